Background: an optimization exercise with open tools, aiming at small area, a short achievable clock period and few clock cycles per item. Do not read the settings as production practice. The RTL was checked by simulation tests, not by an equivalence proof against the original design. The runs stand in the order in which they began. Some may have run side by side, so a run need not build on the results above it, and the first need not be the original design. The series may have gaps, and a smaller design here may also do less where the tests do not look. Power is estimated from default activity; no workload was simulated.

File: flow/config.mk
export PLATFORM = sky130hd
export DESIGN_NAME = exu_top
export DESIGN_NICKNAME = exu_top
export VERILOG_FILES = /design/flow/design.v
export SDC_FILE = /design/flow/constraint.sdc
export NUM_CORES = 4
export LEC_CHECK = 0
export CAP_MARGIN = 20
export CORE_MARGIN = 2
export CORE_UTILIZATION = 40
export SLEW_MARGIN = 20
File: flow/constraint.sdc
create_clock -name core_clock -period 24.0 [get_ports {clk}]
set_input_delay 4.8000 -clock core_clock [delete_from_list [all_inputs] [get_ports {clk}]]
set_output_delay 4.8000 -clock core_clock [all_outputs]
set_load 0.01 [all_outputs]
File: flow/design.v
package exu_pkg;
	typedef enum logic [5-1:0]
	{
		OP_NOP, OP_OR, OP_AND, OP_XOR, OP_NOR, OP_LUI,
		OP_SLL, OP_SRL, OP_SRA, OP_SLLV, OP_SRLV, OP_SRAV,
		OP_ADD, OP_ADDU, OP_SUB, OP_SUBU, OP_SLT, OP_SLTU,
		OP_CLZ, OP_CLO, OP_MOV, OP_MFHI, OP_MFLO, OP_MTHI, OP_MTLO,
		OP_MUL, OP_MULT, OP_MULTU, OP_DIV, OP_DIVU
	} exu_op_e;
	typedef struct packed
	{
		exu_op_e                 op;
		logic [32-1:0]    opa;
		logic [32-1:0]    opb;
		logic [5-1:0]  rd;
	} exu_req_t;
	typedef struct packed
	{
		logic [5-1:0]  rd;
		logic                    we;
		logic [32-1:0]    data;
	} exu_wb_t;
	typedef struct packed
	{
		logic [32-1:0]    hi;
		logic [32-1:0]    lo;
	} exu_hilo_t;
	typedef struct packed
	{
		logic       we;
		exu_hilo_t  hilo;
	} exu_hilo_wr_t;
endpackage
import exu_pkg::*;
module exu_hilo
(
	input  logic          clk,
	input  logic          arst_n_i,
	input  exu_pkg::exu_hilo_wr_t  alu_wr_i,
	input  exu_pkg::exu_hilo_wr_t  div_wr_i,
	output exu_pkg::exu_hilo_t     hilo_o
);
	exu_pkg::exu_hilo_t hilo_q;
	always_ff @(posedge clk or negedge arst_n_i)
	begin
		if (!arst_n_i)
		begin
			hilo_q <= '0;
		end
		else if (div_wr_i.we)
		begin
			hilo_q <= div_wr_i.hilo;
		end
		else if (alu_wr_i.we)
		begin
			hilo_q <= alu_wr_i.hilo;
		end
	end
	assign hilo_o = hilo_q;
endmodule
import exu_pkg::*;
module exu_alu
(
	input  logic          clk,
	input  logic          arst_n_i,
	input  logic          req_valid_i,
	input  exu_pkg::exu_req_t      req_i,
	input  exu_pkg::exu_hilo_t     hilo_i,
	output logic          wb_valid_o,
	output exu_pkg::exu_wb_t       wb_o,
	output exu_pkg::exu_hilo_wr_t  hilo_wr_o
);
	function automatic logic [6-1:0] exu_clz(input logic [32-1:0] v);
		logic [6-1:0] n;
		logic                  hit;
		n = '0;
		hit = 1'b0;
		for (int i = 32 - 1; i >= 0; i--)
		begin
			if (v[i])
				hit = 1'b1;
			else if (!hit)
				n = n + 1'b1;
		end
		exu_clz = n;
	endfunction
	localparam int XLEN = 32;
	localparam int SHW  = $clog2(32);
	exu_pkg::exu_op_e             op;
	logic [XLEN-1:0]     opa;
	logic [XLEN-1:0]     opb;
	logic [XLEN-1:0]     logic_res;
	logic [XLEN-1:0]     shift_res;
	logic [XLEN-1:0]     move_res;
	logic [XLEN-1:0]     math_res;
	logic [SHW-1:0]      sa;
	logic [SHW-1:0]      sv;
	logic                sub;
	logic [XLEN-1:0]     opb_mux;
	logic [XLEN-1:0]     sum;
	logic                ovf;
	logic                lt;
	logic [6-1:0] lead_cnt;
	logic                mul_signed;
	logic [XLEN-1:0]     mul_a;
	logic [XLEN-1:0]     mul_b;
	logic [2*XLEN-1:0]   mul_mag;
	logic [2*XLEN-1:0]   mul_res;
	logic                gpr_op;
	logic                hilo_op;
	logic [XLEN-1:0]     wb_data;
	exu_pkg::exu_wb_t             wb_d;
	exu_pkg::exu_hilo_t           hilo_cur;
	exu_pkg::exu_hilo_t           hilo_nx;
	logic                hilo_we_q;
	exu_pkg::exu_hilo_t           hilo_q;
	assign op  = req_i.op;
	assign opa = req_i.opa;
	assign opb = req_i.opb;
	assign hilo_cur = hilo_we_q ? hilo_q : hilo_i;
	always_comb
	begin
		case (op)
			OP_OR:   logic_res = opa | opb;
			OP_AND:  logic_res = opa & opb;
			OP_XOR:  logic_res = opa ^ opb;
			OP_NOR:  logic_res = ~(opa | opb);
			OP_LUI:  logic_res = {opb[XLEN/2-1:0], {(XLEN/2){1'b0}}};
			default: logic_res = '0;
		endcase
	end
	assign sa = opa[6 +: SHW];
	assign sv = opa[SHW-1:0];
	always_comb
	begin
		case (op)
			OP_SLL:  shift_res = opb << sa;
			OP_SRL:  shift_res = opb >> sa;
			OP_SRA:  shift_res = $signed(opb) >>> sa;
			OP_SLLV: shift_res = opb << sv;
			OP_SRLV: shift_res = opb >> sv;
			OP_SRAV: shift_res = $signed(opb) >>> sv;
			default: shift_res = '0;
		endcase
	end
	always_comb
	begin
		case (op)
			OP_MOV:  move_res = opa;
			OP_MFHI: move_res = hilo_cur.hi;
			OP_MFLO: move_res = hilo_cur.lo;
			default: move_res = '0;
		endcase
	end
	assign sub     = (op == OP_SUB) || (op == OP_SUBU) || (op == OP_SLT);
	assign opb_mux = sub ? ~opb + 1'b1 : opb;
	assign sum     = opa + opb_mux;
	assign ovf = sub ? (opa[XLEN-1] != opb[XLEN-1]) && (sum[XLEN-1] != opa[XLEN-1])
			 : (opa[XLEN-1] == opb[XLEN-1]) && (sum[XLEN-1] != opa[XLEN-1]);
	assign lt = (op == OP_SLT) ?
			((opa[XLEN-1] != opb[XLEN-1]) ? opa[XLEN-1] : sum[XLEN-1]) :
			(opa < opb);
	assign lead_cnt = exu_clz((op == OP_CLO) ? ~opa : opa);
	assign mul_signed = (op == OP_MUL) || (op == OP_MULT);
	assign mul_a      = (mul_signed && opa[XLEN-1]) ? -opa : opa;
	assign mul_b      = (mul_signed && opb[XLEN-1]) ? -opb : opb;
	assign mul_mag    = mul_a * mul_b;
	assign mul_res    = (mul_signed && (opa[XLEN-1] ^ opb[XLEN-1])) ? -mul_mag : mul_mag;
	always_comb
	begin
		case (op)
			OP_ADD, OP_ADDU, OP_SUB, OP_SUBU: math_res = sum;
			OP_SLT, OP_SLTU:                  math_res = {{(XLEN-1){1'b0}}, lt};
			OP_CLZ, OP_CLO:                   math_res = {{(XLEN-6){1'b0}}, lead_cnt};
			OP_MUL:                           math_res = mul_res[XLEN-1:0];
			default:                          math_res = '0;
		endcase
	end
	always_comb
	begin
		gpr_op  = 1'b1;
		hilo_op = 1'b0;
		case (op)
			OP_OR, OP_AND, OP_XOR, OP_NOR, OP_LUI:
				wb_data = logic_res;
			OP_SLL, OP_SRL, OP_SRA, OP_SLLV, OP_SRLV, OP_SRAV:
				wb_data = shift_res;
			OP_MOV, OP_MFHI, OP_MFLO:
				wb_data = move_res;
			OP_MTHI, OP_MTLO, OP_MULT, OP_MULTU:
			begin
				wb_data = '0;
				gpr_op  = 1'b0;
				hilo_op = 1'b1;
			end
			OP_NOP, OP_DIV, OP_DIVU:
			begin
				wb_data = '0;
				gpr_op  = 1'b0;
			end
			default:
				wb_data = math_res;
		endcase
	end
	assign wb_d.rd   = req_i.rd;
	assign wb_d.we   = !(ovf && ((op == OP_ADD) || (op == OP_SUB)));
	assign wb_d.data = wb_data;
	always_comb
	begin
		case (op)
			OP_MTHI: hilo_nx = {opa, hilo_cur.lo};
			OP_MTLO: hilo_nx = {hilo_cur.hi, opa};
			default: hilo_nx = mul_res;
		endcase
	end
	always_ff @(posedge clk or negedge arst_n_i)
	begin
		if (!arst_n_i)
		begin
			wb_valid_o <= 1'b0;
			hilo_we_q  <= 1'b0;
		end
		else
		begin
			wb_valid_o <= req_valid_i && gpr_op;
			hilo_we_q  <= req_valid_i && hilo_op;
		end
	end
	always_ff @(posedge clk)
	begin
		if (req_valid_i && gpr_op)
			wb_o <= wb_d;
		if (req_valid_i && hilo_op)
			hilo_q <= hilo_nx;
	end
	assign hilo_wr_o.we   = hilo_we_q;
	assign hilo_wr_o.hilo = hilo_q;
endmodule
import exu_pkg::*;
module exu_div
(
	input  logic          clk,
	input  logic          arst_n_i,
	input  logic          start_i,
	input  exu_pkg::exu_req_t      req_i,
	output logic          busy_o,
	output exu_pkg::exu_hilo_wr_t  hilo_wr_o
);
	function automatic logic [6-1:0] exu_clz(input logic [32-1:0] v);
		logic [6-1:0] n;
		logic                  hit;
		n = '0;
		hit = 1'b0;
		for (int i = 32 - 1; i >= 0; i--)
		begin
			if (v[i])
				hit = 1'b1;
			else if (!hit)
				n = n + 1'b1;
		end
		exu_clz = n;
	endfunction
	localparam int XLEN = 32;
	logic                   is_signed;
	logic [XLEN-1:0]        a_mag;
	logic [XLEN-1:0]        b_mag;
	logic [6-1:0]  cnt_q;
	logic                   running;
	logic                   last;
	logic                   wr_we_q;
	exu_pkg::exu_hilo_t              wr_hilo_q;
	logic [XLEN-1:0]        rem_q;
	logic [XLEN-1:0]        quo_q;
	logic [XLEN-1:0]        dsr_q;
	logic                   q_neg_q;
	logic                   r_neg_q;
	logic                   dz_q;
	logic [XLEN-1:0]        dsr_sh;
	logic [XLEN-1:0]        rem_d;
	logic [XLEN-1:0]        quo_d;
	assign is_signed = (req_i.op == OP_DIV);
	assign a_mag     = (is_signed && req_i.opa[XLEN-1]) ? -req_i.opa : req_i.opa;
	assign b_mag     = (is_signed && req_i.opb[XLEN-1]) ? -req_i.opb : req_i.opb;
	assign running = (cnt_q != {6{1'b1}});
	assign last    = running && (cnt_q == '0);
	assign busy_o = running || wr_we_q;
	assign dsr_sh = dsr_q << cnt_q;
	always_comb
	begin
		rem_d = rem_q;
		quo_d = quo_q;
		if (rem_q >= dsr_sh)
		begin
			rem_d = rem_q - dsr_sh;
			quo_d = quo_q | ({{(XLEN-1){1'b0}}, 1'b1} << cnt_q);
		end
	end
	always_ff @(posedge clk or negedge arst_n_i)
	begin
		if (!arst_n_i)
		begin
			cnt_q   <= {6{1'b1}};
			wr_we_q <= 1'b0;
		end
		else
		begin
			wr_we_q <= last;
			if (start_i)
				cnt_q <= exu_clz(b_mag);
			else if (last)
				cnt_q <= {6{1'b1}};
			else if (running)
				cnt_q <= cnt_q - 1'b1;
		end
	end
	always_ff @(posedge clk)
	begin
		if (start_i)
		begin
			rem_q   <= a_mag;
			quo_q   <= '0;
			dsr_q   <= b_mag;
			q_neg_q <= is_signed && (req_i.opa[XLEN-1] ^ req_i.opb[XLEN-1]);
			r_neg_q <= is_signed && req_i.opa[XLEN-1];
			dz_q    <= (req_i.opb == '0);
		end
		else if (running)
		begin
			rem_q <= rem_d;
			quo_q <= quo_d;
		end
		if (last)
		begin
			wr_hilo_q.hi <= r_neg_q ? -rem_d : rem_d;
			wr_hilo_q.lo <= dz_q ? '1 : (q_neg_q ? -quo_d : quo_d);
		end
	end
	assign hilo_wr_o.we   = wr_we_q;
	assign hilo_wr_o.hilo = wr_hilo_q;
endmodule
import exu_pkg::*;
module exu_top
(
	input  logic                    clk,
	input  logic                    arst_n_i,
	input  logic                    req_valid_i,
	input  logic [5-1:0]    req_op_i,
	input  logic [32-1:0]    req_opa_i,
	input  logic [32-1:0]    req_opb_i,
	input  logic [5-1:0]  req_rd_i,
	output logic                    wb_valid_o,
	output logic [5-1:0]  wb_rd_o,
	output logic                    wb_we_o,
	output logic [32-1:0]    wb_data_o,
	output logic                    busy_o
);
	exu_pkg::exu_req_t      req_i;
	exu_pkg::exu_wb_t       wb_o;
	logic          accept;
	logic          is_div;
	exu_pkg::exu_hilo_t     hilo;
	exu_pkg::exu_hilo_wr_t  alu_hilo_wr;
	exu_pkg::exu_hilo_wr_t  div_hilo_wr;
	assign req_i.op  = exu_pkg::exu_op_e'(req_op_i);
	assign req_i.opa = req_opa_i;
	assign req_i.opb = req_opb_i;
	assign req_i.rd  = req_rd_i;
	assign wb_rd_o   = wb_o.rd;
	assign wb_we_o   = wb_o.we;
	assign wb_data_o = wb_o.data;
	assign accept = req_valid_i && !busy_o;
	assign is_div = (req_i.op == OP_DIV) || (req_i.op == OP_DIVU);
	exu_alu i_exu_alu
	(
		.clk         (clk),
		.arst_n_i    (arst_n_i),
		.req_valid_i (accept && !is_div),
		.req_i       (req_i),
		.hilo_i      (hilo),
		.wb_valid_o  (wb_valid_o),
		.wb_o        (wb_o),
		.hilo_wr_o   (alu_hilo_wr)
	);
	exu_div i_exu_div
	(
		.clk        (clk),
		.arst_n_i   (arst_n_i),
		.start_i    (accept && is_div),
		.req_i      (req_i),
		.busy_o     (busy_o),
		.hilo_wr_o  (div_hilo_wr)
	);
	exu_hilo i_exu_hilo
	(
		.clk       (clk),
		.arst_n_i  (arst_n_i),
		.alu_wr_i  (alu_hilo_wr),
		.div_wr_i  (div_hilo_wr),
		.hilo_o    (hilo)
	);
endmodule
File: flow/run.sh
#!/bin/bash
# synth_recipe.tcl (not shown) runs the flow's synth.tcl, then flattens the netlist and writes it again
# the make line also repeats each setting of config.mk as NAME=value (left out here)
make -C /OpenROAD-flow-scripts/flow DESIGN_CONFIG=/design/flow/config.mk WORK_HOME=/design/flow/orfs CLKGATE_MAP_FILE= SYNTH_SCRIPT=/design/flow/synth_recipe.tcl finish
==> results of run 1 <==
[worst reg2reg max path, stage by stage, from the launching register on]
cell      delay (ns)
dfstp_2         0.85
clkinv_1        0.95
nor3_1          0.44
a21oi_1         0.15
or3_1           0.47
ha_1            0.36
a21oi_1         0.25
o21ai_0         0.12
a21oi_1         0.23
o21ai_0         0.12
a21oi_1         0.22
o21ai_0         0.10
a21oi_1         0.23
o21bai_1        0.12
a21o_1          0.23
a211oi_1        0.35
o211ai_1        0.17
a21o_2          0.34
o21ai_0         0.45
ha_1            0.29
nand3_1         0.08
o21ai_0         0.49
nand2_1         0.29
nor4_1          0.50
nand3_1         0.22
o21ai_0         0.30
xor2_1          0.38
[worst max-delay path by stage]
stage	from	endpoint	slack, ns	cells after the start
2_1_floorplan	req_op_i[2]	i_exu_alu.wb_o[5]	0.05	110
3_3_place_gp	req_opb_i[1]	i_exu_div.cnt_q[5]	-0.43	107
3_5_place_dp	req_opb_i[1]	i_exu_div.cnt_q[5]	-0.72	108
4_1_cts	req_opb_i[1]	i_exu_div.cnt_q[5]	0.06	107
5_1_grt	req_opb_i[12]	i_exu_div.cnt_q[5]	-0.20	109
6_report	req_opb_i[14]	i_exu_div.cnt_q[5]	0.97	107
[synth_stat cells, types with 46 or more instances]
library cell	number	area share [%]
or3_1	46	0.40
nand2b_1	61	0.53
nand3_1	140	0.97
xnor2_1	377	4.6
a211oi_1	79	0.82
ha_1	489	8.5
a31oi_1	66	0.57
and3_1	65	0.57
nor2_1	691	3.6
dfrtp_1	67	2.3
clkbuf_1	433	2.3
o21ai_0	390	2.7
nor3_1	109	0.76
nor2b_1	57	0.50
a22oi_1	72	0.75
fa_1	898	25
a21o_1	51	0.53
or2_2	48	0.42
nand4_1	46	0.40
inv_1	1178	6.1
xor2_1	110	1.3
mux2i_1	237	3.3
a21oi_1	417	2.9
edfxtp_1	233	9.7
nand2_1	1339	7.0
mux2_2	131	2.1
and2_1	109	0.95
[through the flow]
stage	TNS, ns	utilization, %
after floorplan	0	-
after global placement	-0.541	43.8
after detailed placement	-1.46	43.8
after CTS	0	44.6
after global routing	-0.236	44.8
final	0	44.9
[registers in the layout, indices dropped and copies added, names as in the netlist]
signal / flops
i_exu_div.dz_q: 1
i_exu_div.wr_hilo_q: 64
i_exu_div.quo_q: 32
i_exu_div.wr_we_q: 1
i_exu_div.r_neg_q: 1
i_exu_div.q_neg_q: 1
i_exu_div.cnt_q: 6
i_exu_div.rem_q: 32
i_exu_alu.hilo_we_q: 1
i_exu_hilo.hilo_q: 64
i_exu_alu.wb_valid_o: 1
i_exu_alu.hilo_q: 64
i_exu_div.dsr_q: 32
i_exu_alu.wb_o: 38
[cell type report]
type,instances,area (um^2),share of cell area (%)
multi-input combinational,6669,57000,71.2
clock buffer,53,1120,1.40
inverter,1204,4520,5.64
timing repair buffer,594,4780,5.96
tap,2355,2950,3.68
sequential,338,9470,11.8
antenna,18,45.0,0.0562
clock inverter,23,193,0.240
[routing by layer]
| metal | wire length [um] | part of all wire [%] | vias up | global-route usage [%] |
|---|---|---|---|---|
| met3 | 30500 | 9.0 | 916 | 7.35 |
| met2 | 144000 | 43 | 3552 | 54.7 |
| met4 | 30300 | 9.0 | 16 | 25.7 |
| li1 | - | - | 29117 | - |
| met1 | 133000 | 39 | 33787 | 46.3 |
| met5 | 93 | 0.028 | - | 0 |
[logic make-up after synthesis]
| group | Yosys count | synth area share (%) |
|---|---|---|
| adders and majority gates | 1387 | 33.5 |
| DFF | 338 | 13.2 |
| and+or+nand+nor | 2851 | 17.8 |
| xor gates and xnor gates | 512 | 6.62 |
| muxes | 407 | 6.57 |
| AOI/OAI and AO/OA | 1512 | 13.4 |
| buffers and inverters | 1692 | 8.96 |
[repair_timing]
action | CTS | global route
gates cloned | 0 | 0
pin swaps | 0 | 52
gates resized for setup | 5 | 73
hold buffers | 0 | 0
setup endpoints to repair | 1 | 10
setup buffers | 1 | 20
==> impl_results.md, run 1 <==
- Fin area: 0.0801 mm^2
- Max Clock Freq: 43.4 MHz
- Max-Cap Viols: 0
- Vias: 67,388
- Skew-Pair Late Insertion Delay: 0.64 ns
- DPL Wire Length: 270,000 um
- CTS Sinks: 338
- Reg-to-Reg End: i_exu_div.wr_hilo_q[60]
- Area grow syn2layout: 11.4%
- # rows: 155
- Drt first pass iters: 6
- Hold Fails Final Rpt: 0
- Commonest non-fill, non-tap cell in the layout: nand2_1
- Worst setup margin: 0.972 ns
- Critical path's most frequent cell: ha_1
- Largest delay share family, worst path: adder cells
- Setup crit start kind: input port
- IO buf count: 116
- Fin crit period: 23.03 ns
- Synth Instances: 8,699
- H-tree lvl count: 2
- Vias in the first global route: 66,592
- I/O pins: 117
- Synth Warn #: 3
- Final nets: 10,312
- Placed Area: 0.0783 mm^2
- Initial Utilization: 40.3%
- GPL Wtd Cong: 1.08
- Fraction of layout cells with a size suffix above 1: 11.3%
- Total Die Area: 0.183 mm^2
- CORE AREA: 0.179 mm^2
- Crit-path max cell delay: 0.59 ns
- First-pass GRT wire length: 483,000 um
- Drt total wl: 338,000 um
- Post-route DRC: 0
- FF-to-FF path depth: 26
- Status: no timing/DRC/antenna violations
- Gr usage total: 36.2%
- Layout Cells excl Fill: 11,254
- Worst path required time: 24.54 ns
- Clock buffer depth: 3
- CTS tree: done
- Worst hold path cell count: 2
- Slew @ Worst Pin: 1.25 ns
- Die width: 428 um
- Syn avg cell area: 8.27 um^2
- Syn Nets: 10,163
- EDFF count, synth: 233
- Sequential share of the synthesized area: 13.2%
- Largest net degree at the start of global routing: 66
- CP Max Fanout: 3
- Antenna viol nets, final: 0
- Final slew viol count: 0
- Critical Path Slowest Stage Cell: clkdlybuf4s50_1
- Type of the worst setup path: in2reg
- Num CTS Buffers: 41
- Antenna violations before repair: 27
- Clk_skew: 0.0490 ns
- WHS: 0.475 ns
- Filler cells: 17,748
- Slew margin rel.: 16.1%
- Period utilization: 96.0%
- Crit. End Element: flip-flop
- #FFs+latches synth: 338
- Worst reg2reg path startpoint: i_exu_div.cnt_q[2]
- Die Ht: 428 um
- Root Buffer Master: clkbuf_16
- Placed Cells: 11,139
- Post-Syn Area: 0.0719 mm^2
- Commonest non-fill, non-tap cells in the layout: nand2_1 (1,335), inv_1 (1,173), fa_1 (898)
- Via density: 5.99
- Asr flop ratio synth: 21.6%
- Initial DRC Count: 7,285
- Critical hold path startpoint: i_exu_div.quo_q[31]
- Final setup vio count: 0
- Reg clk slew, reported paths: 0.06 ns
- GRT overflow: 0
- Dpl ws: -0.719 ns
- Buf/Inv on CP: 12
- HP Class: reg2reg
- Hold EP: i_exu_div.quo_q[31]
- Worst path arrival time: 23.57 ns
- Reg2reg setup slack: 15.11 ns
- Synth Flop Type: edfxtp_1
- Cell variety after synth: 114
- WL/cell: 30.0 um
Testbench counts, summed over its fixed seeds: cycles 45,791, ops 24,016.
Power of run 1 is left out: the tool's default activity adds up to more than one toggle a clock period on the data nets, which glitch-free logic cannot reach.
==> inputs of run 2 (changes only) <==
==> flow/design.v (replaced) <==
package exu_pkg;
	typedef enum logic [5-1:0]
	{
		OP_NOP, OP_OR, OP_AND, OP_XOR, OP_NOR, OP_LUI,
		OP_SLL, OP_SRL, OP_SRA, OP_SLLV, OP_SRLV, OP_SRAV,
		OP_ADD, OP_ADDU, OP_SUB, OP_SUBU, OP_SLT, OP_SLTU,
		OP_CLZ, OP_CLO, OP_MOV, OP_MFHI, OP_MFLO, OP_MTHI, OP_MTLO,
		OP_MUL, OP_MULT, OP_MULTU, OP_DIV, OP_DIVU
	} exu_op_e;
	typedef struct packed
	{
		exu_op_e                 op;
		logic [32-1:0]    opa;
		logic [32-1:0]    opb;
		logic [5-1:0]  rd;
	} exu_req_t;
	typedef struct packed
	{
		logic [5-1:0]  rd;
		logic                    we;
		logic [32-1:0]    data;
	} exu_wb_t;
	typedef struct packed
	{
		logic [32-1:0]    hi;
		logic [32-1:0]    lo;
	} exu_hilo_t;
	typedef struct packed
	{
		logic       we;
		exu_hilo_t  hilo;
	} exu_hilo_wr_t;
endpackage
import exu_pkg::*;
module exu_hilo
(
	input  logic          clk,
	input  logic          arst_n_i,
	input  logic          div_wr_i,
	input  logic [31:0]   div_hi_i,
	input  logic [31:0]   div_lo_i,
	input  logic          hi_we_i,
	input  logic          lo_we_i,
	input  logic [31:0]   hi_i,
	input  logic [31:0]   lo_i,
	output exu_pkg::exu_hilo_t     hilo_o
);
	exu_pkg::exu_hilo_t hilo_q;
	always_ff @(posedge clk or negedge arst_n_i)
	begin
		if (!arst_n_i)
		begin
			hilo_q <= '0;
		end
		else if (div_wr_i)
		begin
			hilo_q <= {div_hi_i, div_lo_i};
		end
		else
		begin
			if (hi_we_i)
				hilo_q.hi <= hi_i;
			if (lo_we_i)
				hilo_q.lo <= lo_i;
		end
	end
	assign hilo_o = hilo_q;
endmodule
import exu_pkg::*;
module exu_alu
(
	input  exu_pkg::exu_op_e       op_i,
	input  logic [32-1:0]   opa_i,
	input  logic [32-1:0]   opb_i,
	output logic [32-1:0]   res_o,
	output logic                   ovf_o
);
	localparam int XLEN = 32;
	function automatic logic [5:0] clz32(input logic [31:0] v);
		logic        z16, z8, z4, z2, z1;
		logic [15:0] h16;
		logic [7:0]  h8;
		logic [3:0]  h4;
		logic [1:0]  h2;
		z16 = (v[31:16] == 16'h0);
		h16 = z16 ? v[15:0] : v[31:16];
		z8  = (h16[15:8] == 8'h0);
		h8  = z8 ? h16[7:0] : h16[15:8];
		z4  = (h8[7:4] == 4'h0);
		h4  = z4 ? h8[3:0] : h8[7:4];
		z2  = (h4[3:2] == 2'h0);
		h2  = z2 ? h4[1:0] : h4[3:2];
		z1  = !h2[1];
		if (v == 32'h0)
			clz32 = 6'd32;
		else
			clz32 = {1'b0, z16, z8, z4, z2, z1};
	endfunction
	function automatic logic [31:0] rev32(input logic [31:0] v);
		for (int i = 0; i < 32; i++)
			rev32[i] = v[31-i];
	endfunction
	exu_pkg::exu_op_e op;
	logic [XLEN-1:0]  a;
	logic [XLEN-1:0]  b;
	assign op = op_i;
	assign a  = opa_i;
	assign b  = opb_i;
	logic [XLEN-1:0] logic_res;
	always_comb
	begin
		case (op)
			OP_OR:   logic_res = a | b;
			OP_AND:  logic_res = a & b;
			OP_XOR:  logic_res = a ^ b;
			OP_NOR:  logic_res = ~(a | b);
			default: logic_res = {b[XLEN/2-1:0], {(XLEN/2){1'b0}}};
		endcase
	end
	logic [4:0]      shamt;
	logic            sh_left;
	logic            sh_arith;
	logic [XLEN-1:0] sh_in;
	logic [XLEN:0]   sh_ext;
	logic [XLEN-1:0] sh_out;
	logic [XLEN-1:0] shift_res;
	assign shamt    = ((op == OP_SLLV) || (op == OP_SRLV) || (op == OP_SRAV)) ?
			  a[4:0] : a[6 +: 5];
	assign sh_left  = (op == OP_SLL) || (op == OP_SLLV);
	assign sh_arith = (op == OP_SRA) || (op == OP_SRAV);
	assign sh_in    = sh_left ? rev32(b) : b;
	assign sh_ext   = {sh_arith & b[XLEN-1], sh_in};
	assign sh_out   = XLEN'($signed(sh_ext) >>> shamt);
	assign shift_res = sh_left ? rev32(sh_out) : sh_out;
	logic            sub;
	logic [XLEN:0]   sum;
	logic            lt;
	logic            ltu;
	assign sub = (op == OP_SUB) || (op == OP_SUBU) || (op == OP_SLT) || (op == OP_SLTU);
	assign sum = {1'b0, a} + {1'b0, sub ? ~b : b} + {{XLEN{1'b0}}, sub};
	assign ltu = !sum[XLEN];
	assign lt  = (a[XLEN-1] != b[XLEN-1]) ? a[XLEN-1] : sum[XLEN-1];
	assign ovf_o = sub ? (a[XLEN-1] != b[XLEN-1]) && (sum[XLEN-1] != a[XLEN-1])
			   : (a[XLEN-1] == b[XLEN-1]) && (sum[XLEN-1] != a[XLEN-1]);
	logic [5:0] lead_cnt;
	assign lead_cnt = clz32((op == OP_CLO) ? ~a : a);
	always_comb
	begin
		case (op)
			OP_OR, OP_AND, OP_XOR, OP_NOR, OP_LUI:
				res_o = logic_res;
			OP_SLL, OP_SRL, OP_SRA, OP_SLLV, OP_SRLV, OP_SRAV:
				res_o = shift_res;
			OP_ADD, OP_ADDU, OP_SUB, OP_SUBU:
				res_o = sum[XLEN-1:0];
			OP_SLT:
				res_o = {{(XLEN-1){1'b0}}, lt};
			OP_SLTU:
				res_o = {{(XLEN-1){1'b0}}, ltu};
			OP_CLZ, OP_CLO:
				res_o = {{(XLEN-6){1'b0}}, lead_cnt};
			default:
				res_o = a;
		endcase
	end
endmodule
module exu_mul
(
	input  logic          sgn_i,
	input  logic [31:0]   a_i,
	input  logic [31:0]   b_i,
	output logic [63:0]   s_o,
	output logic [63:0]   c_o
);
	localparam int NPP = 17;
	logic [32:0] ax;
	logic [34:0] by;    
	assign ax = {sgn_i & a_i[31], a_i};
	assign by = {sgn_i & b_i[31], sgn_i & b_i[31], b_i, 1'b0};
	function automatic logic [63:0] sext_const();
		logic [63:0] k;
		k = '0;
		for (int i = 0; i < NPP; i++)
			k = k - (64'd1 << (33 + 2*i));
		sext_const = k;
	endfunction
	logic [NPP-1:0]       neg;
	logic [NPP-1:0][33:0] pp;
	logic [17:0][63:0]    l0;
	always_comb
	begin
		for (int i = 0; i < NPP; i++)
		begin
			logic y2, y1, y0, one, two;
			y2 = by[2*i+2];
			y1 = by[2*i+1];
			y0 = by[2*i];
			one    = y1 ^ y0;
			two    = (y2 & !y1 & !y0) | (!y2 & y1 & y0);
			neg[i] = y2;
			for (int j = 0; j < 34; j++)
			begin
				logic aj, ajm;
				aj  = (j == 33) ? ax[32] : ax[j];
				ajm = (j == 0) ? 1'b0 : ax[j-1];
				pp[i][j] = ((one & aj) | (two & ajm)) ^ y2;
			end
		end
		for (int r = 0; r < 18; r++)
			l0[r] = '0;
		for (int i = 0; i < NPP; i++)
		begin
			l0[i] = 64'({~pp[i][33], pp[i][32:0]}) << (2*i);
			if (i > 0)
				l0[i][2*i-2] = neg[i-1];
		end
		l0[17] = sext_const();
		l0[17][32] = neg[NPP-1];
	end
	function automatic logic [63:0] csa_s(input logic [63:0] x, input logic [63:0] y,
		input logic [63:0] z);
		csa_s = x ^ y ^ z;
	endfunction
	function automatic logic [63:0] csa_c(input logic [63:0] x, input logic [63:0] y,
		input logic [63:0] z);
		csa_c = ((x & y) | (x & z) | (y & z)) << 1;
	endfunction
	logic [11:0][63:0] l1;
	logic [7:0][63:0]  l2;
	logic [5:0][63:0]  l3;
	logic [3:0][63:0]  l4;
	logic [2:0][63:0]  l5;
	logic [1:0][63:0]  l6;
	always_comb
	begin
		for (int g = 0; g < 6; g++)
			begin
				l1[2*g] = csa_s(l0[3*g], l0[3*g+1], l0[3*g+2]);
				l1[2*g+1] = csa_c(l0[3*g], l0[3*g+1], l0[3*g+2]);
			end
		for (int g = 0; g < 4; g++)
			begin
				l2[2*g] = csa_s(l1[3*g], l1[3*g+1], l1[3*g+2]);
				l2[2*g+1] = csa_c(l1[3*g], l1[3*g+1], l1[3*g+2]);
			end
		for (int g = 0; g < 2; g++)
			begin
				l3[2*g] = csa_s(l2[3*g], l2[3*g+1], l2[3*g+2]);
				l3[2*g+1] = csa_c(l2[3*g], l2[3*g+1], l2[3*g+2]);
			end
		l3[4] = l2[6];
		l3[5] = l2[7];
		for (int g = 0; g < 2; g++)
			begin
				l4[2*g] = csa_s(l3[3*g], l3[3*g+1], l3[3*g+2]);
				l4[2*g+1] = csa_c(l3[3*g], l3[3*g+1], l3[3*g+2]);
			end
		begin
			l5[0] = csa_s(l4[0], l4[1], l4[2]);
			l5[1] = csa_c(l4[0], l4[1], l4[2]);
		end
		l5[2] = l4[3];
		begin
			l6[0] = csa_s(l5[0], l5[1], l5[2]);
			l6[1] = csa_c(l5[0], l5[1], l5[2]);
		end
	end
	assign s_o = l6[0];
	assign c_o = l6[1];
endmodule
import exu_pkg::*;
module exu_div
(
	input  logic          clk,
	input  logic          arst_n_i,
	input  logic          start_i,
	input  logic          signed_i,
	input  logic [31:0]   opa_i,
	input  logic [31:0]   opb_i,
	output logic          busy_o,
	output logic          busy_nx_o,
	output logic          wr_o,
	output logic [31:0]   wr_hi_o,
	output logic [31:0]   wr_lo_o
);
	localparam int G  = 1;
	localparam int M  = 2 * G;
	localparam int LM = $clog2(M);
	localparam int XW = 36;
	function automatic logic [5:0] clz32(input logic [31:0] v);
		logic        z16, z8, z4, z2, z1;
		logic [15:0] h16;
		logic [7:0]  h8;
		logic [3:0]  h4;
		logic [1:0]  h2;
		z16 = (v[31:16] == 16'h0);
		h16 = z16 ? v[15:0] : v[31:16];
		z8  = (h16[15:8] == 8'h0);
		h8  = z8 ? h16[7:0] : h16[15:8];
		z4  = (h8[7:4] == 4'h0);
		h4  = z4 ? h8[3:0] : h8[7:4];
		z2  = (h4[3:2] == 2'h0);
		h2  = z2 ? h4[1:0] : h4[3:2];
		z1  = !h2[1];
		if (v == 32'h0)
			clz32 = 6'd32;
		else
			clz32 = {1'b0, z16, z8, z4, z2, z1};
	endfunction
	typedef enum logic [1:0] {S_IDLE, S_SETUP, S_ITER, S_FIN} st_e;
	st_e               st_q;
	st_e               st_d;
	logic [31:0]       a_mag;
	logic [31:0]       b_mag;
	logic [6:0]        k_d;
	logic [31:0]       rem_q;
	logic [31:0]       dsr_q;
	logic [XW-1:0]     x1_q;
	logic [XW-1:0]     x3_q;
	logic [31:0]       quo_q;
	logic [6:0]        k_q;
	logic [4:0]        cnt_q;
	logic              q_neg_q;
	logic              r_neg_q;
	logic              dz_q;
	assign a_mag = (signed_i && opa_i[31]) ? -opa_i : opa_i;
	assign b_mag = (signed_i && opb_i[31]) ? -opb_i : opb_i;
	assign k_d   = {1'b0, clz32(b_mag)} - {1'b0, clz32(a_mag)};
	logic [31:0]   rem_it;
	logic [31:0]   quo_it;
	logic [XW-1:0] x1_it;
	logic [XW-1:0] x3_it;
	always_comb
	begin
		rem_it = rem_q;
		quo_it = quo_q;
		x1_it  = x1_q;
		x3_it  = x3_q;
		for (int j = 0; j < G; j++)
		begin
			logic [XW:0] d1, d2, d3;
			logic        ge1, ge2, ge3;
			d1 = {1'b0, {(XW-32){1'b0}}, rem_it} - {1'b0, x1_it};
			d2 = {1'b0, {(XW-32){1'b0}}, rem_it} - {x1_it, 1'b0};
			d3 = {1'b0, {(XW-32){1'b0}}, rem_it} - {1'b0, x3_it};
			ge1 = !d1[XW];
			ge2 = !d2[XW];
			ge3 = !d3[XW];
			quo_it = {quo_it[29:0], ge2, ge3 | (ge1 & !ge2)};
			if (ge3)
				rem_it = d3[31:0];
			else if (ge2)
				rem_it = d2[31:0];
			else if (ge1)
				rem_it = d1[31:0];
			x1_it = x1_it >> 2;
			x3_it = x3_it >> 2;
		end
	end
	logic [4:0]    kk;
	logic [XW-1:0] x1_al;
	assign kk    = k_q[4:0] | 5'(M - 1);
	assign x1_al = XW'(dsr_q) << (kk - 1'b1);
	always_comb
	begin
		st_d = st_q;
		case (st_q)
			S_SETUP: st_d = (dz_q || k_q[6]) ? S_FIN : S_ITER;
			S_ITER:  st_d = (cnt_q == '0) ? S_FIN : S_ITER;
			default: st_d = S_IDLE;
		endcase
		if (start_i)
			st_d = S_SETUP;
	end
	always_ff @(posedge clk or negedge arst_n_i)
	begin
		if (!arst_n_i)
			st_q <= S_IDLE;
		else
			st_q <= st_d;
	end
	always_ff @(posedge clk)
	begin
		if (start_i)
		begin
			rem_q   <= a_mag;
			dsr_q <= b_mag;
			k_q     <= k_d;
			q_neg_q <= signed_i && (opa_i[31] ^ opb_i[31]);
			r_neg_q <= signed_i && opa_i[31];
			dz_q    <= (opb_i == '0);
		end
		else if (st_q == S_SETUP)
		begin
			x1_q  <= x1_al;
			x3_q  <= x1_al + (x1_al << 1);
			quo_q <= '0;
			cnt_q <= kk >> LM;
		end
		else if (st_q == S_ITER)
		begin
			rem_q <= rem_it;
			quo_q <= quo_it;
			x1_q  <= x1_it;
			x3_q  <= x3_it;
			cnt_q <= cnt_q - 1'b1;
		end
	end
	assign busy_o    = (st_q == S_SETUP) || (st_q == S_ITER);
	assign busy_nx_o = (st_d == S_SETUP) || (st_d == S_ITER);
	assign wr_o    = (st_q == S_FIN);
	assign wr_hi_o = r_neg_q ? -rem_q : rem_q;
	assign wr_lo_o = dz_q ? '1 : (q_neg_q ? -quo_q : quo_q);
endmodule
import exu_pkg::*;
module exu_top
(
	input  logic                    clk,
	input  logic                    arst_n_i,
	input  logic                    req_valid_i,
	input  logic [5-1:0]    req_op_i,
	input  logic [32-1:0]    req_opa_i,
	input  logic [32-1:0]    req_opb_i,
	input  logic [5-1:0]  req_rd_i,
	output logic                    wb_valid_o,
	output logic [5-1:0]  wb_rd_o,
	output logic                    wb_we_o,
	output logic [32-1:0]    wb_data_o,
	output logic                    busy_o
);
	localparam int XLEN = 32;
	function automatic logic uses_hilo(input logic [5-1:0] op);
		case (op)
			OP_MFHI, OP_MFLO, OP_MTHI, OP_MTLO, OP_MULT, OP_MULTU, OP_DIV, OP_DIVU:
				uses_hilo = 1'b1;
			default:
				uses_hilo = 1'b0;
		endcase
	endfunction
	logic                   busy_q;
	logic                   v1_q;
	logic                   hl1_q;
	exu_pkg::exu_op_e       op1_q;
	logic [XLEN-1:0]        a1_q;
	logic [XLEN-1:0]        b1_q;
	logic [5-1:0] rd1_q;
	logic                   div_busy_nx;
	logic                   v1_nx;
	logic                   hl1_nx;
	assign busy_o = busy_q;
	assign v1_nx  = busy_q ? v1_q  : req_valid_i;
	assign hl1_nx = busy_q ? hl1_q : uses_hilo(req_op_i);
	always_ff @(posedge clk or negedge arst_n_i)
	begin
		if (!arst_n_i)
		begin
			v1_q   <= 1'b0;
			busy_q <= 1'b0;
		end
		else
		begin
			v1_q   <= v1_nx;
			busy_q <= v1_nx && hl1_nx && div_busy_nx;
		end
	end
	always_ff @(posedge clk)
	begin
		if (!busy_q)
		begin
			hl1_q <= uses_hilo(req_op_i);
			op1_q <= exu_pkg::exu_op_e'(req_op_i);
			a1_q  <= req_opa_i;
			b1_q  <= req_opb_i;
			rd1_q <= req_rd_i;
		end
	end
	logic            go1;
	logic [XLEN-1:0] alu_res;
	logic            alu_ovf;
	logic [63:0]     mul_s;
	logic [63:0]     mul_c;
	assign go1 = v1_q && !busy_q;
	exu_alu i_exu_alu
	(
		.op_i   (op1_q),
		.opa_i  (a1_q),
		.opb_i  (b1_q),
		.res_o  (alu_res),
		.ovf_o  (alu_ovf)
	);
	exu_mul i_exu_mul
	(
		.sgn_i  ((op1_q == OP_MUL) || (op1_q == OP_MULT)),
		.a_i    (a1_q),
		.b_i    (b1_q),
		.s_o    (mul_s),
		.c_o    (mul_c)
	);
	logic        div_busy;
	logic        div_wr;
	logic [31:0] div_hi;
	logic [31:0] div_lo;
	exu_div i_exu_div
	(
		.clk        (clk),
		.arst_n_i   (arst_n_i),
		.start_i    (go1 && ((op1_q == OP_DIV) || (op1_q == OP_DIVU))),
		.signed_i   (op1_q == OP_DIV),
		.opa_i      (a1_q),
		.opb_i      (b1_q),
		.busy_o     (div_busy),
		.busy_nx_o  (div_busy_nx),
		.wr_o       (div_wr),
		.wr_hi_o    (div_hi),
		.wr_lo_o    (div_lo)
	);
	logic                   v2_q;
	logic                   gpr2_q;
	logic [5-1:0] rd2_q;
	logic                   we2_q;
	logic [XLEN-1:0]        res2_q;
	logic                   mul2_q;
	logic                   mfhi2_q;
	logic                   mflo2_q;
	logic                   mult2_q;
	logic                   mthi2_q;
	logic                   mtlo2_q;
	logic [63:0]            ms2_q;
	logic [63:0]            mc2_q;
	always_ff @(posedge clk or negedge arst_n_i)
	begin
		if (!arst_n_i)
			v2_q <= 1'b0;
		else
			v2_q <= go1;
	end
	always_ff @(posedge clk)
	begin
		gpr2_q  <= !((op1_q == OP_NOP) || (op1_q == OP_MTHI) || (op1_q == OP_MTLO) ||
			     (op1_q == OP_MULT) || (op1_q == OP_MULTU) ||
			     (op1_q == OP_DIV) || (op1_q == OP_DIVU));
		rd2_q   <= rd1_q;
		we2_q   <= !(alu_ovf && ((op1_q == OP_ADD) || (op1_q == OP_SUB)));
		res2_q  <= alu_res;
		mul2_q  <= (op1_q == OP_MUL);
		mfhi2_q <= (op1_q == OP_MFHI);
		mflo2_q <= (op1_q == OP_MFLO);
		mult2_q <= (op1_q == OP_MULT) || (op1_q == OP_MULTU);
		mthi2_q <= (op1_q == OP_MTHI);
		mtlo2_q <= (op1_q == OP_MTLO);
		ms2_q   <= mul_s;
		mc2_q   <= mul_c;
	end
	exu_pkg::exu_hilo_t hilo;
	logic [63:0]        prod;
	logic [XLEN-1:0]    wb_data_d;
	assign prod = ms2_q + mc2_q;
	always_comb
	begin
		if (mul2_q)
			wb_data_d = prod[XLEN-1:0];
		else if (mfhi2_q)
			wb_data_d = hilo.hi;
		else if (mflo2_q)
			wb_data_d = hilo.lo;
		else
			wb_data_d = res2_q;
	end
	exu_hilo i_exu_hilo
	(
		.clk       (clk),
		.arst_n_i  (arst_n_i),
		.div_wr_i  (div_wr),
		.div_hi_i  (div_hi),
		.div_lo_i  (div_lo),
		.hi_we_i   (v2_q && (mult2_q || mthi2_q)),
		.lo_we_i   (v2_q && (mult2_q || mtlo2_q)),
		.hi_i      (mult2_q ? prod[63:32] : res2_q),
		.lo_i      (mult2_q ? prod[31:0] : res2_q),
		.hilo_o    (hilo)
	);
	always_ff @(posedge clk or negedge arst_n_i)
	begin
		if (!arst_n_i)
			wb_valid_o <= 1'b0;
		else
			wb_valid_o <= v2_q && gpr2_q;
	end
	always_ff @(posedge clk)
	begin
		wb_rd_o   <= rd2_q;
		wb_we_o   <= we2_q;
		wb_data_o <= wb_data_d;
	end
	logic unused;
	assign unused = div_busy;
endmodule
==> impl_results.md, run 2 <==
- Status: no timing/DRC/antenna violations (unchanged)
- Initial DRC Count: 6,972 (was 7,285)
- Post-Syn Area: 0.0649 mm^2 (was 0.0719 mm^2)
- # rows: 147 (was 155)
- Max Clock Freq: 147 MHz (was 43.4 MHz)
- Type of the worst setup path: reg2out (was in2reg)
- Reg2reg setup slack: 17.32 ns (was 15.11 ns)
- CTS tree: done (unchanged)
- Post-synth top area cell: fa_1 (unchanged)
- Clk_skew: 0.0499 ns (was 0.0490 ns)
- Syn Nets: 8,378 (was 10,163)
- Fraction of layout cells with a size suffix above 1: 6.60% (was 11.3%)
- Max-Cap Viols: 0 (unchanged)
- CORE AREA: 0.161 mm^2 (was 0.179 mm^2)
- Post-route DRC: 0 (unchanged)
- WL/cell: 28.5 um (was 30.0 um)
- Total Die Area: 0.165 mm^2 (was 0.183 mm^2)
- Worst hold path cell count: 0 (was 2)
- Final nets: 8,171 (was 10,312)
- First-pass GRT wire length: 387,000 um (was 483,000 um)
- Slew margin rel.: 9.56% (was 16.1%)
- EDFF count, synth: 256 (was 233)
- Num CTS Buffers: 71 (was 41)
- Syn avg cell area: 8.81 um^2 (was 8.27 um^2)
- Vias: 58,573 (was 67,388)
- Sequential share of the synthesized area: 20.8% (was 13.2%)
- GRT overflow: 0 (unchanged)
- Via density: 6.25 (was 5.99)
- Skew-Pair Late Insertion Delay: 0.72 ns (was 0.64 ns)
- Asr flop ratio synth: 13.2% (was 21.6%)
- CTS Sinks: 530 (was 338)
- FF-to-FF path depth: 14 (was 26)
- Top cells by count, synth: xnor2_1 (782), inv_1 (661), a22oi_1 (510) (was nand2_1 (1,339), inv_1 (1,178), fa_1 (898))
- Reg-to-Reg End: ms2_q[33] (was i_exu_div.wr_hilo_q[60])
- Crit. End Element: primary output (was flip-flop)
- Setup TNS: 0 ns (unchanged)
- Slew @ Worst Pin: 1.34 ns (was 1.25 ns)
- Hold Fails Final Rpt: 0 (unchanged)
- Synth Instances: 7,362 (was 8,699)
- Root Buffer Master: clkbuf_16 (unchanged)
- I/O pins: 117 (unchanged)
- IO buf count: 116 (unchanged)
- WHS: 0.324 ns (was 0.475 ns)
- Most numerous cell in the Yosys netlist: xnor2_1 (was nand2_1)
- Fin crit period: 6.81 ns (was 23.03 ns)
- Buf/Inv on CP: 1 (was 12)
- Setup Fix Bufs, Post-CTS: 0 (was 1)
- Drt first pass iters: 9 (was 6)
- Final slew viol count: 0 (unchanged)
- Cell variety after synth: 107 (was 114)
- Top flop regs: i_exu_hilo.hilo_q x64, ms2_q x64, mc2_q x57 (was i_exu_alu.hilo_q x64, i_exu_div.wr_hilo_q x64, i_exu_hilo.hilo_q x64)
- Worst reg2reg path startpoint: a1_q[31] (was i_exu_div.cnt_q[2])
- Commonest non-fill, non-tap cells in the layout: xnor2_1 (782), inv_1 (659), a22oi_1 (510) (was nand2_1 (1,335), inv_1 (1,173), fa_1 (898))
- Hold buffers post-CTS: 0 (unchanged)
- Critical Path Slowest Stage Cell: clkdlybuf4s50_1 (unchanged)
- Synth Warn #: 5 (was 3)
- Worst path required time: 19.20 ns (was 24.54 ns)
- Critical hold path startpoint: rd2_q[3] (was i_exu_div.quo_q[31])
- Antenna violations before repair: 21 (was 27)
- Share of the synthesized area in the top cell type: 14.4% (was 25.0%)
- Antenna viol nets, final: 0 (unchanged)
- Worst setup path start: busy_q (was req_opb_i[14])
- CP Max Fanout: 5 (was 3)
- Initial Utilization: 40.3% (about the same)
- DPL Wire Length: 194,000 um (was 270,000 um)
- Die Ht: 407 um (was 428 um)
- HP Class: reg2reg (unchanged)
- Crit-path max cell delay: 0.84 ns (was 0.59 ns)
- Area grow syn2layout: 8.68% (was 11.4%)
- Synth area leaders: fa_1 (14%), edfxtp_1 (12%), xnor2_1 (11%) (was fa_1 (25%), edfxtp_1 (9.7%), ha_1 (8.5%))
- Period utilization: 28.4% (was 96.0%)
- Final setup vio count: 0 (unchanged)
- Largest delay share family, worst path: buffers and inverters (was adder cells)
- Drt total wl: 267,000 um (was 338,000 um)
- Setup crit start kind: flip-flop (was input port)
- Commonest non-fill, non-tap cell in the layout: xnor2_1 (was nand2_1)
- Gr usage total: 31.6% (was 36.2%)
- GPL Wtd Cong: 1.03 (was 1.08)
- Vias in the first global route: 56,637 (was 66,592)
- H-tree lvl count: 3 (was 2)
- Die width: 407 um (was 428 um)
- RSZ-0062 raised after global routing: false
- Largest net degree at the start of global routing: 94 (was 66)
- Filler cells: 15,862 (was 17,748)
- Hold EP: wb_rd_o[3] (was i_exu_div.quo_q[31])
- #FFs+latches synth: 530 (was 338)
- Clock buffer depth: 3 (unchanged)
- Crit-path cells: clkdlybuf4s50_1
- Worst path arrival time: 2.01 ns (was 23.57 ns)
- Total of cells resized after clock tree synthesis: 0 (was 5)
- Synth Flop Type: edfxtp_1 (unchanged)
- Reg clk slew, reported paths: 0.06 ns (about the same)
==> run 2: cell count changes in the layout (fill, tap and decap cells not counted), moves of 81 or more <==
cell     before  now
buf_4       474  171
and2_1      108   25
mux2_2      129   34
nor2_1      678  401
dfxtp_1      32  200
inv_1      1173  659
xnor2_2      82    1
fa_1        898  468
nand2_1    1335  447
xnor2_1     304  782
a22oi_1      71  510
==> run 2: metal layers <==
layer	global-route usage, %	vias to the layer above	part of all wire (%)
li1	-	25506	-
met3	9.80	855	12
met4	15.6	26	5.7
met1	41.8	28593	40
met2	46.6	3593	42
met5	0	-	0.073
==> run 2: layout make-up <==
class | instances | area (um^2) | area share (%)
diodes | 4 | 10.0 | 0.0142
clock inverters | 44 | 527 | 0.747
clock buffers | 88 | 1880 | 2.67
flip-flops and latches | 530 | 13500 | 19.2
well taps | 2160 | 2700 | 3.83
multi-input cells | 5587 | 46800 | 66.4
inverters | 678 | 2550 | 3.61
repair buffers | 287 | 2460 | 3.49
==> run 2: per-stage QoR <==
stage / instances / util, % / worst slack, ns / area, um^2
6_report: 9378 / 43.9 / 17.19 / 70500
5_1_grt: 9374 / 43.8 / 16.89 / 70500
2_1_floorplan: 7362 / - / 16.35 / 64900
3_3_place_gp: 9241 / 42.3 / 17.39 / 68000
3_5_place_dp: 9241 / 42.3 / 17.46 / 68000
4_1_cts: 9373 / 43.8 / 17.15 / 70500
==> run 2: logic make-up after synthesis <==
family / count (synthesis) / share of synthesized area [%]
buf+inv: 1245 / 7.30
xor+xnor: 884 / 11.9
compound gates: 2033 / 20.6
flops: 530 / 20.8
mux: 251 / 4.73
simple gates: 1480 / 11.0
fa+ha+maj: 939 / 23.5
==> run 2: how the worst max path moves through the flow <==
stage                        end  depth (start not counted)  slack (ns)
6_report                  busy_o                          1       17.19
5_1_grt         i_exu_div.k_q[6]                         18       16.89
4_1_cts                   busy_o                          1       17.15
3_5_place_dp    i_exu_div.k_q[6]                         18       17.46
3_3_place_gp    i_exu_div.k_q[6]                         18       17.39
2_1_floorplan  i_exu_div.st_q[1]                          7       16.35
Testbench counts for the RTL of run 2, summed over its fixed seeds: cycles 28,605, ops 24,016.
Power of run 2 is not shown: the default activity estimate is doubtful for this run.
==> run 3: too many edits to list; what changed since run 2 <==
flow/design.v: 597 -> 1862 lines; modules unchanged: 1
  exu_hilo: edited, 34 -> 34 lines
  exu_mul: edited, 104 -> 1350 lines, shown in part
  exu_div: edited, 143 -> 157 lines
  exu_top: edited, 182 -> 187 lines
==> module exu_hilo, changes in run 3 <==
@@ -19,14 +19,14 @@
 			hilo_q <= '0;
 		end
-		else if (div_wr_i)
-		begin
-			hilo_q <= {div_hi_i, div_lo_i};
-		end
 		else
 		begin
 			if (hi_we_i)
 				hilo_q.hi <= hi_i;
+			else if (div_wr_i)
+				hilo_q.hi <= div_hi_i;
 			if (lo_we_i)
 				hilo_q.lo <= lo_i;
+			else if (div_wr_i)
+				hilo_q.lo <= div_lo_i;
 		end
 	end
==> module exu_mul as of run 3, first 54 of 1350 lines <==
module exu_mul
(
	input  logic          sgn_i,
	input  logic [31:0]   a_i,
	input  logic [31:0]   b_i,
	output logic [63:0]   s_o,
	output logic [63:0]   c_o
);
	localparam int NPP = 17;
	logic [32:0] ax;
	logic [34:0] by;    
	assign ax = {sgn_i & a_i[31], a_i};
	assign by = {sgn_i & b_i[31], sgn_i & b_i[31], b_i, 1'b0};
	logic [NPP-1:0]       neg;
	logic [NPP-1:0][33:0] pp;
	always_comb
	begin
		for (int i = 0; i < NPP; i++)
		begin
			logic y2, y1, y0, one, two;
			y2 = by[2*i+2];
			y1 = by[2*i+1];
			y0 = by[2*i];
			one    = y1 ^ y0;
			two    = (y2 & !y1 & !y0) | (!y2 & y1 & y0);
			neg[i] = y2;
			for (int j = 0; j < 34; j++)
			begin
				logic aj, ajm;
				aj  = (j == 33) ? ax[32] : ax[j];
				ajm = (j == 0) ? 1'b0 : ax[j-1];
				pp[i][j] = ((one & aj) | (two & ajm)) ^ y2;
			end
		end
	end
	logic s1, c2, s3, c4, s5, c6, s7, c8;
	logic s9, c10, s11, c12, s13, c14, s15, c16;
	logic s17, c18, s19, c20, s21, c22, s23, c24;
	logic s25, c26, s27, c28, s29, c30, s31, c32;
	logic s33, c34, s35, c36, s37, c38, s39, c40;
	logic s41, c42, s43, c44, s45, c46, s47, c48;
	logic s49, c50, s51, c52, s53, c54, s55, c56;
	logic s57, c58, s59, c60, s61, c62, s63, c64;
	logic s65, c66, s67, c68, s69, c70, s71, c72;
	logic s73, c74, s75, c76, s77, c78, s79, c80;
	logic s81, c82, s83, c84, s85, c86, s87, c88;
	logic s89, c90, s91, c92, s93, c94, s95, c96;
	logic s97, c98, s99, c100, s101, c102, s103, c104;
	logic s105, c106, s107, c108, s109, c110, s111, c112;
	logic s113, c114, s115, c116, s117, c118, s119, c120;
	logic s121, c122, s123, c124, s125, c126, s127, c128;
	logic s129, c130, s131, c132, s133, c134, s135, c136;
	logic s137, c138, s139, c140, s141, c142, s143, c144;
	logic s145, c146, s147, c148, s149, c150, s151, c152;
==> module exu_div as of run 3 <==
module exu_div
(
	input  logic          clk,
	input  logic          arst_n_i,
	input  logic          start_i,
	input  logic          signed_i,
	input  logic [31:0]   opa_i,
	input  logic [31:0]   opb_i,
	output logic          run_nx_o,
	output logic          run_more_nx_o,
	output logic          wr_o,
	output logic [31:0]   wr_hi_o,
	output logic [31:0]   wr_lo_o
);
	localparam int G  = 1;
	localparam int M  = 2 * G;
	localparam int LM = $clog2(M);
	localparam int XB = 32 + M;
	localparam int W  = XB + 3;
	function automatic logic [5:0] clz32(input logic [31:0] v);
		logic        z16, z8, z4, z2, z1;
		logic [15:0] h16;
		logic [7:0]  h8;
		logic [3:0]  h4;
		logic [1:0]  h2;
		z16 = (v[31:16] == 16'h0);
		h16 = z16 ? v[15:0] : v[31:16];
		z8  = (h16[15:8] == 8'h0);
		h8  = z8 ? h16[7:0] : h16[15:8];
		z4  = (h8[7:4] == 4'h0);
		h4  = z4 ? h8[3:0] : h8[7:4];
		z2  = (h4[3:2] == 2'h0);
		h2  = z2 ? h4[1:0] : h4[3:2];
		z1  = !h2[1];
		if (v == 32'h0)
			clz32 = 6'd32;
		else
			clz32 = {1'b0, z16, z8, z4, z2, z1};
	endfunction
	typedef enum logic [1:0] {S_IDLE, S_ITER, S_FIN} st_e;
	st_e               st_q;
	st_e               st_d;
	logic [4:0]        cnt_q;
	logic [4:0]        cnt_d;
	logic              a_neg;
	logic              b_neg;
	logic [31:0]       a_mag;
	logic [31:0]       b_mag;
	logic [5:0]        clza;
	logic [5:0]        clzb;
	logic [5:0]        clzb_raw;
	logic [6:0]        k;
	logic [4:0]        kk;
	logic [XB-1:0]     x_al;
	logic              short;
	logic [31:0]       rem_q;
	logic [XB-1:0]     x_q;
	logic [31:0]       quo_q;
	logic              q_neg_q;
	logic              r_neg_q;
	logic              dz_q;
	assign a_neg = signed_i && opa_i[31];
	assign b_neg = signed_i && opb_i[31];
	assign a_mag = a_neg ? -opa_i : opa_i;
	assign b_mag = b_neg ? -opb_i : opb_i;
	assign clzb_raw = clz32(b_neg ? ~opb_i : opb_i);
	assign clzb     = clzb_raw[5] ? 6'd31 : clzb_raw;
	assign clza = a_neg ? (clz32(~opa_i) - 1'b1) : clz32(opa_i);
	assign k     = {1'b0, clzb} - {1'b0, clza};
	assign kk    = k[4:0] | 5'(M - 1);
	assign short = k[6] || (opb_i == '0);
	assign x_al  = XB'(b_mag) << (kk - 1'b1);
	logic [31:0]   rem_it;
	logic [31:0]   quo_it;
	logic [XB-1:0] x_it;
	always_comb
	begin
		rem_it = rem_q;
		quo_it = quo_q;
		x_it   = x_q;
		for (int j = 0; j < G; j++)
		begin
			logic [W-1:0] r, x1, x2, d1, d2, d3, s3, c3;
			logic         ge1, ge2, ge3;
			r  = W'(rem_it);
			x1 = W'(x_it);
			x2 = W'(x_it) << 1;
			d1 = r - x1;
			d2 = r - x2;
			s3 = r ^ ~x1 ^ ~x2;
			c3 = (((r & ~x1) | (r & ~x2) | (~x1 & ~x2)) << 1) | W'(1);
			d3 = s3 + c3 + W'(1);
			ge1 = !d1[W-1];
			ge2 = !d2[W-1];
			ge3 = !d3[W-1];
			quo_it = {quo_it[29:0], ge2, ge3 | (ge1 & !ge2)};
			if (ge3)
				rem_it = d3[31:0];
			else if (ge2)
				rem_it = d2[31:0];
			else if (ge1)
				rem_it = d1[31:0];
			x_it = x_it >> 2;
		end
	end
	always_comb
	begin
		st_d  = st_q;
		cnt_d = cnt_q;
		case (st_q)
			S_ITER:
			begin
				cnt_d = cnt_q - 1'b1;
				if (cnt_q == '0)
					st_d = S_FIN;
			end
			default:
				st_d = S_IDLE;
		endcase
		if (start_i)
		begin
			st_d  = short ? S_FIN : S_ITER;
			cnt_d = kk >> LM;
		end
	end
	always_ff @(posedge clk or negedge arst_n_i)
	begin
		if (!arst_n_i)
			st_q <= S_IDLE;
		else
			st_q <= st_d;
	end
	always_ff @(posedge clk)
	begin
		cnt_q <= cnt_d;
		if (start_i)
		begin
			rem_q   <= a_mag;
			x_q     <= x_al;
			quo_q   <= '0;
			q_neg_q <= signed_i && (opa_i[31] ^ opb_i[31]);
			r_neg_q <= a_neg;
			dz_q    <= (opb_i == '0);
		end
		else if (st_q == S_ITER)
		begin
			rem_q <= rem_it;
			quo_q <= quo_it;
			x_q   <= x_it;
		end
	end
	assign run_nx_o      = (st_d == S_ITER);
	assign run_more_nx_o = (st_d == S_ITER) && (cnt_d != '0);
	assign wr_o    = (st_q == S_FIN);
	assign wr_hi_o = r_neg_q ? -rem_q : rem_q;
	assign wr_lo_o = dz_q ? '1 : (q_neg_q ? -quo_q : quo_q);
endmodule
==> module exu_top, changes in run 3 <==
@@ -30,10 +30,14 @@
 	logic [XLEN-1:0]        b1_q;
 	logic [5-1:0] rd1_q;
-	logic                   div_busy_nx;
+	logic                   dv1_q;
+	logic                   div_run_nx;
+	logic                   div_more_nx;
 	logic                   v1_nx;
 	logic                   hl1_nx;
+	logic                   dv1_nx;
 	assign busy_o = busy_q;
 	assign v1_nx  = busy_q ? v1_q  : req_valid_i;
 	assign hl1_nx = busy_q ? hl1_q : uses_hilo(req_op_i);
+	assign dv1_nx = busy_q ? dv1_q : ((req_op_i == OP_DIV) || (req_op_i == OP_DIVU));
 	always_ff @(posedge clk or negedge arst_n_i)
 	begin
@@ -46,5 +50,5 @@
 		begin
 			v1_q   <= v1_nx;
-			busy_q <= v1_nx && hl1_nx && div_busy_nx;
+			busy_q <= v1_nx && hl1_nx && (dv1_nx ? div_run_nx : div_more_nx);
 		end
 	end
@@ -54,4 +58,5 @@
 		begin
 			hl1_q <= uses_hilo(req_op_i);
+			dv1_q <= (req_op_i == OP_DIV) || (req_op_i == OP_DIVU);
 			op1_q <= exu_pkg::exu_op_e'(req_op_i);
 			a1_q  <= req_opa_i;
@@ -82,5 +87,4 @@
 		.c_o    (mul_c)
 	);
-	logic        div_busy;
 	logic        div_wr;
 	logic [31:0] div_hi;
@@ -90,10 +94,10 @@
 		.clk        (clk),
 		.arst_n_i   (arst_n_i),
-		.start_i    (go1 && ((op1_q == OP_DIV) || (op1_q == OP_DIVU))),
+		.start_i    (go1 && dv1_q),
 		.signed_i   (op1_q == OP_DIV),
 		.opa_i      (a1_q),
 		.opb_i      (b1_q),
-		.busy_o     (div_busy),
-		.busy_nx_o  (div_busy_nx),
+		.run_nx_o       (div_run_nx),
+		.run_more_nx_o  (div_more_nx),
 		.wr_o       (div_wr),
 		.wr_hi_o    (div_hi),
@@ -138,7 +142,10 @@
 	end
 	exu_pkg::exu_hilo_t hilo;
+	exu_pkg::exu_hilo_t hilo_cur;
 	logic [63:0]        prod;
 	logic [XLEN-1:0]    wb_data_d;
 	assign prod = ms2_q + mc2_q;
+	assign hilo_cur.hi = div_wr ? div_hi : hilo.hi;
+	assign hilo_cur.lo = div_wr ? div_lo : hilo.lo;
 	always_comb
 	begin
@@ -146,7 +153,7 @@
 			wb_data_d = prod[XLEN-1:0];
 		else if (mfhi2_q)
-			wb_data_d = hilo.hi;
+			wb_data_d = hilo_cur.hi;
 		else if (mflo2_q)
-			wb_data_d = hilo.lo;
+			wb_data_d = hilo_cur.lo;
 		else
 			wb_data_d = res2_q;
@@ -178,5 +185,3 @@
 		wb_data_o <= wb_data_d;
 	end
-	logic unused;
-	assign unused = div_busy;
 endmodule
==> impl_results.md, run 3 <==
- DPL Wire Length: 197,000 um (was 194,000 um)
- Synth Flop Type: dfxtp_1 (was edfxtp_1)
- Final setup vio count: 0 (unchanged)
- Synth Instances: 7,093 (was 7,362)
- Crit-path max cell delay: 0.79 ns (was 0.84 ns)
- Commonest non-fill, non-tap cells in the layout: xnor2_1 (728), inv_1 (692), a22oi_1 (517) (was xnor2_1 (782), inv_1 (659), a22oi_1 (510))
- CTS Sinks: 462 (was 530)
- Final slew viol count: 0 (unchanged)
- Setup crit start kind: flip-flop (unchanged)
- Crit-path cells: or2_1 -> nor3_2 -> nor2_1 -> o21ai_0 -> a311oi_1 -> o21bai_1 -> a2111oi_0 -> o32a_1 -> fa_2 -> buf_4 -> inv_1 -> nor2_1 -> o41ai_1 -> nor2_1 -> a21oi_1 -> nor2_1 -> a21o_1 -> a22oi_1 -> o31ai_1 (was clkdlybuf4s50_1)
- Total Die Area: 0.154 mm^2 (was 0.165 mm^2)
- # rows: 142 (was 147)
- Vias: 56,599 (was 58,573)
- Worst path arrival time: 7.62 ns (was 2.01 ns)
- Post-synth top area cell: fa_1 (unchanged)
- Reg-to-Reg End: i_exu_div.x_q[20] (was ms2_q[33])
- I/O pins: 117 (unchanged)
- Hold buffers post-CTS: 0 (unchanged)
- GRT overflow: 0 (unchanged)
- CP Max Fanout: 51 (was 5)
- Worst hold path cell count: 0 (unchanged)
- Area grow syn2layout: 8.77% (was 8.68%)
- Top cells by count, synth: xnor2_1 (730), inv_1 (694), a22oi_1 (517) (was xnor2_1 (782), inv_1 (661), a22oi_1 (510))
- Type of the worst setup path: reg2reg (was reg2out)
- Crit. End Element: flip-flop (was primary output)
- Hold Fails Final Rpt: 0 (unchanged)
- Asr flop ratio synth: 15.2% (was 13.2%)
- Root Buffer Master: clkbuf_16 (unchanged)
- Status: no timing/DRC/antenna violations (unchanged)
- Num CTS Buffers: 59 (was 71)
- EDFF count, synth: 144 (was 256)
- Final nets: 7,799 (was 8,171)
- Via density: 6.32 (was 6.25)
- Cell variety after synth: 109 (was 107)
- DR top layer: met5 (unchanged)
- CTS tree: done (unchanged)
- Skew-Pair Late Insertion Delay: 0.75 ns (was 0.72 ns)
- Synth area leaders: fa_1 (16%), xnor2_1 (11%), dfxtp_1 (8.3%) (was fa_1 (14%), edfxtp_1 (12%), xnor2_1 (11%))
- Top flop regs: i_exu_hilo.hilo_q x64, ms2_q x64, mc2_q x63 (was i_exu_hilo.hilo_q x64, ms2_q x64, mc2_q x57)
- #FFs+latches synth: 462 (was 530)
- Clk_skew: 0.0617 ns (was 0.0499 ns)
- Total of cells resized after clock tree synthesis: 0 (unchanged)
- Fin area: 0.0654 mm^2 (was 0.0705 mm^2)
- WL/cell: 30.7 um (was 28.5 um)
- Most numerous cell in the Yosys netlist: xnor2_1 (unchanged)
- Max-Cap Viols: 0 (unchanged)
- First-pass GRT wire length: 392,000 um (was 387,000 um)
- CORE AREA: 0.150 mm^2 (was 0.161 mm^2)
- H-tree lvl count: 2 (was 3)
- Worst path required time: 24.46 ns (was 19.20 ns)
- GPL Wtd Cong: 1.02 (was 1.03)
- Period utilization: 29.8% (was 28.4%)
- Setup TNS: 0 ns (unchanged)
- Max Clock Freq: 140 MHz (was 147 MHz)
- Antenna violations before repair: 33 (was 21)
- Drt first pass iters: 11 (was 9)
- FF-to-FF path depth: 19 (was 14)
- Filler cells: 14,863 (was 15,862)
- Critical path's most frequent cell: nor2_1
- Hold EP: wb_rd_o[1] (was wb_rd_o[3])
- Initial Utilization: 40.2% (was 40.3%)
- Syn Nets: 8,007 (was 8,378)
- Synth Warn #: 5 (unchanged)
- Post-route DRC: 0 (unchanged)
- Fin crit period: 7.16 ns (was 6.81 ns)
- Share of the synthesized area in the top cell type: 16.5% (was 14.4%)
- Gr usage total: 35.1% (was 31.6%)
- Largest net degree at the start of global routing: 70 (was 94)
- Setup Fix Bufs, Post-CTS: 0 (unchanged)
- Clock buffer depth: 3 (unchanged)
- Reg2reg setup slack: 16.84 ns (was 17.32 ns)
- Die Ht: 392 um (was 407 um)
- RSZ-0062 raised after global routing: false (unchanged)
- Reg clk slew, reported paths: 0.06 ns (about the same)
- Sequential Area: 0.0110 mm^2 (was 0.0135 mm^2)
- Fraction of layout cells with a size suffix above 1: 6.85% (was 6.60%)
- HP Class: reg2reg (unchanged)
- Vias in the first global route: 54,247 (was 56,637)
- Syn avg cell area: 8.48 um^2 (was 8.81 um^2)
- Placed Area: 0.0633 mm^2 (was 0.0680 mm^2)
- M1 WL: 113,000 um (was 108,000 um)
- Drt total wl: 275,000 um (was 267,000 um)
- Critical hold path startpoint: rd2_q[1] (was rd2_q[3])
- Die width: 392 um (was 407 um)
- Largest delay share family, worst path: compound AO/OA/AOI/OAI gates (was buffers and inverters)
- Initial DRC Count: 7,450 (was 6,972)
- Critical Path Slowest Stage Cell: edfxtp_1 (was clkdlybuf4s50_1)
- Sequential share of the synthesized area: 18.4% (was 20.8%)
- Routed wl met2: 113,000 um (was 112,000 um)
- WHS: 0.326 ns (was 0.324 ns)
- Area occupied by multi-input gates: 0.0445 mm^2 (was 0.0468 mm^2)
- Buf/Inv on CP: 2 (was 1)
- Commonest non-fill, non-tap cell in the layout: xnor2_1 (unchanged)
- Slew @ Worst Pin: 1.25 ns (was 1.34 ns)
- Met3 WL: 35,500 um (was 32,200 um)
- Antenna viol nets, final: 0 (unchanged)
- Worst reg2reg path startpoint: op1_q[1] (was a1_q[31])
- Slew margin rel.: 15.8% (was 9.56%)
- Post-Syn Area: 0.0602 mm^2 (was 0.0649 mm^2)
- IO buf count: 116 (unchanged)
-- run 3: cell count changes after synthesis, moves of 36 or more --
cell / change
mux2i_1: -38
a21oi_1: +60
ha_1: -129
nor2_1: -36
nor2b_1: -53
edfxtp_1: -112
nand2_1: +58
xnor2_1: -52
dfxtp_1: +44
-- run 3: worst max path at each step --
stage          slack [ns]        startpoint  cells after the start             endpoint
6_report            16.84          op1_q[1]                     19    i_exu_div.x_q[20]
5_1_grt             16.43          op1_q[1]                     19    i_exu_div.x_q[20]
4_1_cts             16.99          a1_q[16]                     21    i_exu_div.x_q[30]
3_5_place_dp        16.98          a1_q[16]                     22    i_exu_div.x_q[26]
3_3_place_gp        17.06          a1_q[16]                     22    i_exu_div.x_q[26]
2_1_floorplan       17.98  i_exu_div.x_q[1]                     16  i_exu_div.rem_q[10]
-- run 3: metal layers --
| metal | global-route usage (%) | vias to the layer above |
|---|---|---|
| li1 | - | 24230 |
| met1 | 47.6 | 27932 |
| met2 | 50.6 | 3674 |
| met3 | 11.6 | 745 |
| met4 | 14.7 | 18 |
| met5 | 0.191 | - |
-- run 3: cell type report --
class	count	area share (%)
multi-input combinational	5349	68.0
sequential	462	16.9
inverter	708	4.07
timing repair buffer	305	3.99
tap	2016	3.86
clock buffer	77	2.50
clock inverter	35	0.730
antenna	6	0.0229
-- run 3: metrics by stage --
step	utilization, %	instances	setup slack (ns)
6_report	43.7	8958	16.84
2_1_floorplan	-	7093	17.98
5_1_grt	43.7	8953	16.43
3_5_place_dp	42.3	8839	16.98
3_3_place_gp	42.3	8839	17.06
4_1_cts	43.7	8951	16.99
-- run 3: cells by family (layout without fill, tap and decap cells) --
logic type,Yosys count,count (layout),synth area share [%]
XOR/XNOR,864,864,12.6
flip-flops,462,462,18.4
buffers and inverters,1282,1125,8.13
AND/OR/NAND/NOR,1353,1353,10.4
multiplexers,213,213,4.23
AO/OA/AOI/OAI,2082,2082,22.7
other,0,6,0
adder cells (fa/ha/maj),837,837,23.6
Testbench counts for the RTL of run 3, summed over its fixed seeds: cycles 27,450, ops 24,016.
Power of run 3 is not shown: the default activity estimate is doubtful for this run.
==> inputs of run 4 (changes only) <==
==> flow/design.v (replaced) <==
package exu_pkg;
	typedef enum logic [5-1:0]
	{
		OP_NOP, OP_OR, OP_AND, OP_XOR, OP_NOR, OP_LUI,
		OP_SLL, OP_SRL, OP_SRA, OP_SLLV, OP_SRLV, OP_SRAV,
		OP_ADD, OP_ADDU, OP_SUB, OP_SUBU, OP_SLT, OP_SLTU,
		OP_CLZ, OP_CLO, OP_MOV, OP_MFHI, OP_MFLO, OP_MTHI, OP_MTLO,
		OP_MUL, OP_MULT, OP_MULTU, OP_DIV, OP_DIVU
	} exu_op_e;
	typedef struct packed
	{
		exu_op_e                 op;
		logic [32-1:0]    opa;
		logic [32-1:0]    opb;
		logic [5-1:0]  rd;
	} exu_req_t;
	typedef struct packed
	{
		logic [5-1:0]  rd;
		logic                    we;
		logic [32-1:0]    data;
	} exu_wb_t;
	typedef struct packed
	{
		logic [32-1:0]    hi;
		logic [32-1:0]    lo;
	} exu_hilo_t;
	typedef struct packed
	{
		logic       we;
		exu_hilo_t  hilo;
	} exu_hilo_wr_t;
endpackage
import exu_pkg::*;
module exu_hilo
(
	input  logic          clk,
	input  logic          arst_n_i,
	input  logic          div_wr_i,
	input  logic [31:0]   div_hi_i,
	input  logic [31:0]   div_lo_i,
	input  logic          mul_wr_i,
	input  logic [31:0]   mul_hi_i,
	input  logic [31:0]   mul_lo_i,
	input  logic          hi_we_i,
	input  logic          lo_we_i,
	input  logic [31:0]   hi_i,
	input  logic [31:0]   lo_i,
	output exu_pkg::exu_hilo_t     hilo_o
);
	exu_pkg::exu_hilo_t hilo_q;
	always_ff @(posedge clk or negedge arst_n_i)
	begin
		if (!arst_n_i)
		begin
			hilo_q <= '0;
		end
		else
		begin
			if (hi_we_i)
				hilo_q.hi <= hi_i;
			else if (div_wr_i)
				hilo_q.hi <= div_hi_i;
			else if (mul_wr_i)
				hilo_q.hi <= mul_hi_i;
			if (lo_we_i)
				hilo_q.lo <= lo_i;
			else if (div_wr_i)
				hilo_q.lo <= div_lo_i;
			else if (mul_wr_i)
				hilo_q.lo <= mul_lo_i;
		end
	end
	assign hilo_o = hilo_q;
endmodule
import exu_pkg::*;
module exu_alu
(
	input  exu_pkg::exu_op_e       op_i,
	input  logic [32-1:0]   opa_i,
	input  logic [32-1:0]   opb_i,
	output logic [32-1:0]   res_o,
	output logic                   ovf_o
);
	localparam int XLEN = 32;
	function automatic logic [5:0] clz32(input logic [31:0] v);
		logic        z16, z8, z4, z2, z1;
		logic [15:0] h16;
		logic [7:0]  h8;
		logic [3:0]  h4;
		logic [1:0]  h2;
		z16 = (v[31:16] == 16'h0);
		h16 = z16 ? v[15:0] : v[31:16];
		z8  = (h16[15:8] == 8'h0);
		h8  = z8 ? h16[7:0] : h16[15:8];
		z4  = (h8[7:4] == 4'h0);
		h4  = z4 ? h8[3:0] : h8[7:4];
		z2  = (h4[3:2] == 2'h0);
		h2  = z2 ? h4[1:0] : h4[3:2];
		z1  = !h2[1];
		if (v == 32'h0)
			clz32 = 6'd32;
		else
			clz32 = {1'b0, z16, z8, z4, z2, z1};
	endfunction
	function automatic logic [31:0] rev32(input logic [31:0] v);
		for (int i = 0; i < 32; i++)
			rev32[i] = v[31-i];
	endfunction
	exu_pkg::exu_op_e op;
	logic [XLEN-1:0]  a;
	logic [XLEN-1:0]  b;
	assign op = op_i;
	assign a  = opa_i;
	assign b  = opb_i;
	logic [XLEN-1:0] logic_res;
	always_comb
	begin
		case (op)
			OP_OR:   logic_res = a | b;
			OP_AND:  logic_res = a & b;
			OP_XOR:  logic_res = a ^ b;
			OP_NOR:  logic_res = ~(a | b);
			default: logic_res = {b[XLEN/2-1:0], {(XLEN/2){1'b0}}};
		endcase
	end
	logic [4:0]      shamt;
	logic            sh_left;
	logic            sh_arith;
	logic [XLEN-1:0] sh_in;
	logic [XLEN:0]   sh_ext;
	logic [XLEN-1:0] sh_out;
	logic [XLEN-1:0] shift_res;
	assign shamt    = ((op == OP_SLLV) || (op == OP_SRLV) || (op == OP_SRAV)) ?
			  a[4:0] : a[6 +: 5];
	assign sh_left  = (op == OP_SLL) || (op == OP_SLLV);
	assign sh_arith = (op == OP_SRA) || (op == OP_SRAV);
	assign sh_in    = sh_left ? rev32(b) : b;
	assign sh_ext   = {sh_arith & b[XLEN-1], sh_in};
	assign sh_out   = XLEN'($signed(sh_ext) >>> shamt);
	assign shift_res = sh_left ? rev32(sh_out) : sh_out;
	logic            sub;
	logic [XLEN:0]   sum;
	logic            lt;
	logic            ltu;
	assign sub = (op == OP_SUB) || (op == OP_SUBU) || (op == OP_SLT) || (op == OP_SLTU);
	assign sum = {1'b0, a} + {1'b0, sub ? ~b : b} + {{XLEN{1'b0}}, sub};
	assign ltu = !sum[XLEN];
	assign lt  = (a[XLEN-1] != b[XLEN-1]) ? a[XLEN-1] : sum[XLEN-1];
	assign ovf_o = sub ? (a[XLEN-1] != b[XLEN-1]) && (sum[XLEN-1] != a[XLEN-1])
			   : (a[XLEN-1] == b[XLEN-1]) && (sum[XLEN-1] != a[XLEN-1]);
	logic [5:0] lead_cnt;
	assign lead_cnt = clz32((op == OP_CLO) ? ~a : a);
	always_comb
	begin
		case (op)
			OP_OR, OP_AND, OP_XOR, OP_NOR, OP_LUI:
				res_o = logic_res;
			OP_SLL, OP_SRL, OP_SRA, OP_SLLV, OP_SRLV, OP_SRAV:
				res_o = shift_res;
			OP_ADD, OP_ADDU, OP_SUB, OP_SUBU:
				res_o = sum[XLEN-1:0];
			OP_SLT:
				res_o = {{(XLEN-1){1'b0}}, lt};
			OP_SLTU:
				res_o = {{(XLEN-1){1'b0}}, ltu};
			OP_CLZ, OP_CLO:
				res_o = {{(XLEN-6){1'b0}}, lead_cnt};
			default:
				res_o = a;
		endcase
	end
endmodule
module exu_mul
(
	input  logic [32:0]   ax_i,
	input  logic [18:0]   by_i,
	input  logic [45:0]   cs_s_i,
	input  logic [45:0]   cs_c_i,
	output logic [63:0]   s_o,
	output logic [63:0]   c_o
);
	localparam int NPP = 9;
	logic [32:0] ax;
	logic [18:0] by;    
	assign ax = ax_i;
	assign by = by_i;
	logic [NPP-1:0]       neg;
	logic [NPP-1:0][33:0] pp;
	always_comb
	begin
		for (int i = 0; i < NPP; i++)
		begin
			logic y2, y1, y0, one, two;
			y2 = by[2*i+2];
			y1 = by[2*i+1];
			y0 = by[2*i];
			one    = y1 ^ y0;
			two    = (y2 & !y1 & !y0) | (!y2 & y1 & y0);
			neg[i] = y2;
			for (int j = 0; j < 34; j++)
			begin
				logic aj, ajm;
				aj  = (j == 33) ? ax[32] : ax[j];
				ajm = (j == 0) ? 1'b0 : ax[j-1];
				pp[i][j] = ((one & aj) | (two & ajm)) ^ y2;
			end
		end
	end
	logic s1, c2, s3, c4, s5, c6, s7, c8;
	logic s9, c10, s11, c12, s13, c14, s15, c16;
	logic s17, c18, s19, c20, s21, c22, s23, c24;
	logic s25, c26, s27, c28, s29, c30, s31, c32;
	logic s33, c34, s35, c36, s37, c38, s39, c40;
	logic s41, c42, s43, c44, s45, c46, s47, c48;
	logic s49, c50, s51, c52, s53, c54, s55, c56;
	logic s57, c58, s59, c60, s61, c62, s63, c64;
	logic s65, c66, s67, c68, s69, c70, s71, c72;
	logic s73, c74, s75, c76, s77, c78, s79, c80;
	logic s81, c82, s83, c84, s85, c86, s87, c88;
	logic s89, c90, s91, c92, s93, c94, s95, c96;
	logic s97, c98, s99, c100, s101, c102, s103, c104;
	logic s105, c106, s107, c108, s109, c110, s111, c112;
	logic s113, c114, s115, c116, s117, c118, s119, c120;
	logic s121, c122, s123, c124, s125, c126, s127, c128;
	logic s129, c130, s131, c132, s133, c134, s135, c136;
	logic s137, c138, s139, c140, s141, c142, s143, c144;
	logic s145, c146, s147, c148, s149, c150, s151, c152;
	logic s153, c154, s155, c156, s157, c158, s159, c160;
	logic s161, c162, s163, c164, s165, c166, s167, c168;
	logic s169, c170, s171, c172, s173, c174, s175, c176;
	logic s177, c178, s179, c180, s181, c182, s183, c184;
	logic s185, c186, s187, c188, s189, c190, s191, c192;
	logic s193, c194, s195, c196, s197, c198, s199, c200;
	logic s201, c202, s203, c204, s205, c206, s207, c208;
	logic s209, c210, s211, c212, s213, c214, s215, c216;
	logic s217, c218, s219, c220, s221, c222, s223, c224;
	logic s225, c226, s227, c228, s229, c230, s231, c232;
	logic s233, c234, s235, c236, s237, c238, s239, c240;
	logic s241, c242, s243, c244, s245, c246, s247, c248;
	logic s249, c250, s251, c252, s253, c254, s255, c256;
	logic s257, c258, s259, c260, s261, c262, s263, c264;
	logic s265, c266, s267, c268, s269, c270, s271, c272;
	logic s273, c274, s275, c276, s277, c278, s279, c280;
	logic s281, c282, s283, c284, s285, c286, s287, c288;
	logic s289, c290, s291, c292, s293, c294, s295, c296;
	logic s297, c298, s299, c300, s301, c302, s303, c304;
	logic s305, c306, s307, c308, s309, c310, s311, c312;
	logic s313, c314, s315, c316, s317, c318, s319, c320;
	logic s321, c322, s323, c324, s325, c326, s327, c328;
	logic s329, c330, s331, c332, s333, c334, s335, c336;
	logic s337, c338, s339, c340, s341, c342, s343, c344;
	logic s345, c346, s347, c348, s349, c350, s351, c352;
	logic s353, c354, s355, c356, s357, c358, s359, c360;
	logic s361, c362, s363, c364, s365, c366, s367, c368;
	logic s369, c370, s371, c372, s373, c374, s375, c376;
	logic s377, c378, s379, c380, s381, c382, s383, c384;
	logic s385, c386, s387, c388, s389, c390, s391, c392;
	logic s393, c394, s395, c396, s397, c398, s399, c400;
	logic s401, c402, s403, c404, s405, c406, s407, c408;
	logic s409, c410, s411, c412, s413, c414, s415, c416;
	logic s417, c418, s419, c420, s421, c422, s423, c424;
	logic s425, c426, s427, c428, s429, c430, s431, c432;
	logic s433, c434, s435, c436, s437, c438, s439, c440;
	logic s441, c442, s443, c444, s445, c446, s447, c448;
	logic s449, c450, s451, c452, s453, c454, s455, c456;
	logic s457, c458, s459, c460, s461, c462, s463, c464;
	logic s465, c466, s467, c468, s469, c470, s471, c472;
	logic s473, c474, s475, c476, s477, c478, s479, c480;
	logic s481, c482, s483, c484, s485, c486, s487, c488;
	logic s489, c490, s491, c492, s493, c494, s495, c496;
	logic s497, c498, s499, c500, s501, c502, s503, c504;
	logic s505, c506, s507, c508, s509, c510, s511, c512;
	logic s513, c514, s515, c516, s517, c518, s519, c520;
	logic s521, c522, s523, c524, s525, c526, s527, c528;
	logic s529, c530, s531, c532, s533, c534, s535, c536;
	logic s537, c538, s539, c540, s541, c542, s543, c544;
	logic s545, c546, s547, c548, s549, c550, s551, c552;
	logic s553, c554, s555, c556, s557, c558, s559, c560;
	logic s561, c562, s563, c564, s565, c566, s567, c568;
	logic s569, c570, s571, c572, s573, c574, s575, c576;
	logic s577, c578, s579, c580, s581, c582, s583, c584;
	logic s585, c586, s587, c588, s589, c590, s591, c592;
	logic s593, c594, s595, c596, s597, c598, s599, c600;
	logic s601, c602, s603, c604, s605, c606, s607, c608;
	logic s609, c610, s611, c612, s613, c614, s615, c616;
	logic s617, c618, s619, c620, s621, c622, s623, c624;
	logic s625, c626, s627, c628, s629, c630, s631, c632;
	logic s633, c634, s635, c636, s637, c638, s639, c640;
	logic s641, c642, s643, c644, s645, c646, s647, c648;
	logic s649, c650, s651, c652, s653, c654, s655, c656;
	logic s657, c658, s659, c660, s661, c662, s663, c664;
	logic s665, c666, s667, c668, s669, c670, s671, c672;
	logic s673, c674, s675, c676, s677, c678, s679, c680;
	logic s681, c682, s683, c684, s685, c686, s687, c688;
	logic s689, c690, s691, c692, s693, c694, s695, c696;
	logic s697, c698, s699, c700, s701, c702, s703, c704;
	logic s705, c706, s707, c708, s709, c710, s711, c712;
	logic s713, c714, s715, c716;
	assign s1 = pp[0][12] ^ pp[1][10];
	assign c2 = pp[0][12] & pp[1][10];
	assign s3 = pp[0][13] ^ pp[1][11];
	assign c4 = pp[0][13] & pp[1][11];
	assign s5 = pp[0][14] ^ pp[1][12] ^ pp[2][10];
	assign c6 = (pp[0][14] & pp[1][12]) | (pp[0][14] & pp[2][10]) | (pp[1][12] & pp[2][10]);
	assign s7 = pp[3][8] ^ pp[4][6];
	assign c8 = pp[3][8] & pp[4][6];
	assign s9 = pp[0][15] ^ pp[1][13] ^ pp[2][11];
	assign c10 = (pp[0][15] & pp[1][13]) | (pp[0][15] & pp[2][11]) | (pp[1][13] & pp[2][11]);
	assign s11 = pp[3][9] ^ pp[4][7];
	assign c12 = pp[3][9] & pp[4][7];
	assign s13 = pp[0][16] ^ pp[1][14] ^ pp[2][12];
	assign c14 = (pp[0][16] & pp[1][14]) | (pp[0][16] & pp[2][12]) | (pp[1][14] & pp[2][12]);
	assign s15 = pp[3][10] ^ pp[4][8] ^ pp[5][6];
	assign c16 = (pp[3][10] & pp[4][8]) | (pp[3][10] & pp[5][6]) | (pp[4][8] & pp[5][6]);
	assign s17 = pp[6][4] ^ pp[7][2];
	assign c18 = pp[6][4] & pp[7][2];
	assign s19 = pp[0][17] ^ pp[1][15] ^ pp[2][13];
	assign c20 = (pp[0][17] & pp[1][15]) | (pp[0][17] & pp[2][13]) | (pp[1][15] & pp[2][13]);
	assign s21 = pp[3][11] ^ pp[4][9] ^ pp[5][7];
	assign c22 = (pp[3][11] & pp[4][9]) | (pp[3][11] & pp[5][7]) | (pp[4][9] & pp[5][7]);
	assign s23 = pp[6][5] ^ pp[7][3];
	assign c24 = pp[6][5] & pp[7][3];
	assign s25 = pp[0][18] ^ pp[1][16] ^ pp[2][14];
	assign c26 = (pp[0][18] & pp[1][16]) | (pp[0][18] & pp[2][14]) | (pp[1][16] & pp[2][14]);
	assign s27 = pp[3][12] ^ pp[4][10] ^ pp[5][8];
	assign c28 = (pp[3][12] & pp[4][10]) | (pp[3][12] & pp[5][8]) | (pp[4][10] & pp[5][8]);
	assign s29 = pp[6][6] ^ pp[7][4];
	assign c30 = pp[6][6] & pp[7][4];
	assign s31 = pp[0][19] ^ pp[1][17] ^ pp[2][15];
	assign c32 = (pp[0][19] & pp[1][17]) | (pp[0][19] & pp[2][15]) | (pp[1][17] & pp[2][15]);
	assign s33 = pp[3][13] ^ pp[4][11] ^ pp[5][9];
	assign c34 = (pp[3][13] & pp[4][11]) | (pp[3][13] & pp[5][9]) | (pp[4][11] & pp[5][9]);
	assign s35 = pp[6][7] ^ pp[7][5];
	assign c36 = pp[6][7] & pp[7][5];
	assign s37 = pp[0][20] ^ pp[1][18] ^ pp[2][16];
	assign c38 = (pp[0][20] & pp[1][18]) | (pp[0][20] & pp[2][16]) | (pp[1][18] & pp[2][16]);
	assign s39 = pp[3][14] ^ pp[4][12] ^ pp[5][10];
	assign c40 = (pp[3][14] & pp[4][12]) | (pp[3][14] & pp[5][10]) | (pp[4][12] & pp[5][10]);
	assign s41 = pp[6][8] ^ pp[7][6];
	assign c42 = pp[6][8] & pp[7][6];
	assign s43 = pp[0][21] ^ pp[1][19] ^ pp[2][17];
	assign c44 = (pp[0][21] & pp[1][19]) | (pp[0][21] & pp[2][17]) | (pp[1][19] & pp[2][17]);
	assign s45 = pp[3][15] ^ pp[4][13] ^ pp[5][11];
	assign c46 = (pp[3][15] & pp[4][13]) | (pp[3][15] & pp[5][11]) | (pp[4][13] & pp[5][11]);
	assign s47 = pp[6][9] ^ pp[7][7];
	assign c48 = pp[6][9] & pp[7][7];
	assign s49 = pp[0][22] ^ pp[1][20] ^ pp[2][18];
	assign c50 = (pp[0][22] & pp[1][20]) | (pp[0][22] & pp[2][18]) | (pp[1][20] & pp[2][18]);
	assign s51 = pp[3][16] ^ pp[4][14] ^ pp[5][12];
	assign c52 = (pp[3][16] & pp[4][14]) | (pp[3][16] & pp[5][12]) | (pp[4][14] & pp[5][12]);
	assign s53 = pp[6][10] ^ pp[7][8];
	assign c54 = pp[6][10] & pp[7][8];
	assign s55 = pp[0][23] ^ pp[1][21] ^ pp[2][19];
	assign c56 = (pp[0][23] & pp[1][21]) | (pp[0][23] & pp[2][19]) | (pp[1][21] & pp[2][19]);
	assign s57 = pp[3][17] ^ pp[4][15] ^ pp[5][13];
	assign c58 = (pp[3][17] & pp[4][15]) | (pp[3][17] & pp[5][13]) | (pp[4][15] & pp[5][13]);
	assign s59 = pp[6][11] ^ pp[7][9];
	assign c60 = pp[6][11] & pp[7][9];
	assign s61 = pp[0][24] ^ pp[1][22] ^ pp[2][20];
	assign c62 = (pp[0][24] & pp[1][22]) | (pp[0][24] & pp[2][20]) | (pp[1][22] & pp[2][20]);
	assign s63 = pp[3][18] ^ pp[4][16] ^ pp[5][14];
	assign c64 = (pp[3][18] & pp[4][16]) | (pp[3][18] & pp[5][14]) | (pp[4][16] & pp[5][14]);
	assign s65 = pp[6][12] ^ pp[7][10];
	assign c66 = pp[6][12] & pp[7][10];
	assign s67 = pp[0][25] ^ pp[1][23] ^ pp[2][21];
	assign c68 = (pp[0][25] & pp[1][23]) | (pp[0][25] & pp[2][21]) | (pp[1][23] & pp[2][21]);
	assign s69 = pp[3][19] ^ pp[4][17] ^ pp[5][15];
	assign c70 = (pp[3][19] & pp[4][17]) | (pp[3][19] & pp[5][15]) | (pp[4][17] & pp[5][15]);
	assign s71 = pp[6][13] ^ pp[7][11];
	assign c72 = pp[6][13] & pp[7][11];
	assign s73 = pp[0][26] ^ pp[1][24] ^ pp[2][22];
	assign c74 = (pp[0][26] & pp[1][24]) | (pp[0][26] & pp[2][22]) | (pp[1][24] & pp[2][22]);
	assign s75 = pp[3][20] ^ pp[4][18] ^ pp[5][16];
	assign c76 = (pp[3][20] & pp[4][18]) | (pp[3][20] & pp[5][16]) | (pp[4][18] & pp[5][16]);
	assign s77 = pp[6][14] ^ pp[7][12];
	assign c78 = pp[6][14] & pp[7][12];
	assign s79 = pp[0][27] ^ pp[1][25] ^ pp[2][23];
	assign c80 = (pp[0][27] & pp[1][25]) | (pp[0][27] & pp[2][23]) | (pp[1][25] & pp[2][23]);
	assign s81 = pp[3][21] ^ pp[4][19] ^ pp[5][17];
	assign c82 = (pp[3][21] & pp[4][19]) | (pp[3][21] & pp[5][17]) | (pp[4][19] & pp[5][17]);
	assign s83 = pp[6][15] ^ pp[7][13];
	assign c84 = pp[6][15] & pp[7][13];
	assign s85 = pp[0][28] ^ pp[1][26] ^ pp[2][24];
	assign c86 = (pp[0][28] & pp[1][26]) | (pp[0][28] & pp[2][24]) | (pp[1][26] & pp[2][24]);
	assign s87 = pp[3][22] ^ pp[4][20] ^ pp[5][18];
	assign c88 = (pp[3][22] & pp[4][20]) | (pp[3][22] & pp[5][18]) | (pp[4][20] & pp[5][18]);
	assign s89 = pp[6][16] ^ pp[7][14];
	assign c90 = pp[6][16] & pp[7][14];
	assign s91 = pp[0][29] ^ pp[1][27] ^ pp[2][25];
	assign c92 = (pp[0][29] & pp[1][27]) | (pp[0][29] & pp[2][25]) | (pp[1][27] & pp[2][25]);
	assign s93 = pp[3][23] ^ pp[4][21] ^ pp[5][19];
	assign c94 = (pp[3][23] & pp[4][21]) | (pp[3][23] & pp[5][19]) | (pp[4][21] & pp[5][19]);
	assign s95 = pp[6][17] ^ pp[7][15];
	assign c96 = pp[6][17] & pp[7][15];
	assign s97 = pp[0][30] ^ pp[1][28] ^ pp[2][26];
	assign c98 = (pp[0][30] & pp[1][28]) | (pp[0][30] & pp[2][26]) | (pp[1][28] & pp[2][26]);
	assign s99 = pp[3][24] ^ pp[4][22] ^ pp[5][20];
	assign c100 = (pp[3][24] & pp[4][22]) | (pp[3][24] & pp[5][20]) | (pp[4][22] & pp[5][20]);
	assign s101 = pp[6][18] ^ pp[7][16];
	assign c102 = pp[6][18] & pp[7][16];
	assign s103 = pp[0][31] ^ pp[1][29] ^ pp[2][27];
	assign c104 = (pp[0][31] & pp[1][29]) | (pp[0][31] & pp[2][27]) | (pp[1][29] & pp[2][27]);
	assign s105 = pp[3][25] ^ pp[4][23] ^ pp[5][21];
	assign c106 = (pp[3][25] & pp[4][23]) | (pp[3][25] & pp[5][21]) | (pp[4][23] & pp[5][21]);
	assign s107 = pp[6][19] ^ pp[7][17];
	assign c108 = pp[6][19] & pp[7][17];
	assign s109 = pp[0][32] ^ pp[1][30] ^ pp[2][28];
	assign c110 = (pp[0][32] & pp[1][30]) | (pp[0][32] & pp[2][28]) | (pp[1][30] & pp[2][28]);
	assign s111 = pp[3][26] ^ pp[4][24] ^ pp[5][22];
	assign c112 = (pp[3][26] & pp[4][24]) | (pp[3][26] & pp[5][22]) | (pp[4][24] & pp[5][22]);
	assign s113 = pp[6][20] ^ pp[7][18];
	assign c114 = pp[6][20] & pp[7][18];
	assign s115 = ~pp[0][33] ^ pp[1][31] ^ pp[2][29];
	assign c116 = (~pp[0][33] & pp[1][31]) | (~pp[0][33] & pp[2][29]) | (pp[1][31] & pp[2][29]);
	assign s117 = pp[3][27] ^ pp[4][25] ^ pp[5][23];
	assign c118 = (pp[3][27] & pp[4][25]) | (pp[3][27] & pp[5][23]) | (pp[4][25] & pp[5][23]);
	assign s119 = pp[6][21] ^ pp[7][19] ^ pp[8][17];
	assign c120 = (pp[6][21] & pp[7][19]) | (pp[6][21] & pp[8][17]) | (pp[7][19] & pp[8][17]);
	assign s121 = pp[1][32] ^ pp[2][30] ^ pp[3][28];
	assign c122 = (pp[1][32] & pp[2][30]) | (pp[1][32] & pp[3][28]) | (pp[2][30] & pp[3][28]);
	assign s123 = pp[4][26] ^ pp[5][24] ^ pp[6][22];
	assign c124 = (pp[4][26] & pp[5][24]) | (pp[4][26] & pp[6][22]) | (pp[5][24] & pp[6][22]);
	assign s125 = pp[7][20] ^ pp[8][18];
	assign c126 = pp[7][20] & pp[8][18];
	assign s127 = ~pp[1][33] ^ pp[2][31] ^ pp[3][29];
	assign c128 = (~pp[1][33] & pp[2][31]) | (~pp[1][33] & pp[3][29]) | (pp[2][31] & pp[3][29]);
	assign s129 = pp[4][27] ^ pp[5][25] ^ pp[6][23];
	assign c130 = (pp[4][27] & pp[5][25]) | (pp[4][27] & pp[6][23]) | (pp[5][25] & pp[6][23]);
	assign s131 = pp[2][32] ^ pp[3][30] ^ pp[4][28];
	assign c132 = (pp[2][32] & pp[3][30]) | (pp[2][32] & pp[4][28]) | (pp[3][30] & pp[4][28]);
	assign s133 = pp[5][26] ^ pp[6][24];
	assign c134 = pp[5][26] & pp[6][24];
	assign s135 = ~pp[2][33] ^ pp[3][31] ^ pp[4][29];
	assign c136 = (~pp[2][33] & pp[3][31]) | (~pp[2][33] & pp[4][29]) | (pp[3][31] & pp[4][29]);
	assign s137 = pp[3][32] ^ pp[4][30];
	assign c138 = pp[3][32] & pp[4][30];
	assign s139 = pp[0][6] ^ pp[1][4];
	assign c140 = pp[0][6] & pp[1][4];
	assign s141 = pp[0][7] ^ pp[1][5];
	assign c142 = pp[0][7] & pp[1][5];
	assign s143 = pp[0][8] ^ pp[1][6] ^ pp[2][4];
	assign c144 = (pp[0][8] & pp[1][6]) | (pp[0][8] & pp[2][4]) | (pp[1][6] & pp[2][4]);
	assign s145 = pp[3][2] ^ pp[4][0];
	assign c146 = pp[3][2] & pp[4][0];
	assign s147 = pp[0][9] ^ pp[1][7] ^ pp[2][5];
	assign c148 = (pp[0][9] & pp[1][7]) | (pp[0][9] & pp[2][5]) | (pp[1][7] & pp[2][5]);
	assign s149 = pp[3][3] ^ pp[4][1];
	assign c150 = pp[3][3] & pp[4][1];
	assign s151 = pp[0][10] ^ pp[1][8] ^ pp[2][6];
	assign c152 = (pp[0][10] & pp[1][8]) | (pp[0][10] & pp[2][6]) | (pp[1][8] & pp[2][6]);
	assign s153 = pp[3][4] ^ pp[4][2] ^ pp[5][0];
	assign c154 = (pp[3][4] & pp[4][2]) | (pp[3][4] & pp[5][0]) | (pp[4][2] & pp[5][0]);
	assign s155 = neg[5] ^ cs_s_i[10];
	assign c156 = neg[5] & cs_s_i[10];
	assign s157 = pp[0][11] ^ pp[1][9] ^ pp[2][7];
	assign c158 = (pp[0][11] & pp[1][9]) | (pp[0][11] & pp[2][7]) | (pp[1][9] & pp[2][7]);
	assign s159 = pp[3][5] ^ pp[4][3] ^ pp[5][1];
	assign c160 = (pp[3][5] & pp[4][3]) | (pp[3][5] & pp[5][1]) | (pp[4][3] & pp[5][1]);
	assign s161 = cs_s_i[11] ^ cs_c_i[11];
	assign c162 = cs_s_i[11] & cs_c_i[11];
	assign s163 = s1 ^ pp[2][8] ^ pp[3][6];
	assign c164 = (s1 & pp[2][8]) | (s1 & pp[3][6]) | (pp[2][8] & pp[3][6]);
	assign s165 = pp[4][4] ^ pp[5][2] ^ pp[6][0];
	assign c166 = (pp[4][4] & pp[5][2]) | (pp[4][4] & pp[6][0]) | (pp[5][2] & pp[6][0]);
	assign s167 = neg[6] ^ cs_s_i[12] ^ cs_c_i[12];
	assign c168 = (neg[6] & cs_s_i[12]) | (neg[6] & cs_c_i[12]) | (cs_s_i[12] & cs_c_i[12]);
	assign s169 = c2 ^ s3 ^ pp[2][9];
	assign c170 = (c2 & s3) | (c2 & pp[2][9]) | (s3 & pp[2][9]);
	assign s171 = pp[3][7] ^ pp[4][5] ^ pp[5][3];
	assign c172 = (pp[3][7] & pp[4][5]) | (pp[3][7] & pp[5][3]) | (pp[4][5] & pp[5][3]);
	assign s173 = pp[6][1] ^ cs_s_i[13] ^ cs_c_i[13];
	assign c174 = (pp[6][1] & cs_s_i[13]) | (pp[6][1] & cs_c_i[13]) | (cs_s_i[13] & cs_c_i[13]);
	assign s175 = c4 ^ s5 ^ s7;
	assign c176 = (c4 & s5) | (c4 & s7) | (s5 & s7);
	assign s177 = pp[5][4] ^ pp[6][2] ^ pp[7][0];
	assign c178 = (pp[5][4] & pp[6][2]) | (pp[5][4] & pp[7][0]) | (pp[6][2] & pp[7][0]);
	assign s179 = neg[7] ^ cs_s_i[14] ^ cs_c_i[14];
	assign c180 = (neg[7] & cs_s_i[14]) | (neg[7] & cs_c_i[14]) | (cs_s_i[14] & cs_c_i[14]);
	assign s181 = c6 ^ c8 ^ s9;
	assign c182 = (c6 & c8) | (c6 & s9) | (c8 & s9);
	assign s183 = s11 ^ pp[5][5] ^ pp[6][3];
	assign c184 = (s11 & pp[5][5]) | (s11 & pp[6][3]) | (pp[5][5] & pp[6][3]);
	assign s185 = pp[7][1] ^ cs_s_i[15] ^ cs_c_i[15];
	assign c186 = (pp[7][1] & cs_s_i[15]) | (pp[7][1] & cs_c_i[15]) | (cs_s_i[15] & cs_c_i[15]);
	assign s187 = c10 ^ c12 ^ s13;
	assign c188 = (c10 & c12) | (c10 & s13) | (c12 & s13);
	assign s189 = s15 ^ s17 ^ pp[8][0];
	assign c190 = (s15 & s17) | (s15 & pp[8][0]) | (s17 & pp[8][0]);
	assign s191 = neg[8] ^ cs_s_i[16] ^ cs_c_i[16];
	assign c192 = (neg[8] & cs_s_i[16]) | (neg[8] & cs_c_i[16]) | (cs_s_i[16] & cs_c_i[16]);
	assign s193 = c14 ^ c16 ^ c18;
	assign c194 = (c14 & c16) | (c14 & c18) | (c16 & c18);
	assign s195 = s19 ^ s21 ^ s23;
	assign c196 = (s19 & s21) | (s19 & s23) | (s21 & s23);
	assign s197 = pp[8][1] ^ cs_s_i[17] ^ cs_c_i[17];
	assign c198 = (pp[8][1] & cs_s_i[17]) | (pp[8][1] & cs_c_i[17]) | (cs_s_i[17] & cs_c_i[17]);
	assign s199 = c20 ^ c22 ^ c24;
	assign c200 = (c20 & c22) | (c20 & c24) | (c22 & c24);
	assign s201 = s25 ^ s27 ^ s29;
	assign c202 = (s25 & s27) | (s25 & s29) | (s27 & s29);
	assign s203 = pp[8][2] ^ cs_s_i[18] ^ cs_c_i[18];
	assign c204 = (pp[8][2] & cs_s_i[18]) | (pp[8][2] & cs_c_i[18]) | (cs_s_i[18] & cs_c_i[18]);
	assign s205 = c26 ^ c28 ^ c30;
	assign c206 = (c26 & c28) | (c26 & c30) | (c28 & c30);
	assign s207 = s31 ^ s33 ^ s35;
	assign c208 = (s31 & s33) | (s31 & s35) | (s33 & s35);
	assign s209 = pp[8][3] ^ cs_s_i[19] ^ cs_c_i[19];
	assign c210 = (pp[8][3] & cs_s_i[19]) | (pp[8][3] & cs_c_i[19]) | (cs_s_i[19] & cs_c_i[19]);
	assign s211 = c32 ^ c34 ^ c36;
	assign c212 = (c32 & c34) | (c32 & c36) | (c34 & c36);
	assign s213 = s37 ^ s39 ^ s41;
	assign c214 = (s37 & s39) | (s37 & s41) | (s39 & s41);
	assign s215 = pp[8][4] ^ cs_s_i[20] ^ cs_c_i[20];
	assign c216 = (pp[8][4] & cs_s_i[20]) | (pp[8][4] & cs_c_i[20]) | (cs_s_i[20] & cs_c_i[20]);
	assign s217 = c38 ^ c40 ^ c42;
	assign c218 = (c38 & c40) | (c38 & c42) | (c40 & c42);
	assign s219 = s43 ^ s45 ^ s47;
	assign c220 = (s43 & s45) | (s43 & s47) | (s45 & s47);
	assign s221 = pp[8][5] ^ cs_s_i[21] ^ cs_c_i[21];
	assign c222 = (pp[8][5] & cs_s_i[21]) | (pp[8][5] & cs_c_i[21]) | (cs_s_i[21] & cs_c_i[21]);
	assign s223 = c44 ^ c46 ^ c48;
	assign c224 = (c44 & c46) | (c44 & c48) | (c46 & c48);
	assign s225 = s49 ^ s51 ^ s53;
	assign c226 = (s49 & s51) | (s49 & s53) | (s51 & s53);
	assign s227 = pp[8][6] ^ cs_s_i[22] ^ cs_c_i[22];
	assign c228 = (pp[8][6] & cs_s_i[22]) | (pp[8][6] & cs_c_i[22]) | (cs_s_i[22] & cs_c_i[22]);
	assign s229 = c50 ^ c52 ^ c54;
	assign c230 = (c50 & c52) | (c50 & c54) | (c52 & c54);
	assign s231 = s55 ^ s57 ^ s59;
	assign c232 = (s55 & s57) | (s55 & s59) | (s57 & s59);
	assign s233 = pp[8][7] ^ cs_s_i[23] ^ cs_c_i[23];
	assign c234 = (pp[8][7] & cs_s_i[23]) | (pp[8][7] & cs_c_i[23]) | (cs_s_i[23] & cs_c_i[23]);
	assign s235 = c56 ^ c58 ^ c60;
	assign c236 = (c56 & c58) | (c56 & c60) | (c58 & c60);
	assign s237 = s61 ^ s63 ^ s65;
	assign c238 = (s61 & s63) | (s61 & s65) | (s63 & s65);
	assign s239 = pp[8][8] ^ cs_s_i[24] ^ cs_c_i[24];
	assign c240 = (pp[8][8] & cs_s_i[24]) | (pp[8][8] & cs_c_i[24]) | (cs_s_i[24] & cs_c_i[24]);
	assign s241 = c62 ^ c64 ^ c66;
	assign c242 = (c62 & c64) | (c62 & c66) | (c64 & c66);
	assign s243 = s67 ^ s69 ^ s71;
	assign c244 = (s67 & s69) | (s67 & s71) | (s69 & s71);
	assign s245 = pp[8][9] ^ cs_s_i[25] ^ cs_c_i[25];
	assign c246 = (pp[8][9] & cs_s_i[25]) | (pp[8][9] & cs_c_i[25]) | (cs_s_i[25] & cs_c_i[25]);
	assign s247 = c68 ^ c70 ^ c72;
	assign c248 = (c68 & c70) | (c68 & c72) | (c70 & c72);
	assign s249 = s73 ^ s75 ^ s77;
	assign c250 = (s73 & s75) | (s73 & s77) | (s75 & s77);
	assign s251 = pp[8][10] ^ cs_s_i[26] ^ cs_c_i[26];
	assign c252 = (pp[8][10] & cs_s_i[26]) | (pp[8][10] & cs_c_i[26]) | (cs_s_i[26] & cs_c_i[26]);
	assign s253 = c74 ^ c76 ^ c78;
	assign c254 = (c74 & c76) | (c74 & c78) | (c76 & c78);
	assign s255 = s79 ^ s81 ^ s83;
	assign c256 = (s79 & s81) | (s79 & s83) | (s81 & s83);
	assign s257 = pp[8][11] ^ cs_s_i[27] ^ cs_c_i[27];
	assign c258 = (pp[8][11] & cs_s_i[27]) | (pp[8][11] & cs_c_i[27]) | (cs_s_i[27] & cs_c_i[27]);
	assign s259 = c80 ^ c82 ^ c84;
	assign c260 = (c80 & c82) | (c80 & c84) | (c82 & c84);
	assign s261 = s85 ^ s87 ^ s89;
	assign c262 = (s85 & s87) | (s85 & s89) | (s87 & s89);
	assign s263 = pp[8][12] ^ cs_s_i[28] ^ cs_c_i[28];
	assign c264 = (pp[8][12] & cs_s_i[28]) | (pp[8][12] & cs_c_i[28]) | (cs_s_i[28] & cs_c_i[28]);
	assign s265 = c86 ^ c88 ^ c90;
	assign c266 = (c86 & c88) | (c86 & c90) | (c88 & c90);
	assign s267 = s91 ^ s93 ^ s95;
	assign c268 = (s91 & s93) | (s91 & s95) | (s93 & s95);
	assign s269 = pp[8][13] ^ cs_s_i[29] ^ cs_c_i[29];
	assign c270 = (pp[8][13] & cs_s_i[29]) | (pp[8][13] & cs_c_i[29]) | (cs_s_i[29] & cs_c_i[29]);
	assign s271 = c92 ^ c94 ^ c96;
	assign c272 = (c92 & c94) | (c92 & c96) | (c94 & c96);
	assign s273 = s97 ^ s99 ^ s101;
	assign c274 = (s97 & s99) | (s97 & s101) | (s99 & s101);
	assign s275 = pp[8][14] ^ cs_s_i[30] ^ cs_c_i[30];
	assign c276 = (pp[8][14] & cs_s_i[30]) | (pp[8][14] & cs_c_i[30]) | (cs_s_i[30] & cs_c_i[30]);
	assign s277 = c98 ^ c100 ^ c102;
	assign c278 = (c98 & c100) | (c98 & c102) | (c100 & c102);
	assign s279 = s103 ^ s105 ^ s107;
	assign c280 = (s103 & s105) | (s103 & s107) | (s105 & s107);
	assign s281 = pp[8][15] ^ cs_s_i[31] ^ cs_c_i[31];
	assign c282 = (pp[8][15] & cs_s_i[31]) | (pp[8][15] & cs_c_i[31]) | (cs_s_i[31] & cs_c_i[31]);
	assign s283 = c104 ^ c106 ^ c108;
	assign c284 = (c104 & c106) | (c104 & c108) | (c106 & c108);
	assign s285 = s109 ^ s111 ^ s113;
	assign c286 = (s109 & s111) | (s109 & s113) | (s111 & s113);
	assign s287 = pp[8][16] ^ cs_s_i[32] ^ cs_c_i[32];
	assign c288 = (pp[8][16] & cs_s_i[32]) | (pp[8][16] & cs_c_i[32]) | (cs_s_i[32] & cs_c_i[32]);
	assign s289 = c110 ^ c112 ^ c114;
	assign c290 = (c110 & c112) | (c110 & c114) | (c112 & c114);
	assign s291 = s115 ^ s117 ^ s119;
	assign c292 = (s115 & s117) | (s115 & s119) | (s117 & s119);
	assign s293 = cs_s_i[33] ^ cs_c_i[33] ^ 1'b1;
	assign c294 = (cs_s_i[33] & cs_c_i[33]) | (cs_s_i[33] & 1'b1) | (cs_c_i[33] & 1'b1);
	assign s295 = c116 ^ c118 ^ c120;
	assign c296 = (c116 & c118) | (c116 & c120) | (c118 & c120);
	assign s297 = s121 ^ s123 ^ s125;
	assign c298 = (s121 & s123) | (s121 & s125) | (s123 & s125);
	assign s299 = cs_s_i[34] ^ cs_c_i[34] ^ 1'b1;
	assign c300 = (cs_s_i[34] & cs_c_i[34]) | (cs_s_i[34] & 1'b1) | (cs_c_i[34] & 1'b1);
	assign s301 = c122 ^ c124 ^ c126;
	assign c302 = (c122 & c124) | (c122 & c126) | (c124 & c126);
	assign s303 = s127 ^ s129 ^ pp[7][21];
	assign c304 = (s127 & s129) | (s127 & pp[7][21]) | (s129 & pp[7][21]);
	assign s305 = pp[8][19] ^ cs_s_i[35] ^ cs_c_i[35];
	assign c306 = (pp[8][19] & cs_s_i[35]) | (pp[8][19] & cs_c_i[35]) | (cs_s_i[35] & cs_c_i[35]);
	assign s307 = c128 ^ c130 ^ s131;
	assign c308 = (c128 & c130) | (c128 & s131) | (c130 & s131);
	assign s309 = s133 ^ pp[7][22] ^ pp[8][20];
	assign c310 = (s133 & pp[7][22]) | (s133 & pp[8][20]) | (pp[7][22] & pp[8][20]);
	assign s311 = cs_s_i[36] ^ cs_c_i[36] ^ 1'b1;
	assign c312 = (cs_s_i[36] & cs_c_i[36]) | (cs_s_i[36] & 1'b1) | (cs_c_i[36] & 1'b1);
	assign s313 = c132 ^ c134 ^ s135;
	assign c314 = (c132 & c134) | (c132 & s135) | (c134 & s135);
	assign s315 = pp[5][27] ^ pp[6][25] ^ pp[7][23];
	assign c316 = (pp[5][27] & pp[6][25]) | (pp[5][27] & pp[7][23]) | (pp[6][25] & pp[7][23]);
	assign s317 = pp[8][21] ^ cs_s_i[37] ^ cs_c_i[37];
	assign c318 = (pp[8][21] & cs_s_i[37]) | (pp[8][21] & cs_c_i[37]) | (cs_s_i[37] & cs_c_i[37]);
	assign s319 = c136 ^ s137 ^ pp[5][28];
	assign c320 = (c136 & s137) | (c136 & pp[5][28]) | (s137 & pp[5][28]);
	assign s321 = pp[6][26] ^ pp[7][24] ^ pp[8][22];
	assign c322 = (pp[6][26] & pp[7][24]) | (pp[6][26] & pp[8][22]) | (pp[7][24] & pp[8][22]);
	assign s323 = cs_s_i[38] ^ cs_c_i[38] ^ 1'b1;
	assign c324 = (cs_s_i[38] & cs_c_i[38]) | (cs_s_i[38] & 1'b1) | (cs_c_i[38] & 1'b1);
	assign s325 = c138 ^ ~pp[3][33] ^ pp[4][31];
	assign c326 = (c138 & ~pp[3][33]) | (c138 & pp[4][31]) | (~pp[3][33] & pp[4][31]);
	assign s327 = pp[5][29] ^ pp[6][27] ^ pp[7][25];
	assign c328 = (pp[5][29] & pp[6][27]) | (pp[5][29] & pp[7][25]) | (pp[6][27] & pp[7][25]);
	assign s329 = pp[8][23] ^ cs_s_i[39] ^ cs_c_i[39];
	assign c330 = (pp[8][23] & cs_s_i[39]) | (pp[8][23] & cs_c_i[39]) | (cs_s_i[39] & cs_c_i[39]);
	assign s331 = pp[4][32] ^ pp[5][30] ^ pp[6][28];
	assign c332 = (pp[4][32] & pp[5][30]) | (pp[4][32] & pp[6][28]) | (pp[5][30] & pp[6][28]);
	assign s333 = pp[7][26] ^ pp[8][24] ^ cs_s_i[40];
	assign c334 = (pp[7][26] & pp[8][24]) | (pp[7][26] & cs_s_i[40]) | (pp[8][24] & cs_s_i[40]);
	assign s335 = cs_c_i[40] ^ 1'b1;
	assign c336 = cs_c_i[40] & 1'b1;
	assign s337 = ~pp[4][33] ^ pp[5][31] ^ pp[6][29];
	assign c338 = (~pp[4][33] & pp[5][31]) | (~pp[4][33] & pp[6][29]) | (pp[5][31] & pp[6][29]);
	assign s339 = pp[7][27] ^ pp[8][25] ^ cs_s_i[41];
	assign c340 = (pp[7][27] & pp[8][25]) | (pp[7][27] & cs_s_i[41]) | (pp[8][25] & cs_s_i[41]);
	assign s341 = pp[5][32] ^ pp[6][30] ^ pp[7][28];
	assign c342 = (pp[5][32] & pp[6][30]) | (pp[5][32] & pp[7][28]) | (pp[6][30] & pp[7][28]);
	assign s343 = pp[8][26] ^ cs_s_i[42];
	assign c344 = pp[8][26] & cs_s_i[42];
	assign s345 = ~pp[5][33] ^ pp[6][31] ^ pp[7][29];
	assign c346 = (~pp[5][33] & pp[6][31]) | (~pp[5][33] & pp[7][29]) | (pp[6][31] & pp[7][29]);
	assign s347 = pp[6][32] ^ pp[7][30];
	assign c348 = pp[6][32] & pp[7][30];
	assign s349 = pp[0][2] ^ pp[1][0];
	assign c350 = pp[0][2] & pp[1][0];
	assign s351 = pp[0][3] ^ pp[1][1];
	assign c352 = pp[0][3] & pp[1][1];
	assign s353 = pp[0][4] ^ pp[1][2] ^ pp[2][0];
	assign c354 = (pp[0][4] & pp[1][2]) | (pp[0][4] & pp[2][0]) | (pp[1][2] & pp[2][0]);
	assign s355 = neg[2] ^ cs_s_i[4];
	assign c356 = neg[2] & cs_s_i[4];
	assign s357 = pp[0][5] ^ pp[1][3] ^ pp[2][1];
	assign c358 = (pp[0][5] & pp[1][3]) | (pp[0][5] & pp[2][1]) | (pp[1][3] & pp[2][1]);
	assign s359 = cs_s_i[5] ^ cs_c_i[5];
	assign c360 = cs_s_i[5] & cs_c_i[5];
	assign s361 = s139 ^ pp[2][2] ^ pp[3][0];
	assign c362 = (s139 & pp[2][2]) | (s139 & pp[3][0]) | (pp[2][2] & pp[3][0]);
	assign s363 = neg[3] ^ cs_s_i[6] ^ cs_c_i[6];
	assign c364 = (neg[3] & cs_s_i[6]) | (neg[3] & cs_c_i[6]) | (cs_s_i[6] & cs_c_i[6]);
	assign s365 = c140 ^ s141 ^ pp[2][3];
	assign c366 = (c140 & s141) | (c140 & pp[2][3]) | (s141 & pp[2][3]);
	assign s367 = pp[3][1] ^ cs_s_i[7] ^ cs_c_i[7];
	assign c368 = (pp[3][1] & cs_s_i[7]) | (pp[3][1] & cs_c_i[7]) | (cs_s_i[7] & cs_c_i[7]);
	assign s369 = c142 ^ s143 ^ s145;
	assign c370 = (c142 & s143) | (c142 & s145) | (s143 & s145);
	assign s371 = neg[4] ^ cs_s_i[8] ^ cs_c_i[8];
	assign c372 = (neg[4] & cs_s_i[8]) | (neg[4] & cs_c_i[8]) | (cs_s_i[8] & cs_c_i[8]);
	assign s373 = c144 ^ c146 ^ s147;
	assign c374 = (c144 & c146) | (c144 & s147) | (c146 & s147);
	assign s375 = s149 ^ cs_s_i[9] ^ cs_c_i[9];
	assign c376 = (s149 & cs_s_i[9]) | (s149 & cs_c_i[9]) | (cs_s_i[9] & cs_c_i[9]);
	assign s377 = c148 ^ c150 ^ s151;
	assign c378 = (c148 & c150) | (c148 & s151) | (c150 & s151);
	assign s379 = s153 ^ s155 ^ cs_c_i[10];
	assign c380 = (s153 & s155) | (s153 & cs_c_i[10]) | (s155 & cs_c_i[10]);
	assign s381 = c152 ^ c154 ^ c156;
	assign c382 = (c152 & c154) | (c152 & c156) | (c154 & c156);
	assign s383 = s157 ^ s159 ^ s161;
	assign c384 = (s157 & s159) | (s157 & s161) | (s159 & s161);
	assign s385 = c158 ^ c160 ^ c162;
	assign c386 = (c158 & c160) | (c158 & c162) | (c160 & c162);
	assign s387 = s163 ^ s165 ^ s167;
	assign c388 = (s163 & s165) | (s163 & s167) | (s165 & s167);
	assign s389 = c164 ^ c166 ^ c168;
	assign c390 = (c164 & c166) | (c164 & c168) | (c166 & c168);
	assign s391 = s169 ^ s171 ^ s173;
	assign c392 = (s169 & s171) | (s169 & s173) | (s171 & s173);
	assign s393 = c170 ^ c172 ^ c174;
	assign c394 = (c170 & c172) | (c170 & c174) | (c172 & c174);
	assign s395 = s175 ^ s177 ^ s179;
	assign c396 = (s175 & s177) | (s175 & s179) | (s177 & s179);
	assign s397 = c176 ^ c178 ^ c180;
	assign c398 = (c176 & c178) | (c176 & c180) | (c178 & c180);
	assign s399 = s181 ^ s183 ^ s185;
	assign c400 = (s181 & s183) | (s181 & s185) | (s183 & s185);
	assign s401 = c182 ^ c184 ^ c186;
	assign c402 = (c182 & c184) | (c182 & c186) | (c184 & c186);
	assign s403 = s187 ^ s189 ^ s191;
	assign c404 = (s187 & s189) | (s187 & s191) | (s189 & s191);
	assign s405 = c188 ^ c190 ^ c192;
	assign c406 = (c188 & c190) | (c188 & c192) | (c190 & c192);
	assign s407 = s193 ^ s195 ^ s197;
	assign c408 = (s193 & s195) | (s193 & s197) | (s195 & s197);
	assign s409 = c194 ^ c196 ^ c198;
	assign c410 = (c194 & c196) | (c194 & c198) | (c196 & c198);
	assign s411 = s199 ^ s201 ^ s203;
	assign c412 = (s199 & s201) | (s199 & s203) | (s201 & s203);
	assign s413 = c200 ^ c202 ^ c204;
	assign c414 = (c200 & c202) | (c200 & c204) | (c202 & c204);
	assign s415 = s205 ^ s207 ^ s209;
	assign c416 = (s205 & s207) | (s205 & s209) | (s207 & s209);
	assign s417 = c206 ^ c208 ^ c210;
	assign c418 = (c206 & c208) | (c206 & c210) | (c208 & c210);
	assign s419 = s211 ^ s213 ^ s215;
	assign c420 = (s211 & s213) | (s211 & s215) | (s213 & s215);
	assign s421 = c212 ^ c214 ^ c216;
	assign c422 = (c212 & c214) | (c212 & c216) | (c214 & c216);
	assign s423 = s217 ^ s219 ^ s221;
	assign c424 = (s217 & s219) | (s217 & s221) | (s219 & s221);
	assign s425 = c218 ^ c220 ^ c222;
	assign c426 = (c218 & c220) | (c218 & c222) | (c220 & c222);
	assign s427 = s223 ^ s225 ^ s227;
	assign c428 = (s223 & s225) | (s223 & s227) | (s225 & s227);
	assign s429 = c224 ^ c226 ^ c228;
	assign c430 = (c224 & c226) | (c224 & c228) | (c226 & c228);
	assign s431 = s229 ^ s231 ^ s233;
	assign c432 = (s229 & s231) | (s229 & s233) | (s231 & s233);
	assign s433 = c230 ^ c232 ^ c234;
	assign c434 = (c230 & c232) | (c230 & c234) | (c232 & c234);
	assign s435 = s235 ^ s237 ^ s239;
	assign c436 = (s235 & s237) | (s235 & s239) | (s237 & s239);
	assign s437 = c236 ^ c238 ^ c240;
	assign c438 = (c236 & c238) | (c236 & c240) | (c238 & c240);
	assign s439 = s241 ^ s243 ^ s245;
	assign c440 = (s241 & s243) | (s241 & s245) | (s243 & s245);
	assign s441 = c242 ^ c244 ^ c246;
	assign c442 = (c242 & c244) | (c242 & c246) | (c244 & c246);
	assign s443 = s247 ^ s249 ^ s251;
	assign c444 = (s247 & s249) | (s247 & s251) | (s249 & s251);
	assign s445 = c248 ^ c250 ^ c252;
	assign c446 = (c248 & c250) | (c248 & c252) | (c250 & c252);
	assign s447 = s253 ^ s255 ^ s257;
	assign c448 = (s253 & s255) | (s253 & s257) | (s255 & s257);
	assign s449 = c254 ^ c256 ^ c258;
	assign c450 = (c254 & c256) | (c254 & c258) | (c256 & c258);
	assign s451 = s259 ^ s261 ^ s263;
	assign c452 = (s259 & s261) | (s259 & s263) | (s261 & s263);
	assign s453 = c260 ^ c262 ^ c264;
	assign c454 = (c260 & c262) | (c260 & c264) | (c262 & c264);
	assign s455 = s265 ^ s267 ^ s269;
	assign c456 = (s265 & s267) | (s265 & s269) | (s267 & s269);
	assign s457 = c266 ^ c268 ^ c270;
	assign c458 = (c266 & c268) | (c266 & c270) | (c268 & c270);
	assign s459 = s271 ^ s273 ^ s275;
	assign c460 = (s271 & s273) | (s271 & s275) | (s273 & s275);
	assign s461 = c272 ^ c274 ^ c276;
	assign c462 = (c272 & c274) | (c272 & c276) | (c274 & c276);
	assign s463 = s277 ^ s279 ^ s281;
	assign c464 = (s277 & s279) | (s277 & s281) | (s279 & s281);
	assign s465 = c278 ^ c280 ^ c282;
	assign c466 = (c278 & c280) | (c278 & c282) | (c280 & c282);
	assign s467 = s283 ^ s285 ^ s287;
	assign c468 = (s283 & s285) | (s283 & s287) | (s285 & s287);
	assign s469 = c284 ^ c286 ^ c288;
	assign c470 = (c284 & c286) | (c284 & c288) | (c286 & c288);
	assign s471 = s289 ^ s291 ^ s293;
	assign c472 = (s289 & s291) | (s289 & s293) | (s291 & s293);
	assign s473 = c290 ^ c292 ^ c294;
	assign c474 = (c290 & c292) | (c290 & c294) | (c292 & c294);
	assign s475 = s295 ^ s297 ^ s299;
	assign c476 = (s295 & s297) | (s295 & s299) | (s297 & s299);
	assign s477 = c296 ^ c298 ^ c300;
	assign c478 = (c296 & c298) | (c296 & c300) | (c298 & c300);
	assign s479 = s301 ^ s303 ^ s305;
	assign c480 = (s301 & s303) | (s301 & s305) | (s303 & s305);
	assign s481 = c302 ^ c304 ^ c306;
	assign c482 = (c302 & c304) | (c302 & c306) | (c304 & c306);
	assign s483 = s307 ^ s309 ^ s311;
	assign c484 = (s307 & s309) | (s307 & s311) | (s309 & s311);
	assign s485 = c308 ^ c310 ^ c312;
	assign c486 = (c308 & c310) | (c308 & c312) | (c310 & c312);
	assign s487 = s313 ^ s315 ^ s317;
	assign c488 = (s313 & s315) | (s313 & s317) | (s315 & s317);
	assign s489 = c314 ^ c316 ^ c318;
	assign c490 = (c314 & c316) | (c314 & c318) | (c316 & c318);
	assign s491 = s319 ^ s321 ^ s323;
	assign c492 = (s319 & s321) | (s319 & s323) | (s321 & s323);
	assign s493 = c320 ^ c322 ^ c324;
	assign c494 = (c320 & c322) | (c320 & c324) | (c322 & c324);
	assign s495 = s325 ^ s327 ^ s329;
	assign c496 = (s325 & s327) | (s325 & s329) | (s327 & s329);
	assign s497 = c326 ^ c328 ^ c330;
	assign c498 = (c326 & c328) | (c326 & c330) | (c328 & c330);
	assign s499 = s331 ^ s333 ^ s335;
	assign c500 = (s331 & s333) | (s331 & s335) | (s333 & s335);
	assign s501 = c332 ^ c334 ^ c336;
	assign c502 = (c332 & c334) | (c332 & c336) | (c334 & c336);
	assign s503 = s337 ^ s339 ^ cs_c_i[41];
	assign c504 = (s337 & s339) | (s337 & cs_c_i[41]) | (s339 & cs_c_i[41]);
	assign s505 = c338 ^ c340 ^ s341;
	assign c506 = (c338 & c340) | (c338 & s341) | (c340 & s341);
	assign s507 = s343 ^ cs_c_i[42] ^ 1'b1;
	assign c508 = (s343 & cs_c_i[42]) | (s343 & 1'b1) | (cs_c_i[42] & 1'b1);
	assign s509 = c342 ^ c344 ^ s345;
	assign c510 = (c342 & c344) | (c342 & s345) | (c344 & s345);
	assign s511 = pp[8][27] ^ cs_s_i[43] ^ cs_c_i[43];
	assign c512 = (pp[8][27] & cs_s_i[43]) | (pp[8][27] & cs_c_i[43]) | (cs_s_i[43] & cs_c_i[43]);
	assign s513 = c346 ^ s347 ^ pp[8][28];
	assign c514 = (c346 & s347) | (c346 & pp[8][28]) | (s347 & pp[8][28]);
	assign s515 = cs_s_i[44] ^ cs_c_i[44] ^ 1'b1;
	assign c516 = (cs_s_i[44] & cs_c_i[44]) | (cs_s_i[44] & 1'b1) | (cs_c_i[44] & 1'b1);
	assign s517 = c348 ^ ~pp[6][33] ^ pp[7][31];
	assign c518 = (c348 & ~pp[6][33]) | (c348 & pp[7][31]) | (~pp[6][33] & pp[7][31]);
	assign s519 = pp[8][29] ^ cs_s_i[45] ^ cs_c_i[45];
	assign c520 = (pp[8][29] & cs_s_i[45]) | (pp[8][29] & cs_c_i[45]) | (cs_s_i[45] & cs_c_i[45]);
	assign s521 = pp[7][32] ^ pp[8][30];
	assign c522 = pp[7][32] & pp[8][30];
	assign s523 = pp[0][0] ^ neg[0];
	assign c524 = pp[0][0] & neg[0];
	assign s525 = pp[0][1] ^ cs_s_i[1];
	assign c526 = pp[0][1] & cs_s_i[1];
	assign s527 = s349 ^ neg[1] ^ cs_s_i[2];
	assign c528 = (s349 & neg[1]) | (s349 & cs_s_i[2]) | (neg[1] & cs_s_i[2]);
	assign s529 = c350 ^ s351 ^ cs_s_i[3];
	assign c530 = (c350 & s351) | (c350 & cs_s_i[3]) | (s351 & cs_s_i[3]);
	assign s531 = c352 ^ s353 ^ s355;
	assign c532 = (c352 & s353) | (c352 & s355) | (s353 & s355);
	assign s533 = c354 ^ c356 ^ s357;
	assign c534 = (c354 & c356) | (c354 & s357) | (c356 & s357);
	assign s535 = c358 ^ c360 ^ s361;
	assign c536 = (c358 & c360) | (c358 & s361) | (c360 & s361);
	assign s537 = c362 ^ c364 ^ s365;
	assign c538 = (c362 & c364) | (c362 & s365) | (c364 & s365);
	assign s539 = c366 ^ c368 ^ s369;
	assign c540 = (c366 & c368) | (c366 & s369) | (c368 & s369);
	assign s541 = c370 ^ c372 ^ s373;
	assign c542 = (c370 & c372) | (c370 & s373) | (c372 & s373);
	assign s543 = c374 ^ c376 ^ s377;
	assign c544 = (c374 & c376) | (c374 & s377) | (c376 & s377);
	assign s545 = c378 ^ c380 ^ s381;
	assign c546 = (c378 & c380) | (c378 & s381) | (c380 & s381);
	assign s547 = c382 ^ c384 ^ s385;
	assign c548 = (c382 & c384) | (c382 & s385) | (c384 & s385);
	assign s549 = c386 ^ c388 ^ s389;
	assign c550 = (c386 & c388) | (c386 & s389) | (c388 & s389);
	assign s551 = c390 ^ c392 ^ s393;
	assign c552 = (c390 & c392) | (c390 & s393) | (c392 & s393);
	assign s553 = c394 ^ c396 ^ s397;
	assign c554 = (c394 & c396) | (c394 & s397) | (c396 & s397);
	assign s555 = c398 ^ c400 ^ s401;
	assign c556 = (c398 & c400) | (c398 & s401) | (c400 & s401);
	assign s557 = c402 ^ c404 ^ s405;
	assign c558 = (c402 & c404) | (c402 & s405) | (c404 & s405);
	assign s559 = c406 ^ c408 ^ s409;
	assign c560 = (c406 & c408) | (c406 & s409) | (c408 & s409);
	assign s561 = c410 ^ c412 ^ s413;
	assign c562 = (c410 & c412) | (c410 & s413) | (c412 & s413);
	assign s563 = c414 ^ c416 ^ s417;
	assign c564 = (c414 & c416) | (c414 & s417) | (c416 & s417);
	assign s565 = c418 ^ c420 ^ s421;
	assign c566 = (c418 & c420) | (c418 & s421) | (c420 & s421);
	assign s567 = c422 ^ c424 ^ s425;
	assign c568 = (c422 & c424) | (c422 & s425) | (c424 & s425);
	assign s569 = c426 ^ c428 ^ s429;
	assign c570 = (c426 & c428) | (c426 & s429) | (c428 & s429);
	assign s571 = c430 ^ c432 ^ s433;
	assign c572 = (c430 & c432) | (c430 & s433) | (c432 & s433);
	assign s573 = c434 ^ c436 ^ s437;
	assign c574 = (c434 & c436) | (c434 & s437) | (c436 & s437);
	assign s575 = c438 ^ c440 ^ s441;
	assign c576 = (c438 & c440) | (c438 & s441) | (c440 & s441);
	assign s577 = c442 ^ c444 ^ s445;
	assign c578 = (c442 & c444) | (c442 & s445) | (c444 & s445);
	assign s579 = c446 ^ c448 ^ s449;
	assign c580 = (c446 & c448) | (c446 & s449) | (c448 & s449);
	assign s581 = c450 ^ c452 ^ s453;
	assign c582 = (c450 & c452) | (c450 & s453) | (c452 & s453);
	assign s583 = c454 ^ c456 ^ s457;
	assign c584 = (c454 & c456) | (c454 & s457) | (c456 & s457);
	assign s585 = c458 ^ c460 ^ s461;
	assign c586 = (c458 & c460) | (c458 & s461) | (c460 & s461);
	assign s587 = c462 ^ c464 ^ s465;
	assign c588 = (c462 & c464) | (c462 & s465) | (c464 & s465);
	assign s589 = c466 ^ c468 ^ s469;
	assign c590 = (c466 & c468) | (c466 & s469) | (c468 & s469);
	assign s591 = c470 ^ c472 ^ s473;
	assign c592 = (c470 & c472) | (c470 & s473) | (c472 & s473);
	assign s593 = c474 ^ c476 ^ s477;
	assign c594 = (c474 & c476) | (c474 & s477) | (c476 & s477);
	assign s595 = c478 ^ c480 ^ s481;
	assign c596 = (c478 & c480) | (c478 & s481) | (c480 & s481);
	assign s597 = c482 ^ c484 ^ s485;
	assign c598 = (c482 & c484) | (c482 & s485) | (c484 & s485);
	assign s599 = c486 ^ c488 ^ s489;
	assign c600 = (c486 & c488) | (c486 & s489) | (c488 & s489);
	assign s601 = c490 ^ c492 ^ s493;
	assign c602 = (c490 & c492) | (c490 & s493) | (c492 & s493);
	assign s603 = c494 ^ c496 ^ s497;
	assign c604 = (c494 & c496) | (c494 & s497) | (c496 & s497);
	assign s605 = c498 ^ c500 ^ s501;
	assign c606 = (c498 & c500) | (c498 & s501) | (c500 & s501);
	assign s607 = c502 ^ c504 ^ s505;
	assign c608 = (c502 & c504) | (c502 & s505) | (c504 & s505);
	assign s609 = c506 ^ c508 ^ s509;
	assign c610 = (c506 & c508) | (c506 & s509) | (c508 & s509);
	assign s611 = c510 ^ c512 ^ s513;
	assign c612 = (c510 & c512) | (c510 & s513) | (c512 & s513);
	assign s613 = c514 ^ c516 ^ s517;
	assign c614 = (c514 & c516) | (c514 & s517) | (c516 & s517);
	assign s615 = c518 ^ c520 ^ s521;
	assign c616 = (c518 & c520) | (c518 & s521) | (c520 & s521);
	assign s617 = c522 ^ ~pp[7][33];
	assign c618 = c522 & ~pp[7][33];
	assign s619 = s523 ^ cs_s_i[0];
	assign c620 = s523 & cs_s_i[0];
	assign s621 = c524 ^ s525 ^ cs_c_i[1];
	assign c622 = (c524 & s525) | (c524 & cs_c_i[1]) | (s525 & cs_c_i[1]);
	assign s623 = c526 ^ s527 ^ cs_c_i[2];
	assign c624 = (c526 & s527) | (c526 & cs_c_i[2]) | (s527 & cs_c_i[2]);
	assign s625 = c528 ^ s529 ^ cs_c_i[3];
	assign c626 = (c528 & s529) | (c528 & cs_c_i[3]) | (s529 & cs_c_i[3]);
	assign s627 = c530 ^ s531 ^ cs_c_i[4];
	assign c628 = (c530 & s531) | (c530 & cs_c_i[4]) | (s531 & cs_c_i[4]);
	assign s629 = c532 ^ s533 ^ s359;
	assign c630 = (c532 & s533) | (c532 & s359) | (s533 & s359);
	assign s631 = c534 ^ s535 ^ s363;
	assign c632 = (c534 & s535) | (c534 & s363) | (s535 & s363);
	assign s633 = c536 ^ s537 ^ s367;
	assign c634 = (c536 & s537) | (c536 & s367) | (s537 & s367);
	assign s635 = c538 ^ s539 ^ s371;
	assign c636 = (c538 & s539) | (c538 & s371) | (s539 & s371);
	assign s637 = c540 ^ s541 ^ s375;
	assign c638 = (c540 & s541) | (c540 & s375) | (s541 & s375);
	assign s639 = c542 ^ s543 ^ s379;
	assign c640 = (c542 & s543) | (c542 & s379) | (s543 & s379);
	assign s641 = c544 ^ s545 ^ s383;
	assign c642 = (c544 & s545) | (c544 & s383) | (s545 & s383);
	assign s643 = c546 ^ s547 ^ s387;
	assign c644 = (c546 & s547) | (c546 & s387) | (s547 & s387);
	assign s645 = c548 ^ s549 ^ s391;
	assign c646 = (c548 & s549) | (c548 & s391) | (s549 & s391);
	assign s647 = c550 ^ s551 ^ s395;
	assign c648 = (c550 & s551) | (c550 & s395) | (s551 & s395);
	assign s649 = c552 ^ s553 ^ s399;
	assign c650 = (c552 & s553) | (c552 & s399) | (s553 & s399);
	assign s651 = c554 ^ s555 ^ s403;
	assign c652 = (c554 & s555) | (c554 & s403) | (s555 & s403);
	assign s653 = c556 ^ s557 ^ s407;
	assign c654 = (c556 & s557) | (c556 & s407) | (s557 & s407);
	assign s655 = c558 ^ s559 ^ s411;
	assign c656 = (c558 & s559) | (c558 & s411) | (s559 & s411);
	assign s657 = c560 ^ s561 ^ s415;
	assign c658 = (c560 & s561) | (c560 & s415) | (s561 & s415);
	assign s659 = c562 ^ s563 ^ s419;
	assign c660 = (c562 & s563) | (c562 & s419) | (s563 & s419);
	assign s661 = c564 ^ s565 ^ s423;
	assign c662 = (c564 & s565) | (c564 & s423) | (s565 & s423);
	assign s663 = c566 ^ s567 ^ s427;
	assign c664 = (c566 & s567) | (c566 & s427) | (s567 & s427);
	assign s665 = c568 ^ s569 ^ s431;
	assign c666 = (c568 & s569) | (c568 & s431) | (s569 & s431);
	assign s667 = c570 ^ s571 ^ s435;
	assign c668 = (c570 & s571) | (c570 & s435) | (s571 & s435);
	assign s669 = c572 ^ s573 ^ s439;
	assign c670 = (c572 & s573) | (c572 & s439) | (s573 & s439);
	assign s671 = c574 ^ s575 ^ s443;
	assign c672 = (c574 & s575) | (c574 & s443) | (s575 & s443);
	assign s673 = c576 ^ s577 ^ s447;
	assign c674 = (c576 & s577) | (c576 & s447) | (s577 & s447);
	assign s675 = c578 ^ s579 ^ s451;
	assign c676 = (c578 & s579) | (c578 & s451) | (s579 & s451);
	assign s677 = c580 ^ s581 ^ s455;
	assign c678 = (c580 & s581) | (c580 & s455) | (s581 & s455);
	assign s679 = c582 ^ s583 ^ s459;
	assign c680 = (c582 & s583) | (c582 & s459) | (s583 & s459);
	assign s681 = c584 ^ s585 ^ s463;
	assign c682 = (c584 & s585) | (c584 & s463) | (s585 & s463);
	assign s683 = c586 ^ s587 ^ s467;
	assign c684 = (c586 & s587) | (c586 & s467) | (s587 & s467);
	assign s685 = c588 ^ s589 ^ s471;
	assign c686 = (c588 & s589) | (c588 & s471) | (s589 & s471);
	assign s687 = c590 ^ s591 ^ s475;
	assign c688 = (c590 & s591) | (c590 & s475) | (s591 & s475);
	assign s689 = c592 ^ s593 ^ s479;
	assign c690 = (c592 & s593) | (c592 & s479) | (s593 & s479);
	assign s691 = c594 ^ s595 ^ s483;
	assign c692 = (c594 & s595) | (c594 & s483) | (s595 & s483);
	assign s693 = c596 ^ s597 ^ s487;
	assign c694 = (c596 & s597) | (c596 & s487) | (s597 & s487);
	assign s695 = c598 ^ s599 ^ s491;
	assign c696 = (c598 & s599) | (c598 & s491) | (s599 & s491);
	assign s697 = c600 ^ s601 ^ s495;
	assign c698 = (c600 & s601) | (c600 & s495) | (s601 & s495);
	assign s699 = c602 ^ s603 ^ s499;
	assign c700 = (c602 & s603) | (c602 & s499) | (s603 & s499);
	assign s701 = c604 ^ s605 ^ s503;
	assign c702 = (c604 & s605) | (c604 & s503) | (s605 & s503);
	assign s703 = c606 ^ s607 ^ s507;
	assign c704 = (c606 & s607) | (c606 & s507) | (s607 & s507);
	assign s705 = c608 ^ s609 ^ s511;
	assign c706 = (c608 & s609) | (c608 & s511) | (s609 & s511);
	assign s707 = c610 ^ s611 ^ s515;
	assign c708 = (c610 & s611) | (c610 & s515) | (s611 & s515);
	assign s709 = c612 ^ s613 ^ s519;
	assign c710 = (c612 & s613) | (c612 & s519) | (s613 & s519);
	assign s711 = c614 ^ s615 ^ 1'b1;
	assign c712 = (c614 & s615) | (c614 & 1'b1) | (s615 & 1'b1);
	assign s713 = c616 ^ s617 ^ pp[8][31];
	assign c714 = (c616 & s617) | (c616 & pp[8][31]) | (s617 & pp[8][31]);
	assign s715 = c618 ^ pp[8][32] ^ 1'b1;
	assign c716 = (c618 & pp[8][32]) | (c618 & 1'b1) | (pp[8][32] & 1'b1);
	assign s_o[0] = s619;
	assign c_o[0] = cs_c_i[0];
	assign s_o[1] = c620;
	assign c_o[1] = s621;
	assign s_o[2] = c622;
	assign c_o[2] = s623;
	assign s_o[3] = c624;
	assign c_o[3] = s625;
	assign s_o[4] = c626;
	assign c_o[4] = s627;
	assign s_o[5] = c628;
	assign c_o[5] = s629;
	assign s_o[6] = c630;
	assign c_o[6] = s631;
	assign s_o[7] = c632;
	assign c_o[7] = s633;
	assign s_o[8] = c634;
	assign c_o[8] = s635;
	assign s_o[9] = c636;
	assign c_o[9] = s637;
	assign s_o[10] = c638;
	assign c_o[10] = s639;
	assign s_o[11] = c640;
	assign c_o[11] = s641;
	assign s_o[12] = c642;
	assign c_o[12] = s643;
	assign s_o[13] = c644;
	assign c_o[13] = s645;
	assign s_o[14] = c646;
	assign c_o[14] = s647;
	assign s_o[15] = c648;
	assign c_o[15] = s649;
	assign s_o[16] = c650;
	assign c_o[16] = s651;
	assign s_o[17] = c652;
	assign c_o[17] = s653;
	assign s_o[18] = c654;
	assign c_o[18] = s655;
	assign s_o[19] = c656;
	assign c_o[19] = s657;
	assign s_o[20] = c658;
	assign c_o[20] = s659;
	assign s_o[21] = c660;
	assign c_o[21] = s661;
	assign s_o[22] = c662;
	assign c_o[22] = s663;
	assign s_o[23] = c664;
	assign c_o[23] = s665;
	assign s_o[24] = c666;
	assign c_o[24] = s667;
	assign s_o[25] = c668;
	assign c_o[25] = s669;
	assign s_o[26] = c670;
	assign c_o[26] = s671;
	assign s_o[27] = c672;
	assign c_o[27] = s673;
	assign s_o[28] = c674;
	assign c_o[28] = s675;
	assign s_o[29] = c676;
	assign c_o[29] = s677;
	assign s_o[30] = c678;
	assign c_o[30] = s679;
	assign s_o[31] = c680;
	assign c_o[31] = s681;
	assign s_o[32] = c682;
	assign c_o[32] = s683;
	assign s_o[33] = c684;
	assign c_o[33] = s685;
	assign s_o[34] = c686;
	assign c_o[34] = s687;
	assign s_o[35] = c688;
	assign c_o[35] = s689;
	assign s_o[36] = c690;
	assign c_o[36] = s691;
	assign s_o[37] = c692;
	assign c_o[37] = s693;
	assign s_o[38] = c694;
	assign c_o[38] = s695;
	assign s_o[39] = c696;
	assign c_o[39] = s697;
	assign s_o[40] = c698;
	assign c_o[40] = s699;
	assign s_o[41] = c700;
	assign c_o[41] = s701;
	assign s_o[42] = c702;
	assign c_o[42] = s703;
	assign s_o[43] = c704;
	assign c_o[43] = s705;
	assign s_o[44] = c706;
	assign c_o[44] = s707;
	assign s_o[45] = c708;
	assign c_o[45] = s709;
	assign s_o[46] = c710;
	assign c_o[46] = s711;
	assign s_o[47] = c712;
	assign c_o[47] = s713;
	assign s_o[48] = c714;
	assign c_o[48] = s715;
	assign s_o[49] = c716;
	assign c_o[49] = ~pp[8][33];
	assign s_o[50] = 1'b1;
	assign c_o[50] = 1'b0;
	assign s_o[51] = 1'b1;
	assign c_o[51] = 1'b0;
	assign s_o[52] = 1'b1;
	assign c_o[52] = 1'b0;
	assign s_o[53] = 1'b1;
	assign c_o[53] = 1'b0;
	assign s_o[54] = 1'b1;
	assign c_o[54] = 1'b0;
	assign s_o[55] = 1'b1;
	assign c_o[55] = 1'b0;
	assign s_o[56] = 1'b1;
	assign c_o[56] = 1'b0;
	assign s_o[57] = 1'b1;
	assign c_o[57] = 1'b0;
	assign s_o[58] = 1'b1;
	assign c_o[58] = 1'b0;
	assign s_o[59] = 1'b1;
	assign c_o[59] = 1'b0;
	assign s_o[60] = 1'b1;
	assign c_o[60] = 1'b0;
	assign s_o[61] = 1'b1;
	assign c_o[61] = 1'b0;
	assign s_o[62] = 1'b1;
	assign c_o[62] = 1'b0;
	assign s_o[63] = 1'b1;
	assign c_o[63] = 1'b0;
endmodule
import exu_pkg::*;
module exu_div
(
	input  logic          clk,
	input  logic          arst_n_i,
	input  logic          start_i,
	input  logic          signed_i,
	input  logic [31:0]   opa_i,
	input  logic [31:0]   opb_i,
	output logic          run_nx_o,
	output logic          run_more_nx_o,
	output logic          wr_o,
	output logic [31:0]   wr_hi_o,
	output logic [31:0]   wr_lo_o
);
	localparam int G  = 1;
	localparam int M  = 2 * G;
	localparam int LM = $clog2(M);
	localparam int XB = 32 + M;
	localparam int W  = XB + 3;
	function automatic logic [5:0] clz32(input logic [31:0] v);
		logic        z16, z8, z4, z2, z1;
		logic [15:0] h16;
		logic [7:0]  h8;
		logic [3:0]  h4;
		logic [1:0]  h2;
		z16 = (v[31:16] == 16'h0);
		h16 = z16 ? v[15:0] : v[31:16];
		z8  = (h16[15:8] == 8'h0);
		h8  = z8 ? h16[7:0] : h16[15:8];
		z4  = (h8[7:4] == 4'h0);
		h4  = z4 ? h8[3:0] : h8[7:4];
		z2  = (h4[3:2] == 2'h0);
		h2  = z2 ? h4[1:0] : h4[3:2];
		z1  = !h2[1];
		if (v == 32'h0)
			clz32 = 6'd32;
		else
			clz32 = {1'b0, z16, z8, z4, z2, z1};
	endfunction
	typedef enum logic [1:0] {S_IDLE, S_ITER, S_FIN} st_e;
	st_e               st_q;
	st_e               st_d;
	logic [4:0]        cnt_q;
	logic [4:0]        cnt_d;
	logic              a_neg;
	logic              b_neg;
	logic [31:0]       a_mag;
	logic [31:0]       b_mag;
	logic [5:0]        clza;
	logic [5:0]        clzb;
	logic [5:0]        clzb_raw;
	logic [6:0]        k;
	logic [4:0]        kk;
	logic [XB-1:0]     x_al;
	logic              short;
	logic [31:0]       rem_q;
	logic [XB-1:0]     x_q;
	logic [31:0]       quo_q;
	logic              q_neg_q;
	logic              r_neg_q;
	logic              dz_q;
	assign a_neg = signed_i && opa_i[31];
	assign b_neg = signed_i && opb_i[31];
	assign a_mag = a_neg ? -opa_i : opa_i;
	assign b_mag = b_neg ? -opb_i : opb_i;
	assign clzb_raw = clz32(b_neg ? ~opb_i : opb_i);
	assign clzb     = clzb_raw[5] ? 6'd31 : clzb_raw;
	assign clza = a_neg ? (clz32(~opa_i) - 1'b1) : clz32(opa_i);
	assign k     = {1'b0, clzb} - {1'b0, clza};
	assign kk    = k[4:0] | 5'(M - 1);
	assign short = k[6] || (opb_i == '0);
	assign x_al  = XB'(b_mag) << (kk - 1'b1);
	logic [31:0]   rem_it;
	logic [31:0]   quo_it;
	logic [XB-1:0] x_it;
	always_comb
	begin
		rem_it = rem_q;
		quo_it = quo_q;
		x_it   = x_q;
		for (int j = 0; j < G; j++)
		begin
			logic [W-1:0] r, x1, x2, d1, d2, d3, s3, c3;
			logic         ge1, ge2, ge3;
			r  = W'(rem_it);
			x1 = W'(x_it);
			x2 = W'(x_it) << 1;
			d1 = r - x1;
			d2 = r - x2;
			s3 = r ^ ~x1 ^ ~x2;
			c3 = (((r & ~x1) | (r & ~x2) | (~x1 & ~x2)) << 1) | W'(1);
			d3 = s3 + c3 + W'(1);
			ge1 = !d1[W-1];
			ge2 = !d2[W-1];
			ge3 = !d3[W-1];
			quo_it = {quo_it[29:0], ge2, ge3 | (ge1 & !ge2)};
			if (ge3)
				rem_it = d3[31:0];
			else if (ge2)
				rem_it = d2[31:0];
			else if (ge1)
				rem_it = d1[31:0];
			x_it = x_it >> 2;
		end
	end
	always_comb
	begin
		st_d  = st_q;
		cnt_d = cnt_q;
		case (st_q)
			S_ITER:
			begin
				cnt_d = cnt_q - 1'b1;
				if (cnt_q == '0)
					st_d = S_FIN;
			end
			default:
				st_d = S_IDLE;
		endcase
		if (start_i)
		begin
			st_d  = short ? S_FIN : S_ITER;
			cnt_d = kk >> LM;
		end
	end
	always_ff @(posedge clk or negedge arst_n_i)
	begin
		if (!arst_n_i)
			st_q <= S_IDLE;
		else
			st_q <= st_d;
	end
	always_ff @(posedge clk)
	begin
		cnt_q <= cnt_d;
		if (start_i)
		begin
			rem_q   <= a_mag;
			x_q     <= x_al;
			quo_q   <= '0;
			q_neg_q <= signed_i && (opa_i[31] ^ opb_i[31]);
			r_neg_q <= a_neg;
			dz_q    <= (opb_i == '0);
		end
		else if (st_q == S_ITER)
		begin
			rem_q <= rem_it;
			quo_q <= quo_it;
			x_q   <= x_it;
		end
	end
	assign run_nx_o      = (st_d == S_ITER);
	assign run_more_nx_o = (st_d == S_ITER) && (cnt_d != '0);
	assign wr_o    = (st_q == S_FIN);
	assign wr_hi_o = r_neg_q ? -rem_q : rem_q;
	assign wr_lo_o = dz_q ? '1 : (q_neg_q ? -quo_q : quo_q);
endmodule
import exu_pkg::*;
module exu_top
(
	input  logic                    clk,
	input  logic                    arst_n_i,
	input  logic                    req_valid_i,
	input  logic [5-1:0]    req_op_i,
	input  logic [32-1:0]    req_opa_i,
	input  logic [32-1:0]    req_opb_i,
	input  logic [5-1:0]  req_rd_i,
	output logic                    wb_valid_o,
	output logic [5-1:0]  wb_rd_o,
	output logic                    wb_we_o,
	output logic [32-1:0]    wb_data_o,
	output logic                    busy_o
);
	localparam int XLEN = 32;
	function automatic logic uses_mul(input logic [5-1:0] op);
		uses_mul = (op == OP_MUL) || (op == OP_MULT) || (op == OP_MULTU);
	endfunction
	function automatic logic uses_hilo(input logic [5-1:0] op);
		case (op)
			OP_MFHI, OP_MFLO, OP_MTHI, OP_MTLO, OP_MULT, OP_MULTU, OP_DIV, OP_DIVU:
				uses_hilo = 1'b1;
			default:
				uses_hilo = 1'b0;
		endcase
	endfunction
	logic                   busy_q;
	logic                   v1_q;
	logic                   hl1_q;
	exu_pkg::exu_op_e       op1_q;
	logic [XLEN-1:0]        a1_q;
	logic [XLEN-1:0]        b1_q;
	logic [5-1:0] rd1_q;
	logic                   dv1_q;
	logic                   ml1_q;
	logic                   ml2_q;
	logic                   div_run_nx;
	logic                   div_more_nx;
	logic                   v1_nx;
	logic                   hl1_nx;
	logic                   dv1_nx;
	logic                   ml1_nx;
	logic                   mf1_nx;
	logic                   mf1_q;
	assign busy_o = busy_q;
	assign v1_nx  = busy_q ? v1_q  : req_valid_i;
	assign hl1_nx = busy_q ? hl1_q : uses_hilo(req_op_i);
	assign dv1_nx = busy_q ? dv1_q : ((req_op_i == OP_DIV) || (req_op_i == OP_DIVU));
	assign ml1_nx = busy_q ? ml1_q : uses_mul(req_op_i);
	assign mf1_nx = busy_q ? mf1_q : ((req_op_i == OP_MFHI) || (req_op_i == OP_MFLO));
	always_ff @(posedge clk or negedge arst_n_i)
	begin
		if (!arst_n_i)
		begin
			v1_q   <= 1'b0;
			busy_q <= 1'b0;
		end
		else
		begin
			v1_q   <= v1_nx;
			busy_q <= (v1_nx && hl1_nx && (dv1_nx ? div_run_nx : div_more_nx)) ||
				  (v1_nx && ml1_nx && go1 && ml1_q) ||
				  (v1_nx && mf1_nx && go1 && (op1_q == OP_MULT || op1_q == OP_MULTU));
		end
	end
	always_ff @(posedge clk)
	begin
		if (!busy_q)
		begin
			hl1_q <= uses_hilo(req_op_i);
			dv1_q <= (req_op_i == OP_DIV) || (req_op_i == OP_DIVU);
			ml1_q <= uses_mul(req_op_i);
			mf1_q <= (req_op_i == OP_MFHI) || (req_op_i == OP_MFLO);
			op1_q <= exu_pkg::exu_op_e'(req_op_i);
			a1_q  <= req_opa_i;
			b1_q  <= req_opb_i;
			rd1_q <= req_rd_i;
		end
	end
	logic                   v2_q;
	logic [63:0]            ms2_q;
	logic [63:0]            mc2_q;
	logic            go1;
	logic [XLEN-1:0] alu_res;
	logic            alu_ovf;
	logic [63:0]     mul_s;
	logic [63:0]     mul_c;
	assign go1 = v1_q && !busy_q;
	logic        p2;
	logic [32:0] ax1;
	logic [18:0] by1;
	logic [32:0] ax2_q;
	logic [18:0] by2_q;
	logic        sgn1;
	assign p2   = v2_q && ml2_q;
	assign sgn1 = (op1_q == OP_MUL) || (op1_q == OP_MULT);
	assign ax1  = {sgn1 && a1_q[XLEN-1], a1_q};
	assign by1  = {b1_q[17:0], 1'b0};
	exu_alu i_exu_alu
	(
		.op_i   (op1_q),
		.opa_i  (a1_q),
		.opb_i  (b1_q),
		.res_o  (alu_res),
		.ovf_o  (alu_ovf)
	);
	exu_mul i_exu_mul
	(
		.ax_i    (p2 ? ax2_q : ax1),
		.by_i    (p2 ? by2_q : by1),
		.cs_s_i  (p2 ? ms2_q[63:18] : '0),
		.cs_c_i  (p2 ? mc2_q[63:18] : '0),
		.s_o     (mul_s),
		.c_o     (mul_c)
	);
	logic        div_wr;
	logic [31:0] div_hi;
	logic [31:0] div_lo;
	exu_div i_exu_div
	(
		.clk        (clk),
		.arst_n_i   (arst_n_i),
		.start_i    (go1 && dv1_q),
		.signed_i   (op1_q == OP_DIV),
		.opa_i      (a1_q),
		.opb_i      (b1_q),
		.run_nx_o       (div_run_nx),
		.run_more_nx_o  (div_more_nx),
		.wr_o       (div_wr),
		.wr_hi_o    (div_hi),
		.wr_lo_o    (div_lo)
	);
	logic                   gpr2_q;
	logic [5-1:0] rd2_q;
	logic                   we2_q;
	logic [XLEN-1:0]        res2_q;
	logic                   mul2_q;
	logic                   mfhi2_q;
	logic                   mflo2_q;
	logic                   mult2_q;
	logic                   mthi2_q;
	logic                   mtlo2_q;
	always_ff @(posedge clk or negedge arst_n_i)
	begin
		if (!arst_n_i)
			v2_q <= 1'b0;
		else
			v2_q <= go1;
	end
	always_ff @(posedge clk)
	begin
		gpr2_q  <= !((op1_q == OP_NOP) || (op1_q == OP_MTHI) || (op1_q == OP_MTLO) ||
			     (op1_q == OP_MULT) || (op1_q == OP_MULTU) ||
			     (op1_q == OP_DIV) || (op1_q == OP_DIVU));
		rd2_q   <= rd1_q;
		we2_q   <= !(alu_ovf && ((op1_q == OP_ADD) || (op1_q == OP_SUB)));
		res2_q  <= alu_res;
		mul2_q  <= (op1_q == OP_MUL);
		ml2_q   <= ml1_q;
		ax2_q   <= ax1;
		by2_q   <= {{4{sgn1 && b1_q[XLEN-1]}}, b1_q[31:17]};
		mfhi2_q <= (op1_q == OP_MFHI);
		mflo2_q <= (op1_q == OP_MFLO);
		mult2_q <= (op1_q == OP_MULT) || (op1_q == OP_MULTU);
		mthi2_q <= (op1_q == OP_MTHI);
		mtlo2_q <= (op1_q == OP_MTLO);
		ms2_q   <= mul_s;
		mc2_q   <= mul_c;
	end
	exu_pkg::exu_hilo_t hilo;
	exu_pkg::exu_hilo_t hilo_cur;
	logic [XLEN:0]      prod_lo;
	logic [XLEN-1:0]    wb_data_d;
	assign prod_lo = {1'b0, mul_s[13:0], ms2_q[17:0]} + {1'b0, mul_c[13:0], mc2_q[17:0]};
	logic               mlt3_q;
	logic [XLEN-1:0]    hs3_q;
	logic [XLEN-1:0]    hc3_q;
	logic               cy3_q;
	logic [XLEN-1:0]    lo3_q;
	always_ff @(posedge clk or negedge arst_n_i)
	begin
		if (!arst_n_i)
			mlt3_q <= 1'b0;
		else
			mlt3_q <= v2_q && mult2_q;
	end
	always_ff @(posedge clk)
	begin
		hs3_q <= mul_s[45:14];
		hc3_q <= mul_c[45:14];
		cy3_q <= prod_lo[XLEN];
		lo3_q <= prod_lo[XLEN-1:0];
	end
	assign hilo_cur.hi = div_wr ? div_hi : hilo.hi;
	assign hilo_cur.lo = div_wr ? div_lo : hilo.lo;
	always_comb
	begin
		if (mul2_q)
			wb_data_d = prod_lo[XLEN-1:0];
		else if (mfhi2_q)
			wb_data_d = hilo_cur.hi;
		else if (mflo2_q)
			wb_data_d = hilo_cur.lo;
		else
			wb_data_d = res2_q;
	end
	exu_hilo i_exu_hilo
	(
		.clk       (clk),
		.arst_n_i  (arst_n_i),
		.div_wr_i  (div_wr),
		.div_hi_i  (div_hi),
		.div_lo_i  (div_lo),
		.mul_wr_i  (mlt3_q),
		.mul_hi_i  (hs3_q + hc3_q + {{(XLEN-1){1'b0}}, cy3_q}),
		.mul_lo_i  (lo3_q),
		.hi_we_i   (v2_q && mthi2_q),
		.lo_we_i   (v2_q && mtlo2_q),
		.hi_i      (res2_q),
		.lo_i      (res2_q),
		.hilo_o    (hilo)
	);
	always_ff @(posedge clk or negedge arst_n_i)
	begin
		if (!arst_n_i)
			wb_valid_o <= 1'b0;
		else
			wb_valid_o <= v2_q && gpr2_q;
	end
	always_ff @(posedge clk)
	begin
		wb_rd_o   <= rd2_q;
		wb_we_o   <= we2_q;
		wb_data_o <= wb_data_d;
	end
endmodule
==> flow/flow/run.sh (new file) <==
#!/bin/bash
# Layout flow: the standard layout (standard.sh, which runs the standard
# synthesis unchanged), except that the input and output port buffers are a
# plain sky130_fd_sc_hd__buf_4 rather than the delay buffer buffer_ports picks
# by itself. Every port still gets its own buffer.
set -euo pipefail
cd "$(dirname "$0")/.."
bash standard.sh BUFFER_PORTS_ARGS="-buffer_cell sky130_fd_sc_hd__buf_4" finish > standard.log 2>&1
==> flow/standard.sh (new file) <==
#!/bin/bash
# synth_recipe.tcl (not shown) runs the flow's synth.tcl, then flattens the netlist and writes it again
# the make line also repeats each setting of config.mk as NAME=value (left out here)
make -C /OpenROAD-flow-scripts/flow DESIGN_CONFIG=/design/flow/config.mk WORK_HOME=/design/flow/orfs CLKGATE_MAP_FILE= SYNTH_SCRIPT=/design/flow/synth_recipe.tcl "${@:-finish}"
--- a/flow/config.mk
+++ b/flow/config.mk
@@ -6,4 +6,5 @@
 export NUM_CORES = 4
 export LEC_CHECK = 0
+export ABC_AREA = 1
 export CAP_MARGIN = 20
 export CORE_MARGIN = 2
removed: flow/run.sh
==> impl_results.md, run 4 <==
- Hold Fails Final Rpt: 0 (unchanged)
- Type of the worst setup path: reg2reg (unchanged)
- Fin crit period: 6.95 ns (was 7.16 ns)
- Slew @ Worst Pin: 1.14 ns (was 1.25 ns)
- Slew margin rel.: 23.4% (was 15.8%)
- Synth Flop Type: dfxtp_1 (unchanged)
- Routed wl met2: 91,500 um (was 113,000 um)
- Via density: 5.84 (was 6.32)
- Asr flop ratio synth: 13.6% (was 15.2%)
- Synth Instances: 7,192 (was 7,093)
- Synth Warn #: 5 (unchanged)
- Largest net degree at the start of global routing: 97 (was 70)
- #FFs+latches synth: 521 (was 462)
- Worst path arrival time: 7.60 ns (was 7.62 ns)
- Drt total wl: 219,000 um (was 275,000 um)
- Setup crit start kind: flip-flop (unchanged)
- Post-route DRC: 0 (unchanged)
- Clock buffer depth: 3 (unchanged)
- Initial DRC Count: 6,659 (was 7,450)
- Share of the synthesized area in the top cell type: 12.8% (was 16.5%)
- Final setup vio count: 0 (unchanged)
- WL/cell: 24.4 um (was 30.7 um)
- CTS tree: done (unchanged)
- Drt first pass iters: 7 (was 11)
- Max-Cap Viols: 0 (unchanged)
- CP Max Fanout: 44 (was 51)
- Commonest non-fill, non-tap cells in the layout: nand2_1 (1,303), inv_1 (974), o21ai_0 (667) (was xnor2_1 (728), inv_1 (692), a22oi_1 (517))
- Final slew viol count: 0 (unchanged)
- Reg clk slew, reported paths: 0.06 ns (about the same)
- Die width: 368 um (was 392 um)
- Status: no timing/DRC/antenna violations (unchanged)
- Crit. End Element: flip-flop (unchanged)
- Vias in the first global route: 49,488 (was 54,247)
- Hold buffers post-CTS: 0 (unchanged)
- Cell variety after synth: 69 (was 109)
- Total Die Area: 0.135 mm^2 (was 0.154 mm^2)
- Sequential share of the synthesized area: 23.1% (was 18.4%)
- Syn Nets: 7,923 (was 8,007)
- First-pass GRT wire length: 323,000 um (was 392,000 um)
- Total of cells resized after clock tree synthesis: 0 (unchanged)
- Period utilization: 29.0% (was 29.8%)
- Area grow syn2layout: 9.95% (was 8.77%)
- Post-synth top area cell: fa_1 (unchanged)
- GRT overflow: 0 (unchanged)
- Final nets: 7,891 (was 7,799)
- Initial Utilization: 40.3% (was 40.2%)
- Worst path required time: 24.66 ns (was 24.46 ns)
- CTS Sinks: 521 (was 462)
- Clk_skew: 0.0629 ns (was 0.0617 ns)
- I/O pins: 117 (unchanged)
- Setup Fix Bufs, Post-CTS: 0 (unchanged)
- Commonest non-fill, non-tap cell in the layout: nand2_1 (was xnor2_1)
- Fraction of layout cells with a size suffix above 1: 6.67% (was 6.85%)
- HP Class: reg2reg (unchanged)
- Die Ht: 368 um (was 392 um)
- Max FFs per register: 64
- Max Clock Freq: 144 MHz (was 140 MHz)
- Syn avg cell area: 7.36 um^2 (was 8.48 um^2)
- H-tree lvl count: 3 (was 2)
- Antenna viol nets, final: 0 (unchanged)
- GPL Wtd Cong: 1.05 (was 1.02)
- Setup TNS: 0 ns (unchanged)
- Num CTS Buffers: 68 (was 59)
- DR top layer: met5 (unchanged)
- FF-to-FF path depth: 24 (was 19)
- Antenna violations before repair: 15 (was 33)
- M1 WL: 90,300 um (was 113,000 um)
- Post-Syn Area: 0.0529 mm^2 (was 0.0602 mm^2)
- IO buf count: 116 (unchanged)
- Top flop regs: i_exu_hilo.hilo_q x64, i_exu_div.x_q x34, ax2_q x33 (was i_exu_hilo.hilo_q x64, ms2_q x64, mc2_q x63)
- Vias: 52,385 (was 56,599)
- RSZ-0062 raised after global routing: false (unchanged)
- # rows: 133 (was 142)
- Met3 WL: 23,500 um (was 35,500 um)
- Most numerous cell in the Yosys netlist: nand2_1 (was xnor2_1)
- Synth area leaders: fa_1 (13%), dfxtp_1 (12%), nand2_1 (9.3%) (was fa_1 (16%), xnor2_1 (11%), dfxtp_1 (8.3%))
- DPL Wire Length: 165,000 um (was 197,000 um)
- Gr usage total: 31.7% (was 35.1%)
- Most flops, register: i_exu_hilo.hilo_q
- Worst hold path cell count: 0 (unchanged)
- Skew-Pair Late Insertion Delay: 0.72 ns (was 0.75 ns)
- EDFF count, synth: 144 (unchanged)
- Root Buffer Master: clkbuf_16 (unchanged)
- Top cells by count, synth: nand2_1 (1,309), inv_1 (978), o21ai_0 (670) (was xnor2_1 (730), inv_1 (694), a22oi_1 (517))
- CORE AREA: 0.131 mm^2 (was 0.150 mm^2)
run 4: changes by cell type after synthesis, sizes merged, moves of 75 or more:
cell and delta:
a211oi -75, a21o -98, a21oi -84, a22oi -508
clkbuf -129, fa -157, inv +288, mux2i -124
nand2 +810, nand3 +265, o21ai +326, o22ai +276
xnor2 -678, xor2 +346
run 4: kinds of logic (layout without fill, tap and decap cells):
group | Yosys count | count (layout) | share of synthesized area (%)
compound gates | 1800 | 1800 | 19.5
fa+ha+maj | 654 | 654 | 20.3
buf+inv | 1386 | 1409 | 9.99
xor+xnor | 532 | 532 | 8.81
mux | 15 | 15 | 0.284
other cells | 0 | 1 | 0
simple gates | 2284 | 2284 | 18.0
flops | 521 | 521 | 23.1
run 4: area by class of cell:
type                            instances  area [um^2]
Multi-Input combinational cell       5285        35500
Antenna cell                            1         2.50
Sequential cell                       521        12200
Fill cell                           13334        73100
Tap cell                             1755         2200
Clock inverter                         28          419
Timing Repair Buffer                  277         2080
Inverter                             1007         3780
Clock buffer                           97         1940
run 4: worst max-delay path: stages (launching register included):
cell and delay, ns:
dfrtp_1 0.45, nand2_4 0.50, nand2_1 0.20, o21ai_4 0.10, buf_4 0.55, nand2_1 0.20, nand2_1 0.84, buf_4 0.36
nor2_1 0.07, xor2_1 0.19, fa_1 0.56, inv_1 0.05, fa_1 0.35, inv_1 0.08, fa_1 0.42, inv_1 0.09
fa_1 0.44, ha_1 0.36, nand2_1 0.12, nor3_1 0.34, nand3b_1 0.14, nand2_1 0.09, xor2_1 0.17, nand2_1 0.07
nand2_1 0.09
run 4: per-stage QoR:
step                      setup WS (ns)  instance area (um^2)  cells  hold slack [ns]  utilization (%)
final                             17.05                 58200   8971            0.323             44.3
after global routing              16.40                 58200   8970            0.333             44.3
after CTS                         17.11                 58200   8970            0.328             44.3
after detailed placement          17.12                 55800   8845            0.315             42.5
after global placement            17.26                 55800   8845            0.312             42.5
after floorplan                   18.41                 52900   7192            0.310                -
run 4: final timing paths:
kind | from | to | slack (ns)
worst max-delay path | v2_q | wb_data_o[30] | 17.05
worst min-delay path | rd2_q[1] | wb_rd_o[1] | 0.32
worst min register to register | rd2_q[1] | wb_rd_o[1] | 0.32
max in group asynchronous | arst_n_i | wb_valid_o | 18.79
min in group asynchronous | arst_n_i | i_exu_hilo.hilo_q[8] | 3.92
worst max register to register | v2_q | wb_data_o[30] | 17.05
run 4: routing by layer:
layer / track usage (%) / up-vias
met5: 0 / -
li1: - / 23868
met1: 43.2 / 24885
met2: 47.1 / 3007
met4: 16.6 / 12
met3: 6.44 / 613
Testbench counts for the RTL of run 4, summed over its fixed seeds: cycles 27,892, ops 24,016.
Power of run 4 is not shown: the default activity estimate is doubtful for this run.
==> inputs of run 5 (changes only) <==
==> flow/run.sh (new file) <==
#!/bin/bash
# synth_recipe.tcl (not shown) runs the flow's synth.tcl, then flattens the netlist and writes it again
# the make line also repeats each setting of config.mk as NAME=value (left out here)
make -C /OpenROAD-flow-scripts/flow DESIGN_CONFIG=/design/flow/config.mk WORK_HOME=/design/flow/orfs CLKGATE_MAP_FILE= SYNTH_SCRIPT=/design/flow/synth_recipe.tcl finish
removed: flow/flow/run.sh
removed: flow/standard.sh
==> impl_results.md, run 5 <==
- Crit-path max cell delay: 1.23 ns (was 0.84 ns)
- FF-to-FF path depth: 31 (was 24)
- Critical Path Slowest Stage Cell: fa_1 (was nand2_1)
- Gr usage total: 32.1% (was 31.7%)
- Type of the worst setup path: reg2reg (unchanged)
- Syn Nets: 7,923 (unchanged)
- Largest net degree at the start of global routing: 97 (unchanged)
- Fin crit period: 7.06 ns (was 6.95 ns)
- First-pass GRT wire length: 327,000 um (was 323,000 um)
- Most numerous cell in the Yosys netlist: nand2_1 (unchanged)
- Sequential share of the synthesized area: 23.1% (unchanged)
- Post-synth top area cell: fa_1 (unchanged)
- HP Class: reg2reg (unchanged)
- Max Clock Freq: 142 MHz (was 144 MHz)
- CTS tree: done (unchanged)
- Drt total wl: 222,000 um (was 219,000 um)
- Final nets: 7,898 (was 7,891)
- Commonest non-fill, non-tap cell in the layout: nand2_1 (unchanged)
- I/O pins: 117 (unchanged)
- Hold buffers post-CTS: 0 (unchanged)
- Reg2reg setup slack: 16.94 ns (was 17.05 ns)
- Max FFs per register: 64 (unchanged)
- IO buf count: 116 (unchanged)
- Most flops, register: i_exu_hilo.hilo_q (unchanged)
- CORE AREA: 0.131 mm^2 (unchanged)
- Initial DRC Count: 6,605 (was 6,659)
- Total of cells resized after clock tree synthesis: 0 (unchanged)
- Drt first pass iters: 8 (was 7)
- Via density: 5.81 (was 5.84)
- Worst path arrival time: 7.61 ns (was 7.60 ns)
- RSZ-0062 raised after global routing: false (unchanged)
- WL/cell: 24.7 um (was 24.4 um)
- Total Die Area: 0.135 mm^2 (unchanged)
- Fraction of layout cells with a size suffix above 1: 5.25% (was 6.67%)
- Num CTS Buffers: 68 (unchanged)
- Setup Fix Bufs, Post-CTS: 0 (unchanged)
- Top flop regs: i_exu_hilo.hilo_q x64, i_exu_div.x_q x34, ax2_q x33 (unchanged)
- Asr flop ratio synth: 13.6% (unchanged)
- Clk_skew: 0.0612 ns (was 0.0629 ns)
- Crit. End Element: flip-flop (unchanged)
- Reg clk slew, reported paths: 0.06 ns (about the same)
- Crit path to: i_exu_div.x_q[14] (was wb_data_o[30])
- Setup crit start kind: flip-flop (unchanged)
- Area grow syn2layout: 10.7% (was 9.95%)
- Antenna viol nets, final: 0 (unchanged)
- H-tree lvl count: 3 (unchanged)
- Max-Cap Viols: 0 (unchanged)
- Clock buffer depth: 3 (unchanged)
- Slew @ Worst Pin: 1.05 ns (was 1.14 ns)
- Top cells by count, synth: nand2_1 (1,309), inv_1 (978), o21ai_0 (670) (unchanged)
- Syn avg cell area: 7.36 um^2 (unchanged)
- Die Ht: 368 um (unchanged)
- Post-route DRC: 0 (unchanged)
- Critical path's most frequent cell: nand2_1 (unchanged)
- Die width: 368 um (unchanged)
- Setup TNS: 0 ns (unchanged)
- Synth Instances: 7,192 (unchanged)
- Commonest non-fill, non-tap cells in the layout: nand2_1 (1,303), inv_1 (973), o21ai_0 (667) (was nand2_1 (1,303), inv_1 (974), o21ai_0 (667))
- Synth Warn #: 5 (unchanged)
- Final setup vio count: 0 (unchanged)
- Root Buffer Master: clkbuf_16 (unchanged)
- Reg-to-Reg End: i_exu_div.x_q[14] (was wb_data_o[30])
- Antenna violations before repair: 12 (was 15)
- Worst path required time: 24.55 ns (was 24.66 ns)
- # rows: 133 (unchanged)
- Initial Utilization: 40.3% (unchanged)
- Worst setup path start: op1_q[4] (was v2_q)
- Skew-Pair Late Insertion Delay: 0.71 ns (was 0.72 ns)
- Worst reg2reg path startpoint: op1_q[4] (was v2_q)
- Util after Layout: 44.6% (was 44.3%)
- DPL Wire Length: 167,000 um (was 165,000 um)
- #FFs+latches synth: 521 (unchanged)
- GRT overflow: 0 (unchanged)
- Vias in the first global route: 49,452 (was 49,488)
- Vias: 52,169 (was 52,385)
- Status: no timing/DRC/antenna violations (unchanged)
- Slew margin rel.: 29.2% (was 23.4%)
- Synth Flop Type: dfxtp_1 (unchanged)
- Share of the synthesized area in the top cell type: 12.8% (unchanged)
- Period utilization: 29.4% (was 29.0%)
- Cell variety after synth: 69 (unchanged)
- CTS Sinks: 521 (unchanged)
- GPL Wtd Cong: 1.03 (was 1.05)
- Final slew viol count: 0 (unchanged)
- EDFF count, synth: 144 (unchanged)
- CP Max Fanout: 37 (was 44)
- Synth area leaders: fa_1 (13%), dfxtp_1 (12%), nand2_1 (9.3%) (unchanged)
- Post-Syn Area: 0.0529 mm^2 (unchanged)
- Hold Fails Final Rpt: 0 (unchanged)
==> run 5: cell count changes in the layout (fill, tap and decap cells not counted), moves of 2 or more <==
cell / before / now
bufinv_16: 5 / 7
clkbuf_16: 70 / 68
clkbuf_1: 17 / 7
clkbuf_8: 9 / 5
clkinvlp_4: 2 / 6
clkinv_16: 4 / 6
clkinv_4: 2 / 6
buf_4: 277 / 169
clkinv_1: 15 / 20
clkdlybuf4s50_1: 0 / 115
clkinv_2: 10 / 14
inv_16: 2 / 0
inv_6: 3 / 1
==> run 5: cell families (layout without fill, tap and decap cells) <==
family	count (synthesis)	in the layout	share of synthesized area, %
and+or+nand+nor	2284	2284	18.0
AOI/OAI and AO/OA	1800	1800	19.5
buffers and inverters	1386	1416	9.99
adders and majority gates	654	654	20.3
xor gates and xnor gates	532	532	8.81
DFF	521	521	23.1
muxes	15	15	0.284
other	0	1	0
==> run 5: worst min path at each step <==
stage	cells after the start	slack (ns)	end	from
3_5_place_dp	0	0.31	wb_rd_o[3]	rd2_q[3]
4_1_cts	0	0.33	wb_we_o	we2_q
5_1_grt	0	0.33	wb_we_o	we2_q
3_3_place_gp	0	0.31	wb_we_o	we2_q
2_1_floorplan	0	0.31	wb_rd_o[0]	rd2_q[0]
6_report	0	0.32	wb_we_o	we2_q
==> run 5: area by class of cell <==
cell class	instances	area [um^2]
clock inverter	44	592
tap	1755	2200
multi-input combinational	5285	35500
timing repair buffer	284	2420
clock buffer	81	1800
fill	13371	72800
antenna	1	2.50
sequential	521	12200
inverter	1007	3780
==> run 5: critical path, delay by kind of cell (launching register included) <==
family                   cells  cell delay (ns)
flip-flops                   1             0.55
buffers and inverters        7             1.72
adder cells (fa/ha/maj)      1             1.23
AND/OR/NAND/NOR             19             2.41
AO/OA/AOI/OAI                4             1.00
==> run 5: metrics by stage <==
stage	cell area, um^2	instances	hold slack, ns	setup slack [ns]
after CTS	58500	8977	0.326	16.92
after floorplan	52900	7192	0.310	18.41
after global placement	56100	8852	0.311	16.95
after global routing	58500	8977	0.328	16.26
after detailed placement	56100	8852	0.314	16.92
final	58500	8978	0.320	16.94
==> run 5: routing by layer <==
| metal | GRT usage (%) | wire length, um |
|---|---|---|
| met5 | 0 | 106 |
| met4 | 14.6 | 11500 |
| met3 | 6.50 | 22800 |
| met1 | 44.6 | 93400 |
| met2 | 47.9 | 93900 |
Power of run 5 is not shown: the default activity estimate is doubtful for this run.
==> inputs of run 6 (changes only) <==
--- a/flow/design.v
+++ b/flow/design.v
@@ -175,5 +175,7 @@
 (
 	input  logic [32:0]   ax_i,
-	input  logic [18:0]   by_i,
+	input  logic [8:0]    one_i,
+	input  logic [8:0]    two_i,
+	input  logic [8:0]    neg_i,
 	input  logic [45:0]   cs_s_i,
 	input  logic [45:0]   cs_c_i,
@@ -183,7 +185,5 @@
 	localparam int NPP = 9;
 	logic [32:0] ax;
-	logic [18:0] by;    
 	assign ax = ax_i;
-	assign by = by_i;
 	logic [NPP-1:0]       neg;
 	logic [NPP-1:0][33:0] pp;
@@ -192,11 +192,5 @@
 		for (int i = 0; i < NPP; i++)
 		begin
-			logic y2, y1, y0, one, two;
-			y2 = by[2*i+2];
-			y1 = by[2*i+1];
-			y0 = by[2*i];
-			one    = y1 ^ y0;
-			two    = (y2 & !y1 & !y0) | (!y2 & y1 & y0);
-			neg[i] = y2;
+			neg[i] = neg_i[i];
 			for (int j = 0; j < 34; j++)
 			begin
@@ -204,5 +198,5 @@
 				aj  = (j == 33) ? ax[32] : ax[j];
 				ajm = (j == 0) ? 1'b0 : ax[j-1];
-				pp[i][j] = ((one & aj) | (two & ajm)) ^ y2;
+				pp[i][j] = ((one_i[i] & aj) | (two_i[i] & ajm)) ^ neg_i[i];
 			end
 		end
@@ -1318,4 +1312,14 @@
 );
 	localparam int XLEN = 32;
+	function automatic logic [26:0] booth9(input logic [18:0] by);
+		logic [8:0] one, two, neg;
+		for (int i = 0; i < 9; i++)
+		begin
+			one[i] = by[2*i+1] ^ by[2*i];
+			two[i] = (by[2*i+2] & !by[2*i+1] & !by[2*i]) | (!by[2*i+2] & by[2*i+1] & by[2*i]);
+			neg[i] = by[2*i+2];
+		end
+		booth9 = {neg, two, one};
+	endfunction
 	function automatic logic uses_mul(input logic [5-1:0] op);
 		uses_mul = (op == OP_MUL) || (op == OP_MULT) || (op == OP_MULTU);
@@ -1337,6 +1341,8 @@
 	logic [5-1:0] rd1_q;
 	logic                   dv1_q;
+	logic                   sd1_q;
+	logic                   ms1_q;
+	logic [26:0]            bd1_q;
 	logic                   ml1_q;
-	logic                   ml2_q;
 	logic                   div_run_nx;
 	logic                   div_more_nx;
@@ -1374,4 +1380,7 @@
 			hl1_q <= uses_hilo(req_op_i);
 			dv1_q <= (req_op_i == OP_DIV) || (req_op_i == OP_DIVU);
+			sd1_q <= (req_op_i == OP_DIV);
+			ms1_q <= (req_op_i == OP_MUL) || (req_op_i == OP_MULT);
+			bd1_q <= booth9({req_opb_i[17:0], 1'b0});
 			ml1_q <= uses_mul(req_op_i);
 			mf1_q <= (req_op_i == OP_MFHI) || (req_op_i == OP_MFLO);
@@ -1391,14 +1400,11 @@
 	logic [63:0]     mul_c;
 	assign go1 = v1_q && !busy_q;
-	logic        p2;
+	logic        p2_q;
 	logic [32:0] ax1;
-	logic [18:0] by1;
 	logic [32:0] ax2_q;
-	logic [18:0] by2_q;
+	logic [26:0] bd2_q;
 	logic        sgn1;
-	assign p2   = v2_q && ml2_q;
-	assign sgn1 = (op1_q == OP_MUL) || (op1_q == OP_MULT);
+	assign sgn1 = ms1_q;
 	assign ax1  = {sgn1 && a1_q[XLEN-1], a1_q};
-	assign by1  = {b1_q[17:0], 1'b0};
 	exu_alu i_exu_alu
 	(
@@ -1411,8 +1417,10 @@
 	exu_mul i_exu_mul
 	(
-		.ax_i    (p2 ? ax2_q : ax1),
-		.by_i    (p2 ? by2_q : by1),
-		.cs_s_i  (p2 ? ms2_q[63:18] : '0),
-		.cs_c_i  (p2 ? mc2_q[63:18] : '0),
+		.ax_i    (p2_q ? ax2_q : ax1),
+		.one_i   (p2_q ? bd2_q[8:0] : bd1_q[8:0]),
+		.two_i   (p2_q ? bd2_q[17:9] : bd1_q[17:9]),
+		.neg_i   (p2_q ? bd2_q[26:18] : bd1_q[26:18]),
+		.cs_s_i  (p2_q ? ms2_q[63:18] : '0),
+		.cs_c_i  (p2_q ? mc2_q[63:18] : '0),
 		.s_o     (mul_s),
 		.c_o     (mul_c)
@@ -1426,5 +1434,5 @@
 		.arst_n_i   (arst_n_i),
 		.start_i    (go1 && dv1_q),
-		.signed_i   (op1_q == OP_DIV),
+		.signed_i   (sd1_q),
 		.opa_i      (a1_q),
 		.opb_i      (b1_q),
@@ -1448,7 +1456,13 @@
 	begin
 		if (!arst_n_i)
+		begin
 			v2_q <= 1'b0;
+			p2_q <= 1'b0;
+		end
 		else
+		begin
 			v2_q <= go1;
+			p2_q <= go1 && ml1_q;
+		end
 	end
 	always_ff @(posedge clk)
@@ -1461,7 +1475,6 @@
 		res2_q  <= alu_res;
 		mul2_q  <= (op1_q == OP_MUL);
-		ml2_q   <= ml1_q;
 		ax2_q   <= ax1;
-		by2_q   <= {{4{sgn1 && b1_q[XLEN-1]}}, b1_q[31:17]};
+		bd2_q   <= booth9({{4{sgn1 && b1_q[XLEN-1]}}, b1_q[31:17]});
 		mfhi2_q <= (op1_q == OP_MFHI);
 		mflo2_q <= (op1_q == OP_MFLO);
==> flow/flow/run.sh (new file) <==
#!/bin/bash
# Layout flow: the standard layout (standard.sh, which runs the standard
# synthesis unchanged) at the design's clock and constraints, with two
# changes to how the layout is optimised:
#  - the input and output port buffers are a plain sky130_fd_sc_hd__buf_4
#    rather than the delay buffer buffer_ports picks by itself (every port
#    still gets its own buffer);
#  - repair_timing keeps working until the setup slack is 18 ns, that is
#    until paths fit in about 6 ns, instead of stopping at any positive slack.
set -euo pipefail
cd "$(dirname "$0")/.."
bash standard.sh \
	"BUFFER_PORTS_ARGS=-buffer_cell sky130_fd_sc_hd__buf_4" \
	SETUP_SLACK_MARGIN=18 \
	finish > standard.log 2>&1
==> flow/standard.sh (new file) <==
#!/bin/bash
# synth_recipe.tcl (not shown) runs the flow's synth.tcl, then flattens the netlist and writes it again
# the make line also repeats each setting of config.mk as NAME=value (left out here)
make -C /OpenROAD-flow-scripts/flow DESIGN_CONFIG=/design/flow/config.mk WORK_HOME=/design/flow/orfs CLKGATE_MAP_FILE= SYNTH_SCRIPT=/design/flow/synth_recipe.tcl "${@:-finish}"
removed: flow/run.sh
==> impl_results.md, run 6 <==
- Type of the worst setup path: reg2out (was reg2reg)
- Buf/Inv on CP: 1 (was 7)
- Syn Nets: 8,027 (was 7,923)
- Sequential share of the synthesized area: 23.9% (was 23.1%)
- Critical Path Slowest Stage Cell: dfxtp_1 (was fa_1)
- CTS tree: done (unchanged)
- #FFs+latches synth: 547 (was 521)
- Num CTS Buffers: 68 (unchanged)
- Via density: 5.89 (was 5.81)
- Worst path arrival time: 1.19 ns (was 7.61 ns)
- Root Buffer Master: clkbuf_16 (unchanged)
- Reg clk slew, reported paths: 0.06 ns (about the same)
- Crit. End Element: primary output (was flip-flop)
- Commonest non-fill, non-tap cell in the layout: nand2_1 (unchanged)
- WHS: 0.326 ns (was 0.320 ns)
- Largest net degree at the start of global routing: 80 (was 97)
- Asr flop ratio synth: 13.2% (was 13.6%)
- Gr usage total: 33.1% (was 32.1%)
- Final slew viol count: 0 (unchanged)
- Skew-Pair Late Insertion Delay: 0.70 ns (was 0.71 ns)
- Clock buffer depth: 3 (unchanged)
- Max FFs per register: 64 (unchanged)
- Fin crit period: 5.99 ns (was 7.06 ns)
- GPL Wtd Cong: 1.06 (was 1.03)
- Die width: 372 um (was 368 um)
- I/O pins: 117 (unchanged)
- CP Max Fanout: 1 (was 37)
- Slew margin rel.: 20.8% (was 29.2%)
- Post-Syn Area: 0.0542 mm^2 (was 0.0529 mm^2)
- H-tree lvl count: 3 (unchanged)
- Crit-path max cell delay: 0.38 ns (was 1.23 ns)
- Vias: 53,711 (was 52,169)
- Synth Flop Type: dfxtp_1 (unchanged)
- Largest delay share family, worst path: flip-flops (was simple AND/OR/NAND/NOR gates)
- CTS Sinks: 547 (was 521)
- IO buf count: 116 (unchanged)
- Synth Warn #: 5 (unchanged)
- Antenna viol nets, final: 0 (unchanged)
- Post-synth top area cell: fa_1 (unchanged)
- Cell variety after synth: 62 (was 69)
- Period utilization: 25.0% (was 29.4%)
- GRT overflow: 0 (unchanged)
- EDFF count, synth: 163 (was 144)
- Status: no timing/DRC/antenna violations (unchanged)
- Initial DRC Count: 6,917 (was 6,605)
- Total Die Area: 0.138 mm^2 (was 0.135 mm^2)
- Drt total wl: 234,000 um (was 222,000 um)
- HP Class: reg2reg (unchanged)
- Worst path required time: 19.20 ns (was 24.55 ns)
- Crit-path cells: buf_4
- Hold Fails Final Rpt: 0 (unchanged)
- Setup TNS: 0 ns (unchanged)
- Most flops, register: i_exu_hilo.hilo_q (unchanged)
- RSZ-0062 raised after global routing: true (was false)
- Die Ht: 372 um (was 368 um)
- First-pass GRT wire length: 338,000 um (was 327,000 um)
- Vias in the first global route: 50,040 (was 49,452)
- Max-Cap Viols: 0 (unchanged)
- Clk_skew: 0.0517 ns (was 0.0612 ns)
- Setup crit start kind: flip-flop (unchanged)
- Fraction of layout cells with a size suffix above 1: 7.74% (was 5.25%)
- Share of the synthesized area in the top cell type: 12.5% (was 12.8%)
- Most numerous cell in the Yosys netlist: nand2_1 (unchanged)
- CORE AREA: 0.135 mm^2 (was 0.131 mm^2)
- Slew @ Worst Pin: 1.19 ns (was 1.05 ns)
- Post-route DRC: 0 (unchanged)
- Initial Utilization: 40.2% (was 40.3%)
- Final setup vio count: 0 (unchanged)
- Commonest non-fill, non-tap cells in the layout: nand2_1 (1,343), inv_1 (944), o21ai_0 (671) (was nand2_1 (1,303), inv_1 (973), o21ai_0 (667))
- Top flop regs: i_exu_hilo.hilo_q x64, i_exu_div.x_q x34, ax2_q x33 (unchanged)
- Antenna violations before repair: 17 (was 12)
- Synth Instances: 7,289 (was 7,192)
- WL/cell: 25.7 um (was 24.7 um)
- # rows: 135 (was 133)
- DPL Wire Length: 177,000 um (was 167,000 um)
- Drt first pass iters: 6 (was 8)
- Top cells by count, synth: nand2_1 (1,346), inv_1 (950), o21ai_0 (678) (was nand2_1 (1,309), inv_1 (978), o21ai_0 (670))
- Max Clock Freq: 167 MHz (was 142 MHz)
- Area grow syn2layout: 10.6% (was 10.7%)
- Final nets: 8,020 (was 7,898)
- Syn avg cell area: 7.44 um^2 (was 7.36 um^2)
- Synth area leaders: fa_1 (12%), dfxtp_1 (12%), nand2_1 (9.3%) (was fa_1 (13%), dfxtp_1 (12%), nand2_1 (9.3%))
## run 6: changes by cell type after synthesis, sizes merged, moves of 12 or more
| cell | previous run | this run |
|---|---|---|
| a21oi | 415 | 467 |
| o221ai | 24 | 7 |
| inv | 992 | 967 |
| clkinv | 15 | 32 |
| edfxtp | 144 | 163 |
| o211ai | 94 | 135 |
| xnor2 | 52 | 40 |
| nand3 | 345 | 301 |
| xor2 | 480 | 493 |
| mux2i | 15 | 30 |
| nand2 | 1316 | 1356 |
## run 6: layer usage
| metal | share of wire (%) | vias to the layer above | routed length [um] | global-route usage [%] |
|---|---|---|---|---|
| li1 | - | 24337 | - | - |
| met1 | 41 | 25517 | 95100 | 44.5 |
| met2 | 42 | 3179 | 97400 | 48.6 |
| met3 | 11 | 664 | 25800 | 7.38 |
| met4 | 6.7 | 14 | 15800 | 18.8 |
| met5 | 0.043 | - | 101 | 0.175 |
## run 6: cell type report
class / instances / area [um^2]
Fill cell: 13660 / 75000
Multi-Input combinational cell: 5363 / 36400
Inverter: 999 / 3790
Antenna cell: 6 / 15.0
Timing Repair Buffer: 301 / 2340
Clock buffer: 93 / 1900
Sequential cell: 547 / 13000
Clock inverter: 30 / 332
Tap cell: 1781 / 2230
Timing Repair inverter: 2 / 15.0
## run 6: repair_timing
action,in CTS,in global routing
pin swaps,0,2
gates resized for setup,23,25
setup endpoints to repair,55,47
setup buffers,4,31
gates cloned,0,2
hold buffers,0,0
## run 6: cell families after synthesis
| logic type | synth area share, % |
|---|---|
| xor gates and xnor gates | 8.61 |
| adders and majority gates | 19.9 |
| and+or+nand+nor | 17.3 |
| DFF | 23.9 |
| muxes | 0.741 |
| AOI/OAI and AO/OA | 19.8 |
| buffers and inverters | 9.73 |
## run 6: per-stage QoR
stage	area, um^2	setup WS [ns]	util [%]	instances
floorplan	54200	18.19	-	7289
global placement	57200	17.29	42.4	8955
detailed placement	57200	17.34	42.4	8955
CTS	59500	17.97	44.1	9082
global route	59900	17.98	44.4	9120
finish	59900	18.01	44.4	9122
## run 6: final timing paths
path | from | endpoint | slack, ns | cells after the start
setup / recovery | wb_data_o[23] | wb_data_o[23] | 18.01 | 1
hold reg to reg | we2_q | wb_we_o | 0.33 | 0
max in group asynchronous | arst_n_i | busy_q | 18.69 | 2
setup reg to reg | a1_q[6] | wb_data_o[28] | 18.15 | 20
hold / removal | we2_q | wb_we_o | 0.33 | 0
min in group asynchronous | arst_n_i | i_exu_hilo.hilo_q[16] | 4.06 | 1
Testbench counts for the RTL of run 6, summed over its fixed seeds: cycles 27,892, ops 24,016.
Power of run 6 is not shown: the default activity estimate is doubtful for this run.
==> inputs of run 7 (changes only) <==
--- a/flow/design.v
+++ b/flow/design.v
@@ -37,5 +37,6 @@
 	input  logic          clk,
 	input  logic          arst_n_i,
-	input  logic          div_wr_i,
+	input  logic          div_wr_hi_i,
+	input  logic          div_wr_lo_i,
 	input  logic [31:0]   div_hi_i,
 	input  logic [31:0]   div_lo_i,
@@ -60,5 +61,5 @@
 			if (hi_we_i)
 				hilo_q.hi <= hi_i;
-			else if (div_wr_i)
+			else if (div_wr_hi_i)
 				hilo_q.hi <= div_hi_i;
 			else if (mul_wr_i)
@@ -66,5 +67,5 @@
 			if (lo_we_i)
 				hilo_q.lo <= lo_i;
-			else if (div_wr_i)
+			else if (div_wr_lo_i)
 				hilo_q.lo <= div_lo_i;
 			else if (mul_wr_i)
@@ -1143,12 +1144,15 @@
 	input  logic          arst_n_i,
 	input  logic          start_i,
+	input  logic          drop_hi_i,
+	input  logic          drop_lo_i,
 	input  logic          signed_i,
 	input  logic [31:0]   opa_i,
 	input  logic [31:0]   opb_i,
-	output logic          run_nx_o,
-	output logic          run_more_nx_o,
-	output logic          wr_o,
-	output logic [31:0]   wr_hi_o,
-	output logic [31:0]   wr_lo_o
+	output logic          hi_more_nx_o,
+	output logic          lo_more_nx_o,
+	output logic          wr_hi_o,
+	output logic          wr_lo_o,
+	output logic [31:0]   hi_o,
+	output logic [31:0]   lo_o
 );
 	localparam int G  = 1;
@@ -1182,4 +1186,8 @@
 	logic [4:0]        cnt_q;
 	logic [4:0]        cnt_d;
+	logic              hi_en_q;
+	logic              lo_en_q;
+	logic              hi_en_d;
+	logic              lo_en_d;
 	logic              a_neg;
 	logic              b_neg;
@@ -1257,16 +1265,30 @@
 				st_d = S_IDLE;
 		endcase
+		hi_en_d = hi_en_q && !drop_hi_i;
+		lo_en_d = lo_en_q && !drop_lo_i;
 		if (start_i)
 		begin
-			st_d  = short ? S_FIN : S_ITER;
-			cnt_d = kk >> LM;
+			st_d    = short ? S_FIN : S_ITER;
+			cnt_d   = kk >> LM;
+			hi_en_d = 1'b1;
+			lo_en_d = 1'b1;
 		end
+		else if (!hi_en_d && !lo_en_d)
+			st_d = S_IDLE;
 	end
 	always_ff @(posedge clk or negedge arst_n_i)
 	begin
 		if (!arst_n_i)
-			st_q <= S_IDLE;
+		begin
+			st_q    <= S_IDLE;
+			hi_en_q <= 1'b0;
+			lo_en_q <= 1'b0;
+		end
 		else
-			st_q <= st_d;
+		begin
+			st_q    <= st_d;
+			hi_en_q <= hi_en_d;
+			lo_en_q <= lo_en_d;
+		end
 	end
 	always_ff @(posedge clk)
@@ -1289,9 +1311,10 @@
 		end
 	end
-	assign run_nx_o      = (st_d == S_ITER);
-	assign run_more_nx_o = (st_d == S_ITER) && (cnt_d != '0);
-	assign wr_o    = (st_q == S_FIN);
-	assign wr_hi_o = r_neg_q ? -rem_q : rem_q;
-	assign wr_lo_o = dz_q ? '1 : (q_neg_q ? -quo_q : quo_q);
+	assign hi_more_nx_o = (st_d == S_ITER) && (cnt_d != '0) && hi_en_d;
+	assign lo_more_nx_o = (st_d == S_ITER) && (cnt_d != '0) && lo_en_d;
+	assign wr_hi_o = (st_q == S_FIN) && hi_en_q;
+	assign wr_lo_o = (st_q == S_FIN) && lo_en_q;
+	assign hi_o    = r_neg_q ? -rem_q : rem_q;
+	assign lo_o    = dz_q ? '1 : (q_neg_q ? -quo_q : quo_q);
 endmodule
 import exu_pkg::*;
@@ -1325,15 +1348,6 @@
 		uses_mul = (op == OP_MUL) || (op == OP_MULT) || (op == OP_MULTU);
 	endfunction
-	function automatic logic uses_hilo(input logic [5-1:0] op);
-		case (op)
-			OP_MFHI, OP_MFLO, OP_MTHI, OP_MTLO, OP_MULT, OP_MULTU, OP_DIV, OP_DIVU:
-				uses_hilo = 1'b1;
-			default:
-				uses_hilo = 1'b0;
-		endcase
-	endfunction
 	logic                   busy_q;
 	logic                   v1_q;
-	logic                   hl1_q;
 	exu_pkg::exu_op_e       op1_q;
 	logic [XLEN-1:0]        a1_q;
@@ -1345,9 +1359,11 @@
 	logic [26:0]            bd1_q;
 	logic                   ml1_q;
-	logic                   div_run_nx;
-	logic                   div_more_nx;
+	logic                   div_hi_nx;
+	logic                   div_lo_nx;
 	logic                   v1_nx;
-	logic                   hl1_nx;
-	logic                   dv1_nx;
+	logic                   rh1_nx;
+	logic                   rl1_nx;
+	logic                   rh1_q;
+	logic                   rl1_q;
 	logic                   ml1_nx;
 	logic                   mf1_nx;
@@ -1355,6 +1371,6 @@
 	assign busy_o = busy_q;
 	assign v1_nx  = busy_q ? v1_q  : req_valid_i;
-	assign hl1_nx = busy_q ? hl1_q : uses_hilo(req_op_i);
-	assign dv1_nx = busy_q ? dv1_q : ((req_op_i == OP_DIV) || (req_op_i == OP_DIVU));
+	assign rh1_nx = busy_q ? rh1_q : (req_op_i == OP_MFHI);
+	assign rl1_nx = busy_q ? rl1_q : (req_op_i == OP_MFLO);
 	assign ml1_nx = busy_q ? ml1_q : uses_mul(req_op_i);
 	assign mf1_nx = busy_q ? mf1_q : ((req_op_i == OP_MFHI) || (req_op_i == OP_MFLO));
@@ -1369,5 +1385,6 @@
 		begin
 			v1_q   <= v1_nx;
-			busy_q <= (v1_nx && hl1_nx && (dv1_nx ? div_run_nx : div_more_nx)) ||
+			busy_q <= (v1_nx && rh1_nx && div_hi_nx) ||
+				  (v1_nx && rl1_nx && div_lo_nx) ||
 				  (v1_nx && ml1_nx && go1 && ml1_q) ||
 				  (v1_nx && mf1_nx && go1 && (op1_q == OP_MULT || op1_q == OP_MULTU));
@@ -1378,5 +1395,6 @@
 		if (!busy_q)
 		begin
-			hl1_q <= uses_hilo(req_op_i);
+			rh1_q <= (req_op_i == OP_MFHI);
+			rl1_q <= (req_op_i == OP_MFLO);
 			dv1_q <= (req_op_i == OP_DIV) || (req_op_i == OP_DIVU);
 			sd1_q <= (req_op_i == OP_DIV);
@@ -1426,5 +1444,6 @@
 		.c_o     (mul_c)
 	);
-	logic        div_wr;
+	logic        div_wr_hi;
+	logic        div_wr_lo;
 	logic [31:0] div_hi;
 	logic [31:0] div_lo;
@@ -1434,12 +1453,15 @@
 		.arst_n_i   (arst_n_i),
 		.start_i    (go1 && dv1_q),
+		.drop_hi_i  (go1 && ((op1_q == OP_MTHI) || (op1_q == OP_MULT) || (op1_q == OP_MULTU))),
+		.drop_lo_i  (go1 && ((op1_q == OP_MTLO) || (op1_q == OP_MULT) || (op1_q == OP_MULTU))),
 		.signed_i   (sd1_q),
 		.opa_i      (a1_q),
 		.opb_i      (b1_q),
-		.run_nx_o       (div_run_nx),
-		.run_more_nx_o  (div_more_nx),
-		.wr_o       (div_wr),
-		.wr_hi_o    (div_hi),
-		.wr_lo_o    (div_lo)
+		.hi_more_nx_o  (div_hi_nx),
+		.lo_more_nx_o  (div_lo_nx),
+		.wr_hi_o    (div_wr_hi),
+		.wr_lo_o    (div_wr_lo),
+		.hi_o       (div_hi),
+		.lo_o       (div_lo)
 	);
 	logic                   gpr2_q;
@@ -1509,6 +1531,6 @@
 		lo3_q <= prod_lo[XLEN-1:0];
 	end
-	assign hilo_cur.hi = div_wr ? div_hi : hilo.hi;
-	assign hilo_cur.lo = div_wr ? div_lo : hilo.lo;
+	assign hilo_cur.hi = div_wr_hi ? div_hi : hilo.hi;
+	assign hilo_cur.lo = div_wr_lo ? div_lo : hilo.lo;
 	always_comb
 	begin
@@ -1526,5 +1548,6 @@
 		.clk       (clk),
 		.arst_n_i  (arst_n_i),
-		.div_wr_i  (div_wr),
+		.div_wr_hi_i (div_wr_hi),
+		.div_wr_lo_i (div_wr_lo),
 		.div_hi_i  (div_hi),
 		.div_lo_i  (div_lo),
==> impl_results.md, run 7 <==
- Status: no timing/DRC/antenna violations (unchanged)
- #FFs+latches synth: 550 (was 547)
- Sequential Area: 0.0130 mm^2 (about the same)
- Int Pwr: 3.60 mW
- Switching share of power: 50.3%
- Area occupied by multi-input gates: 0.0365 mm^2 (was 0.0364 mm^2)
- I/O pins: 117 (unchanged)
- Post-route DRC: 0 (unchanged)
- Initial DRC Count: 7,055 (was 6,917)
- GPL Wtd Cong: 1.04 (was 1.06)
- Clk_skew: 0.0338 ns (was 0.0517 ns)
- First-pass GRT wire length: 342,000 um (was 338,000 um)
- Drt first pass iters: 8 (was 6)
- Placed Area: 0.0573 mm^2 (was 0.0572 mm^2)
- Grt peak-use layer: met2 (unchanged)
- Vias: 53,436 (was 53,711)
- Design Power: 7.26 mW
- Post-synth top area cell: fa_1 (unchanged)
- Top cells by count, synth: nand2_1 (1,401), inv_1 (928), o21ai_0 (595) (was nand2_1 (1,346), inv_1 (950), o21ai_0 (678))
- Syn avg cell area: 7.44 um^2 (about the same)
- CTS tree: done (unchanged)
- H-tree lvl count: 3 (unchanged)
- Via density: 5.84 (was 5.89)
- Clock share of power: 15.3%
- Layout Cells excl Fill: 9,143 (was 9,122)
- CTS Sinks: 550 (was 547)
- Met1 usage: 44.5% (about the same)
- Worst path arrival time: 1.24 ns (was 1.19 ns)
- Reg clk slew, reported paths: 0.06 ns (about the same)
- Worst setup margin: 17.96 ns (was 18.01 ns)
- DPL Wire Length: 177,000 um (about the same)
- GR Util met3: 7.34% (was 7.38%)
- Synth Instances: 7,325 (was 7,289)
- Gr usage total: 32.8% (was 33.1%)
- Top flop regs: i_exu_hilo.hilo_q x64, i_exu_div.x_q x34, ax2_q x33 (unchanged)
- Share of the synthesized area in the top cell type: 12.4% (was 12.5%)
- Type of the worst setup path: reg2out (unchanged)
- Final setup vio count: 0 (unchanged)
- Placed Cells: 8,972 (was 8,955)
- Max-Cap Viols: 0 (unchanged)
- Worst path required time: 19.20 ns (about the same)
- VDD IR-drop max: 112 uV
- PwrDens: 120 mW/mm^2
- Drt total wl: 234,000 um (about the same)
- IO buf count: 116 (unchanged)
- Crit-path max cell delay: 0.43 ns (was 0.38 ns)
- P_leak: 27.7 nW
- Die Ht: 373 um (was 372 um)
- Most flops, register: i_exu_hilo.hilo_q (unchanged)
- Total Die Area: 0.139 mm^2 (was 0.138 mm^2)
- Commonest non-fill, non-tap cells in the layout: nand2_1 (1,397), inv_1 (923), o21ai_0 (588) (was nand2_1 (1,343), inv_1 (944), o21ai_0 (671))
- Setup TNS: 0 ns (unchanged)
- Asr flop ratio synth: 13.5% (was 13.2%)
- Antenna violations before repair: 16 (was 17)
- Antenna viol nets, final: 0 (unchanged)
- Buf/Inv on CP: 1 (unchanged)
- Fraction of layout cells with a size suffix above 1: 8.07% (was 7.74%)
- Period utilization: 25.2% (was 25.0%)
- Sequential share of the synthesized area: 23.9% (about the same)
- Final nets: 8,045 (was 8,020)
- Max FFs per register: 64 (unchanged)
- Logic gate share of total power: 63.7%
- Fin crit period: 6.04 ns (was 5.99 ns)
- Fin area: 0.0602 mm^2 (was 0.0599 mm^2)
- Critical Path Slowest Stage Cell: dfrtp_2 (was dfxtp_1)
- Max Clock Freq: 166 MHz (was 167 MHz)
- Initial Utilization: 40.3% (was 40.2%)
- Filler cells: 13,650 (was 13,660)
- HP Class: reg2reg (unchanged)
- Net Sw Power: 3.65 mW
- Area grow syn2layout: 10.5% (was 10.6%)
- Setup crit start kind: flip-flop (unchanged)
- EDFF count, synth: 163 (unchanged)
- CORE AREA: 0.135 mm^2 (about the same)
- Largest net degree at the start of global routing: 98 (was 80)
- Slew @ Worst Pin: 1.11 ns (was 1.19 ns)
- Final slew viol count: 0 (unchanged)
- Crit. End Element: primary output (unchanged)
- Slew margin rel.: 25.3% (was 20.8%)
- Synth area leaders: fa_1 (12%), dfxtp_1 (11%), nand2_1 (9.7%) (was fa_1 (12%), dfxtp_1 (12%), nand2_1 (9.3%))
- # rows: 135 (unchanged)
- Hold Fails Final Rpt: 0 (unchanged)
- Crit-path cells: buf_6 (was buf_4)
- Post-Syn Area: 0.0545 mm^2 (was 0.0542 mm^2)
- Skew-Pair Late Insertion Delay: 0.70 ns (about the same)
- Syn Nets: 8,063 (was 8,027)
- WL/cell: 25.6 um (was 25.7 um)
- Clock buffer depth: 3 (unchanged)
- Commonest non-fill, non-tap cell in the layout: nand2_1 (unchanged)
- Met2 GRT Util: 49.0% (was 48.6%)
- Vias in the first global route: 50,232 (was 50,040)
- Dpl ws: 16.65 ns (was 17.34 ns)
- Synth Warn #: 5 (unchanged)
- CP Max Fanout: 2 (was 1)
- Cell variety after synth: 71 (was 62)
- Most numerous cell in the Yosys netlist: nand2_1 (unchanged)
- Synth Flop Type: dfxtp_1 (unchanged)
- Register share of total power: 21.1%
- RSZ-0062 raised after global routing: true (unchanged)
- Die width: 373 um (was 372 um)
- Largest delay share family, worst path: flip-flops (unchanged)
- GRT overflow: 0 (unchanged)
- Num CTS Buffers: 67 (was 68)
- Root Buffer Master: clkbuf_16 (unchanged)
## run 7: cell types whose count changed after synthesis, moves of 24 or more
cell	change
a21oi_1	-28
a31oi_1	+26
nand2_1	+55
nand3_1	+25
o211ai_1	-24
o21ai_0	-83
## run 7: through the flow
| stage | hold slack, ns | util, % |
|---|---|---|
| after global placement | 0.313 | 42.3 |
| after global routing | 0.338 | 44.5 |
| after detailed placement | 0.316 | 42.3 |
| final | 0.326 | 44.5 |
| after floorplan | 0.310 | - |
| after CTS | 0.332 | 44.2 |
## run 7: layout make-up
class                   count  area share, %
repair buffers            288           3.76
clock buffers              94           3.36
flip-flops and latches    550           21.6
inverters                 999           6.30
multi-input cells        5400           60.6
repair inverters            1         0.0125
well taps                1781           3.70
diodes                      2        0.00831
clock inverters            28          0.571
## run 7: kinds of logic (layout without fill, tap and decap cells)
group	count (synthesis)	in the layout	share of synthesized area (%)
AO/OA/AOI/OAI	1807	1807	19.1
XOR/XNOR	539	539	8.66
adder cells (fa/ha/maj)	661	661	19.8
buffers and inverters	1375	1410	9.72
flip-flops	550	550	23.9
multiplexers	33	33	0.625
other	0	2	0
AND/OR/NAND/NOR	2360	2360	18.1
## run 7: worst paths after layout
check                          from    endpoint  slack, ns  cells past startpoint
min in group asynchronous  arst_n_i  wb_valid_o       4.13                      1
max                          busy_q      busy_o      17.96                      1
min                        rd2_q[0]  wb_rd_o[0]       0.33                      0
max in group asynchronous  arst_n_i      busy_q      18.77                      2
max reg2reg                op1_q[4]   res2_q[0]      18.07                     24
min reg2reg                rd2_q[0]  wb_rd_o[0]       0.33                      0
## run 7: power groups by stage
stage               logic, mW  registers, mW  clock network [mW]
finish                   4.62           1.53                1.11
global route             5.16           1.54                1.16
CTS                      4.54           1.52                1.12
detailed placement       4.52           1.54                   0
global placement         4.46           1.54                   0
floorplan                3.00           1.41                   0
## run 7: timing repair
action,in CTS,in global routing
gates resized for setup,34,23
setup buffers,7,38
setup endpoints to repair,77,50
cloned,1,0
endpoints found under the hold margin,0,0
pin swaps,2,1
hold buffers,0,0
## run 7: worst register-to-register path: cells and delay by family (launching register included)
family	cells	cell delay, ns
adder cells (fa/ha/maj)	1	0.39
AND/OR/NAND/NOR	9	1.64
buffers and inverters	6	1.24
AO/OA/AOI/OAI	6	1.41
XOR/XNOR	2	0.64
flip-flops	1	0.51
## run 7: per-layer routing
metal / part of all wire, % / wire, um / vias up
met2: 42 / 98200 / 3113
li1: - / - / 24384
met4: 6.0 / 14100 / 8
met1: 41 / 96400 / 25379
met3: 11 / 25200 / 552
met5: 0.023 / 53 / -
Testbench counts for the RTL of run 7, summed over its fixed seeds: cycles 25,600, ops 24,016.
==> inputs of run 8 (changes only) <==
--- a/flow/design.v
+++ b/flow/design.v
@@ -1151,4 +1151,6 @@
 	output logic          hi_more_nx_o,
 	output logic          lo_more_nx_o,
+	output logic          hi_more_o,
+	output logic          lo_more_o,
 	output logic          wr_hi_o,
 	output logic          wr_lo_o,
@@ -1313,4 +1315,6 @@
 	assign hi_more_nx_o = (st_d == S_ITER) && (cnt_d != '0) && hi_en_d;
 	assign lo_more_nx_o = (st_d == S_ITER) && (cnt_d != '0) && lo_en_d;
+	assign hi_more_o    = (st_q == S_ITER) && (cnt_q != '0) && hi_en_q;
+	assign lo_more_o    = (st_q == S_ITER) && (cnt_q != '0) && lo_en_q;
 	assign wr_hi_o = (st_q == S_FIN) && hi_en_q;
 	assign wr_lo_o = (st_q == S_FIN) && lo_en_q;
@@ -1357,5 +1361,4 @@
 	logic                   sd1_q;
 	logic                   ms1_q;
-	logic [26:0]            bd1_q;
 	logic                   ml1_q;
 	logic                   div_hi_nx;
@@ -1369,10 +1372,18 @@
 	logic                   mf1_nx;
 	logic                   mf1_q;
+	logic                   stall;
+	logic                   div_hi_run;
+	logic                   div_lo_run;
+	logic                   p2_q;
+	logic                   v2_q;
+	logic                   mult2_q;
 	assign busy_o = busy_q;
-	assign v1_nx  = busy_q ? v1_q  : req_valid_i;
-	assign rh1_nx = busy_q ? rh1_q : (req_op_i == OP_MFHI);
-	assign rl1_nx = busy_q ? rl1_q : (req_op_i == OP_MFLO);
-	assign ml1_nx = busy_q ? ml1_q : uses_mul(req_op_i);
-	assign mf1_nx = busy_q ? mf1_q : ((req_op_i == OP_MFHI) || (req_op_i == OP_MFLO));
+	assign stall  = v1_q && ((rh1_q && div_hi_run) || (rl1_q && div_lo_run) ||
+				 (ml1_q && p2_q) || (mf1_q && v2_q && mult2_q));
+	assign v1_nx  = stall ? v1_q  : req_valid_i;
+	assign rh1_nx = stall ? rh1_q : (req_op_i == OP_MFHI);
+	assign rl1_nx = stall ? rl1_q : (req_op_i == OP_MFLO);
+	assign ml1_nx = stall ? ml1_q : uses_mul(req_op_i);
+	assign mf1_nx = stall ? mf1_q : ((req_op_i == OP_MFHI) || (req_op_i == OP_MFLO));
 	always_ff @(posedge clk or negedge arst_n_i)
 	begin
@@ -1393,5 +1404,5 @@
 	always_ff @(posedge clk)
 	begin
-		if (!busy_q)
+		if (!stall)
 		begin
 			rh1_q <= (req_op_i == OP_MFHI);
@@ -1400,5 +1411,4 @@
 			sd1_q <= (req_op_i == OP_DIV);
 			ms1_q <= (req_op_i == OP_MUL) || (req_op_i == OP_MULT);
-			bd1_q <= booth9({req_opb_i[17:0], 1'b0});
 			ml1_q <= uses_mul(req_op_i);
 			mf1_q <= (req_op_i == OP_MFHI) || (req_op_i == OP_MFLO);
@@ -1409,5 +1419,4 @@
 		end
 	end
-	logic                   v2_q;
 	logic [63:0]            ms2_q;
 	logic [63:0]            mc2_q;
@@ -1417,12 +1426,27 @@
 	logic [63:0]     mul_s;
 	logic [63:0]     mul_c;
-	assign go1 = v1_q && !busy_q;
-	logic        p2_q;
+	assign go1 = v1_q && !stall;
 	logic [32:0] ax1;
-	logic [32:0] ax2_q;
-	logic [26:0] bd2_q;
 	logic        sgn1;
+	logic        p2_nx;
+	logic [32:0] max_q;
+	logic [26:0] mbd_q;
 	assign sgn1 = ms1_q;
 	assign ax1  = {sgn1 && a1_q[XLEN-1], a1_q};
+	assign p2_nx = go1 && ml1_q;
+	always_ff @(posedge clk)
+	begin
+		if (p2_nx || stall)
+			max_q <= ax1;
+		else
+			max_q <= {((req_op_i == OP_MUL) || (req_op_i == OP_MULT)) && req_opa_i[XLEN-1],
+				  req_opa_i};
+		if (p2_nx)
+			mbd_q <= booth9({{4{sgn1 && b1_q[XLEN-1]}}, b1_q[31:17]});
+		else if (stall)
+			mbd_q <= booth9({b1_q[17:0], 1'b0});
+		else
+			mbd_q <= booth9({req_opb_i[17:0], 1'b0});
+	end
 	exu_alu i_exu_alu
 	(
@@ -1435,8 +1459,8 @@
 	exu_mul i_exu_mul
 	(
-		.ax_i    (p2_q ? ax2_q : ax1),
-		.one_i   (p2_q ? bd2_q[8:0] : bd1_q[8:0]),
-		.two_i   (p2_q ? bd2_q[17:9] : bd1_q[17:9]),
-		.neg_i   (p2_q ? bd2_q[26:18] : bd1_q[26:18]),
+		.ax_i    (max_q),
+		.one_i   (mbd_q[8:0]),
+		.two_i   (mbd_q[17:9]),
+		.neg_i   (mbd_q[26:18]),
 		.cs_s_i  (p2_q ? ms2_q[63:18] : '0),
 		.cs_c_i  (p2_q ? mc2_q[63:18] : '0),
@@ -1459,4 +1483,6 @@
 		.opb_i      (b1_q),
 		.hi_more_nx_o  (div_hi_nx),
+		.hi_more_o     (div_hi_run),
+		.lo_more_o     (div_lo_run),
 		.lo_more_nx_o  (div_lo_nx),
 		.wr_hi_o    (div_wr_hi),
@@ -1472,5 +1498,4 @@
 	logic                   mfhi2_q;
 	logic                   mflo2_q;
-	logic                   mult2_q;
 	logic                   mthi2_q;
 	logic                   mtlo2_q;
@@ -1485,5 +1510,5 @@
 		begin
 			v2_q <= go1;
-			p2_q <= go1 && ml1_q;
+			p2_q <= p2_nx;
 		end
 	end
@@ -1497,6 +1522,4 @@
 		res2_q  <= alu_res;
 		mul2_q  <= (op1_q == OP_MUL);
-		ax2_q   <= ax1;
-		bd2_q   <= booth9({{4{sgn1 && b1_q[XLEN-1]}}, b1_q[31:17]});
 		mfhi2_q <= (op1_q == OP_MFHI);
 		mflo2_q <= (op1_q == OP_MFLO);
==> impl_results.md, run 8 <==
- Util after Layout: 44.5% (about the same)
- Synth area leaders: fa_1 (12%), dfxtp_1 (12%), nand2_1 (9.7%) (was fa_1 (12%), dfxtp_1 (11%), nand2_1 (9.7%))
- Post-Syn Area: 0.0547 mm^2 (was 0.0545 mm^2)
- Placed Area: 0.0573 mm^2 (about the same)
- # rows: 135 (unchanged)
- Setup crit start kind: flip-flop (unchanged)
- Worst path arrival time: 1.19 ns (was 1.24 ns)
- Syn Nets: 8,256 (was 8,063)
- Status: no timing/DRC/antenna violations (unchanged)
- PwrDens: 117 mW/mm^2 (was 120 mW/mm^2)
- EDFF count, synth: 146 (was 163)
- Area occupied by multi-input gates: 0.0366 mm^2 (was 0.0365 mm^2)
- Initial Utilization: 40.3% (about the same)
- CORE AREA: 0.136 mm^2 (was 0.135 mm^2)
- Fin area: 0.0604 mm^2 (was 0.0602 mm^2)
- DPL Wire Length: 193,000 um (was 177,000 um)
- Total Die Area: 0.140 mm^2 (was 0.139 mm^2)
- CP Max Fanout: 1 (was 2)
- Hold buffers post-CTS: 0 (unchanged)
- Die Ht: 374 um (was 373 um)
- Vias in the first global route: 51,470 (was 50,232)
- Synth Instances: 7,510 (was 7,325)
- Post-synth top area cell: fa_1 (unchanged)
- HP Class: reg2reg (unchanged)
- Area grow syn2layout: 10.5% (about the same)
- GPL Wtd Cong: 1.01 (was 1.04)
- VDD IR-drop max: 169 uV (was 112 uV)
- Max FFs per register: 64 (unchanged)
- Commonest non-fill, non-tap cell in the layout: nand2_1 (unchanged)
- Crit-path cells: buf_6 (unchanged)
- Skew-Pair Late Insertion Delay: 0.70 ns (about the same)
- Fin crit period: 5.99 ns (was 6.04 ns)
- Drt total wl: 252,000 um (was 234,000 um)
- Initial DRC Count: 7,647 (was 7,055)
- Filler cells: 13,821 (was 13,650)
- Final setup vio count: 0 (unchanged)
- Clk_skew: 0.0316 ns (was 0.0338 ns)
- Root Buffer Master: clkbuf_16 (unchanged)
- #FFs+latches synth: 537 (was 550)
- Levels on crit path: 1 (unchanged)
- Antenna violations before repair: 15 (was 16)
- Final nets: 8,255 (was 8,045)
- Num CTS Buffers: 68 (was 67)
- Buf/Inv on CP: 1 (unchanged)
- Setup TNS: 0 ns (unchanged)
- Via density: 5.91 (was 5.84)
- Slew margin rel.: 26.9% (was 25.3%)
- Crit-path max cell delay: 0.38 ns (was 0.43 ns)
- Period utilization: 25.0% (was 25.2%)
- H-tree lvl count: 3 (unchanged)
- Antenna viol nets, final: 0 (unchanged)
- Sequential Area: 0.0126 mm^2 (was 0.0130 mm^2)
- Asr flop ratio synth: 13.8% (was 13.5%)
- Hold Fails Final Rpt: 0 (unchanged)
- Commonest non-fill, non-tap cells in the layout: nand2_1 (1,408), inv_1 (1,030), o21ai_0 (758) (was nand2_1 (1,397), inv_1 (923), o21ai_0 (588))
- Most flops, register: i_exu_hilo.hilo_q (unchanged)
- Top flop regs: i_exu_hilo.hilo_q x64, i_exu_div.x_q x34, max_q x33 (was i_exu_hilo.hilo_q x64, i_exu_div.x_q x34, ax2_q x33)
- Type of the worst setup path: reg2out (unchanged)
- Worst path required time: 19.20 ns (about the same)
- Reg clk slew, reported paths: 0.06 ns (about the same)
- Share of the synthesized area in the top cell type: 12.4% (about the same)
- Largest delay share family, worst path: flip-flops (unchanged)
- Reg2reg setup slack: 18.04 ns (was 18.07 ns)
- First-pass GRT wire length: 361,000 um (was 342,000 um)
- WL/cell: 27.0 um (was 25.6 um)
- Sequential share of the synthesized area: 23.0% (was 23.9%)
- Top cells by count, synth: nand2_1 (1,413), inv_1 (1,040), o21ai_0 (763) (was nand2_1 (1,401), inv_1 (928), o21ai_0 (595))
- Gr usage total: 35.1% (was 32.8%)
- Largest net degree at the start of global routing: 71 (was 98)
- Die width: 374 um (was 373 um)
- CTS Sinks: 537 (was 550)
- Max Clock Freq: 167 MHz (was 166 MHz)
- GRT overflow: 0 (unchanged)
- P_leak: 28.1 nW (was 27.7 nW)
- Slew @ Worst Pin: 1.10 ns (was 1.11 ns)
- FF-to-FF path depth: 17 (was 24)
- IO buf count: 116 (unchanged)
- Critical Path Slowest Stage Cell: dfrtp_1 (was dfrtp_2)
- I/O pins: 117 (unchanged)
- Most numerous cell in the Yosys netlist: nand2_1 (unchanged)
- CTS tree: done (unchanged)
- Post-route DRC: 0 (unchanged)
- Clock buffer depth: 3 (unchanged)
- Max-Cap Viols: 0 (unchanged)
- Synth Flop Type: dfxtp_1 (unchanged)
- Fraction of layout cells with a size suffix above 1: 7.35% (was 8.07%)
- Crit. End Element: primary output (unchanged)
- Synth Warn #: 5 (unchanged)
- Vias: 55,214 (was 53,436)
- Worst hold path cell count: 0 (unchanged)
- Final slew viol count: 0 (unchanged)
- Cell variety after synth: 61 (was 71)
- Syn avg cell area: 7.28 um^2 (was 7.44 um^2)
- Drt first pass iters: 7 (was 8)
- RSZ-0062 raised after global routing: true (unchanged)
run 8: cells by family after synthesis:
family	synth area share, %
AND/OR/NAND/NOR	17.9
AO/OA/AOI/OAI	19.6
flip-flops	23.0
adder cells (fa/ha/maj)	19.9
buffers and inverters	10.5
multiplexers	0.238
XOR/XNOR	8.71
run 8: where the power goes:
group	total (mW)	switching, mW	internal, mW
Sequential	1.46	0.209	1.25
Clock	1.10	0.473	0.622
Combinational	4.50	2.92	1.58
Total	7.06	3.60	3.46
run 8: metrics by stage:
stage	std cells	worst slack [ns]	hold WS [ns]	power, mW
2_1_floorplan	7510	18.09	0.310	4.10
3_3_place_gp	9146	17.10	0.313	5.77
3_5_place_dp	9147	17.07	0.319	5.84
4_1_cts	9280	17.95	0.329	6.96
5_1_grt	9346	17.97	0.333	7.56
6_report	9350	18.01	0.328	7.06
run 8: area by class of cell:
type,instances,share of cell area [%]
multi-input combinational,5471,60.5
antenna,4,0.0166
timing repair buffer,318,4.09
clock buffer,79,2.95
tap,1781,3.69
sequential,537,20.9
inverter,1110,6.92
timing repair inverter,3,0.0373
clock inverter,47,0.938
run 8: worst paths after layout:
check	to	from
max in group asynchronous	p2_q	arst_n_i
worst max register to register	wb_data_o[31]	mbd_q[18]
worst min-delay path	wb_rd_o[0]	rd2_q[0]
worst max-delay path	wb_valid_o	wb_valid_o
worst min register to register	wb_rd_o[0]	rd2_q[0]
min in group asynchronous	i_exu_hilo.hilo_q[6]	arst_n_i
run 8: layer usage:
layer | routed length, um | track usage (%)
met4 | 13000 | 15.3
met1 | 107000 | 49.4
met3 | 29300 | 8.43
met2 | 103000 | 50.7
met5 | 76 | 0
run 8: timing repair:
item,CTS,global route
gates cloned,3,1
setup endpoints to repair,47,39
setup buffers,4,64
resized for setup,27,12
pin swaps,2,1
Testbench counts for the RTL of run 8, summed over its fixed seeds: cycles 25,600, ops 24,016.
==> inputs of run 9 (changes only) <==
--- a/flow/design.v
+++ b/flow/design.v
@@ -32,4 +32,49 @@
 	} exu_hilo_wr_t;
 endpackage
+module exu_add
+#(
+	parameter int W = 32
+)
+(
+	input  logic [W-1:0]  a_i,
+	input  logic [W-1:0]  b_i,
+	input  logic          c_i,
+	output logic [W-1:0]  s_o,
+	output logic          c_o
+);
+	localparam int L = $clog2(W);
+	logic [W-1:0] p;
+	logic [W-1:0] g;
+	logic [W:0]   c;
+	always_comb
+	begin
+		logic [W-1:0] gg;
+		logic [W-1:0] pp;
+		p  = a_i ^ b_i;
+		g  = a_i & b_i;
+		gg = g;
+		pp = p;
+		gg[0] = g[0] | (p[0] & c_i);
+		for (int l = 0; l < L; l++)
+			for (int i = 0; i < W; i++)
+				if ((i + 1) % (2 << l) == 0)
+				begin
+					gg[i] = gg[i] | (pp[i] & gg[i - (1 << l)]);
+					pp[i] = pp[i] & pp[i - (1 << l)];
+				end
+		for (int l = L - 2; l >= 0; l--)
+			for (int i = 0; i < W; i++)
+				if (((i + 1) % (2 << l) == (1 << l)) && (i >= (2 << l)))
+				begin
+					gg[i] = gg[i] | (pp[i] & gg[i - (1 << l)]);
+					pp[i] = pp[i] & pp[i - (1 << l)];
+				end
+		c[0] = c_i;
+		for (int i = 0; i < W; i++)
+			c[i + 1] = gg[i];
+	end
+	assign s_o = p ^ c[W-1:0];
+	assign c_o = c[W];
+endmodule
 import exu_pkg::*;
 module exu_hilo
@@ -146,5 +191,12 @@
 	logic            ltu;
 	assign sub = (op == OP_SUB) || (op == OP_SUBU) || (op == OP_SLT) || (op == OP_SLTU);
-	assign sum = {1'b0, a} + {1'b0, sub ? ~b : b} + {{XLEN{1'b0}}, sub};
+	exu_add #(.W(XLEN)) i_add_sum
+	(
+		.a_i  (a),
+		.b_i  (sub ? ~b : b),
+		.c_i  (sub),
+		.s_o  (sum[XLEN-1:0]),
+		.c_o  (sum[XLEN])
+	);
 	assign ltu = !sum[XLEN];
 	assign lt  = (a[XLEN-1] != b[XLEN-1]) ? a[XLEN-1] : sum[XLEN-1];
@@ -1211,6 +1263,20 @@
 	assign a_neg = signed_i && opa_i[31];
 	assign b_neg = signed_i && opb_i[31];
-	assign a_mag = a_neg ? -opa_i : opa_i;
-	assign b_mag = b_neg ? -opb_i : opb_i;
+	exu_add #(.W(32)) i_add_amag
+	(
+		.a_i  (opa_i ^ {32{a_neg}}),
+		.b_i  ('0),
+		.c_i  (a_neg),
+		.s_o  (a_mag),
+		.c_o  ()
+	);
+	exu_add #(.W(32)) i_add_bmag
+	(
+		.a_i  (opb_i ^ {32{b_neg}}),
+		.b_i  ('0),
+		.c_i  (b_neg),
+		.s_o  (b_mag),
+		.c_o  ()
+	);
 	assign clzb_raw = clz32(b_neg ? ~opb_i : opb_i);
 	assign clzb     = clzb_raw[5] ? 6'd31 : clzb_raw;
@@ -1223,33 +1289,29 @@
 	logic [31:0]   quo_it;
 	logic [XB-1:0] x_it;
+	logic [W-1:0]  r_w, x1_w, x2_w, d1, d2, d3, s3, c3;
+	logic          ge1, ge2, ge3;
+	assign r_w  = W'(rem_q);
+	assign x1_w = W'(x_q);
+	assign x2_w = W'(x_q) << 1;
+	assign s3   = r_w ^ ~x1_w ^ ~x2_w;
+	assign c3   = (((r_w & ~x1_w) | (r_w & ~x2_w) | (~x1_w & ~x2_w)) << 1) | W'(1);
+	exu_add #(.W(W)) i_add_d1 (.a_i(r_w), .b_i(~x1_w), .c_i(1'b1), .s_o(d1), .c_o());
+	exu_add #(.W(W)) i_add_d2 (.a_i(r_w), .b_i(~x2_w), .c_i(1'b1), .s_o(d2), .c_o());
+	exu_add #(.W(W)) i_add_d3 (.a_i(s3),  .b_i(c3),    .c_i(1'b1), .s_o(d3), .c_o());
+	assign ge1 = !d1[W-1];
+	assign ge2 = !d2[W-1];
+	assign ge3 = !d3[W-1];
 	always_comb
 	begin
-		rem_it = rem_q;
-		quo_it = quo_q;
-		x_it   = x_q;
-		for (int j = 0; j < G; j++)
-		begin
-			logic [W-1:0] r, x1, x2, d1, d2, d3, s3, c3;
-			logic         ge1, ge2, ge3;
-			r  = W'(rem_it);
-			x1 = W'(x_it);
-			x2 = W'(x_it) << 1;
-			d1 = r - x1;
-			d2 = r - x2;
-			s3 = r ^ ~x1 ^ ~x2;
-			c3 = (((r & ~x1) | (r & ~x2) | (~x1 & ~x2)) << 1) | W'(1);
-			d3 = s3 + c3 + W'(1);
-			ge1 = !d1[W-1];
-			ge2 = !d2[W-1];
-			ge3 = !d3[W-1];
-			quo_it = {quo_it[29:0], ge2, ge3 | (ge1 & !ge2)};
-			if (ge3)
-				rem_it = d3[31:0];
-			else if (ge2)
-				rem_it = d2[31:0];
-			else if (ge1)
-				rem_it = d1[31:0];
-			x_it = x_it >> 2;
-		end
+		quo_it = {quo_q[29:0], ge2, ge3 | (ge1 & !ge2)};
+		if (ge3)
+			rem_it = d3[31:0];
+		else if (ge2)
+			rem_it = d2[31:0];
+		else if (ge1)
+			rem_it = d1[31:0];
+		else
+			rem_it = rem_q;
+		x_it = x_q >> 2;
 	end
 	always_comb
@@ -1299,12 +1361,9 @@
 		if (start_i)
 		begin
-			rem_q   <= a_mag;
-			x_q     <= x_al;
-			quo_q   <= '0;
-			q_neg_q <= signed_i && (opa_i[31] ^ opb_i[31]);
-			r_neg_q <= a_neg;
-			dz_q    <= (opb_i == '0);
+			rem_q <= a_mag;
+			x_q   <= x_al;
+			quo_q <= '0;
 		end
-		else if (st_q == S_ITER)
+		else
 		begin
 			rem_q <= rem_it;
@@ -1312,4 +1371,10 @@
 			x_q   <= x_it;
 		end
+		if (start_i)
+		begin
+			q_neg_q <= signed_i && (opa_i[31] ^ opb_i[31]);
+			r_neg_q <= a_neg;
+			dz_q    <= (opb_i == '0);
+		end
 	end
 	assign hi_more_nx_o = (st_d == S_ITER) && (cnt_d != '0) && hi_en_d;
@@ -1319,6 +1384,22 @@
 	assign wr_hi_o = (st_q == S_FIN) && hi_en_q;
 	assign wr_lo_o = (st_q == S_FIN) && lo_en_q;
-	assign hi_o    = r_neg_q ? -rem_q : rem_q;
-	assign lo_o    = dz_q ? '1 : (q_neg_q ? -quo_q : quo_q);
+	logic [31:0] quo_fix;
+	exu_add #(.W(32)) i_add_hi
+	(
+		.a_i  (rem_q ^ {32{r_neg_q}}),
+		.b_i  ('0),
+		.c_i  (r_neg_q),
+		.s_o  (hi_o),
+		.c_o  ()
+	);
+	exu_add #(.W(32)) i_add_lo
+	(
+		.a_i  (quo_q ^ {32{q_neg_q}}),
+		.b_i  ('0),
+		.c_i  (q_neg_q),
+		.s_o  (quo_fix),
+		.c_o  ()
+	);
+	assign lo_o = dz_q ? '1 : quo_fix;
 endmodule
 import exu_pkg::*;
@@ -1547,4 +1628,13 @@
 			mlt3_q <= v2_q && mult2_q;
 	end
+	logic [XLEN-1:0]    mul_hi;
+	exu_add #(.W(XLEN)) i_add_mul_hi
+	(
+		.a_i  (hs3_q),
+		.b_i  (hc3_q),
+		.c_i  (cy3_q),
+		.s_o  (mul_hi),
+		.c_o  ()
+	);
 	always_ff @(posedge clk)
 	begin
@@ -1576,5 +1666,5 @@
 		.div_lo_i  (div_lo),
 		.mul_wr_i  (mlt3_q),
-		.mul_hi_i  (hs3_q + hc3_q + {{(XLEN-1){1'b0}}, cy3_q}),
+		.mul_hi_i  (mul_hi),
 		.mul_lo_i  (lo3_q),
 		.hi_we_i   (v2_q && mthi2_q),
==> impl_results.md, run 9 <==
- Layout Cells excl Fill: 8,657 (was 9,350)
- Commonest non-fill, non-tap cell in the layout: nand2_1 (unchanged)
- Sequential share of the synthesized area: 22.9% (was 23.0%)
- DPL Wire Length: 167,000 um (was 193,000 um)
- Clock buffer depth: 3 (unchanged)
- WL/cell: 25.7 um (was 27.0 um)
- Synth Warn #: 7 (was 5)
- Period utilization: 25.3% (was 25.0%)
- Fin crit period: 6.07 ns (was 5.99 ns)
- VDD IR-drop max: 152 uV (was 169 uV)
- GR Util met3: 7.24% (was 8.43%)
- Worst path arrival time: 1.27 ns (was 1.19 ns)
- H-tree lvl count: 3 (unchanged)
- Placed Cells: 8,511 (was 9,147)
- Max FFs per register: 64 (unchanged)
- Design Power: 7.92 mW (was 7.06 mW)
- EDFF count, synth: 112 (was 146)
- Initial Utilization: 40.2% (was 40.3%)
- Synth Flop Type: dfxtp_1 (unchanged)
- Skew-Pair Late Insertion Delay: 0.71 ns (was 0.70 ns)
- # rows: 134 (was 135)
- Die width: 369 um (was 374 um)
- Most numerous cell in the Yosys netlist: nand2_1 (unchanged)
- Buf/Inv on CP: 1 (unchanged)
- Type of the worst setup path: reg2out (unchanged)
- Die Ht: 369 um (was 374 um)
- Final nets: 7,688 (was 8,255)
- Crit-path max cell delay: 0.44 ns (was 0.38 ns)
- Critical Path Slowest Stage Cell: dfrtp_1 (unchanged)
- Largest delay share family, worst path: flip-flops (unchanged)
- Total Die Area: 0.136 mm^2 (was 0.140 mm^2)
- CP Max Fanout: 1 (unchanged)
- Area grow syn2layout: 9.80% (was 10.5%)
- Setup crit start kind: flip-flop (unchanged)
- RSZ-0062 raised after global routing: true (unchanged)
- CTS tree: done (unchanged)
- Post-Syn Area: 0.0534 mm^2 (was 0.0547 mm^2)
- Vias: 49,694 (was 55,214)
- Hold buffers post-CTS: 0 (unchanged)
- Commonest non-fill, non-tap cells in the layout: nand2_1 (1,335), inv_1 (983), xor2_1 (491) (was nand2_1 (1,408), inv_1 (1,030), o21ai_0 (758))
- Crit. End Element: primary output (unchanged)
- Synth area leaders: fa_1 (15%), dfxtp_1 (13%), nand2_1 (9.4%) (was fa_1 (12%), dfxtp_1 (12%), nand2_1 (9.7%))
- Slew margin rel.: 23.0% (was 26.9%)
- IO buf count: 116 (unchanged)
- CORE AREA: 0.133 mm^2 (was 0.136 mm^2)
- HP Class: reg2reg (unchanged)
- Fin area: 0.0586 mm^2 (was 0.0604 mm^2)
- Grt peak-use layer: met2 (unchanged)
- Worst path required time: 19.20 ns (about the same)
- Num CTS Buffers: 70 (was 68)
- Syn avg cell area: 7.77 um^2 (was 7.28 um^2)
- Filler cells: 13,434 (was 13,821)
- GRT overflow: 0 (unchanged)
- CTS Sinks: 537 (unchanged)
- I/O pins: 117 (unchanged)
- Util after Layout: 44.1% (was 44.5%)
- Crit-path cells: buf_6 (unchanged)
- PwrDens: 135 mW/mm^2 (was 117 mW/mm^2)
- Placed Area: 0.0559 mm^2 (was 0.0573 mm^2)
- Drt first pass iters: 7 (unchanged)
- Met2 GRT Util: 48.5% (was 50.7%)
- Asr flop ratio synth: 13.8% (unchanged)
- Largest net degree at the start of global routing: 96 (was 71)
- Clk_skew: 0.0668 ns (was 0.0316 ns)
- GPL Wtd Cong: 1.00 (was 1.01)
- Reg clk slew, reported paths: 0.06 ns (about the same)
- Post-route DRC: 0 (unchanged)
- Top flop regs: i_exu_hilo.hilo_q x64, i_exu_div.x_q x34, max_q x33 (unchanged)
- Setup TNS: 0 ns (unchanged)
- #FFs+latches synth: 537 (unchanged)
- Met1 usage: 43.9% (was 49.4%)
- Gr usage total: 32.1% (was 35.1%)
- Drt total wl: 222,000 um (was 252,000 um)
- Antenna viol nets, final: 0 (unchanged)
- Antenna violations before repair: 13 (was 15)
- Final slew viol count: 0 (unchanged)
- Post-synth top area cell: fa_1 (unchanged)
- Hold Fails Final Rpt: 0 (unchanged)
- Share of the synthesized area in the top cell type: 15.4% (was 12.4%)
- Cell variety after synth: 68 (was 61)
- First-pass GRT wire length: 324,000 um (was 361,000 um)
- Max-Cap Viols: 0 (unchanged)
- Max Clock Freq: 165 MHz (was 167 MHz)
- Top cells by count, synth: nand2_1 (1,341), inv_1 (983), xor2_1 (492) (was nand2_1 (1,413), inv_1 (1,040), o21ai_0 (763))
- Final setup vio count: 0 (unchanged)
- Via density: 5.74 (was 5.91)
- P_leak: 27.9 nW (was 28.1 nW)
- Status: no timing/DRC/antenna violations (unchanged)
- Vias in the first global route: 47,318 (was 51,470)
- Root Buffer Master: clkbuf_16 (unchanged)
- Slew @ Worst Pin: 1.15 ns (was 1.10 ns)
- Initial DRC Count: 5,662 (was 7,647)
- Most flops, register: i_exu_hilo.hilo_q (unchanged)
- Synth Instances: 6,876 (was 7,510)
- Syn Nets: 7,739 (was 8,256)
- Fraction of layout cells with a size suffix above 1: 7.28% (was 7.35%)
[run 9: cell types whose count changed in the layout (fill, tap and decap cells not counted), sizes merged, moves of 44 or more]
cell,change
a21oi,-166
buf,-80
fa,+73
ha,+44
nand2,-59
nand3,-66
nor2,-113
nor3,-45
o21ai,-273
xnor2,+65
[run 9: cell families (layout without fill, tap and decap cells)]
| logic type | Yosys count | in the layout | synth area share [%] |
|---|---|---|---|
| buffers and inverters | 1423 | 1429 | 10.3 |
| multiplexers | 17 | 17 | 0.319 |
| XOR/XNOR | 608 | 608 | 9.97 |
| AND/OR/NAND/NOR | 2089 | 2090 | 16.3 |
| other | 0 | 6 | 0 |
| AO/OA/AOI/OAI | 1416 | 1416 | 16.0 |
| flip-flops | 537 | 537 | 22.9 |
| adder cells (fa/ha/maj) | 786 | 786 | 24.2 |
[run 9: area by class of cell]
cell class | count | area [um^2] | share of cell area [%]
multi-input combinational | 4917 | 35800 | 61.1
sequential | 537 | 12300 | 20.9
inverter | 1061 | 3990 | 6.80
tap | 1768 | 2210 | 3.77
clock buffer | 95 | 1990 | 3.39
timing repair buffer | 238 | 1840 | 3.14
clock inverter | 35 | 495 | 0.845
antenna | 6 | 15.0 | 0.0256
[run 9: timing repair]
action	CTS	global route
gates cloned	0	1
resized for setup	12	18
setup buffers	1	7
endpoints found under the setup margin	33	57
pin swaps	0	1
[run 9: metrics by stage]
step	setup WS [ns]	hold WS (ns)
after detailed placement	17.39	0.314
final	17.93	0.327
after CTS	17.89	0.326
after floorplan	18.19	0.310
after global routing	17.81	0.329
after global placement	17.47	0.311
[run 9: path summary, 6_finish.rpt]
path,startpoint,end,slack [ns],cells after the start
min,rd2_q[3],wb_rd_o[3],0.33,0
max,busy_q,busy_o,17.93,1
min reg2reg,rd2_q[3],wb_rd_o[3],0.33,0
max reg2reg,op1_q[3],res2_q[0],18.15,32
max in group asynchronous,arst_n_i,p2_q,18.87,2
min in group asynchronous,arst_n_i,i_exu_hilo.hilo_q[3],4.08,1
[run 9: metal layers]
layer  part of all wire [%]  wire, um
met1                     42     92200
met4                    5.1     11400
met2                     43     94900
met5                  0.036        80
met3                     11     23400
[run 9: power by group]
group          switching (mW)  internal, mW  total [mW]
clock                   0.471         0.677        1.15
combinational            3.27          1.93        5.20
sequential              0.268          1.31        1.58
Testbench counts for the RTL of run 9, summed over its fixed seeds: cycles 25,600, ops 24,016.
==> inputs of run 10 (changes only) <==
--- a/flow/config.mk
+++ b/flow/config.mk
@@ -9,4 +9,4 @@
 export CAP_MARGIN = 20
 export CORE_MARGIN = 2
-export CORE_UTILIZATION = 40
+export CORE_UTILIZATION = 55
 export SLEW_MARGIN = 20
==> impl_results.md, run 10 <==
- Area grow syn2layout: 8.14% (was 9.80%)
- M1 WL: 84,500 um (was 92,200 um)
- Logic gate share of total power: 65.3% (was 65.6%)
- Levels on crit path: 1 (unchanged)
- Antenna viol nets, final: 0 (unchanged)
- Max FFs per register: 64 (unchanged)
- CORE AREA: 0.0964 mm^2 (was 0.133 mm^2)
- Design Power: 7.59 mW (was 7.92 mW)
- Slew margin rel.: 11.7% (was 23.0%)
- Skew-Pair Late Insertion Delay: 0.74 ns (was 0.71 ns)
- FF-to-FF path depth: 31 (was 32)
- Syn avg cell area: 7.77 um^2 (unchanged)
- Final nets: 7,672 (was 7,688)
- Asr flop ratio synth: 13.8% (unchanged)
- Synth Warn #: 7 (unchanged)
- Hold Fails Final Rpt: 0 (unchanged)
- Worst path arrival time: 1.32 ns (was 1.27 ns)
- Commonest non-fill, non-tap cells in the layout: nand2_1 (1,336), inv_1 (982), xor2_1 (491) (was nand2_1 (1,335), inv_1 (983), xor2_1 (491))
- Max-Cap Viols: 0 (unchanged)
- Via density: 6.10 (was 5.74)
- Initial DRC Count: 6,130 (was 5,662)
- Largest delay share family, worst path: flip-flops (unchanged)
- Setup TNS: 0 ns (unchanged)
- Crit. End Element: primary output (unchanged)
- Net Sw Power: 3.80 mW (was 4.00 mW)
- Clock share of power: 13.8% (was 14.5%)
- Drt total wl: 212,000 um (was 222,000 um)
- HP Class: reg2reg (unchanged)
- Die Ht: 316 um (was 369 um)
- Synth Instances: 6,876 (unchanged)
- Worst hold path cell count: 0 (unchanged)
- # rows: 114 (was 134)
- Post-route DRC: 0 (unchanged)
- Final setup vio count: 0 (unchanged)
- Max Clock Freq: 163 MHz (was 165 MHz)
- CTS Sinks: 537 (unchanged)
- I/O pins: 117 (unchanged)
- Share of the synthesized area in the top cell type: 15.4% (unchanged)
- First-pass GRT wire length: 309,000 um (was 324,000 um)
- Most flops, register: i_exu_hilo.hilo_q (unchanged)
- Vias: 49,693 (was 49,694)
- Crit-path max cell delay: 0.45 ns (was 0.44 ns)
- Crit-path cells: buf_6 (unchanged)
- P_leak: 27.8 nW (was 27.9 nW)
- Gr usage total: 42.0% (was 32.1%)
- Dpl ws: 16.38 ns (was 17.39 ns)
- GPL Wtd Cong: 1.08 (was 1.00)
- H-tree lvl count: 2 (was 3)
- #FFs+latches synth: 537 (unchanged)
- IO buf count: 116 (unchanged)
- Sequential share of the synthesized area: 22.9% (unchanged)
- Fin crit period: 6.12 ns (was 6.07 ns)
- Initial Utilization: 55.4% (was 40.2%)
- PwrDens: 131 mW/mm^2 (was 135 mW/mm^2)
- Synth Flop Type: dfxtp_1 (unchanged)
- Hold buffers post-CTS: 0 (unchanged)
- Met3 WL: 25,300 um (was 23,400 um)
- EDFF count, synth: 112 (unchanged)
- Top cells by count, synth: nand2_1 (1,341), inv_1 (983), xor2_1 (492) (unchanged)
- RSZ-0062 raised after global routing: true (unchanged)
- Worst path required time: 19.20 ns (about the same)
- Commonest non-fill, non-tap cell in the layout: nand2_1 (unchanged)
- Worst setup margin: 17.88 ns (was 17.93 ns)
- Reg clk slew, reported paths: 0.06 ns (about the same)
- VDD IR-drop max: 127 uV (was 152 uV)
- Num CTS Buffers: 61 (was 70)
- WL/cell: 26.0 um (was 25.7 um)
- Status: no timing/DRC/antenna violations (unchanged)
- Util after Layout: 59.9% (was 44.1%)
- Post-Syn Area: 0.0534 mm^2 (unchanged)
- Int Pwr: 3.79 mW (was 3.92 mW)
- Placed Cells: 8,014 (was 8,511)
- Fraction of layout cells with a size suffix above 1: 7.27% (was 7.28%)
- GRT overflow: 0 (unchanged)
- Type of the worst setup path: reg2out (unchanged)
- Total Die Area: 0.0996 mm^2 (was 0.136 mm^2)
- Post-synth top area cell: fa_1 (unchanged)
- Largest net degree at the start of global routing: 97 (was 96)
- Clock buffer depth: 3 (unchanged)
- DR top layer: met5 (unchanged)
- Routed wl met2: 89,200 um (was 94,900 um)
- Top flop regs: i_exu_hilo.hilo_q x64, i_exu_div.x_q x34, max_q x33 (unchanged)
- Register share of total power: 21.0% (was 19.9%)
- Switching share of power: 50.0% (was 50.6%)
- Drt first pass iters: 6 (was 7)
- Most numerous cell in the Yosys netlist: nand2_1 (unchanged)
- Buf/Inv on CP: 1 (unchanged)
- CP Max Fanout: 1 (unchanged)
- Cell variety after synth: 68 (unchanged)
- Syn Nets: 7,739 (unchanged)
- Root Buffer Master: clkbuf_16 (unchanged)
- CTS tree: done (unchanged)
- Vias in the first global route: 47,334 (was 47,318)
- Clk_skew: 0.0684 ns (was 0.0668 ns)
- Period utilization: 25.5% (was 25.3%)
- Slew @ Worst Pin: 1.31 ns (was 1.15 ns)
- Setup crit start kind: flip-flop (unchanged)
- Die width: 316 um (was 369 um)
- Synth area leaders: fa_1 (15%), dfxtp_1 (13%), nand2_1 (9.4%) (unchanged)
- Final slew viol count: 0 (unchanged)
- Antenna violations before repair: 12 (was 13)
- Layout Cells excl Fill: 8,142 (was 8,657)
- DPL Wire Length: 159,000 um (was 167,000 um)
- Critical Path Slowest Stage Cell: dfrtp_2 (was dfrtp_1)
==> run 10: kinds of logic (layout without fill, tap and decap cells) <==
group / Yosys count / in the layout / share of synthesized area, %
AND/OR/NAND/NOR: 2089 / 2090 / 16.3
flip-flops: 537 / 537 / 22.9
multiplexers: 17 / 17 / 0.319
adder cells (fa/ha/maj): 786 / 786 / 24.2
other: 0 / 6 / 0
XOR/XNOR: 608 / 608 / 9.97
buffers and inverters: 1423 / 1406 / 10.3
AO/OA/AOI/OAI: 1416 / 1416 / 16.0
==> run 10: path summary, 6_finish.rpt <==
kind	start	end	slack (ns)
worst max-delay path	busy_q	busy_o	17.88
worst min-delay path	rd2_q[1]	wb_rd_o[1]	0.33
worst max register to register	op1_q[3]	res2_q[0]	18.17
worst min register to register	rd2_q[1]	wb_rd_o[1]	0.33
max in group asynchronous	arst_n_i	p2_q	18.85
min in group asynchronous	arst_n_i	i_exu_hilo.hilo_q[7]	4.04
==> run 10: final cells by class <==
type	instances	area [um^2]
fillers	9047	38700
multi-input cells	4917	35800
flip-flops and latches	537	12300
inverters	1061	4000
repair buffers	231	1810
clock buffers	81	1800
well taps	1276	1600
clock inverters	33	423
diodes	6	15.0
==> run 10: repair_timing <==
item                                    CTS  global route
setup buffers                             1             4
endpoints found under the setup margin   54            65
gates cloned                              0             1
resized for setup                        25            32
pin swaps                                 0             1
==> run 10: stage by stage <==
stage	hold slack, ns	cell area (um^2)
global route	0.333	57700
floorplan	0.310	53400
global placement	0.310	55300
CTS	0.327	57600
finish	0.327	57700
detailed placement	0.312	55300
==> run 10: power groups by stage <==
| stage | clock network [mW] | registers (mW) | logic (mW) |
|---|---|---|---|
| 2_1_floorplan | 0 | 1.47 | 3.30 |
| 3_3_place_gp | 0 | 1.59 | 4.75 |
| 3_5_place_dp | 0 | 1.60 | 4.84 |
| 4_1_cts | 1.05 | 1.58 | 4.86 |
| 5_1_grt | 1.09 | 1.61 | 5.56 |
| 6_report | 1.05 | 1.59 | 4.95 |
==> run 10: metal layers <==
metal,vias up,global-route usage (%)
met4,16,20.5
met1,23678,56.5
li1,22305,-
met2,3080,62.8
met3,614,11.0
met5,-,0
==> inputs of run 11 (changes only) <==
--- a/flow/config.mk
+++ b/flow/config.mk
@@ -9,4 +9,4 @@
 export CAP_MARGIN = 20
 export CORE_MARGIN = 2
-export CORE_UTILIZATION = 55
+export CORE_UTILIZATION = 65
 export SLEW_MARGIN = 20
==> impl_results.md, run 11 <==
- PwrDens: 135 mW/mm^2 (was 131 mW/mm^2)
- VDD IR-drop max: 176 uV (was 127 uV)
- Asr flop ratio synth: 13.8% (unchanged)
- Reg2reg setup slack: 18.13 ns (was 18.17 ns)
- Clock buffer depth: 3 (unchanged)
- Skew-Pair Late Insertion Delay: 0.69 ns (was 0.74 ns)
- H-tree lvl count: 3 (was 2)
- Final slew viol count: 0 (unchanged)
- WL/cell: 26.1 um (was 26.0 um)
- Critical hold path startpoint: we2_q (was rd2_q[1])
- Most numerous cell in the Yosys netlist: nand2_1 (unchanged)
- Reg clk slew, reported paths: 0.06 ns (about the same)
- Drt total wl: 207,000 um (was 212,000 um)
- Sequential share of the synthesized area: 22.9% (unchanged)
- Synth Flop Type: dfxtp_1 (unchanged)
- Fin crit period: 6.04 ns (was 6.12 ns)
- Root Buffer Master: clkbuf_16 (unchanged)
- Top cells by count, synth: nand2_1 (1,341), inv_1 (983), xor2_1 (492) (unchanged)
- Largest net degree at the start of global routing: 97 (unchanged)
- M1 WL: 76,600 um (was 84,500 um)
- First-pass GRT wire length: 308,000 um (was 309,000 um)
- Setup TNS: 0 ns (unchanged)
- Layout Cells excl Fill: 7,948 (was 8,142)
- Via density: 6.49 (was 6.10)
- Routed wl met2: 84,800 um (was 89,200 um)
- Slew margin rel.: 28.7% (was 11.7%)
- Hold Fails Final Rpt: 0 (unchanged)
- Setup crit start kind: flip-flop (unchanged)
- Placed Cells: 7,803 (was 8,014)
- CORE AREA: 0.0817 mm^2 (was 0.0964 mm^2)
- GPL Wtd Cong: 1.04 (was 1.08)
- Post-route DRC: 0 (unchanged)
- Gr usage total: 48.4% (was 42.0%)
- #FFs+latches synth: 537 (unchanged)
- Most flops, register: i_exu_hilo.hilo_q (unchanged)
- Worst path arrival time: 1.24 ns (was 1.32 ns)
- Commonest non-fill, non-tap cells in the layout: nand2_1 (1,335), inv_1 (982), xor2_1 (491) (was nand2_1 (1,336), inv_1 (982), xor2_1 (491))
- Cell variety after synth: 68 (unchanged)
- DPL Wire Length: 153,000 um (was 159,000 um)
- Syn Nets: 7,739 (unchanged)
- Type of the worst setup path: reg2out (unchanged)
- Antenna viol nets, final: 0 (unchanged)
- Top flop regs: i_exu_hilo.hilo_q x64, i_exu_div.x_q x34, max_q x33 (unchanged)
- Final nets: 7,682 (was 7,672)
- Max Clock Freq: 165 MHz (was 163 MHz)
- P_leak: 27.9 nW (was 27.8 nW)
- CP Max Fanout: 1 (unchanged)
- Clk_skew: 0.0580 ns (was 0.0684 ns)
- Worst path required time: 19.20 ns (about the same)
- Syn avg cell area: 7.77 um^2 (unchanged)
- Critical Path Slowest Stage Cell: dfrtp_2 (unchanged)
- Max FFs per register: 64 (unchanged)
- Die width: 291 um (was 316 um)
- Commonest non-fill, non-tap cell in the layout: nand2_1 (unchanged)
- Fraction of layout cells with a size suffix above 1: 7.16% (was 7.27%)
- Design Power: 7.79 mW (was 7.59 mW)
- DR top layer: met5 (unchanged)
- Initial Utilization: 65.3% (was 55.4%)
- Initial DRC Count: 7,206 (was 6,130)
- CTS tree: done (unchanged)
- Status: no timing/DRC/antenna violations (unchanged)
- Worst setup path start: busy_q (unchanged)
- Post-synth top area cell: fa_1 (unchanged)
- Period utilization: 25.2% (was 25.5%)
- Met3 WL: 30,100 um (was 25,300 um)
- I/O pins: 117 (unchanged)
- Drt first pass iters: 9 (was 6)
- Worst reg2reg path startpoint: i_exu_div.x_q[2] (was op1_q[3])
- Antenna violations before repair: 11 (was 12)
- Largest delay share family, worst path: flip-flops (unchanged)
- Area grow syn2layout: 7.86% (was 8.14%)
- Crit-path max cell delay: 0.45 ns (about the same)
- Max-Cap Viols: 0 (unchanged)
- IO buf count: 116 (unchanged)
- Num CTS Buffers: 67 (was 61)
- Final setup vio count: 0 (unchanged)
- EDFF count, synth: 112 (unchanged)
- # rows: 105 (was 114)
- Total Die Area: 0.0845 mm^2 (was 0.0996 mm^2)
- GRT overflow: 0 (unchanged)
- Slew @ Worst Pin: 1.06 ns (was 1.31 ns)
- Crit-path cells: buf_6 (unchanged)
- Die Ht: 291 um (was 316 um)
- RSZ-0062 raised after global routing: true (unchanged)
- Share of the synthesized area in the top cell type: 15.4% (unchanged)
- CTS Sinks: 537 (unchanged)
- HP Class: reg2reg (unchanged)
- Synth Instances: 6,876 (unchanged)
- Buf/Inv on CP: 1 (unchanged)
- Post-Syn Area: 0.0534 mm^2 (unchanged)
- Vias: 51,581 (was 49,693)
- Vias in the first global route: 49,166 (was 47,334)
- Crit. End Element: primary output (unchanged)
- Synth Warn #: 7 (unchanged)
- Synth area leaders: fa_1 (15%), dfxtp_1 (13%), nand2_1 (9.4%) (unchanged)
run 11: changes by cell type in the layout (fill, tap and decap cells not counted), moves of 4 or more:
cell	previous run	this run
dfxtp_1	332	346
buf_4	212	231
clkbuf_16	67	73
buf_6	18	2
inv_16	0	4
dfxtp_2	19	5
run 11: report_power, final:
group          switching (mW)  internal, mW  total [mW]
sequential              0.275          1.31        1.59
combinational            3.19          1.90        5.09
clock                   0.471         0.642        1.11
run 11: final timing paths:
path,end,cells past startpoint
setup / recovery,busy_o,1
hold / removal,wb_we_o,0
setup reg to reg,i_exu_div.rem_q[16],23
hold reg to reg,wb_we_o,0
max in group asynchronous,p2_q,2
min in group asynchronous,wb_valid_o,1
run 11: timing repair:
action                                  CTS  global route
pin swaps                                 0             2
gates cloned                              0             2
setup buffers                             2            13
endpoints found under the setup margin   38            67
hold buffers                              0             0
resized for setup                        10            11
run 11: worst reg2reg max path, stage by stage (launching register included):
cell	delay, ns
dfxtp_1	0.45
inv_1	0.22
fa_1	0.51
ha_1	0.34
nand3_1	0.08
nand2_1	0.14
nand4_1	0.09
nand2_1	0.14
nand2_1	0.07
nand2_1	0.13
nand2_1	0.07
nand2_1	0.10
nand3_1	0.12
o21a_1	0.29
o21ai_0	0.59
a21o_1	0.23
nand4_1	0.10
o21ai_2	0.07
buf_4	0.41
clkinvlp_2	0.99
nand2_1	0.29
nand2_1	0.08
nand2_1	0.07
nand2_1	0.05
run 11: logic make-up after synthesis:
kind of cell / count (synthesis) / share of synthesized area (%)
AO/OA/AOI/OAI: 1416 / 16.0
adder cells (fa/ha/maj): 786 / 24.2
flip-flops: 537 / 22.9
multiplexers: 17 / 0.319
XOR/XNOR: 608 / 9.97
buffers and inverters: 1423 / 10.3
AND/OR/NAND/NOR: 2089 / 16.3
run 11: metrics by stage:
step	setup slack, ns	instance area [um^2]	utilization [%]	hold slack [ns]
finish	17.96	57600	70.5	0.298
CTS	17.93	57400	70.3	0.300
floorplan	18.19	53400	-	0.310
global route	17.95	57600	70.5	0.318
global placement	16.47	55000	67.3	0.311
detailed placement	16.75	55000	67.3	0.315
run 11: cell type report:
class / instances / area [um^2]
multi-input combinational: 4917 / 35800
clock inverter: 36 / 445
timing repair inverter: 1 / 5.00
sequential: 537 / 12300
fill: 6557 / 24100
tap: 1070 / 1340
antenna: 4 / 10.0
timing repair buffer: 234 / 1780
clock buffer: 88 / 1950
inverter: 1061 / 4000
run 11: routing by layer:
layer	track usage [%]	vias up
met5	0	-
met4	29.3	14
met3	15.5	1007
met2	69.8	4055
met1	63.4	24182
li1	-	22323
==> inputs of run 12 (changes only) <==
--- a/flow/design.v
+++ b/flow/design.v
@@ -88,5 +88,4 @@
 	input  logic          mul_wr_i,
 	input  logic [31:0]   mul_hi_i,
-	input  logic [31:0]   mul_lo_i,
 	input  logic          hi_we_i,
 	input  logic          lo_we_i,
@@ -114,6 +113,4 @@
 			else if (div_wr_lo_i)
 				hilo_q.lo <= div_lo_i;
-			else if (mul_wr_i)
-				hilo_q.lo <= mul_lo_i;
 		end
 	end
@@ -1620,5 +1617,4 @@
 	logic [XLEN-1:0]    hc3_q;
 	logic               cy3_q;
-	logic [XLEN-1:0]    lo3_q;
 	always_ff @(posedge clk or negedge arst_n_i)
 	begin
@@ -1642,5 +1638,4 @@
 		hc3_q <= mul_c[45:14];
 		cy3_q <= prod_lo[XLEN];
-		lo3_q <= prod_lo[XLEN-1:0];
 	end
 	assign hilo_cur.hi = div_wr_hi ? div_hi : hilo.hi;
@@ -1667,9 +1662,8 @@
 		.mul_wr_i  (mlt3_q),
 		.mul_hi_i  (mul_hi),
-		.mul_lo_i  (lo3_q),
 		.hi_we_i   (v2_q && mthi2_q),
-		.lo_we_i   (v2_q && mtlo2_q),
+		.lo_we_i   (v2_q && (mtlo2_q || mult2_q)),
 		.hi_i      (res2_q),
-		.lo_i      (res2_q),
+		.lo_i      (mult2_q ? prod_lo[XLEN-1:0] : res2_q),
 		.hilo_o    (hilo)
 	);
--- a/flow/config.mk
+++ b/flow/config.mk
@@ -9,4 +9,4 @@
 export CAP_MARGIN = 20
 export CORE_MARGIN = 2
-export CORE_UTILIZATION = 65
+export CORE_UTILIZATION = 40
 export SLEW_MARGIN = 20
==> impl_results.md, run 12 <==
- Type of the worst setup path: reg2out (unchanged)
- Worst path arrival time: 1.23 ns (was 1.24 ns)
- WHS: 0.325 ns (was 0.298 ns)
- GRT overflow: 0 (unchanged)
- Root Buffer Master: clkbuf_16 (unchanged)
- Crit-path cells: buf_6 (unchanged)
- Crit. End Element: primary output (unchanged)
- WL/cell: 25.3 um (was 26.1 um)
- Slew margin rel.: 29.7% (was 28.7%)
- Most flops, register: i_exu_hilo.hilo_q (unchanged)
- Dpl ws: 17.27 ns (was 16.75 ns)
- Max-Cap Viols: 0 (unchanged)
- CP Max Fanout: 1 (unchanged)
- Syn Nets: 7,485 (was 7,739)
- Top cells by count, synth: nand2_1 (1,203), inv_1 (914), o21ai_0 (511) (was nand2_1 (1,341), inv_1 (983), xor2_1 (492))
- HP Class: reg2reg (unchanged)
- VDD IR-drop max: 124 uV (was 176 uV)
- Skew-Pair Late Insertion Delay: 0.68 ns (was 0.69 ns)
- Fraction of layout cells with a size suffix above 1: 7.08% (was 7.16%)
- Cell variety after synth: 72 (was 68)
- Setup crit start kind: flip-flop (unchanged)
- Synth Instances: 6,622 (was 6,876)
- PwrDens: 134 mW/mm^2 (was 135 mW/mm^2)
- Max Clock Freq: 166 MHz (was 165 MHz)
- Hold Fails Final Rpt: 0 (unchanged)
- Post-synth top area cell: fa_1 (unchanged)
- Share of the synthesized area in the top cell type: 15.9% (was 15.4%)
- Sequential share of the synthesized area: 22.4% (was 22.9%)
- Synth Flop Type: dfxtp_1 (unchanged)
- Critical Path Slowest Stage Cell: dfrtp_1 (was dfrtp_2)
- Status: no timing/DRC/antenna violations (unchanged)
- Period utilization: 25.1% (was 25.2%)
- Setup TNS: 0 ns (unchanged)
- Reg clk slew, reported paths: 0.05 ns (was 0.06 ns)
- Syn avg cell area: 7.84 um^2 (was 7.77 um^2)
- Commonest non-fill, non-tap cell in the layout: nand2_1 (unchanged)
- First-pass GRT wire length: 308,000 um (about the same)
- Antenna violations before repair: 12 (was 11)
- Largest net degree at the start of global routing: 97 (unchanged)
- GPL Wtd Cong: 1.03 (was 1.04)
- I/O pins: 117 (unchanged)
- # rows: 132 (was 105)
- Reg2reg setup slack: 18.26 ns (was 18.13 ns)
- Gr usage total: 31.3% (was 48.4%)
- Drt total wl: 212,000 um (was 207,000 um)
- Via density: 5.75 (was 6.49)
- Num CTS Buffers: 66 (was 67)
- Final slew viol count: 0 (unchanged)
- CORE AREA: 0.129 mm^2 (was 0.0817 mm^2)
- Post-route DRC: 0 (unchanged)
- H-tree lvl count: 3 (unchanged)
- Crit-path max cell delay: 0.43 ns (was 0.45 ns)
- Total Die Area: 0.133 mm^2 (was 0.0845 mm^2)
- Clock buffer depth: 3 (unchanged)
- RSZ-0062 raised after global routing: true (unchanged)
- DPL Wire Length: 161,000 um (was 153,000 um)
- Die Ht: 364 um (was 291 um)
- Most numerous cell in the Yosys netlist: nand2_1 (unchanged)
- #FFs+latches synth: 505 (was 537)
- Top flop regs: i_exu_hilo.hilo_q x64, i_exu_div.x_q x34, max_q x33 (unchanged)
- P_leak: 26.8 nW (was 27.9 nW)
- CTS tree: done (unchanged)
- Vias in the first global route: 46,074 (was 49,166)
- Worst setup margin: 17.97 ns (was 17.96 ns)
- IO buf count: 116 (unchanged)
- Final nets: 7,437 (was 7,682)
- Max FFs per register: 64 (unchanged)
- Initial DRC Count: 5,909 (was 7,206)
- Synth Warn #: 7 (unchanged)
- Drt first pass iters: 7 (was 9)
- Synth area leaders: fa_1 (16%), dfxtp_1 (12%), ha_1 (9.0%) (was fa_1 (15%), dfxtp_1 (13%), nand2_1 (9.4%))
- Area grow syn2layout: 9.43% (was 7.86%)
- EDFF count, synth: 112 (unchanged)
- Antenna viol nets, final: 0 (unchanged)
- Clk_skew: 0.0351 ns (was 0.0580 ns)
- Design Power: 7.64 mW (was 7.79 mW)
- Vias: 48,131 (was 51,581)
- Slew @ Worst Pin: 1.05 ns (was 1.06 ns)
- Final setup vio count: 0 (unchanged)
- Worst path required time: 19.20 ns (about the same)
- Asr flop ratio synth: 14.7% (was 13.8%)
- Initial Utilization: 40.2% (was 65.3%)
- Largest delay share family, worst path: flip-flops (unchanged)
- Fin crit period: 6.03 ns (was 6.04 ns)
- Commonest non-fill, non-tap cells in the layout: nand2_1 (1,199), inv_1 (913), o21ai_0 (507) (was nand2_1 (1,335), inv_1 (982), xor2_1 (491))
- CTS Sinks: 505 (was 537)
- Die width: 364 um (was 291 um)
- Post-Syn Area: 0.0519 mm^2 (was 0.0534 mm^2)
- Buf/Inv on CP: 1 (unchanged)
[run 12: changes by cell type in the layout (fill, tap and decap cells not counted), moves of 15 or more]
| cell | before | now |
|---|---|---|
| o21ai_0 | 472 | 507 |
| nand2_1 | 1335 | 1199 |
| o22ai_1 | 304 | 335 |
| o211ai_1 | 95 | 54 |
| inv_1 | 982 | 913 |
| dfxtp_1 | 346 | 314 |
| nand3_1 | 258 | 285 |
| a21oi_1 | 257 | 242 |
| nor2_1 | 298 | 271 |
[run 12: path summary, 6_finish.rpt]
kind                                start                   end  cells past startpoint
worst max-delay path               busy_q                busy_o                      1
worst min-delay path             rd2_q[3]            wb_rd_o[3]                      0
worst max register to register  mbd_q[18]         wb_data_o[31]                     15
worst min register to register   rd2_q[3]            wb_rd_o[3]                      0
max in group asynchronous        arst_n_i                  p2_q                      2
min in group asynchronous        arst_n_i  i_exu_hilo.hilo_q[1]                      1
[run 12: layer usage]
layer  routed length, um  vias up  track usage, %  share of wire [%]
li1                    -    21655               -                  -
met1               87300    23114            42.6                 41
met2               88000     2881            45.8                 42
met3               25900      475            9.31                 12
met4               10600        6            13.7                5.0
met5                  51        -               0              0.024
[run 12: repair_timing]
item / CTS / global route
hold buffers: 0 / 0
hold endpoints to repair: 0 / 0
resized for setup: 4 / 18
gates cloned: 0 / 1
setup endpoints to repair: 32 / 101
setup buffers: 1 / 21
[run 12: final cells by class]
cell class              instances  area, um^2
well taps                    1742        2180
repair inverters                1        5.00
fillers                     13115       72400
diodes                          6        15.0
repair buffers                237        1810
clock inverters                38         375
flip-flops and latches        505       11600
multi-input cells            4782       35300
clock buffers                  82        1840
inverters                     981        3700
[run 12: where the power goes]
group          internal, mW  switching [mW]
sequential             1.22           0.250
clock                 0.596           0.447
combinational          1.92            3.21
[run 12: cell families after synthesis]
family                     share of synthesized area, %
buffers and inverters                              9.91
AOI/OAI and AO/OA                                  16.2
xor gates and xnor gates                           10.5
DFF                                                22.4
and+or+nand+nor                                    15.7
muxes                                             0.427
adders and majority gates                          24.9
[run 12: stage by stage]
| stage | instances | utilization, % | instance area [um^2] |
|---|---|---|---|
| 2_1_floorplan | 6622 | - | 51900 |
| 3_3_place_gp | 8224 | 42.1 | 54300 |
| 3_5_place_dp | 8224 | 42.1 | 54300 |
| 4_1_cts | 8345 | 43.8 | 56500 |
| 5_1_grt | 8369 | 44.0 | 56800 |
| 6_report | 8374 | 44.0 | 56800 |
Testbench counts for the RTL of run 12, summed over its fixed seeds: cycles 25,600, ops 24,016.
==> inputs of run 13 (changes only) <==
--- a/flow/design.v
+++ b/flow/design.v
@@ -1448,6 +1448,4 @@
 	logic                   rl1_q;
 	logic                   ml1_nx;
-	logic                   mf1_nx;
-	logic                   mf1_q;
 	logic                   stall;
 	logic                   div_hi_run;
@@ -1458,10 +1456,9 @@
 	assign busy_o = busy_q;
 	assign stall  = v1_q && ((rh1_q && div_hi_run) || (rl1_q && div_lo_run) ||
-				 (ml1_q && p2_q) || (mf1_q && v2_q && mult2_q));
+				 (ml1_q && p2_q) || (rh1_q && v2_q && mult2_q));
 	assign v1_nx  = stall ? v1_q  : req_valid_i;
 	assign rh1_nx = stall ? rh1_q : (req_op_i == OP_MFHI);
 	assign rl1_nx = stall ? rl1_q : (req_op_i == OP_MFLO);
 	assign ml1_nx = stall ? ml1_q : uses_mul(req_op_i);
-	assign mf1_nx = stall ? mf1_q : ((req_op_i == OP_MFHI) || (req_op_i == OP_MFLO));
 	always_ff @(posedge clk or negedge arst_n_i)
 	begin
@@ -1477,5 +1474,5 @@
 				  (v1_nx && rl1_nx && div_lo_nx) ||
 				  (v1_nx && ml1_nx && go1 && ml1_q) ||
-				  (v1_nx && mf1_nx && go1 && (op1_q == OP_MULT || op1_q == OP_MULTU));
+				  (v1_nx && rh1_nx && go1 && (op1_q == OP_MULT || op1_q == OP_MULTU));
 		end
 	end
@@ -1490,5 +1487,4 @@
 			ms1_q <= (req_op_i == OP_MUL) || (req_op_i == OP_MULT);
 			ml1_q <= uses_mul(req_op_i);
-			mf1_q <= (req_op_i == OP_MFHI) || (req_op_i == OP_MFLO);
 			op1_q <= exu_pkg::exu_op_e'(req_op_i);
 			a1_q  <= req_opa_i;
@@ -1497,6 +1493,9 @@
 		end
 	end
-	logic [63:0]            ms2_q;
-	logic [63:0]            mc2_q;
+	logic [63:18]           ms2_q;
+	logic [63:18]           mc2_q;
+	logic [17:0]            lo18_q;
+	logic                   lc18_q;
+	logic [18:0]            lo18;
 	logic            go1;
 	logic [XLEN-1:0] alu_res;
@@ -1546,4 +1545,5 @@
 		.c_o     (mul_c)
 	);
+	assign lo18 = {1'b0, mul_s[17:0]} + {1'b0, mul_c[17:0]};
 	logic        div_wr_hi;
 	logic        div_wr_lo;
@@ -1605,6 +1605,8 @@
 		mthi2_q <= (op1_q == OP_MTHI);
 		mtlo2_q <= (op1_q == OP_MTLO);
-		ms2_q   <= mul_s;
-		mc2_q   <= mul_c;
+		ms2_q   <= mul_s[63:18];
+		mc2_q   <= mul_c[63:18];
+		lo18_q  <= lo18[17:0];
+		lc18_q  <= lo18[18];
 	end
 	exu_pkg::exu_hilo_t hilo;
@@ -1612,5 +1614,7 @@
 	logic [XLEN:0]      prod_lo;
 	logic [XLEN-1:0]    wb_data_d;
-	assign prod_lo = {1'b0, mul_s[13:0], ms2_q[17:0]} + {1'b0, mul_c[13:0], mc2_q[17:0]};
+	logic [14:0]        prod_mid;
+	assign prod_mid = {1'b0, mul_s[13:0]} + {1'b0, mul_c[13:0]} + {14'b0, lc18_q};
+	assign prod_lo  = {prod_mid, lo18_q};
 	logic               mlt3_q;
 	logic [XLEN-1:0]    hs3_q;
==> impl_results.md, run 13 <==
- CORE AREA: 0.128 mm^2 (was 0.129 mm^2)
- Vias: 48,322 (was 48,131)
- GR Util met3: 7.10% (was 9.31%)
- Initial Utilization: 40.4% (was 40.2%)
- H-tree lvl count: 2 (was 3)
- PwrDens: 141 mW/mm^2 (was 134 mW/mm^2)
- Largest delay share family, worst path: flip-flops (unchanged)
- Met2 GRT Util: 47.1% (was 45.8%)
- Slew @ Worst Pin: 1.28 ns (was 1.05 ns)
- CTS tree: done (unchanged)
- HP Class: reg2reg (unchanged)
- VDD IR-drop max: 133 uV (was 124 uV)
- Root Buffer Master: clkbuf_16 (unchanged)
- Drt first pass iters: 7 (unchanged)
- Drt total wl: 210,000 um (was 212,000 um)
- Crit. End Element: primary output (unchanged)
- Met1 usage: 43.2% (was 42.6%)
- Final slew viol count: 0 (unchanged)
- Slew margin rel.: 13.7% (was 29.7%)
- Synth Warn #: 7 (unchanged)
- Worst hold path cell count: 0 (unchanged)
- Crit-path cells: buf_6 (unchanged)
- Top flop regs: i_exu_hilo.hilo_q x64, i_exu_div.x_q x34, max_q x33 (unchanged)
- Critical Path Slowest Stage Cell: dfrtp_1 (unchanged)
- Crit-path max cell delay: 0.40 ns (was 0.43 ns)
- Fraction of layout cells with a size suffix above 1: 7.51% (was 7.08%)
- EDFF count, synth: 112 (unchanged)
- Post-route DRC: 0 (unchanged)
- First-pass GRT wire length: 306,000 um (was 308,000 um)
- P_leak: 26.9 nW (was 26.8 nW)
- Fin crit period: 6.02 ns (was 6.03 ns)
- Levels on crit path: 1 (unchanged)
- Asr flop ratio synth: 14.9% (was 14.7%)
- Antenna viol nets, final: 0 (unchanged)
- Share of the synthesized area in the top cell type: 16.0% (was 15.9%)
- Critical hold path startpoint: rd2_q[0] (was rd2_q[3])
- Commonest non-fill, non-tap cells in the layout: nand2_1 (1,250), inv_1 (938), xor2_1 (493) (was nand2_1 (1,199), inv_1 (913), o21ai_0 (507))
- Clk_skew: 0.0413 ns (was 0.0351 ns)
- Buf/Inv on CP: 1 (unchanged)
- Worst setup path start: busy_q (unchanged)
- I/O pins: 117 (unchanged)
- Via density: 5.80 (was 5.75)
- Area grow syn2layout: 9.61% (was 9.43%)
- DPL Wire Length: 156,000 um (was 161,000 um)
- Top cells by count, synth: nand2_1 (1,255), inv_1 (948), xor2_1 (494) (was nand2_1 (1,203), inv_1 (914), o21ai_0 (511))
- Syn Nets: 7,499 (was 7,485)
- Hold Fails Final Rpt: 0 (unchanged)
- Die width: 363 um (was 364 um)
- Worst path arrival time: 1.22 ns (was 1.23 ns)
- CP Max Fanout: 1 (unchanged)
- Vias in the first global route: 45,550 (was 46,074)
- Hold EP: wb_rd_o[0] (was wb_rd_o[3])
- Synth Instances: 6,646 (was 6,622)
- Reg2reg setup slack: 18.13 ns (was 18.26 ns)
- Die Ht: 363 um (was 364 um)
- Commonest non-fill, non-tap cell in the layout: nand2_1 (unchanged)
- Clock buffer depth: 3 (unchanged)
- Synth area leaders: fa_1 (16%), dfxtp_1 (12%), nand2_1 (9.1%) (was fa_1 (16%), dfxtp_1 (12%), ha_1 (9.0%))
- Num CTS Buffers: 60 (was 66)
- Final nets: 7,458 (was 7,437)
- Post-Syn Area: 0.0517 mm^2 (was 0.0519 mm^2)
- Skew-Pair Late Insertion Delay: 0.72 ns (was 0.68 ns)
- Setup crit start kind: flip-flop (unchanged)
- GRT overflow: 0 (unchanged)
- Max FFs per register: 64 (unchanged)
- #FFs+latches synth: 495 (was 505)
- Setup TNS: 0 ns (unchanged)
- Gr usage total: 31.2% (was 31.3%)
- Most flops, register: i_exu_hilo.hilo_q (unchanged)
- Syn avg cell area: 7.77 um^2 (was 7.84 um^2)
- Reg clk slew, reported paths: 0.07 ns (was 0.05 ns)
- Status: no timing/DRC/antenna violations (unchanged)
- Type of the worst setup path: reg2out (unchanged)
- GPL Wtd Cong: 1.02 (was 1.03)
- Reg-to-Reg End: i_exu_div.x_q[30] (was wb_data_o[31])
- Hold buffers post-CTS: 0 (unchanged)
- Max Clock Freq: 166 MHz (about the same)
- Cell variety after synth: 70 (was 72)
- Final setup vio count: 0 (unchanged)
- Antenna violations before repair: 14 (was 12)
- Period utilization: 25.1% (about the same)
- Total Die Area: 0.132 mm^2 (was 0.133 mm^2)
- IO buf count: 116 (unchanged)
- Worst path required time: 19.20 ns (about the same)
- Worst reg2reg path startpoint: a1_q[29] (was mbd_q[18])
- Sequential share of the synthesized area: 22.1% (was 22.4%)
- Grt peak-use layer: met2 (unchanged)
- # rows: 131 (was 132)
- Synth Flop Type: dfxtp_1 (unchanged)
- WL/cell: 25.2 um (was 25.3 um)
- RSZ-0062 raised after global routing: true (unchanged)
- Max-Cap Viols: 0 (unchanged)
- Post-synth top area cell: fa_1 (unchanged)
- Most numerous cell in the Yosys netlist: nand2_1 (unchanged)
- CTS Sinks: 495 (was 505)
- Initial DRC Count: 6,191 (was 5,909)
- Util after Layout: 44.3% (was 44.0%)
- Largest net degree at the start of global routing: 68 (was 97)
- FF-to-FF path depth: 24 (was 15)
## run 13: cell count changes in the layout (fill, tap and decap cells not counted), moves of 20 or more
cell,before,now
o21ai_1,35,15
o211ai_1,54,101
inv_1,913,938
o21ai_0,507,446
nand2_1,1199,1250
nor2_1,271,296
## run 13: metrics by stage
step	area [um^2]	hold WS, ns	instances	worst slack [ns]	power, mW
after floorplan	51700	0.310	6646	18.17	4.90
after global placement	54000	0.313	8175	17.45	6.80
after detailed placement	54000	0.319	8175	17.41	6.90
after CTS	56200	0.334	8290	17.95	7.91
after global routing	56600	0.337	8319	17.93	8.62
final	56600	0.326	8328	17.98	7.96
## run 13: cell type report
cell class	instances	area, um^2
repair buffers	252	1990
diodes	9	22.5
inverters	1015	3860
multi-input cells	4778	35100
well taps	1662	2080
clock inverters	37	369
clock buffers	77	1760
fillers	12859	71200
flip-flops and latches	495	11400
repair inverters	3	22.5
## run 13: what timing repair did
action	in CTS	in global routing
cloned	1	4
endpoints found under the hold margin	0	0
pin swaps	0	2
endpoints found under the setup margin	36	74
setup buffers	0	24
gates resized for setup	13	32
## run 13: logic make-up after synthesis
family / count (synthesis) / share of synthesized area [%]
AOI/OAI and AO/OA: 1355 / 15.6
muxes: 21 / 0.407
buffers and inverters: 1373 / 10.2
and+or+nand+nor: 2006 / 16.3
DFF: 495 / 22.1
xor gates and xnor gates: 620 / 10.5
adders and majority gates: 776 / 24.8
## run 13: worst max path at each step
stage                                    to  slack [ns]
after detailed placement  i_exu_div.x_q[29]       17.41
final                                busy_o       17.98
after global placement    i_exu_div.x_q[29]       17.45
after CTS                            busy_o       17.95
after floorplan                      busy_q       18.17
after global routing      i_exu_div.x_q[30]       17.93
## run 13: report_power, final
part / switching, mW / internal [mW]
clock: 0.431 / 0.560
sequential: 0.242 / 1.21
combinational: 3.47 / 2.05
## run 13: per-layer routing
metal	vias to the layer above	part of all wire (%)	wire length, um
li1	21656	-	-
met1	23162	41	85900
met2	2950	42	89200
met3	538	12	24800
met4	16	4.7	9960
met5	-	0.050	106
Testbench counts for the RTL of run 13, summed over its fixed seeds: cycles 25,557, ops 24,016.

[what the ideal ports hide]
The flow's constraints put no driver on any port. The routed layouts listed below were extracted and timed again, unchanged, in two steps.
Step 1 (the two cells are an assumption about what drives the block):
set clk [get_ports {clk}]
set_driving_cell -lib_cell sky130_fd_sc_hd__clkbuf_16 $clk
set_driving_cell -lib_cell sky130_fd_sc_hd__buf_2 [delete_from_list [all_inputs] $clk]
Step 2 moves the port delays by t, midway between the first and last clock arrival at a register: inputs arrive t later, outputs are due t later. That takes back most of the time a late clock gives input paths.
Slacks: no drivers / after step 1 / after step 2; pairs: no drivers / after step 1.
run	t, ns	slack for setup (ns)	slew at the worst register clock pin (ns)	worst data-port slew with drivers (ns)
run 1	0.684	0.972 / 1.020 / 0.336	0.08 / 0.08	0.10
run 2	0.777	17.193 / 17.107 / 17.319	0.07 / 0.07	0.11
run 3	0.795	16.838 / 16.838 / 16.838	0.08 / 0.08	0.13
run 4	0.762	17.052 / 17.052 / 17.052	0.07 / 0.07	0.06
run 5	0.760	16.939 / 16.939 / 16.939	0.07 / 0.07	0.05
run 6	0.757	18.008 / 17.923 / 17.670	0.07 / 0.07	0.05
run 7	0.759	17.963 / 17.885 / 17.765	0.07 / 0.07	0.05
run 8	0.776	18.011 / 17.927 / 17.431	0.07 / 0.07	0.05
run 9	0.759	17.932 / 17.849 / 17.753	0.07 / 0.07	0.11
run 10	0.784	17.883 / 17.804 / 17.711	0.08 / 0.08	0.14
run 11	0.730	17.956 / 17.883 / 17.608	0.08 / 0.08	0.06
run 12	0.738	17.968 / 17.890 / 17.546	0.08 / 0.08	0.14
run 13	0.784	17.984 / 17.902 / 17.782	0.07 / 0.07	0.05
After both steps every run listed still meets setup and hold. For run 1, which loses most, drivers alone change the setup slack by +0.048 ns; drivers and shift together by -0.636 ns.
